From an optimization exercise on the open Yosys and OpenROAD flow, aimed at small area, a short achievable clock period and few clock cycles per item; shortcuts taken in it are not production practice. Where RTL was checked, it was by simulation tests only, not by an equivalence proof against the original. The runs stand in the order in which they began. Some may have run side by side, so a run need not build on the results above it, and the first need not be the original design. The series may have gaps, and a smaller design here may also do less where the tests do not look. No functional check of the RTL was part of runs 2 and 3. Power is estimated from default activity; no workload was simulated.

==> flow/design.v <==
module mips_multicycle #(
    parameter logic [31:0] RESET_PC = 32'h0000_0000,
    parameter int unsigned ADDR_W   = 32,
    parameter int unsigned CNT_W    = 32
) (
    input  logic              clk,
    input  logic              rst,
    output logic              mem_req,
    output logic              mem_we,
    output logic [ADDR_W-1:0] mem_addr,
    output logic [31:0]       mem_wdata,
    input  logic [31:0]       mem_rdata,
    input  logic              mem_ready,
    output logic              halt,
    output logic [CNT_W-1:0]  instr_count
);
    typedef enum logic [2:0] {StFetch, StDecode, StExec, StMem, StWb, StHalt} state_e;
    localparam logic [5:0] OpRtype = 6'h00;
    localparam logic [5:0] OpJ     = 6'h02;
    localparam logic [5:0] OpBeq   = 6'h04;
    localparam logic [5:0] OpAddi  = 6'h08;
    localparam logic [5:0] OpLw    = 6'h23;
    localparam logic [5:0] OpSw    = 6'h2b;
    localparam logic [5:0] FnSll = 6'h00;
    localparam logic [5:0] FnAdd = 6'h20;
    localparam logic [5:0] FnSub = 6'h22;
    localparam logic [5:0] FnAnd = 6'h24;
    localparam logic [5:0] FnOr  = 6'h25;
    localparam logic [5:0] FnSlt = 6'h2a;
    state_e           state_q, state_d;
    logic [31:0]      pc_q, pc_d;
    logic [31:0]      ir_q, ir_d;
    logic [31:0]      a_q, a_d;
    logic [31:0]      b_q, b_d;
    logic [31:0]      alu_q, alu_d;
    logic [31:0]      mdr_q, mdr_d;
    logic [31:0]      target_q, target_d;
    logic [CNT_W-1:0] instr_count_q, instr_count_d;
    logic [31:0]      rf_q [32];
    logic [5:0]  opcode, funct;
    logic [4:0]  rs, rt, rd, shamt;
    logic [31:0] sext_imm, alu_r, ls_addr;
    logic        legal, retire;
    logic        rf_we;
    logic [4:0]  rf_waddr;
    logic [31:0] rf_wdata;
    assign opcode   = ir_q[31:26];
    assign rs       = ir_q[25:21];
    assign rt       = ir_q[20:16];
    assign rd       = ir_q[15:11];
    assign shamt    = ir_q[10:6];
    assign funct    = ir_q[5:0];
    assign sext_imm = {{16{ir_q[15]}}, ir_q[15:0]};
    assign ls_addr  = a_q + sext_imm;
    always_comb begin
        alu_r = '0;
        legal = 1'b0;
        case (funct)
            FnAdd:   alu_r = a_q + b_q;
            FnSub:   alu_r = a_q - b_q;
            FnAnd:   alu_r = a_q & b_q;
            FnOr:    alu_r = a_q | b_q;
            FnSlt:   alu_r = {31'b0, $signed(a_q) < $signed(b_q)};
            FnSll:   alu_r = b_q << shamt;
            default: alu_r = '0;
        endcase
        case (opcode)
            OpRtype:                       legal = (funct == FnSll) || (funct == FnAdd) ||
                                                   (funct == FnSub) || (funct == FnAnd) ||
                                                   (funct == FnOr)  || (funct == FnSlt);
            OpJ, OpBeq, OpAddi, OpLw, OpSw: legal = 1'b1;
            default:                       legal = 1'b0;
        endcase
    end
    always_comb begin
        state_d       = state_q;
        pc_d          = pc_q;
        ir_d          = ir_q;
        a_d           = a_q;
        b_d           = b_q;
        alu_d         = alu_q;
        mdr_d         = mdr_q;
        target_d      = target_q;
        mem_req       = 1'b0;
        mem_we        = 1'b0;
        mem_addr      = pc_q[ADDR_W-1:0];
        mem_wdata     = b_q;
        retire        = 1'b0;
        rf_we         = 1'b0;
        rf_waddr      = '0;
        rf_wdata      = '0;
        unique case (state_q)
            StFetch: begin
                mem_req = 1'b1;
                if (mem_ready) begin
                    ir_d    = mem_rdata;
                    pc_d    = pc_q + 32'd4;
                    state_d = StDecode;
                end
            end
            StDecode: begin
                a_d      = (rs == 5'd0) ? 32'h0 : rf_q[rs];
                b_d      = (rt == 5'd0) ? 32'h0 : rf_q[rt];
                target_d = pc_q + {sext_imm[29:0], 2'b00};
                state_d  = legal ? StExec : StHalt;
            end
            StExec: begin
                case (opcode)
                    OpRtype: begin
                        alu_d   = alu_r;
                        state_d = StWb;
                    end
                    OpAddi: begin
                        alu_d   = a_q + sext_imm;
                        state_d = StWb;
                    end
                    OpLw, OpSw: begin
                        alu_d   = ls_addr;
                        state_d = (ls_addr[1:0] != 2'b00) ? StHalt : StMem;
                    end
                    OpBeq: begin
                        if (a_q == b_q) pc_d = target_q;
                        retire  = 1'b1;
                        state_d = StFetch;
                    end
                    OpJ: begin
                        pc_d    = {pc_q[31:28], ir_q[25:0], 2'b00};
                        retire  = 1'b1;
                        state_d = StFetch;
                    end
                    default: state_d = StHalt;
                endcase
            end
            StMem: begin
                mem_req   = 1'b1;
                mem_we    = (opcode == OpSw);
                mem_addr  = alu_q[ADDR_W-1:0];
                mem_wdata = b_q;
                if (mem_ready) begin
                    if (opcode == OpSw) begin
                        retire  = 1'b1;
                        state_d = StFetch;
                    end else begin
                        mdr_d   = mem_rdata;
                        state_d = StWb;
                    end
                end
            end
            StWb: begin
                rf_we   = 1'b1;
                retire  = 1'b1;
                state_d = StFetch;
                case (opcode)
                    OpRtype: begin
                        rf_waddr = rd;
                        rf_wdata = alu_q;
                    end
                    OpLw: begin
                        rf_waddr = rt;
                        rf_wdata = mdr_q;
                    end
                    default: begin
                        rf_waddr = rt;
                        rf_wdata = alu_q;
                    end
                endcase
            end
            StHalt: state_d = StHalt;
            default: state_d = StHalt;
        endcase
        instr_count_d = instr_count_q + CNT_W'(retire);
    end
    always_ff @(posedge clk) begin
        if (rst) begin
            state_q       <= StFetch;
            pc_q          <= RESET_PC;
            ir_q          <= '0;
            a_q           <= '0;
            b_q           <= '0;
            alu_q         <= '0;
            mdr_q         <= '0;
            target_q      <= '0;
            instr_count_q <= '0;
            for (int i = 0; i < 32; i++) rf_q[i] <= '0;
        end else begin
            state_q       <= state_d;
            pc_q          <= pc_d;
            ir_q          <= ir_d;
            a_q           <= a_d;
            b_q           <= b_d;
            alu_q         <= alu_d;
            mdr_q         <= mdr_d;
            target_q      <= target_d;
            instr_count_q <= instr_count_d;
            if (rf_we && rf_waddr != 5'd0) rf_q[rf_waddr] <= rf_wdata;
        end
    end
    assign halt        = (state_q == StHalt);
    assign instr_count = instr_count_q;
endmodule
==> flow/run.sh <==
#!/bin/bash
# synth_recipe.tcl (not shown) runs the flow's synth.tcl, then flattens the netlist and writes it again
# the make line also repeats each setting of config.mk as NAME=value (left out here)
make -C /OpenROAD-flow-scripts/flow DESIGN_CONFIG=/design/flow/config.mk WORK_HOME=/design/flow/orfs CLKGATE_MAP_FILE= SYNTH_SCRIPT=/design/flow/synth_recipe.tcl finish
==> flow/config.mk <==
export PLATFORM = sky130hd
export DESIGN_NAME = mips_multicycle
export DESIGN_NICKNAME = mips_multicycle
export VERILOG_FILES = /design/flow/design.v
export SDC_FILE = /design/flow/constraint.sdc
export NUM_CORES = 4
export LEC_CHECK = 0
export CAP_MARGIN = 20
export CORE_MARGIN = 2
export CORE_UTILIZATION = 40
export SLEW_MARGIN = 20
==> flow/constraint.sdc <==
create_clock -name core_clock -period 6.0 [get_ports {clk}]
set_input_delay 1.2000 -clock core_clock [delete_from_list [all_inputs] [get_ports {clk}]]
set_output_delay 1.2000 -clock core_clock [all_outputs]
set_load 0.01 [all_outputs]
==> results of run 1 <==
[flip-flops by register name, summed over array words and instances (netlist names), named ones only]
signal,cells
a_q,32
alu_q,32
b_q,32
ir_q,32
instr_count_q,32
rf_q,1024
pc_q,32
state_q,3
mdr_q,32
target_q,32
[cells in the mapped netlist, types with 72 or more instances]
| library cell | n |
|---|---|
| o21ai_0 | 188 |
| edfxtp_1 | 1024 |
| a21oi_1 | 362 |
| ha_1 | 166 |
| clkbuf_1 | 380 |
| mux4_2 | 661 |
| buf_1 | 72 |
| mux2i_1 | 97 |
| nand2_1 | 617 |
| inv_1 | 118 |
| dfxtp_1 | 269 |
| buf_2 | 85 |
| nor2_1 | 1304 |
[per-stage QoR]
step,cells,area [um2],power (uW),setup slack (ns),util [%]
2_1_floorplan,6157,72700,14700,2.15,-
3_3_place_gp,8259,76400,17000,1.17,42.3
3_5_place_dp,8259,76400,17000,1.17,42.3
4_1_cts,8520,81200,26100,1.13,45.0
5_1_grt,8521,81200,26900,0.834,45.0
6_report,8522,81200,26100,1.03,45.0
[cells by family (layout without fill, tap and decap cells)]
kind of cell	Yosys count	count (layout)	share of synthesized area, %
xor gates and xnor gates	99	99	1.19
adders and majority gates	171	171	2.99
buffers and inverters	657	650	3.54
other	1	34	0.00517
and+or+nand+nor	2217	2217	12.4
AOI/OAI and AO/OA	890	890	7.58
DFF	1293	1293	49.8
muxes	798	798	22.5
[cell type report]
| cell class | instances | share of cell area, % |
|---|---|---|
| multi-input cells | 4207 | 42.2 |
| well taps | 2370 | 3.65 |
| flip-flops and latches | 1293 | 44.6 |
| repair buffers | 269 | 3.12 |
| clock inverters | 78 | 1.12 |
| clock buffers | 183 | 4.81 |
| diodes | 2 | 0.00616 |
| inverters | 120 | 0.555 |
[worst paths after layout]
| check | start | to | slack (ns) | depth (start not counted) |
|---|---|---|---|---|
| max | ir_q[27] | rf_q[10][16] | 1.03 | 7 |
| min | target_q[25] | target_q[25] | 0.45 | 2 |
| max reg2reg | ir_q[27] | rf_q[10][16] | 1.03 | 7 |
| min reg2reg | target_q[25] | target_q[25] | 0.45 | 2 |
[critical path, stage by stage (launching register included)]
cell,delay [ns]
dfxtp_1,0.41
or3_1,0.41
or4_1,0.74
mux2i_2,0.43
nand3_1,0.25
nor3_4,0.67
nand2_2,0.68
nand2_2,0.93
[layer usage]
layer  wire length (um)  track usage (%)
met5                 27                0
met4              11000             10.7
met3              25800             5.96
met2             114000             41.1
met1              95800             35.5
[power breakdown]
part / switching (uW) / leakage, uW / internal [uW] / total (uW)
Clock: 3870 / 0.00235 / 5290 / 9150
Sequential: 597 / 0.0127 / 10000 / 10600
Combinational: 3820 / 0.0114 / 2520 / 6350
==> flow_summary.yaml, run 1 <==
worst_setup_path:
  path_max_fanout: 33
  critPathLaunchType: "flop"
  endpoint_kind: "flop"
  crit_arrival_ns: 5.35
  required_ns: 6.38
  worstSetupPathType: "flop to flop"
yosys:
  post_synth_inst_count: 6126
  synth_ff_type: "edfxtp_1"
  synth_cell_types: 91
  postSynthAreaPerCell_um2: 11.8
  synth_seq_cells: 1293
  async_reset_ff_share_pct: 0
  syn_area_um2: 72600
  synth_top_area_cell: "edfxtp_1"
  ys_seq_area_share_pct: 49.8
  synth-edff-count: 1024
  synth_top_area_share_pct: 42.4
  yosys-top-cells-area: "edfxtp_1 (42%), mux4_2 (21%), dfxtp_1 (7.4%)"
  yosys_warnings: 1
place:
  hpwlAfterDp_um: 165000
  gp_congestion: 0.966
  numPortBuffers: 133
power:
  irDropWorstVdd_v: 0.000257
  p_per_area_nw_per_um2: 322
  power.static_leakage_uw: 0.0265
clock_tree:
  cts.sinks: 1293
  cts_made_buffers: 144
  clk_pin_slew_ns: 0.06
  cts_max_level: 4
  clkLatencyLatePin_ns: 0.79
  clockBufferDepth: 3
  cts.root.buffer_cell: "clkbuf_16"
  cts.repair.resized: 0
  postCtsSetupRepairBufs: 0
  cts_tree: "built"
  hold_buffers: 0
detailed_routing:
  wl_per_cell_um: 29.0
  drt-initial-drc-count: 7058
  firstDrtPassIters: 6
  ant_nets: 0
  routed_wl_um: 247000
  remaining_drc_errors: 0
  vias: 53300
  vias_per_cell: 6.25
timing:
  finalCritPeriodShare_pct: 82.9
  min_period_ns: 4.97
  finalClockSkew_ns: 0.0431
  slew_headroom_pct: 23.4
  slew_violations: 0
  worst_slew_pin_slew_ns: 1.14
  rsz0062_at_grt: "no"
  setup_viol: 0
  finalHoldViolations: 0
  tns_ns: 0
  fin_hold_ws_ns: 0.451
  max_freq_mhz: 201
global_routing:
  grt_antenna_before_repair: 7
  grt_pass1_vias: 51100
  grt-ovfl-total: 0
  grt_usage_pct: 26.3
  grt_pass1_wl_um: 357000
  grt_max_degree: 92
worst_hold_path:
  hp-class: "flop to flop"
floorplanning:
  die_h_um: 430
  start_util_pct: 40.2
  coreArea_um2: 181000
  io_pins: 134
  die_w_um: 430
  die-area_um2: 185000
  num_rows: 156
cells_and_area:
  drive_above_1_share_pct: 19.1
  syn2layout_area_growth_pct: 11.9
  regArea_um2: 36200
  fillCellCount: 16300
  layout_commonest_cell: "nor2_1"
  fin_nets: 6240
  layout_common_cells: "nor2_1 (1,304), edfxtp_1 (1,024), mux4_2 (661)"
  multi_input_area_um2: 34300
flow_run:
  drv_cap: 0
status:
  status: "timing/DRC/antenna clean"
Testbench counts, summed over its fixed seeds: cycles 237,968, instrs 60,900.
==> run 2, diff against run 1 <==
==> flow/design.v (replaced) <==
module mips_multicycle #(
    parameter logic [31:0] RESET_PC = 32'h0000_0000,
    parameter int unsigned ADDR_W   = 32,
    parameter int unsigned CNT_W    = 32
) (
    input  logic              clk,
    input  logic              rst,
    output logic              mem_req,
    output logic              mem_we,
    output logic [ADDR_W-1:0] mem_addr,
    output logic [31:0]       mem_wdata,
    input  logic [31:0]       mem_rdata,
    input  logic              mem_ready,
    output logic              halt,
    output logic [CNT_W-1:0]  instr_count
);
    localparam logic [5:0] OpRtype = 6'h00;
    localparam logic [5:0] OpJ     = 6'h02;
    localparam logic [5:0] OpBeq   = 6'h04;
    localparam logic [5:0] OpAddi  = 6'h08;
    localparam logic [5:0] OpLw    = 6'h23;
    localparam logic [5:0] OpSw    = 6'h2b;
    localparam logic [5:0] FnSll = 6'h00;
    localparam logic [5:0] FnAdd = 6'h20;
    localparam logic [5:0] FnSub = 6'h22;
    localparam logic [5:0] FnAnd = 6'h24;
    localparam logic [5:0] FnOr  = 6'h25;
    localparam logic [5:0] FnSlt = 6'h2a;
    logic             halt_q;
    logic [31:0]      na_q;          
    logic [31:0]      pcn_q;         
    logic [31:0]      tgt_q;         
    logic             m_q;           
    logic             mwe_q;
    logic [4:0]       mrt_q;
    logic [31:0]      res_q;         
    logic             wen_q;         
    logic [4:0]       wdst_q;
    logic [CNT_W-1:0] cnt_q;
    logic             v_e;
    logic [25:0]      imm_e;         
    logic             j_e;
    logic [4:0]       dst_e;
    logic             wr_e;          
    logic             s_add, s_sub, s_and, s_or, s_slt, s_sll, s_imm;
    logic             mem_e, sw_e, beq_e, ill_e;
    logic [31:0]      a_e, b_e;
    logic             dep_e;         
    logic             qa_e, qb_e;    
    logic             la_e, lb_e;    
    logic [31:0]      rf_q [1:31];
    logic [31:1]      rf_v;          
    logic go, exec, capture;
    assign go      = !halt_q && mem_ready;
    assign exec    = go && !m_q && v_e && !dep_e;    
    assign capture = go && !m_q && !(v_e && dep_e);  
    logic [31:0] sext, sum_i, sum_r, diff, alu, btgt;
    logic        eq, lt, taken, misal;
    assign sext  = {{16{imm_e[15]}}, imm_e[15:0]};
    assign sum_i = a_e + sext;
    assign sum_r = a_e + b_e;
    assign diff  = a_e - b_e;
    assign eq    = (a_e == b_e);
    assign lt    = (a_e[31] ^ b_e[31]) ? a_e[31] : diff[31];
    assign alu = ({32{s_imm}} & sum_i) | ({32{s_add}} & sum_r) | ({32{s_sub}} & diff) |
                 ({32{s_and}} & (a_e & b_e)) | ({32{s_or}} & (a_e | b_e)) |
                 {31'b0, s_slt & lt} | ({32{s_sll}} & (b_e << imm_e[10:6]));
    assign misal = (a_e[1:0] + imm_e[1:0]) != 2'b00;
    assign taken = beq_e && eq;
    assign btgt  = pcn_q + {sext[29:0], 2'b00};
    assign mem_req   = !halt_q;
    assign mem_we    = m_q && mwe_q;
    assign mem_addr  = na_q;
    assign mem_wdata = tgt_q;
    logic [5:0] op, fn;
    logic [4:0] rs, rt, rd, dst;
    logic       rtype, wr, legal_r, use_rs, use_rt, jcap;
    assign op = mem_rdata[31:26];
    assign fn = mem_rdata[5:0];
    assign rs = mem_rdata[25:21];
    assign rt = mem_rdata[20:16];
    assign rd = mem_rdata[15:11];
    assign rtype   = (op == OpRtype);
    assign legal_r = (fn == FnSll) || (fn == FnAdd) || (fn == FnSub) ||
                     (fn == FnAnd) || (fn == FnOr)  || (fn == FnSlt);
    assign dst    = rtype ? rd : rt;
    assign wr     = (rtype || op == OpAddi || op == OpLw) && (dst != 5'd0);
    assign use_rs = !(rtype && fn == FnSll) && op != OpJ;
    assign use_rt = rtype || op == OpBeq || op == OpSw;
    assign jcap   = (op == OpJ);
    logic [31:0] rfw [32];
    assign rfw[0] = 32'h0;
    for (genvar g = 1; g < 32; g++) begin : g_rfw
        assign rfw[g] = rf_q[g];
    end
    logic xw, xl, da, db, wa, wb, va, vb;
    assign xw = v_e && wr_e && !mem_e;
    assign xl = v_e && wr_e && mem_e;
    assign da = xw && dst_e == rs && use_rs;
    assign db = xw && dst_e == rt && use_rt;
    assign wa = wen_q && wdst_q == rs;           
    assign wb = wen_q && wdst_q == rt;
    assign va = rf_v[rs];
    assign vb = rf_v[rt];
    always_ff @(posedge clk) begin
        for (int i = 1; i < 32; i++)
            if (wen_q && wdst_q == 5'(i)) rf_q[i] <= res_q;
    end
    always_ff @(posedge clk) begin
        if (rst) rf_v <= '0;
        else
            for (int i = 1; i < 32; i++)
                if (wen_q && wdst_q == 5'(i)) rf_v[i] <= 1'b1;
    end
    logic [31:0] inc, pnext;
    assign inc   = na_q + 32'd4;
    assign pnext = jcap ? {inc[31:28], mem_rdata[25:0], 2'b00} : inc;
    always_ff @(posedge clk) begin
        if (rst) begin
            halt_q <= 1'b0;
            na_q   <= RESET_PC;
            m_q    <= 1'b0;
            v_e    <= 1'b0;
            dep_e  <= 1'b0;
            wen_q  <= 1'b0;
            cnt_q  <= '0;
        end else if (go) begin
            wen_q <= 1'b0;
            if (m_q) begin
                m_q   <= 1'b0;
                wen_q <= !mwe_q;
                cnt_q <= cnt_q + 1'b1;
                if (mwe_q && v_e && res_q + 32'd4 == pcn_q) begin
                    v_e  <= 1'b0;
                    na_q <= res_q;
                end else if (j_e) begin
                    na_q <= {pcn_q[31:28], imm_e, 2'b00};
                end else begin
                    na_q <= pcn_q;
                end
            end else if (v_e && dep_e) begin
                dep_e <= 1'b0;
            end else begin
                v_e   <= 1'b1;
                dep_e <= da || db;
                na_q  <= pnext;
                if (v_e) begin
                    if (ill_e || (mem_e && misal)) begin
                        halt_q <= 1'b1;
                    end else if (mem_e) begin
                        m_q  <= 1'b1;
                        na_q <= sum_i;
                    end else begin
                        cnt_q <= cnt_q + 1'b1;
                        wen_q <= wr_e;
                        if (taken) begin
                            v_e   <= 1'b0;
                            dep_e <= 1'b0;
                            na_q  <= btgt;
                        end
                    end
                end
            end
        end
    end
    always_ff @(posedge clk) begin
        if (go) begin
            if (m_q) begin
                if (la_e) a_e <= mem_rdata;
                if (lb_e) b_e <= mem_rdata;
                res_q <= mem_rdata;
            end else if (v_e && dep_e) begin
                if (qa_e) a_e <= res_q;
                if (qb_e) b_e <= res_q;
            end else begin
                if (v_e) begin
                    res_q  <= alu;
                    tgt_q  <= b_e;
                    mwe_q  <= sw_e;
                    wdst_q <= dst_e;
                end
                pcn_q <= inc;
                imm_e <= mem_rdata[25:0];
                j_e   <= jcap;
                dst_e <= dst;
                wr_e  <= wr;
                s_imm <= op == OpAddi || op == OpLw || op == OpSw;
                s_add <= rtype && fn == FnAdd;
                s_sub <= rtype && fn == FnSub;
                s_and <= rtype && fn == FnAnd;
                s_or  <= rtype && fn == FnOr;
                s_slt <= rtype && fn == FnSlt;
                s_sll <= rtype && fn == FnSll;
                mem_e <= op == OpLw || op == OpSw;
                sw_e  <= op == OpSw;
                beq_e <= op == OpBeq;
                ill_e <= !((rtype && legal_r) || op == OpJ || op == OpBeq || op == OpAddi ||
                           op == OpLw || op == OpSw);
                a_e   <= wa ? res_q : (va ? rfw[rs] : 32'h0);
                b_e   <= wb ? res_q : (vb ? rfw[rt] : 32'h0);
                qa_e  <= da;
                qb_e  <= db;
                la_e  <= xl && dst_e == rs;
                lb_e  <= xl && dst_e == rt;
            end
        end
    end
    assign halt        = halt_q;
    assign instr_count = cnt_q;
endmodule
==> run 2 against run 1 <==
Clock-buffer cell count fell by 14. Critical endpoint is now res_q[24]. Via count rose by 14%. Synthesized area fell by 7.8%. Total power fell by 14%. Sequential share of layout area rose by 4.7 points. Critical path depth rose by 5. Still clean. Sequential cell count rose by 13. Largest cell class unchanged. Largest power group unchanged. Clock skew rose by 0.010 ns. Worst hold slack got worse by 0.016 ns. Global-route usage rose by 13 points. Non-clock buffer count rose by 129. Synthesized cell count fell by 9.7%.
==> flow_summary.yaml, run 2 <==
status:
  status: "timing/DRC/antenna clean"
cells_and_area:
  design_area_um2: 77600
  layout_commonest_cell: "edfxtp_1"
  largest_reg_flops: 992
  layout_common_cells: "edfxtp_1 (1,206), a221oi_1 (410), a22o_1 (379)"
  drive_above_1_share_pct: 11.9
  final_cells: 8019
  largest-register: "rf_q"
  syn2layout_area_growth_pct: 16.0
  fin_nets: 5910
place:
  hpwlAfterDp_um: 216000
  gp_congestion: 1.03
  placed_cell_area_um2: 72700
  numPortBuffers: 133
  dp.cells: 7744
yosys:
  yosys.area_share.simple_pct: 9.02
  synth_ff_type: "edfxtp_1"
  ys_seq_area_share_pct: 57.1
  synth_compound_area_share_pct: 22.0
  syn_area_um2: 66900
  synth_comb_area_leader: "compound AO/OA/AOI/OAI gates"
  synth_cell_types: 87
  synthTopCellsByCount: "edfxtp_1 (1,206), a221oi_1 (410), nor2_1 (397), a22o_1 (379), clkbuf_1 (344)"
  post_synth_inst_count: 5534
  synthAdderAreaFrac_pct: 3.59
  synth_top_area_share_pct: 54.1
  synth_xor_area_share_pct: 2.40
  postSynthAreaPerCell_um2: 12.1
  async_reset_ff_share_pct: 0
  synth_mux_area_share_pct: 2.92
  yosys_warnings: 3
  synth_seq_cells: 1306
  synth_top_area_cell: "edfxtp_1"
  yosys-top-cells-area: "edfxtp_1 (54%), a221oi_1 (5.4%), a22o_1 (5.0%)"
  yosysMostFrequentCell: "edfxtp_1"
  synth-edff-count: 1206
timing:
  finalClockSkew_ns: 0.0535
  slew_headroom_pct: 8.20
  tns_ns: 0
  finalHoldViolations: 0
  min_period_ns: 5.12
  slew_violations: 0
  max_freq_mhz: 195
  setup_viol: 0
  worst_slew_pin_slew_ns: 1.37
  finalCritPeriodShare_pct: 85.3
  rsz0062_at_grt: "no"
detailed_routing:
  ant_nets: 0
  remaining_drc_errors: 0
  vias: 60700
  drt-initial-drc-count: 14300
  vias_per_cell: 7.57
  wl_per_cell_um: 42.6
  routed_wl_um: 342000
  firstDrtPassIters: 15
floorplanning:
  die-area_um2: 171000
  num_rows: 150
  die_h_um: 413
  die_w_um: 413
  coreArea_um2: 167000
  start_util_pct: 40.2
  io_pins: 134
worst_setup_path:
  rrSetupSlack_ns: 0.88
  endpoint_kind: "flop"
  path_max_fanout: 11
  crit_end: "res_q[24]"
  reg2reg_to: "res_q[24]"
  critPathLaunchType: "flop"
  crit_arrival_ns: 5.70
  worstSetupPathType: "flop to flop"
  required_ns: 6.58
  r2r_start: "b_e[7]"
  ff2ff_path_depth: 12
  critPathLaunch: "b_e[7]"
clock_tree:
  cts.repair.resized: 0
  clk_pin_slew_ns: 0.06
  cts_made_buffers: 140
  cts_tree: "built"
  clockBufferDepth: 3
  cts.root.buffer_cell: "clkbuf_16"
  clkLatencyLatePin_ns: 0.85
  hold_buffers: 0
  cts.sinks: 1306
  postCtsSetupRepairBufs: 0
  cts_max_level: 4
global_routing:
  grt_max_degree: 85
  grt_pass1_wl_um: 459000
  grt-ovfl-total: 0
  grt_antenna_before_repair: 21
  grt_usage_pct: 38.8
  grt_pass1_vias: 55900
power:
  irDropWorstVdd_v: 0.000223
  p_per_area_nw_per_um2: 291
  power.static_leakage_uw: 0.0260
flow_run:
  drv_cap: 0
worst_hold_path:
  hp-class: "flop to flop"
  min_from: "sw_e"
## run 2: cell types whose count changed after synthesis, moves of 169 or more
cell and change:
mux4_2 -623, nand2_1 -371, dfxtp_1 -169, edfxtp_1 +182
a22o_1 +377, nor2_1 -907, a221oi_1 +388
## run 2: worst max-delay path, stage by stage, from the launching register on
cell and delay (ns):
edfxtp_1 0.77, inv_1 0.14, ha_1 0.35, buf_4 0.20, nor4_1 0.81, o31a_1 0.34
nor4b_1 0.10, o41a_1 0.50, o311a_1 0.47, o41ai_1 0.37, a21oi_1 0.14, mux2_2 0.28
a31oi_1 0.39
## run 2: how the worst min path moves through the flow
| stage | endpoint | depth (start not counted) | slack, ns |
|---|---|---|---|
| global placement | mwe_q | 0 | 0.41 |
| finish | mwe_q | 0 | 0.44 |
| CTS | mwe_q | 0 | 0.42 |
| floorplan | mwe_q | 0 | 0.40 |
| global route | mwe_q | 0 | 0.44 |
| detailed placement | mwe_q | 0 | 0.41 |
## run 2: cell families (layout without fill, tap and decap cells)
logic type,count (synthesis),after routing
buffers and inverters,529,795
AO/OA/AOI/OAI,1944,1944
multiplexers,144,144
XOR/XNOR,183,183
adder cells (fa/ha/maj),189,189
flip-flops,1306,1306
other,0,15
AND/OR/NAND/NOR,1239,1239
## run 2: power breakdown
part           switching [uW]  total [uW]  internal [uW]
clock                    3970        9180           5200
sequential                225       10300          10100
combinational            2120        3080            968
## run 2: routing by layer
| layer | track usage, % | up-vias | routed length, um |
|---|---|---|---|
| li1 | - | 22800 | - |
| met1 | 47.2 | 29400 | 115000 |
| met5 | 0.480 | - | 419 |
| met2 | 55.7 | 6435 | 139000 |
| met4 | 28.9 | 22 | 33400 |
| met3 | 15.0 | 2023 | 53400 |
## run 2: area by class of cell
cell class,count,area (um2)
sequential,1306,38200
inverter,141,529
clock inverter,87,993
multi-input combinational,3699,27500
timing repair buffer,398,3870
tap,2204,2760
clock buffer,169,3730
fill,14900,89100
antenna,15,37.5
## run 2: per-stage QoR
step | util [%] | worst slack [ns] | hold slack [ns] | power [uW]
2_1_floorplan | - | 0.646 | 0.400 | 12100
3_3_place_gp | 43.5 | 0.654 | 0.411 | 13400
3_5_place_dp | 43.6 | 0.701 | 0.410 | 13400
4_1_cts | 46.5 | 1.08 | 0.424 | 22400
5_1_grt | 46.5 | 0.775 | 0.443 | 23000
6_report | 46.6 | 0.879 | 0.435 | 22600
==> run 3, diff against run 2 <==
--- a/flow/config.mk
+++ b/flow/config.mk
@@ -9,3 +9,4 @@
 export CORE_MARGIN = 2
 export CORE_UTILIZATION = 40
+export SETUP_SLACK_MARGIN = 2.8
 export SLEW_MARGIN = 20
==> run 3 against run 2 <==
Design area grew 9.2%. Die area is the same. Sequential share of layout area shrank 4.1 points. Worst hold slack lost 0.00060 ns. Via count grew 5.0%. Clock power grew 2%. Critical path type unchanged.
==> flow_summary.yaml, run 3 <==
status:
  status: "timing/DRC/antenna clean"
timing:
  slew_headroom_pct: 11.9
  tns_ns: 0
  max_freq_mhz: 254
  rsz0062_at_grt: "yes"
  finalCritPeriodShare_pct: 65.6
  fin_hold_ws_ns: 0.435
  worst_slew_pin_slew_ns: 1.32
  slew_violations: 0
  finalClockSkew_ns: 0.0457
  setup_viol: 0
  finalHoldViolations: 0
  min_period_ns: 3.93
detailed_routing:
  ant_nets: 0
  firstDrtPassIters: 15
  remaining_drc_errors: 0
  vias: 63800
  drt-initial-drc-count: 14300
  vias_per_cell: 7.58
  wl_per_cell_um: 43.5
  routed_wl_um: 366000
worst_setup_path:
  cp_slowest_cell: "fa_2"
  path_max_fanout: 3
  crit_buf_inv: 2
  critPathMostFrequentCell: "o211ai_1"
  cp_slowest_stage_delay_ns: 0.43
  worstSetupPathType: "flop to flop"
  critical-path-top-delay-family: "compound AO/OA/AOI/OAI gates"
  required_ns: 6.53
  crit_chain: "buf_4, buf_6, ha_1, o21ba_4, o21bai_4, a211oi_4, nor3_2, or2_4, o211ai_1, o21ai_2, a21oi_2, o31ai_2, fa_2, a221oi_2, o211a_1, o211ai_1"
  critPathLaunchType: "flop"
  crit_arrival_ns: 4.46
  endpoint_kind: "flop"
yosys:
  synth_comb_area_leader: "compound AO/OA/AOI/OAI gates"
  syn_area_um2: 66900
  synth_mux_area_share_pct: 2.92
  synth_ff_type: "edfxtp_1"
  synth_cell_types: 87
  yosys.area_share.simple_pct: 9.02
  ys_seq_area_share_pct: 57.1
  yosys_warnings: 3
  synth_top_area_cell: "edfxtp_1"
  async_reset_ff_share_pct: 0
  synthTopCellsByCount: "edfxtp_1 (1,206), a221oi_1 (410), nor2_1 (397), a22o_1 (379), clkbuf_1 (344)"
  post_synth_inst_count: 5534
  synth_compound_area_share_pct: 22.0
  postSynthAreaPerCell_um2: 12.1
  synthAdderAreaFrac_pct: 3.59
  synth_xor_area_share_pct: 2.40
  yosysMostFrequentCell: "edfxtp_1"
  yosys-top-cells-area: "edfxtp_1 (54%), a221oi_1 (5.4%), a22o_1 (5.0%)"
  synth_seq_cells: 1306
  synth-edff-count: 1206
  synth_top_area_share_pct: 54.1
power:
  irDropWorstVdd_v: 0.000218
  p_per_area_nw_per_um2: 281
  power.static_leakage_uw: 0.0289
clock_tree:
  cts.sinks: 1306
  clkLatencyLatePin_ns: 0.84
  clk_pin_slew_ns: 0.07
  clockBufferDepth: 3
  hold_buffers: 0
  cts_tree: "built"
  cts.root.buffer_cell: "clkbuf_16"
  cts_made_buffers: 145
  cts_max_level: 4
cells_and_area:
  design_area_um2: 84700
  largest_reg_flops: 992
  largest-register: "rf_q"
  layout_common_cells: "edfxtp_1 (1,206), buf_4 (487), a221oi_1 (382)"
  layout_commonest_cell: "edfxtp_1"
  fillCellCount: 14300
  syn2layout_area_growth_pct: 26.6
  fin_nets: 6300
  drive_above_1_share_pct: 24.5
global_routing:
  grt_pass1_vias: 58300
  grt-ovfl-total: 0
  grt_antenna_before_repair: 28
  grt_usage_pct: 41.3
  grt_max_degree: 65
  grt_pass1_wl_um: 485000
place:
  placed_cell_area_um2: 73000
  numPortBuffers: 133
  hpwlAfterDp_um: 219000
  gp_congestion: 1.03
floorplanning:
  die_h_um: 413
  num_rows: 150
  coreArea_um2: 167000
  die-area_um2: 171000
  die_w_um: 413
  io_pins: 134
  start_util_pct: 40.2
flow_run:
  drv_cap: 0
worst_hold_path:
  hp-class: "flop to flop"
==> run 3: metal layers <==
metal	GRT usage [%]	share of wire (%)
met1	49.6	33
met5	0.339	0.11
met3	16.5	16
met4	32.0	10
met2	58.8	40
==> run 3: cells by family after synthesis <==
| group | after synthesis |
|---|---|
| buffers and inverters | 529 |
| AND/OR/NAND/NOR | 1239 |
| flip-flops | 1306 |
| AO/OA/AOI/OAI | 1944 |
| adder cells (fa/ha/maj) | 189 |
| multiplexers | 144 |
| XOR/XNOR | 183 |
==> run 3: repair_timing <==
| action | in CTS | in global routing |
|---|---|---|
| pin swaps | 163 | 155 |
| cloned | 12 | 3 |
| setup buffers | 284 | 89 |
| gates resized for setup | 511 | 279 |
| endpoints found under the setup margin | 140 | 198 |
==> run 3: metrics by stage <==
stage	power [uW]	setup slack [ns]	instances	utilization (%)
final	23800	2.07	8411	50.8
after global routing	24100	1.95	8400	50.8
after CTS	23200	2.09	8304	49.6
after detailed placement	13500	0.223	7745	43.8
after global placement	13500	0.309	7744	43.8
after floorplan	12200	2.03	5534	-
==> run 3: report_power, final <==
part	internal, uW	switching, uW
clock network	5380	3990
registers	10100	173
logic	1480	2630
==> run 3: worst paths after layout <==
| check | start | end | slack [ns] | depth (start not counted) |
|---|---|---|---|---|
| setup reg to reg | a_e[1] | res_q[31] | 2.07 | 16 |
| setup / recovery | a_e[1] | res_q[31] | 2.07 | 16 |
| hold reg to reg | sw_e | mwe_q | 0.43 | 0 |
| hold / removal | sw_e | mwe_q | 0.43 | 0 |
==> run 3: layout make-up <==
| type | count | area (um2) | share of cell area [%] |
|---|---|---|---|
| timing repair buffer | 777 | 7540 | 8.90 |
| antenna | 15 | 37.5 | 0.0443 |
| inverter | 141 | 598 | 0.706 |
| multi-input combinational | 3704 | 30700 | 36.2 |
| sequential | 1306 | 38200 | 45.1 |
| tap | 2204 | 2760 | 3.26 |
| timing repair inverter | 1 | 5.00 | 0.00591 |
| clock inverter | 83 | 970 | 1.14 |
| clock buffer | 180 | 3900 | 4.60 |
==> run 4, diff against run 3 <==
==> flow/design.v (replaced) <==
module mips_multicycle #(
    parameter logic [31:0] RESET_PC = 32'h0000_0000,
    parameter int unsigned ADDR_W   = 32,
    parameter int unsigned CNT_W    = 32
) (
    input  logic              clk,
    input  logic              rst,
    output logic              mem_req,
    output logic              mem_we,
    output logic [ADDR_W-1:0] mem_addr,
    output logic [31:0]       mem_wdata,
    input  logic [31:0]       mem_rdata,
    input  logic              mem_ready,
    output logic              halt,
    output logic [CNT_W-1:0]  instr_count
);
    localparam logic [5:0] OpRtype = 6'h00;
    localparam logic [5:0] OpJ     = 6'h02;
    localparam logic [5:0] OpBeq   = 6'h04;
    localparam logic [5:0] OpAddi  = 6'h08;
    localparam logic [5:0] OpLw    = 6'h23;
    localparam logic [5:0] OpSw    = 6'h2b;
    localparam logic [5:0] FnSll = 6'h00;
    localparam logic [5:0] FnAdd = 6'h20;
    localparam logic [5:0] FnSub = 6'h22;
    localparam logic [5:0] FnAnd = 6'h24;
    localparam logic [5:0] FnOr  = 6'h25;
    localparam logic [5:0] FnSlt = 6'h2a;
    logic             halt_q;
    logic [31:0]      na_q;          
    logic [31:0]      pcn_q;         
    logic [11:2]      yp_q;          
    logic [31:0]      tgt_q;         
    logic             redir_q;       
    logic             m_q;           
    logic             mwe_q;
    logic             wen_q;         
    logic [4:0]       wdst_q;
    logic [CNT_W-1:0] cnt_q;
    logic [31:0]      ri_q;          
    logic [31:0]      rr_q;          
    logic             lx_q, la_q;    
    logic [31:0]      ro_q;          
    logic             ki_q, kr_q, kl_q, ko_q;
    logic             v_e;
    logic [25:0]      imm_e;         
    logic [4:0]       dst_e;
    logic             wr_e;          
    logic             s_imm, s_add, s_sub, s_slt, s_and, s_or, s_sll;
    logic             mem_e, sw_e, beq_e, ill_e;
    logic [31:0]      a_e, b_e;
    logic             dep_e;         
    logic             qa_e, qb_e;    
    logic             fa_e, fb_e;    
    logic             la_e, lb_e;    
    logic [31:0]      rf_q [1:31];
    logic [31:1]      rf_v;          
    logic go, ev;
    assign go = !halt_q && mem_ready;
    assign ev = v_e && !redir_q;                 
    logic [31:0] res;
    logic lt_r;
    assign lt_r = lx_q ? la_q : rr_q[31];
    assign res = ({32{ki_q}} & ri_q) | ({32{kr_q}} & rr_q) | {31'b0, kl_q & lt_r} |
                 ({32{ko_q}} & ro_q);
    logic [31:0] sext, sum_i, bx, sum_r, a_f, b_f, oth, btgt;
    logic        eq, taken, misal;
    assign sext  = {{16{imm_e[15]}}, imm_e[15:0]};
    assign sum_i = a_e + sext;
    assign bx    = b_e ^ {32{s_sub}};
    assign sum_r = a_e + bx + {31'b0, s_sub};
    assign a_f   = fa_e ? res : a_e;
    assign b_f   = fb_e ? res : b_e;
    assign eq    = (a_f == b_f);
    assign oth   = ({32{s_and}} & (a_f & b_f)) | ({32{s_or}} & (a_f | b_f)) |
                   ({32{s_sll}} & (b_f << imm_e[10:6]));
    assign misal = (a_e[1:0] + imm_e[1:0]) != 2'b00;
    assign taken = beq_e && eq;
    assign btgt  = pcn_q + {sext[29:0], 2'b00};
    assign mem_req   = !halt_q;
    assign mem_we    = m_q && mwe_q;
    logic [31:0] faddr;
    assign faddr     = redir_q ? tgt_q : na_q;
    assign mem_addr  = m_q ? ri_q : faddr;
    assign mem_wdata = tgt_q;
    logic [5:0] op, fn;
    logic [4:0] rs, rt, rd, dst;
    logic       rtype, wr, legal_r, jcap, add_rs, add_rt;
    assign op = mem_rdata[31:26];
    assign fn = mem_rdata[5:0];
    assign rs = mem_rdata[25:21];
    assign rt = mem_rdata[20:16];
    assign rd = mem_rdata[15:11];
    assign rtype   = (op == OpRtype);
    assign legal_r = (fn == FnSll) || (fn == FnAdd) || (fn == FnSub) ||
                     (fn == FnAnd) || (fn == FnOr)  || (fn == FnSlt);
    assign dst    = rtype ? rd : rt;
    assign wr     = (rtype || op == OpAddi || op == OpLw) && (dst != 5'd0);
    assign jcap   = (op == OpJ);
    assign add_rs = (rtype && (fn == FnAdd || fn == FnSub || fn == FnSlt)) || op == OpAddi ||
                    op == OpLw || op == OpSw;
    assign add_rt = rtype && (fn == FnAdd || fn == FnSub || fn == FnSlt);
    logic [31:0] rfw [32];
    assign rfw[0] = 32'h0;
    for (genvar g = 1; g < 32; g++) begin : g_rfw
        assign rfw[g] = rf_q[g];
    end
    function automatic logic [31:0] rf_rd(input logic [4:0] a);
        logic [31:0] l1 [8];
        logic [31:0] l2 [2];
        for (int i = 0; i < 8; i++) l1[i] = rfw[4*i + a[1:0]];
        for (int i = 0; i < 2; i++) l2[i] = l1[4*i + a[3:2]];
        rf_rd = l2[a[4]];
    endfunction
    logic xw, xl, ma, mb, da, db, wa, wb, va, vb;
    assign xw = ev && wr_e && !mem_e;
    assign xl = ev && wr_e && mem_e;
    assign ma = xw && dst_e == rs;
    assign mb = xw && dst_e == rt;
    assign da = ma && add_rs;
    assign db = mb && add_rt;
    assign wa = wen_q && wdst_q == rs;           
    assign wb = wen_q && wdst_q == rt;
    assign va = rf_v[rs];
    assign vb = rf_v[rt];
    always_ff @(posedge clk) begin
        for (int i = 1; i < 32; i++)
            if (wen_q && wdst_q == 5'(i)) rf_q[i] <= res;
    end
    always_ff @(posedge clk) begin
        if (rst) rf_v <= '0;
        else
            for (int i = 1; i < 32; i++)
                if (wen_q && wdst_q == 5'(i)) rf_v[i] <= 1'b1;
    end
    logic [31:0] inc, pnext;
    assign inc   = faddr + 32'd4;
    assign pnext = jcap ? {inc[31:28], mem_rdata[25:0], 2'b00} : inc;
    always_ff @(posedge clk) begin
        if (rst) begin
            halt_q <= 1'b0;
            na_q   <= RESET_PC;
            m_q    <= 1'b0;
            v_e    <= 1'b0;
            redir_q <= 1'b0;
            dep_e  <= 1'b0;
            wen_q  <= 1'b0;
            cnt_q  <= '0;
        end else if (go) begin
            wen_q <= 1'b0;
            if (m_q) begin
                m_q   <= 1'b0;
                wen_q <= !mwe_q && wdst_q != 5'd0;
                cnt_q <= cnt_q + 1'b1;
                if (mwe_q && ev && ri_q[11:2] == yp_q) begin
                    v_e  <= 1'b0;
                    na_q <= ri_q;
                end
            end else if (ev && dep_e) begin
                dep_e <= 1'b0;
            end else begin
                v_e     <= 1'b1;
                redir_q <= 1'b0;
                dep_e   <= da || db;
                na_q    <= pnext;
                if (ev) begin
                    if (ill_e || (mem_e && misal)) begin
                        halt_q <= 1'b1;
                    end else if (mem_e) begin
                        m_q <= 1'b1;
                    end else begin
                        cnt_q <= cnt_q + 1'b1;
                        wen_q <= wr_e;
                        redir_q <= taken;
                    end
                end
            end
        end
    end
    always_ff @(posedge clk) begin
        if (go) begin
            if (m_q) begin
                if (la_e) a_e <= mem_rdata;
                if (lb_e) b_e <= mem_rdata;
                ro_q <= mem_rdata;
                ki_q <= 1'b0;
                kr_q <= 1'b0;
                kl_q <= 1'b0;
                ko_q <= 1'b1;
            end else if (ev && dep_e) begin
                if (qa_e) a_e <= res;
                if (qb_e) b_e <= res;
                fa_e <= 1'b0;
                fb_e <= 1'b0;
            end else begin
                if (ev) begin
                    ri_q   <= sum_i;
                    rr_q   <= sum_r;
                    lx_q   <= a_e[31] ^ b_e[31];
                    la_q   <= a_e[31];
                    ro_q   <= oth;
                    ki_q   <= s_imm;
                    kr_q   <= (s_add || s_sub) && !s_slt;
                    kl_q   <= s_slt;
                    ko_q   <= s_and || s_or || s_sll;
                    tgt_q  <= beq_e ? btgt : b_f;
                    mwe_q  <= sw_e;
                    wdst_q <= dst_e;
                end
                pcn_q <= inc;
                yp_q  <= faddr[11:2];
                imm_e <= mem_rdata[25:0];
                dst_e <= dst;
                wr_e  <= wr;
                s_imm <= op == OpAddi || op == OpLw || op == OpSw;
                s_add <= rtype && fn == FnAdd;
                s_sub <= rtype && (fn == FnSub || fn == FnSlt);
                s_slt <= rtype && fn == FnSlt;
                s_and <= rtype && fn == FnAnd;
                s_or  <= rtype && fn == FnOr;
                s_sll <= rtype && fn == FnSll;
                mem_e <= op == OpLw || op == OpSw;
                sw_e  <= op == OpSw;
                beq_e <= op == OpBeq;
                ill_e <= !((rtype && legal_r) || op == OpJ || op == OpBeq || op == OpAddi ||
                           op == OpLw || op == OpSw);
                a_e   <= wa ? res : (va ? rf_rd(rs) : 32'h0);
                b_e   <= wb ? res : (vb ? rf_rd(rt) : 32'h0);
                qa_e  <= ma;
                qb_e  <= mb;
                fa_e  <= ma && !(da || db);
                fb_e  <= mb && !(da || db);
                la_e  <= xl && dst_e == rs;
                lb_e  <= xl && dst_e == rt;
            end
        end
    end
    assign halt        = halt_q;
    assign instr_count = cnt_q;
endmodule
--- a/flow/config.mk
+++ b/flow/config.mk
@@ -9,4 +9,7 @@
 export CORE_MARGIN = 2
 export CORE_UTILIZATION = 40
-export SETUP_SLACK_MARGIN = 2.8
+export CTS_BUF_LIST = sky130_fd_sc_hd__clkbuf_8
+export CTS_CLUSTER_SIZE = 20
+export PLACE_DENSITY = 0.5
+export SETUP_SLACK_MARGIN = 2.9
 export SLEW_MARGIN = 20
==> run 4 against run 3 <==
Clock-buffer cell count up 80. Routed wire length decreased by 15%. Non-clock buffer count decreased by 113. Sequential power grew 7%. Design area is 0.18% lower. Global-route usage decreased by 7.2 points. Critical path type is now flop to output pin. Critical endpoint is now mem_addr[7]. Register-to-register slack improved by 0.44 ns. Cell count is 5.1% higher. Still clean.
==> flow_summary.yaml, run 4 <==
worst_hold_path:
  min_from: "sw_e"
  hp-class: "flop to flop"
detailed_routing:
  wl_per_cell_um: 35.3
  vias: 58500
  ant_nets: 0
  remaining_drc_errors: 0
  vias_per_cell: 6.61
  drt-initial-drc-count: 8604
  firstDrtPassIters: 10
  routed_wl_um: 312000
clock_tree:
  cts.sinks: 1378
  hold_buffers: 0
  clockBufferDepth: 3
  cts_tree: "built"
  cts.root.buffer_cell: "clkbuf_8"
  clkLatencyLatePin_ns: 1.03
  cts_max_level: 4
  clk_pin_slew_ns: 0.06
  cts_made_buffers: 235
timing:
  worst_slew_pin_slew_ns: 1.19
  min_period_ns: 3.56
  rsz0062_at_grt: "yes"
  max_freq_mhz: 281
  finalHoldViolations: 0
  finalCritPeriodShare_pct: 59.3
  slew_violations: 0
  setup_ws_ns: 2.44
  tns_ns: 0
  slew_headroom_pct: 20.6
  finalClockSkew_ns: 0.0745
  setup_viol: 0
yosys:
  yosys-top-cells-area: "edfxtp_1 (55%), a22oi_1 (7.3%), a21oi_1 (3.3%)"
  synth_comb_area_leader: "compound AO/OA/AOI/OAI gates"
  post_synth_inst_count: 5880
  synth-edff-count: 1277
  synthAdderAreaFrac_pct: 3.08
  synth_top_area_share_pct: 55.2
  synth_seq_cells: 1378
  synth_mux_area_share_pct: 2.76
  async_reset_ff_share_pct: 0
  synth_compound_area_share_pct: 22.2
  yosys.area_share.simple_pct: 7.90
  synthTopCellsByCount: "edfxtp_1 (1,277), a22oi_1 (677), a21oi_1 (458), nor2_1 (387), clkbuf_1 (377)"
  synth_ff_type: "edfxtp_1"
  yosys_warnings: 7
  syn_area_um2: 69500
  synth_top_area_cell: "edfxtp_1"
  synth_xor_area_share_pct: 2.47
  synth_cell_types: 90
  ys_seq_area_share_pct: 58.1
  postSynthAreaPerCell_um2: 11.8
  yosysMostFrequentCell: "edfxtp_1"
floorplanning:
  start_util_pct: 40.4
  coreArea_um2: 172000
  io_pins: 134
  die-area_um2: 177000
  die_w_um: 421
  num_rows: 152
  die_h_um: 421
global_routing:
  grt_pass1_vias: 55200
  grt-ovfl-total: 0
  grt_antenna_before_repair: 9
  grt_max_degree: 107
  grt_pass1_wl_um: 427000
  grt_usage_pct: 34.1
cells_and_area:
  layout_common_cells: "edfxtp_1 (1,277), a22oi_1 (677), a21oi_1 (418)"
  syn2layout_area_growth_pct: 21.7
  largest-register: "rf_q"
  drive_above_1_share_pct: 20.6
  largest_reg_flops: 992
  fin_nets: 6534
  post-route-util_pct: 49.1
  layout_commonest_cell: "edfxtp_1"
worst_setup_path:
  rrSetupSlack_ns: 2.51
  required_ns: 4.80
  worstSetupPathType: "flop to output pin"
  critPathLaunchType: "flop"
  r2r_start: "s_sub"
  critPathLaunch: "redir_q"
  crit_arrival_ns: 2.36
  path_max_fanout: 6
  endpoint_kind: "output pin"
place:
  numPortBuffers: 133
  gp_congestion: 0.979
  dp_worst_setup_slack_ns: 0.768
  hpwlAfterDp_um: 186000
status:
  status: "timing/DRC/antenna clean"
power:
  irDropWorstVdd_v: 0.000178
  p_per_area_nw_per_um2: 273
  power.static_leakage_uw: 0.0296
flow_run:
  drv_cap: 0
[run 4: cell types whose count changed in the layout (fill, tap and decap cells not counted), sizes merged, moves of 78 or more]
cell	change
a22oi	+525
clkbuf	+80
nand4	-139
a221oi	-274
a22o	-269
inv	+89
buf	-82
o22ai	+78
a21oi	+139
clkdlybuf4s50	-96
nand3	+78
[run 4: layout make-up]
type | instances | area (um2)
timing repair inverter | 2 | 17.5
clock inverter | 175 | 997
sequential | 1378 | 40400
inverter | 162 | 653
fill | 15300 | 87600
antenna | 6 | 15.0
timing repair buffer | 664 | 6750
clock buffer | 260 | 3580
tap | 2310 | 2890
multi-input combinational | 3887 | 29300
[run 4: worst paths after layout]
| kind | endpoint | cells past startpoint |
|---|---|---|
| max reg2reg | rr_q[31] | 11 |
| max | mem_addr[7] | 6 |
| min reg2reg | mwe_q | 0 |
| min | mwe_q | 0 |
[run 4: worst max-delay path: stages (launching register included)]
cell,delay [ns]
dfxtp_4,0.41
buf_12,0.17
buf_16,0.16
mux2_4,0.32
nor2_1,0.09
nor2_1,0.05
buf_2,0.16
[run 4: logic make-up (layout without fill, tap and decap cells)]
logic type	Yosys count	in the layout
mux	151	151
simple gates	1166	1170
compound gates	2202	2202
other cells	0	6
buf+inv	619	1263
flops	1378	1378
fa+ha+maj	169	169
xor+xnor	195	195
[run 4: timing repair]
action	4_1_cts	5_1_grt
gates cloned	16	6
pin swaps	117	101
setup buffers	226	79
endpoints found under the setup margin	486	187
resized for setup	545	207
[run 4: stage by stage]
stage          area, um2  std cells  total power, uW  hold WS [ns]
3_3_place_gp       74700       8073            14200         0.402
3_5_place_dp       74700       8073            14200         0.407
2_1_floorplan      70000       5880            12900         0.400
4_1_cts            82700       8750            22900         0.445
6_report           84600       8844            23100         0.436
5_1_grt            84500       8839            23800         0.446
[run 4: where the power goes]
part / leakage, uW / switching, uW / total (uW) / internal, uW
Clock: 0.00261 / 4090 / 8470 / 4380
Combinational: 0.0145 / 2340 / 3660 / 1310
Sequential: 0.0124 / 172 / 11000 / 10800
Total: 0.0296 / 6600 / 23100 / 16500
[run 4: per-layer routing]
layer / vias to the layer above / wire length (um) / GRT usage (%)
met3: 748 / 31100 / 6.58
met5: - / 33 / 0
li1: 24400 / - / -
met2: 3794 / 141000 / 52.9
met4: 4 / 17200 / 16.9
met1: 29500 / 123000 / 45.7
Testbench counts for the RTL of run 4, summed over its fixed seeds: cycles 81,651, instrs 60,900.
==> run 5, diff against run 4 <==
--- a/flow/design.v
+++ b/flow/design.v
@@ -106,11 +106,4 @@
         assign rfw[g] = rf_q[g];
     end
-    function automatic logic [31:0] rf_rd(input logic [4:0] a);
-        logic [31:0] l1 [8];
-        logic [31:0] l2 [2];
-        for (int i = 0; i < 8; i++) l1[i] = rfw[4*i + a[1:0]];
-        for (int i = 0; i < 2; i++) l2[i] = l1[4*i + a[3:2]];
-        rf_rd = l2[a[4]];
-    endfunction
     logic xw, xl, ma, mb, da, db, wa, wb, va, vb;
     assign xw = ev && wr_e && !mem_e;
@@ -225,6 +218,6 @@
                 ill_e <= !((rtype && legal_r) || op == OpJ || op == OpBeq || op == OpAddi ||
                            op == OpLw || op == OpSw);
-                a_e   <= wa ? res : (va ? rf_rd(rs) : 32'h0);
-                b_e   <= wb ? res : (vb ? rf_rd(rt) : 32'h0);
+                a_e   <= wa ? res : (va ? rfw[rs] : 32'h0);
+                b_e   <= wb ? res : (vb ? rfw[rt] : 32'h0);
                 qa_e  <= ma;
                 qb_e  <= mb;
--- a/flow/config.mk
+++ b/flow/config.mk
@@ -9,7 +9,5 @@
 export CORE_MARGIN = 2
 export CORE_UTILIZATION = 40
-export CTS_BUF_LIST = sky130_fd_sc_hd__clkbuf_8
-export CTS_CLUSTER_SIZE = 20
 export PLACE_DENSITY = 0.5
-export SETUP_SLACK_MARGIN = 2.9
+export SETUP_SLACK_MARGIN = 2.8
 export SLEW_MARGIN = 20
==> run 5 against run 4 <==
Still clean. Routed wire length rose by 17%. Setup slack improved by 0.030 ns. Sequential share of layout area fell by 0.38 points. First-iteration DRC count rose by 36%. Die area fell by 2.4%. Cell count fell by 5.1%. Total power rose by 2.7%. Critical path type is now flop to flop. Critical endpoint is now rr_q[28]. Largest cell class unchanged.
==> flow_summary.yaml, run 5 <==
timing:
  max_freq_mhz: 283
  setup_viol: 0
  finalClockSkew_ns: 0.0523
  rsz0062_at_grt: "yes"
  tns_ns: 0
  fin_hold_ws_ns: 0.418
  finalCritPeriodShare_pct: 58.9
  worst_slew_pin_slew_ns: 1.21
  slew_violations: 0
  slew_headroom_pct: 19.3
  finalHoldViolations: 0
  min_period_ns: 3.53
cells_and_area:
  regArea_um2: 40400
  syn2layout_area_growth_pct: 25.8
  largest_reg_flops: 992
  multi_input_area_um2: 28100
  fin_nets: 6231
  largest-register: "rf_q"
  layout_commonest_cell: "edfxtp_1"
  drive_above_1_share_pct: 23.2
  fillCellCount: 14500
  layout_common_cells: "edfxtp_1 (1,277), buf_4 (500), a22o_1 (392)"
floorplanning:
  die-area_um2: 173000
  die_h_um: 416
  die_w_um: 416
  io_pins: 134
  coreArea_um2: 169000
  num_rows: 151
  start_util_pct: 40.2
yosys:
  syn_area_um2: 67700
  synth_comb_area_leader: "compound AO/OA/AOI/OAI gates"
  ys_seq_area_share_pct: 59.6
  synth_mux_area_share_pct: 3.26
  synth_ff_type: "edfxtp_1"
  yosysMostFrequentCell: "edfxtp_1"
  synth_xor_area_share_pct: 2.43
  async_reset_ff_share_pct: 0
  synth_seq_cells: 1378
  synthAdderAreaFrac_pct: 3.15
  yosys_warnings: 3
  synth-edff-count: 1277
  synth_compound_area_share_pct: 20.4
  synthTopCellsByCount: "edfxtp_1 (1,277), nor2_1 (459), a22o_1 (394), a221oi_1 (384), clkbuf_1 (315)"
  synth_top_area_share_pct: 56.6
  yosys.area_share.simple_pct: 8.16
  post_synth_inst_count: 5428
  synth_cell_types: 78
  synth_top_area_cell: "edfxtp_1"
  yosys-top-cells-area: "edfxtp_1 (57%), a22o_1 (5.1%), a221oi_1 (5.0%)"
  postSynthAreaPerCell_um2: 12.5
detailed_routing:
  remaining_drc_errors: 0
  firstDrtPassIters: 10
  ant_nets: 0
  routed_wl_um: 365000
  vias: 60700
  drt-initial-drc-count: 11700
  vias_per_cell: 7.24
  wl_per_cell_um: 43.6
global_routing:
  grt_pass1_wl_um: 487000
  grt.met1_usage_pct: 49.7
  grt_max_degree: 73
  grt-ovfl-total: 0
  use_met2_pct: 60.4
  grt_antenna_before_repair: 12
  grt_usage_pct: 40.9
  use_met3_pct: 15.1
  grt_pass1_vias: 57100
  busiest_layer: "met2"
status:
  status: "timing/DRC/antenna clean"
clock_tree:
  cts_made_buffers: 157
  cts.root.buffer_cell: "clkbuf_16"
  clk_pin_slew_ns: 0.06
  cts_max_level: 4
  clkLatencyLatePin_ns: 0.87
  clockBufferDepth: 3
  cts.sinks: 1378
  cts_tree: "built"
  hold_buffers: 0
worst_setup_path:
  path_max_fanout: 4
  crit_chain: "mux2_4, fa_2, a21o_1, a311o_1, and4b_2, o2111ai_4, a21boi_4, and3_4, or3_4, xor2_1"
  endpoint_kind: "flop"
  cp_slowest_stage_delay_ns: 0.56
  cp_slowest_cell: "edfxtp_1"
  worstSetupPathType: "flop to flop"
  crit_arrival_ns: 4.11
  critPathLaunchType: "flop"
  critical-path-top-delay-family: "compound AO/OA/AOI/OAI gates"
  required_ns: 6.58
  crit_buf_inv: 0
power:
  power_uw: 23700
  irDropWorstVdd_v: 0.000322
  power.static_leakage_uw: 0.0294
  p_per_area_nw_per_um2: 278
place:
  gp_congestion: 1.00
  numPortBuffers: 133
  hpwlAfterDp_um: 224000
flow_run:
  drv_cap: 0
worst_hold_path:
  hp-class: "flop to flop"
## run 5: logic make-up (layout without fill, tap and decap cells)
family,Yosys count,in the layout
compound gates,1830,1832
flops,1378,1378
simple gates,1158,1158
buf+inv,536,1260
xor+xnor,187,187
mux,170,170
fa+ha+maj,169,169
other cells,0,18
## run 5: area by class of cell
class                   instances  share of cell area [%]
clock buffers                 209                    5.02
well taps                    2218                    3.26
repair buffers                803                    9.75
diodes                         18                  0.0529
inverters                     170                   0.807
multi-input cells            3516                    32.9
repair inverters                1                  0.0103
clock inverters                77                   0.809
flip-flops and latches       1378                    47.4
## run 5: through the flow
stage	util (%)	std cells	area, um2	worst slack, ns
2_1_floorplan	-	5428	68200	1.91
3_3_place_gp	43.8	7675	73900	0.456
3_5_place_dp	43.8	7678	74000	0.283
4_1_cts	49.6	8287	83600	2.51
5_1_grt	50.5	8377	85200	2.46
6_report	50.5	8390	85200	2.47
## run 5: power breakdown
part,leakage [uW],switching (uW),internal [uW]
clock network,0.00242,4150,5410
logic,0.0146,2040,1170
registers,0.0124,160,10800
total,0.0294,6350,17300
## run 5: worst register-to-register path: cells and delay by family (launching register included)
family          cells  cell delay [ns]
fa+ha+maj           1             0.37
mux                 1             0.38
xor+xnor            1             0.15
simple gates        3             0.90
compound gates      4             0.92
flops               1             0.56
## run 5: repair_timing
| item | 4_1_cts | 5_1_grt |
|---|---|---|
| pin swaps | 136 | 77 |
| setup buffers | 310 | 79 |
| endpoints found under the setup margin | 410 | 246 |
| resized for setup | 486 | 189 |
| cloned | 13 | 3 |
## run 5: layer usage
metal | part of all wire [%] | wire (um)
met1 | 35 | 128000
met2 | 42 | 154000
met3 | 14 | 50000
met4 | 8.8 | 32300
met5 | 0.11 | 395
## run 5: worst paths after layout
path / start / end / slack (ns) / depth (start not counted)
hold / removal: sw_e / mwe_q / 0.42 / 0
setup / recovery: b_e[0] / rr_q[28] / 2.47 / 10
hold reg to reg: sw_e / mwe_q / 0.42 / 0
setup reg to reg: b_e[0] / rr_q[28] / 2.47 / 10
Testbench counts for the RTL of run 5, summed over its fixed seeds: cycles 81,651, instrs 60,900.
==> run 6, diff against run 5 <==
--- a/flow/config.mk
+++ b/flow/config.mk
@@ -6,8 +6,9 @@
 export NUM_CORES = 4
 export LEC_CHECK = 0
-export CAP_MARGIN = 20
+export CAP_MARGIN = 10
 export CORE_MARGIN = 2
 export CORE_UTILIZATION = 40
 export PLACE_DENSITY = 0.5
-export SETUP_SLACK_MARGIN = 2.8
-export SLEW_MARGIN = 20
+export SETUP_SLACK_MARGIN = 2.9
+export SLEW_MARGIN = 10
+export TNS_END_PERCENT = 5
==> run 6 against run 5 <==
Total power rose by 1.4%. Die area unchanged. Still clean. Critical path type unchanged. Design area is 1.1% lower. Combinational power hardly changed. Highest routed layer unchanged. Via count grew 0.37%. Utilization fell by 0.54 points.
==> flow_summary.yaml, run 6 <==
global_routing:
  grt_pass1_vias: 56100
  grt_antenna_before_repair: 20
  grt_usage_pct: 40.6
  grt_max_degree: 85
  grt-ovfl-total: 0
  grt_pass1_wl_um: 481000
power:
  power_uw: 24000
  irDropWorstVdd_v: 0.000316
  p_seq_share_pct: 45.5
  comb_power_share_pct: 13.4
  power_switching_uw: 6450
  power.static_leakage_uw: 0.0289
  p_per_area_nw_per_um2: 285
  intPower_uw: 17600
  pwr-share-clk_pct: 41.1
  switching_share_pct: 26.8
timing:
  tns_ns: 0
  slew_headroom_pct: 5.78
  slew_violations: 0
  worst_slew_pin_slew_ns: 1.41
  finalCritPeriodShare_pct: 62.2
  finalHoldViolations: 0
  setup_ws_ns: 2.27
  finalClockSkew_ns: 0.0340
  setup_viol: 0
  min_period_ns: 3.73
  max_freq_mhz: 268
  fin_hold_ws_ns: 0.420
  rsz0062_at_grt: "yes"
worst_setup_path:
  path_max_fanout: 19
  crit_arrival_ns: 4.18
  critPathLaunchType: "flop"
  reg2reg_to: "rf_q[25][22]"
  crit_chain: "nand4b_1, nor2_4, buf_4"
  crit_buf_inv: 1
  crit_end: "rf_q[25][22]"
  critPathLaunch: "wdst_q[0]"
  rrSetupSlack_ns: 2.27
  cp_slowest_stage_delay_ns: 1.18
  required_ns: 6.45
  ff2ff_path_depth: 3
  critical-path-top-delay-family: "simple AND/OR/NAND/NOR gates"
  endpoint_kind: "flop"
  r2r_start: "wdst_q[0]"
  cp_slowest_cell: "nor2_4"
  path_depth: 3
  worstSetupPathType: "flop to flop"
place:
  numPortBuffers: 133
  hpwlAfterDp_um: 220000
  placed_cell_area_um2: 73600
  gp_congestion: 0.998
  dp_worst_setup_slack_ns: 0.476
detailed_routing:
  wl_per_cell_um: 44.1
  ant_nets: 0
  vias_per_cell: 7.34
  vias: 60900
  routed_wl_um: 366000
  drt-initial-drc-count: 12300
  remaining_drc_errors: 0
  firstDrtPassIters: 12
floorplanning:
  start_util_pct: 40.2
  die_w_um: 416
  coreArea_um2: 169000
  die_h_um: 416
  io_pins: 134
  die-area_um2: 173000
  num_rows: 151
yosys:
  synth_top_area_cell: "edfxtp_1"
  synth_top_area_share_pct: 56.6
  async_reset_ff_share_pct: 0
  synth_cell_types: 78
  ys_seq_area_share_pct: 59.6
  yosysMostFrequentCell: "edfxtp_1"
  post_synth_inst_count: 5428
  yosys-top-cells-area: "edfxtp_1 (57%), a22o_1 (5.1%), a221oi_1 (5.0%)"
  syn_area_um2: 67700
  postSynthAreaPerCell_um2: 12.5
  synth-edff-count: 1277
  yosys_warnings: 3
  synth_seq_cells: 1378
  synthTopCellsByCount: "edfxtp_1 (1,277), nor2_1 (459), a22o_1 (394), a221oi_1 (384), clkbuf_1 (315)"
  synth_ff_type: "edfxtp_1"
cells_and_area:
  largest_reg_flops: 992
  design_area_um2: 84300
  syn2layout_area_growth_pct: 24.5
  fin_nets: 6137
  drive_above_1_share_pct: 21.6
  largest-register: "rf_q"
  layout_commonest_cell: "edfxtp_1"
  layout_common_cells: "edfxtp_1 (1,277), buf_4 (432), a22o_1 (391)"
clock_tree:
  cts_max_level: 4
  clkLatencyLatePin_ns: 0.83
  clockBufferDepth: 3
  cts_made_buffers: 156
  hold_buffers: 0
  cts_tree: "built"
  cts.sinks: 1378
  clk_pin_slew_ns: 0.06
  cts.root.buffer_cell: "clkbuf_16"
worst_hold_path:
  hp-class: "flop to flop"
flow_run:
  drv_cap: 0
status:
  status: "timing/DRC/antenna clean"
-- run 6: logic make-up (layout without fill, tap and decap cells) --
group / Yosys count / after routing / share of synthesized area, %
AOI/OAI and AO/OA: 1830 / 1831 / 20.4
DFF: 1378 / 1378 / 59.6
and+or+nand+nor: 1158 / 1160 / 8.16
buffers and inverters: 536 / 1169 / 3.02
xor gates and xnor gates: 187 / 187 / 2.43
muxes: 170 / 170 / 3.26
adders and majority gates: 169 / 169 / 3.15
other: 0 / 18 / 0
-- run 6: repair_timing --
item,in CTS,in global routing
cloned,10,5
endpoints found under the hold margin,0,0
pin swaps,109,114
setup endpoints to repair,677,563
resized for setup,342,319
setup buffers,193,116
-- run 6: metal layers --
layer,part of all wire [%],vias up,global-route usage [%]
met3,15,1877,17.7
met1,34,29800,48.3
met4,9.0,24,27.1
met2,41,6073,59.3
met5,0.16,-,1.36
li1,-,23100,-
-- run 6: worst min-delay path by stage --
| stage | start | endpoint | slack, ns | cells past startpoint |
|---|---|---|---|---|
| floorplan | sw_e | mwe_q | 0.40 | 0 |
| global placement | sw_e | mwe_q | 0.40 | 0 |
| detailed placement | sw_e | mwe_q | 0.41 | 0 |
| CTS | sw_e | mwe_q | 0.42 | 0 |
| global route | sw_e | mwe_q | 0.44 | 0 |
| finish | sw_e | mwe_q | 0.42 | 0 |
-- run 6: metrics by stage --
step / std cells / util (%)
after floorplan: 5428 / -
after global placement: 7668 / 43.6
after detailed placement: 7669 / 43.6
after CTS: 8161 / 48.5
after global routing: 8282 / 49.9
final: 8300 / 50.0
-- run 6: layout make-up --
cell class,instances,area (um2)
fillers,14600,84400
flip-flops and latches,1378,40400
multi-input cells,3517,28100
repair buffers,710,7170
clock buffers,193,4170
well taps,2218,2780
clock inverters,96,1000
inverters,170,669
diodes,18,45.0
-- run 6: power by group through the flow --
stage | Clock [uW] | Sequential (uW) | Combinational, uW
detailed placement | 0 | 11100 | 2580
global placement | 0 | 11100 | 2560
floorplan | 0 | 11000 | 1540
CTS | 9920 | 10900 | 2800
global route | 10300 | 10900 | 3340
finish | 9880 | 10900 | 3220
==> run 7, diff against run 6 <==
--- a/flow/design.v
+++ b/flow/design.v
@@ -29,5 +29,4 @@
     logic             halt_q;
     logic [31:0]      na_q;          
-    logic [31:0]      pcn_q;         
     logic [11:2]      yp_q;          
     logic [31:0]      tgt_q;         
@@ -41,6 +40,5 @@
     logic [31:0]      rr_q;          
     logic             lx_q, la_q;    
-    logic [31:0]      ro_q;          
-    logic             ki_q, kr_q, kl_q, ko_q;
+    logic             ki_q, kr_q, kl_q;
     logic             v_e;
     logic [25:0]      imm_e;         
@@ -56,5 +54,7 @@
     logic [31:0]      rf_q [1:31];
     logic [31:1]      rf_v;          
-    logic go, ev;
+    logic go, ev, sel_t, sel_n;
+    assign sel_t = !m_q && redir_q;
+    assign sel_n = !m_q && !redir_q;
     assign go = !halt_q && mem_ready;
     assign ev = v_e && !redir_q;                 
@@ -62,6 +62,5 @@
     logic lt_r;
     assign lt_r = lx_q ? la_q : rr_q[31];
-    assign res = ({32{ki_q}} & ri_q) | ({32{kr_q}} & rr_q) | {31'b0, kl_q & lt_r} |
-                 ({32{ko_q}} & ro_q);
+    assign res = ({32{ki_q}} & ri_q) | ({32{kr_q}} & rr_q) | {31'b0, kl_q & lt_r};
     logic [31:0] sext, sum_i, bx, sum_r, a_f, b_f, oth, btgt;
     logic        eq, taken, misal;
@@ -77,10 +76,11 @@
     assign misal = (a_e[1:0] + imm_e[1:0]) != 2'b00;
     assign taken = beq_e && eq;
-    assign btgt  = pcn_q + {sext[29:0], 2'b00};
+    assign btgt  = {na_q[31:2] + sext[29:0], 2'b00};
     assign mem_req   = !halt_q;
     assign mem_we    = m_q && mwe_q;
     logic [31:0] faddr;
     assign faddr     = redir_q ? tgt_q : na_q;
-    assign mem_addr  = m_q ? ri_q : faddr;
+    assign mem_addr  = ({32{m_q}} & {ri_q[31:2], 2'b00}) | ({32{sel_t}} & tgt_q) |
+                       ({32{sel_n}} & na_q);
     assign mem_wdata = tgt_q;
     logic [5:0] op, fn;
@@ -128,5 +128,5 @@
     end
     logic [31:0] inc, pnext;
-    assign inc   = faddr + 32'd4;
+    assign inc   = {faddr[31:2] + 30'd1, 2'b00};
     assign pnext = jcap ? {inc[31:28], mem_rdata[25:0], 2'b00} : inc;
     always_ff @(posedge clk) begin
@@ -148,5 +148,5 @@
                 if (mwe_q && ev && ri_q[11:2] == yp_q) begin
                     v_e  <= 1'b0;
-                    na_q <= ri_q;
+                    na_q <= {ri_q[31:2], 2'b00};
                 end
             end else if (ev && dep_e) begin
@@ -176,9 +176,8 @@
                 if (la_e) a_e <= mem_rdata;
                 if (lb_e) b_e <= mem_rdata;
-                ro_q <= mem_rdata;
-                ki_q <= 1'b0;
+                ri_q <= mem_rdata;
+                ki_q <= 1'b1;
                 kr_q <= 1'b0;
                 kl_q <= 1'b0;
-                ko_q <= 1'b1;
             end else if (ev && dep_e) begin
                 if (qa_e) a_e <= res;
@@ -188,18 +187,15 @@
             end else begin
                 if (ev) begin
-                    ri_q   <= sum_i;
+                    ri_q   <= s_imm ? sum_i : oth;
                     rr_q   <= sum_r;
                     lx_q   <= a_e[31] ^ b_e[31];
                     la_q   <= a_e[31];
-                    ro_q   <= oth;
-                    ki_q   <= s_imm;
+                    ki_q   <= s_imm || s_and || s_or || s_sll;
                     kr_q   <= (s_add || s_sub) && !s_slt;
                     kl_q   <= s_slt;
-                    ko_q   <= s_and || s_or || s_sll;
                     tgt_q  <= beq_e ? btgt : b_f;
                     mwe_q  <= sw_e;
                     wdst_q <= dst_e;
                 end
-                pcn_q <= inc;
                 yp_q  <= faddr[11:2];
                 imm_e <= mem_rdata[25:0];
--- a/flow/config.mk
+++ b/flow/config.mk
@@ -6,9 +6,10 @@
 export NUM_CORES = 4
 export LEC_CHECK = 0
-export CAP_MARGIN = 10
+export CAP_MARGIN = 20
 export CORE_MARGIN = 2
 export CORE_UTILIZATION = 40
+export CTS_CLUSTER_DIAMETER = 70
+export CTS_CLUSTER_SIZE = 20
 export PLACE_DENSITY = 0.5
-export SETUP_SLACK_MARGIN = 2.9
-export SLEW_MARGIN = 10
-export TNS_END_PERCENT = 5
+export SETUP_SLACK_MARGIN = 2.8
+export SLEW_MARGIN = 20
==> run 7 against run 6 <==
Still clean on timing, DRC and antenna. Routed wire length fell by 3.8%. Non-clock buffer count up 150. Critical path depth increased by 12. Clock skew rose by 0.038 ns. Global-route usage fell by 0.33 points. Total power shrank 12%. Setup slack improved by 0.24 ns. Clock power fell by 21%. Sequential cell count down 67. Utilization grew 1.0 points. Synthesized area shrank 3.6%. Critical path type unchanged.
==> flow_summary.yaml, run 7 <==
worst_setup_path:
  required_ns: 6.51
  endpoint_kind: "flop"
  critPathLaunchType: "flop"
  critPathMostFrequentCell: "buf_12"
  critPathLaunch: "s_sub"
  cp_slowest_cell: "edfxtp_1"
  crit_chain: "buf_12, buf_12, buf_8, xor2_1, ha_2, nand2_2, nor2_4, a211oi_2, buf_4, a2111oi_4, o31a_1, a311oi_4, o311ai_1, a21oi_1, xnor2_1"
  path_max_fanout: 6
  r2r_start: "s_sub"
  ff2ff_path_depth: 15
  worstSetupPathType: "flop to flop"
  reg2reg_to: "rr_q[30]"
  crit_arrival_ns: 4.00
  cp_slowest_stage_delay_ns: 0.45
  crit_end: "rr_q[30]"
  rrSetupSlack_ns: 2.51
place:
  gp_congestion: 1.01
  dp.cells: 7555
  hpwlAfterDp_um: 211000
  numPortBuffers: 133
global_routing:
  grt_pass1_wl_um: 464000
  grt_usage_pct: 40.3
  grt_antenna_before_repair: 24
  grt_pass1_vias: 54800
  grt-ovfl-total: 0
  grt_max_degree: 57
cells_and_area:
  syn2layout_area_growth_pct: 26.9
  fillCellCount: 14100
  layout_commonest_cell: "edfxtp_1"
  drive_above_1_share_pct: 25.2
  largest_reg_flops: 992
  regArea_um2: 38400
  largest-register: "rf_q"
  fin_nets: 6165
  final_cells: 8223
  multi_input_area_um2: 28200
  layout_common_cells: "edfxtp_1 (1,212), buf_4 (514), nor2_1 (385)"
yosys:
  synth_top_area_share_pct: 55.8
  ys_seq_area_share_pct: 58.8
  yosys-top-cells-area: "edfxtp_1 (56%), a221oi_1 (4.3%), a22o_1 (3.9%)"
  synth_cell_types: 95
  synthTopCellsByCount: "edfxtp_1 (1,212), nor2_1 (486), a22oi_1 (336), a221oi_1 (324), a21oi_1 (301)"
  post_synth_inst_count: 5337
  synth-edff-count: 1212
  yosysMostFrequentCell: "edfxtp_1"
  postSynthAreaPerCell_um2: 12.2
  yosys_warnings: 3
  synth_top_area_cell: "edfxtp_1"
  synth_ff_type: "edfxtp_1"
  synth_seq_cells: 1311
  async_reset_ff_share_pct: 0
  syn_area_um2: 65300
floorplanning:
  die_w_um: 408
  die-area_um2: 166000
  num_rows: 148
  start_util_pct: 40.2
  die_h_um: 408
  io_pins: 134
  coreArea_um2: 162000
power:
  power.static_leakage_uw: 0.0290
  p_per_area_nw_per_um2: 257
  irDropWorstVdd_v: 0.000318
detailed_routing:
  routed_wl_um: 352000
  drt-initial-drc-count: 11800
  remaining_drc_errors: 0
  ant_nets: 0
  firstDrtPassIters: 13
  wl_per_cell_um: 42.8
  vias_per_cell: 7.21
  vias: 59300
timing:
  slew_violations: 0
  finalClockSkew_ns: 0.0718
  setup_viol: 0
  max_freq_mhz: 287
  tns_ns: 0
  finalHoldViolations: 0
  finalCritPeriodShare_pct: 58.1
  worst_slew_pin_slew_ns: 1.21
  min_period_ns: 3.49
  slew_headroom_pct: 19.2
  rsz0062_at_grt: "yes"
clock_tree:
  cts_max_level: 3
  cts_tree: "built"
  clockBufferDepth: 3
  cts.sinks: 1311
  clkLatencyLatePin_ns: 0.81
  clk_pin_slew_ns: 0.08
  cts_made_buffers: 110
  hold_buffers: 0
  cts.root.buffer_cell: "clkbuf_16"
flow_run:
  drv_cap: 0
status:
  status: "timing/DRC/antenna clean"
worst_hold_path:
  hp-class: "flop to flop"
-- run 7: cell count changes in the layout (fill, tap and decap cells not counted), moves of 27 or more --
cell,before,now
edfxtp_1,1277,1212
clkbuf_16,163,121
or3_1,37,10
mux2i_1,56,116
a21oi_1,289,261
buf_4,432,514
a22oi_1,167,313
inv_1,143,115
a221oi_1,359,295
clkbuf_1,29,1
o22ai_1,49,9
a22o_1,391,289
a222oi_1,66,30
buf_6,44,73
-- run 7: worst min path at each step --
stage               start     to  slack, ns  cells past startpoint
finish               sw_e  mwe_q       0.43                      0
global route         sw_e  mwe_q       0.43                      0
CTS                  sw_e  mwe_q       0.42                      0
detailed placement   sw_e  mwe_q       0.41                      0
global placement     sw_e  mwe_q       0.40                      0
floorplan            sw_e  mwe_q       0.40                      0
-- run 7: per-layer routing --
layer	vias up	routed length [um]	GRT usage [%]	share of wire, %
li1	22700	-	-	-
met1	29000	120000	48.6	34
met2	5740	146000	59.3	42
met3	1775	50900	14.5	14
met4	30	34000	29.3	9.7
met5	-	499	0.460	0.14
-- run 7: cell type report --
type	instances	share of cell area (%)
antenna	8	0.0242
clock buffer	112	3.36
clock inverter	79	1.18
inverter	150	0.729
multi-input combinational	3525	34.0
sequential	1311	46.3
tap	2175	3.28
timing repair buffer	860	11.0
timing repair inverter	3	0.0272
-- run 7: worst max-delay path, delay by kind of cell (launching register included) --
kind / cells / cell delay [ns]
compound gates: 6 / 1.39
xor+xnor: 2 / 0.28
fa+ha+maj: 1 / 0.36
buf+inv: 4 / 0.60
flops: 1 / 0.45
simple gates: 2 / 0.16
-- run 7: stage by stage --
stage / util (%) / instance area [um2] / total power, uW / hold slack, ns / worst slack [ns]
6_report: 51.0 / 82800 / 21300 / 0.430 / 2.51
5_1_grt: 51.0 / 82800 / 21700 / 0.435 / 2.43
4_1_cts: 49.4 / 80300 / 20900 / 0.425 / 2.47
3_5_place_dp: 43.9 / 71300 / 12900 / 0.406 / 0.853
3_3_place_gp: 43.8 / 71100 / 12900 / 0.401 / 0.852
2_1_floorplan: - / 65700 / 11900 / 0.400 / 1.81
-- run 7: logic make-up after synthesis --
kind of cell    Yosys count  share of synthesized area (%)
simple gates           1184                           8.69
buf+inv                 502                           2.97
flops                  1311                           58.8
mux                     211                           3.61
xor+xnor                193                           2.60
fa+ha+maj               169                           3.27
compound gates         1767                           20.1
-- run 7: report_power, final --
| part | internal, uW | leakage, uW | switching [uW] | total (uW) |
|---|---|---|---|---|
| combinational | 1230 | 0.0154 | 1930 | 3160 |
| sequential | 10200 | 0.0119 | 139 | 10300 |
| clock | 3720 | 0.00182 | 4060 | 7780 |
-- run 7: timing repair --
| action | in CTS | in global routing |
|---|---|---|
| resized for setup | 575 | 292 |
| setup buffers | 310 | 125 |
| endpoints found under the setup margin | 400 | 268 |
| cloned | 22 | 10 |
| pin swaps | 139 | 133 |
Testbench counts for the RTL of run 7, summed over its fixed seeds: cycles 81,651, instrs 60,900.
==> run 8, diff against run 7 <==
--- a/flow/config.mk
+++ b/flow/config.mk
@@ -9,6 +9,4 @@
 export CORE_MARGIN = 2
 export CORE_UTILIZATION = 40
-export CTS_CLUSTER_DIAMETER = 70
-export CTS_CLUSTER_SIZE = 20
 export PLACE_DENSITY = 0.5
 export SETUP_SLACK_MARGIN = 2.8
==> run 8 against run 7 <==
Utilization grew 0.69 points. Cell count up 1.4%. Clock skew shrank 0.036 ns. Fmax is 1.1% lower. Largest power group unchanged. Via count up 0.66%. Combinational power about the same. Sequential power about the same. Routed wire length up 0.14%. Register-to-register slack about the same. Global-route usage up 0.22 points. Critical path depth shrank 8.
==> flow_summary.yaml, run 8 <==
floorplanning:
  io_pins: 134
  die_w_um: 408
  die_h_um: 408
  num_rows: 148
  start_util_pct: 40.2
  die-area_um2: 166000
  coreArea_um2: 162000
yosys:
  synth_seq_cells: 1311
  synth-edff-count: 1212
  syn_area_um2: 65300
  synth_top_area_cell: "edfxtp_1"
  synthTopCellsByCount: "edfxtp_1 (1,212), nor2_1 (486), a22oi_1 (336), a221oi_1 (324), a21oi_1 (301)"
  async_reset_ff_share_pct: 0
  ys_seq_area_share_pct: 58.8
  synth_ff_type: "edfxtp_1"
  synth_top_area_share_pct: 55.8
  synth_cell_types: 95
  yosys_warnings: 3
  postSynthAreaPerCell_um2: 12.2
  yosysMostFrequentCell: "edfxtp_1"
  post_synth_inst_count: 5337
  yosys-top-cells-area: "edfxtp_1 (56%), a221oi_1 (4.3%), a22o_1 (3.9%)"
worst_setup_path:
  required_ns: 4.80
  cp_slowest_cell: "dfxtp_4"
  cp_slowest_stage_delay_ns: 0.38
  critPathLaunchType: "flop"
  endpoint_kind: "output pin"
  worstSetupPathType: "flop to output pin"
  critPathMostFrequentCell: "buf_6"
  ff2ff_path_depth: 15
  crit_chain: "buf_12, buf_8, buf_16, buf_6, a21o_1, mux2_4, buf_6"
  crit_arrival_ns: 2.33
  path_max_fanout: 5
power:
  power_uw: 22700
  intPower_uw: 16500
  p_seq_share_pct: 45.6
  p_per_area_nw_per_um2: 270
  comb_power_share_pct: 14.0
  switching_share_pct: 27.1
  irDropWorstVdd_v: 0.000341
  power_switching_uw: 6140
  pwr-share-clk_pct: 40.4
  power.static_leakage_uw: 0.0297
clock_tree:
  hold_buffers: 0
  clkLatencyLatePin_ns: 0.85
  clk_pin_slew_ns: 0.06
  cts.sinks: 1311
  cts.root.buffer_cell: "clkbuf_16"
  cts_max_level: 4
  cts_made_buffers: 150
  clockBufferDepth: 3
  cts_tree: "built"
place:
  gp_congestion: 1.01
  dp.cells: 7555
  dp_worst_setup_slack_ns: 0.853
  hpwlAfterDp_um: 211000
  numPortBuffers: 133
worst_hold_path:
  hp-class: "flop to flop"
  hold_depth: 0
timing:
  rsz0062_at_grt: "yes"
  tns_ns: 0
  min_period_ns: 3.53
  slew_headroom_pct: 19.6
  max_freq_mhz: 284
  finalCritPeriodShare_pct: 58.8
  finalClockSkew_ns: 0.0356
  setup_ws_ns: 2.47
  worst_slew_pin_slew_ns: 1.21
  fin_hold_ws_ns: 0.427
  slew_violations: 0
  setup_viol: 0
  finalHoldViolations: 0
cells_and_area:
  largest-register: "rf_q"
  layout_commonest_cell: "edfxtp_1"
  largest_reg_flops: 992
  layout_common_cells: "edfxtp_1 (1,212), buf_4 (543), nor2_1 (385)"
  syn2layout_area_growth_pct: 28.6
  drive_above_1_share_pct: 25.8
  fin_nets: 6232
  final_cells: 8338
detailed_routing:
  ant_nets: 0
  vias_per_cell: 7.16
  drt-initial-drc-count: 11900
  firstDrtPassIters: 13
  remaining_drc_errors: 0
  routed_wl_um: 352000
  vias: 59700
  wl_per_cell_um: 42.3
global_routing:
  use_met3_pct: 15.1
  grt_max_degree: 57
  grt-ovfl-total: 0
  use_met2_pct: 59.8
  grt_pass1_vias: 55300
  grt.met1_usage_pct: 48.7
  grt_antenna_before_repair: 21
  busiest_layer: "met2"
  grt_usage_pct: 40.5
  grt_pass1_wl_um: 466000
flow_run:
  drv_cap: 0
status:
  status: "timing/DRC/antenna clean"
==> run 8: changes by cell type in the layout (fill, tap and decap cells not counted), moves of 14 or more <==
cell       delta
clkbuf_16    +45
clkbuf_1     +26
inv_8        -14
clkinv_8     -15
clkinv_2     +26
buf_4        +29
clkinv_1     +22
==> run 8: cell type report <==
type,count,area (um2)
Fill cell,14000,78400
Multi-Input combinational cell,3526,28200
Clock inverter,87,743
Antenna cell,11,27.5
Tap cell,2175,2720
Timing Repair inverter,2,13.8
Clock buffer,189,4070
Inverter,150,608
Sequential cell,1311,38400
Timing Repair Buffer,887,9230
==> run 8: cell families (layout without fill, tap and decap cells) <==
| logic type | count (synthesis) | after routing | share of synthesized area, % |
|---|---|---|---|
| AO/OA/AOI/OAI | 1767 | 1767 | 20.1 |
| XOR/XNOR | 193 | 193 | 2.60 |
| adder cells (fa/ha/maj) | 169 | 169 | 3.27 |
| buffers and inverters | 502 | 1315 | 2.97 |
| flip-flops | 1311 | 1311 | 58.8 |
| multiplexers | 211 | 211 | 3.61 |
| other | 0 | 11 | 0 |
| AND/OR/NAND/NOR | 1184 | 1186 | 8.69 |
==> run 8: worst paths after layout <==
path                 from      endpoint  slack (ns)
setup reg to reg    s_sub      rr_q[24]        2.51
hold reg to reg      sw_e         mwe_q        0.43
setup / recovery  redir_q  mem_addr[29]        2.47
hold / removal       sw_e         mwe_q        0.43
==> run 8: metrics by stage <==
| stage | area, um2 | utilization [%] |
|---|---|---|
| detailed placement | 71300 | 43.9 |
| CTS | 81300 | 50.1 |
| floorplan | 65700 | - |
| global route | 83900 | 51.7 |
| finish | 84000 | 51.7 |
| global placement | 71100 | 43.8 |
==> run 8: routing by layer <==
metal | share of wire (%) | routed length [um]
met4 | 9.3 | 32700
met5 | 0.072 | 254
met3 | 14 | 51000
met1 | 34 | 121000
met2 | 42 | 147000
==> run 8: timing repair <==
item,CTS,global route
resized for setup,578,283
setup endpoints to repair,409,273
setup buffers,313,148
pin swaps,150,160
endpoints found under the hold margin,0,0
gates cloned,20,13
==> run 8: worst max-delay path: cells and delay by family (launching register included) <==
kind                   cells  cell delay (ns)
buffers and inverters      5             0.68
flip-flops                 1             0.38
multiplexers               1             0.26
AO/OA/AOI/OAI              1             0.17
==> run 8: power groups by stage <==
stage | clock, uW | sequential [uW] | combinational [uW]
detailed placement | 0 | 10500 | 2360
global placement | 0 | 10500 | 2350
global route | 9530 | 10300 | 3310
floorplan | 0 | 10400 | 1450
CTS | 9180 | 10300 | 2780
finish | 9150 | 10300 | 3180
==> run 9, diff against run 8 <==
--- a/flow/design.v
+++ b/flow/design.v
@@ -39,6 +39,7 @@
     logic [31:0]      ri_q;          
     logic [31:0]      rr_q;          
+    logic [31:0]      rd_q;          
     logic             lx_q, la_q;    
-    logic             ki_q, kr_q, kl_q;
+    logic             ki_q, kr_q, kd_q, kl_q;
     logic             v_e;
     logic [25:0]      imm_e;         
@@ -61,12 +62,13 @@
     logic [31:0] res;
     logic lt_r;
-    assign lt_r = lx_q ? la_q : rr_q[31];
-    assign res = ({32{ki_q}} & ri_q) | ({32{kr_q}} & rr_q) | {31'b0, kl_q & lt_r};
-    logic [31:0] sext, sum_i, bx, sum_r, a_f, b_f, oth, btgt;
+    assign lt_r = lx_q ? la_q : rd_q[31];
+    assign res = ({32{ki_q}} & ri_q) | ({32{kr_q}} & rr_q) | ({32{kd_q}} & rd_q) |
+                 {31'b0, kl_q & lt_r};
+    logic [31:0] sext, sum_i, sum_r, dif_r, a_f, b_f, oth, btgt;
     logic        eq, taken, misal;
     assign sext  = {{16{imm_e[15]}}, imm_e[15:0]};
     assign sum_i = a_e + sext;
-    assign bx    = b_e ^ {32{s_sub}};
-    assign sum_r = a_e + bx + {31'b0, s_sub};
+    assign sum_r = a_e + b_e;
+    assign dif_r = a_e - b_e;
     assign a_f   = fa_e ? res : a_e;
     assign b_f   = fb_e ? res : b_e;
@@ -179,4 +181,5 @@
                 ki_q <= 1'b1;
                 kr_q <= 1'b0;
+                kd_q <= 1'b0;
                 kl_q <= 1'b0;
             end else if (ev && dep_e) begin
@@ -189,8 +192,10 @@
                     ri_q   <= s_imm ? sum_i : oth;
                     rr_q   <= sum_r;
+                    rd_q   <= dif_r;
                     lx_q   <= a_e[31] ^ b_e[31];
                     la_q   <= a_e[31];
                     ki_q   <= s_imm || s_and || s_or || s_sll;
-                    kr_q   <= (s_add || s_sub) && !s_slt;
+                    kr_q   <= s_add;
+                    kd_q   <= s_sub && !s_slt;
                     kl_q   <= s_slt;
                     tgt_q  <= beq_e ? btgt : b_f;
--- a/flow/config.mk
+++ b/flow/config.mk
@@ -9,4 +9,6 @@
 export CORE_MARGIN = 2
 export CORE_UTILIZATION = 40
+export CTS_CLUSTER_DIAMETER = 70
+export CTS_CLUSTER_SIZE = 20
 export PLACE_DENSITY = 0.5
 export SETUP_SLACK_MARGIN = 2.8
==> run 9 against run 8 <==
Still clean. Sequential share of layout area is 0.16 points higher. Sequential power hardly changed. Routed wire length is 5.9% higher.
==> flow_summary.yaml, run 9 <==
status:
  status: "timing/DRC/antenna clean"
yosys:
  yosysMostFrequentCell: "edfxtp_1"
  synthTopCellsByCount: "edfxtp_1 (1,244), nor2_1 (507), a221oi_1 (391), a22o_1 (384), a21oi_1 (374)"
  post_synth_inst_count: 5522
  syn_area_um2: 67500
  yosys.area_share.simple_pct: 8.14
  postSynthAreaPerCell_um2: 12.2
  async_reset_ff_share_pct: 0
  synth_comb_area_leader: "compound AO/OA/AOI/OAI gates"
  synth_cell_types: 85
  synthAdderAreaFrac_pct: 3.79
  synth_xor_area_share_pct: 2.58
  ys_seq_area_share_pct: 58.3
  synth_seq_cells: 1343
  synth_top_area_share_pct: 55.4
  synth_top_area_cell: "edfxtp_1"
  synth_compound_area_share_pct: 20.9
  synth_ff_type: "edfxtp_1"
  synth-edff-count: 1244
  yosys-top-cells-area: "edfxtp_1 (55%), a221oi_1 (5.1%), a22o_1 (5.0%)"
  synth_mux_area_share_pct: 2.88
  yosys_warnings: 3
power:
  power_uw: 21500
  power_switching_uw: 6070
  pwr-share-clk_pct: 36.1
  power.static_leakage_uw: 0.0298
  irDropWorstVdd_v: 0.000242
  p_seq_share_pct: 49.2
  comb_power_share_pct: 14.7
  p_per_area_nw_per_um2: 250
  switching_share_pct: 28.3
  intPower_uw: 15400
worst_setup_path:
  crit_arrival_ns: 4.22
  crit_chain: "buf_6, buf_6, buf_6, buf_6, ha_4, buf_4, a211oi_4, o21bai_2, a2111o_1, buf_6, buf_6, a31o_2, o21a_1, nor2_2, o21ai_0, xnor2_1, a211oi_1"
  critical-path-top-delay-family: "compound AO/OA/AOI/OAI gates"
  crit_buf_inv: 7
  cp_slowest_cell: "edfxtp_1"
  required_ns: 6.48
  path_max_fanout: 3
  endpoint_kind: "flop"
  worstSetupPathType: "flop to flop"
  cp_slowest_stage_delay_ns: 0.52
  critPathMostFrequentCell: "buf_6"
  critPathLaunchType: "flop"
  rrSetupSlack_ns: 2.26
floorplanning:
  die-area_um2: 172000
  start_util_pct: 40.3
  die_h_um: 415
  io_pins: 134
  num_rows: 150
  die_w_um: 415
  coreArea_um2: 167000
detailed_routing:
  firstDrtPassIters: 11
  drt-initial-drc-count: 12400
  ant_nets: 0
  wl_per_cell_um: 44.0
  vias: 61300
  remaining_drc_errors: 0
  routed_wl_um: 373000
  vias_per_cell: 7.22
cells_and_area:
  regArea_um2: 39300
  drive_above_1_share_pct: 26.7
  largest-register: "rf_q"
  design_area_um2: 85800
  layout_commonest_cell: "edfxtp_1"
  multi_input_area_um2: 29800
  fillCellCount: 14500
  final_cells: 8490
  syn2layout_area_growth_pct: 27.1
  fin_nets: 6424
  largest_reg_flops: 992
  layout_common_cells: "edfxtp_1 (1,244), buf_4 (577), nor2_1 (392)"
clock_tree:
  cts.root.buffer_cell: "clkbuf_16"
  clk_pin_slew_ns: 0.09
  cts_max_level: 3
  cts_made_buffers: 110
  cts_tree: "built"
  hold_buffers: 0
  clockBufferDepth: 3
  clkLatencyLatePin_ns: 0.80
  cts.sinks: 1343
timing:
  finalHoldViolations: 0
  min_period_ns: 3.74
  worst_slew_pin_slew_ns: 1.24
  slew_violations: 0
  setup_viol: 0
  rsz0062_at_grt: "yes"
  finalClockSkew_ns: 0.0448
  finalCritPeriodShare_pct: 62.3
  slew_headroom_pct: 17.4
  fin_hold_ws_ns: 0.426
  max_freq_mhz: 267
  tns_ns: 0
global_routing:
  grt_max_degree: 73
  grt-ovfl-total: 0
  grt_usage_pct: 41.8
  grt_pass1_vias: 57300
  grt_pass1_wl_um: 496000
  grt_antenna_before_repair: 23
place:
  placed_cell_area_um2: 73500
  gp_congestion: 0.985
  numPortBuffers: 133
  hpwlAfterDp_um: 228000
  dp.cells: 7753
worst_hold_path:
  hp-class: "flop to flop"
flow_run:
  drv_cap: 0
## run 9: cell count changes after synthesis, moves of 48 or more
cell and delta:
a22oi_1 -197, a22o_1 +95, mux2i_1 -84, a21oi_1 +73, inv_1 +70, a221oi_1 +67
a222oi_1 +62, o21bai_1 +48
## run 9: repair_timing
item	in CTS	in global routing
setup buffers	363	135
pin swaps	212	207
resized for setup	702	304
setup endpoints to repair	487	244
gates cloned	23	2
## run 9: cell families after synthesis
| kind of cell | count (synthesis) |
|---|---|
| flops | 1343 |
| xor+xnor | 199 |
| buf+inv | 583 |
| compound gates | 1875 |
| simple gates | 1168 |
| mux | 152 |
| fa+ha+maj | 202 |
## run 9: worst paths after layout
| kind | endpoint | depth (start not counted) | from |
|---|---|---|---|
| hold reg to reg | mwe_q | 0 | sw_e |
| hold / removal | mwe_q | 0 | sw_e |
| setup / recovery | ri_q[17] | 17 | a_e[0] |
| setup reg to reg | ri_q[17] | 17 | a_e[0] |
## run 9: layout make-up
class / count / area share [%]
clock buffers: 121 / 3.28
inverters: 217 / 1.05
flip-flops and latches: 1343 / 45.9
multi-input cells: 3596 / 34.7
diodes: 16 / 0.0467
well taps: 2204 / 3.22
repair inverters: 3 / 0.0175
clock inverters: 74 / 0.980
repair buffers: 916 / 10.8
## run 9: through the flow
stage | setup WS, ns | utilization [%]
4_1_cts | 2.34 | 49.7
2_1_floorplan | 1.33 | -
3_3_place_gp | 0.333 | 43.8
6_report | 2.26 | 51.2
3_5_place_dp | 0.367 | 43.9
5_1_grt | 2.20 | 51.2
## run 9: layer usage
layer | vias up | global-route usage (%) | part of all wire [%]
li1 | 23500 | - | -
met1 | 30400 | 53.2 | 36
met2 | 5727 | 60.5 | 41
met3 | 1664 | 14.2 | 14
met4 | 28 | 27.3 | 8.4
met5 | - | 0.472 | 0.068
## run 9: power by group through the flow
stage / Sequential [uW] / Combinational (uW) / Clock [uW]
final: 10600 / 3160 / 7740
after global routing: 10600 / 3280 / 8070
after CTS: 10600 / 2820 / 7720
after detailed placement: 10800 / 2310 / 0
after global placement: 10800 / 2300 / 0
after floorplan: 10700 / 1430 / 0
Testbench counts for the RTL of run 9, summed over its fixed seeds: cycles 81,651, instrs 60,900.
==> run 10, diff against run 9 <==
--- a/flow/design.v
+++ b/flow/design.v
@@ -39,7 +39,6 @@
     logic [31:0]      ri_q;          
     logic [31:0]      rr_q;          
-    logic [31:0]      rd_q;          
     logic             lx_q, la_q;    
-    logic             ki_q, kr_q, kd_q, kl_q;
+    logic             ki_q, kr_q, kl_q;
     logic             v_e;
     logic [25:0]      imm_e;         
@@ -62,13 +61,12 @@
     logic [31:0] res;
     logic lt_r;
-    assign lt_r = lx_q ? la_q : rd_q[31];
-    assign res = ({32{ki_q}} & ri_q) | ({32{kr_q}} & rr_q) | ({32{kd_q}} & rd_q) |
-                 {31'b0, kl_q & lt_r};
-    logic [31:0] sext, sum_i, sum_r, dif_r, a_f, b_f, oth, btgt;
+    assign lt_r = lx_q ? la_q : rr_q[31];
+    assign res = ({32{ki_q}} & ri_q) | ({32{kr_q}} & rr_q) | {31'b0, kl_q & lt_r};
+    logic [31:0] sext, sum_i, bx, sum_r, a_f, b_f, oth, btgt;
     logic        eq, taken, misal;
     assign sext  = {{16{imm_e[15]}}, imm_e[15:0]};
     assign sum_i = a_e + sext;
-    assign sum_r = a_e + b_e;
-    assign dif_r = a_e - b_e;
+    assign bx    = b_e ^ {32{s_sub}};
+    assign sum_r = a_e + bx + {31'b0, s_sub};
     assign a_f   = fa_e ? res : a_e;
     assign b_f   = fb_e ? res : b_e;
@@ -181,5 +179,4 @@
                 ki_q <= 1'b1;
                 kr_q <= 1'b0;
-                kd_q <= 1'b0;
                 kl_q <= 1'b0;
             end else if (ev && dep_e) begin
@@ -192,10 +189,8 @@
                     ri_q   <= s_imm ? sum_i : oth;
                     rr_q   <= sum_r;
-                    rd_q   <= dif_r;
                     lx_q   <= a_e[31] ^ b_e[31];
                     la_q   <= a_e[31];
                     ki_q   <= s_imm || s_and || s_or || s_sll;
-                    kr_q   <= s_add;
-                    kd_q   <= s_sub && !s_slt;
+                    kr_q   <= (s_add || s_sub) && !s_slt;
                     kl_q   <= s_slt;
                     tgt_q  <= beq_e ? btgt : b_f;
--- a/flow/config.mk
+++ b/flow/config.mk
@@ -12,4 +12,4 @@
 export CTS_CLUSTER_SIZE = 20
 export PLACE_DENSITY = 0.5
-export SETUP_SLACK_MARGIN = 2.8
+export SETUP_SLACK_MARGIN = 3.3
 export SLEW_MARGIN = 20
==> run 10 against run 9 <==
Cell count increased by 0.67%. Clock-buffer cell count decreased by 8. Global-route usage about the same. Clock skew about the same. Total power increased by 0.53%. Setup slack improved by 0.12 ns. Fmax increased by 3.2%. Non-clock buffer count increased by 263. Via count decreased by 0.80%. Clock power decreased by 2%. Synthesized cell count decreased by 3.4%. First-iteration DRC count decreased by 12%. Critical path type unchanged. Largest cell class unchanged. Highest routed layer unchanged.
==> flow_summary.yaml, run 10 <==
status:
  status: "timing/DRC/antenna clean"
cells_and_area:
  layout_commonest_cell: "edfxtp_1"
  design_area_um2: 88800
  largest-register: "rf_q"
  drive_above_1_share_pct: 34.5
  largest_reg_flops: 992
  layout_common_cells: "edfxtp_1 (1,212), buf_4 (645), nor2_1 (351)"
  final_cells: 8547
  fillCellCount: 13400
  fin_nets: 6485
  post-route-util_pct: 54.7
  syn2layout_area_growth_pct: 36.1
global_routing:
  grt-ovfl-total: 0
  grt_usage_pct: 41.8
  grt_pass1_vias: 56200
  grt_max_degree: 61
  grt_antenna_before_repair: 15
  grt_pass1_wl_um: 481000
clock_tree:
  clkLatencyLatePin_ns: 0.78
  cts.root.buffer_cell: "clkbuf_16"
  cts_max_level: 3
  clk_pin_slew_ns: 0.08
  cts_tree: "built"
  cts.sinks: 1311
  clockBufferDepth: 3
  cts_made_buffers: 109
timing:
  rsz0062_at_grt: "yes"
  worst_slew_pin_slew_ns: 1.21
  slew_headroom_pct: 19.6
  min_period_ns: 3.62
  tns_ns: 0
  finalClockSkew_ns: 0.0450
  finalHoldViolations: 0
  setup_viol: 0
  slew_violations: 0
  max_freq_mhz: 276
  finalCritPeriodShare_pct: 60.4
worst_setup_path:
  endpoint_kind: "flop"
  crit_chain: "buf_6, buf_12, xor2_1, ha_2, o211ai_1, a21oi_4, o211ai_1, buf_4, a2111oi_4, o31a_1, a311oi_4, buf_4, o21bai_1, a21oi_1, xnor2_1"
  cp_slowest_cell: "edfxtp_1"
  r2r_start: "s_sub"
  critPathLaunch: "s_sub"
  required_ns: 6.51
  path_max_fanout: 7
  worstSetupPathType: "flop to flop"
  cp_slowest_stage_delay_ns: 0.47
  crit_arrival_ns: 4.13
  critPathLaunchType: "flop"
worst_hold_path:
  min_from: "sw_e"
  hp-class: "flop to flop"
yosys:
  syn_area_um2: 65300
  async_reset_ff_share_pct: 0
  yosys-top-cells-area: "edfxtp_1 (56%), a221oi_1 (4.3%), a22o_1 (3.9%)"
  synth-edff-count: 1212
  synth_top_area_cell: "edfxtp_1"
  postSynthAreaPerCell_um2: 12.2
  synth_seq_cells: 1311
  yosys_warnings: 3
  synth_top_area_share_pct: 55.8
  synth_cell_types: 95
  synthTopCellsByCount: "edfxtp_1 (1,212), nor2_1 (486), a22oi_1 (336), a221oi_1 (324), a21oi_1 (301)"
  post_synth_inst_count: 5337
  synth_ff_type: "edfxtp_1"
  yosysMostFrequentCell: "edfxtp_1"
  ys_seq_area_share_pct: 58.8
place:
  dp.cells: 7557
  numPortBuffers: 133
  gp_congestion: 0.997
  placed_cell_area_um2: 71400
  hpwlAfterDp_um: 216000
detailed_routing:
  vias: 60800
  drt-initial-drc-count: 10900
  wl_met1_um: 127000
  ant_nets: 0
  wl_met2_um: 154000
  routed_wl_um: 365000
  maxUsedRoutingLayer: "met5"
  dr_wl_met3_um: 49300
  vias_per_cell: 7.12
  remaining_drc_errors: 0
  wl_per_cell_um: 42.7
  firstDrtPassIters: 12
floorplanning:
  die_w_um: 408
  start_util_pct: 40.2
  num_rows: 148
  die-area_um2: 166000
  die_h_um: 408
  io_pins: 134
  coreArea_um2: 162000
flow_run:
  drv_cap: 0
power:
  power.static_leakage_uw: 0.0317
  irDropWorstVdd_v: 0.000226
  p_per_area_nw_per_um2: 243
[run 10: routing by layer]
layer,vias up,GRT usage (%)
met5,-,0.172
met4,30,30.1
met3,1794,15.0
met2,5602,61.8
met1,30100,50.4
li1,23300,-
[run 10: final cells by class]
type	instances	area [um2]	area share (%)
timing repair buffer	1179	12700	14.3
multi-input combinational	3528	30600	34.4
clock inverter	82	955	1.07
clock buffer	113	2740	3.09
timing repair inverter	2	13.8	0.0155
inverter	150	632	0.711
antenna	7	17.5	0.0197
sequential	1311	38400	43.2
tap	2175	2720	3.06
[run 10: what timing repair did]
action	4_1_cts	5_1_grt
cloned	32	11
hold buffers	0	0
endpoints found under the setup margin	1070	462
pin swaps	325	314
gates resized for setup	1190	556
setup buffers	530	212
[run 10: worst max-delay path: cells and delay by family, from the launching register on]
kind,cells,cell delay [ns]
compound gates,8,1.58
buf+inv,4,0.65
flops,1,0.47
fa+ha+maj,1,0.37
xor+xnor,2,0.27
[run 10: final timing paths]
path	endpoint	slack, ns	cells past startpoint
max	rr_q[24]	2.38	15
max reg2reg	rr_q[24]	2.38	15
min	mwe_q	0.44	0
min reg2reg	mwe_q	0.44	0
[run 10: logic make-up (layout without fill, tap and decap cells)]
kind of cell / Yosys count / after routing / share of synthesized area [%]
AO/OA/AOI/OAI: 1767 / 1767 / 20.1
flip-flops: 1311 / 1311 / 58.8
AND/OR/NAND/NOR: 1184 / 1188 / 8.69
multiplexers: 211 / 211 / 3.61
buffers and inverters: 502 / 1526 / 2.97
XOR/XNOR: 193 / 193 / 2.60
adder cells (fa/ha/maj): 169 / 169 / 3.27
other: 0 / 7 / 0
[run 10: power by group]
group	leakage, uW	internal (uW)	switching, uW
logic	0.0181	1510	2120
clock network	0.00178	3620	4000
registers	0.0119	10200	144
[run 10: per-stage QoR]
step / worst slack, ns / hold slack (ns) / power [uW]
detailed placement: 0.235 / 0.430 / 12900
finish: 2.38 / 0.442 / 21600
floorplan: 1.81 / 0.400 / 11900
CTS: 2.30 / 0.450 / 21000
global placement: 0.168 / 0.401 / 12900
global route: 2.31 / 0.459 / 22100
Testbench counts for the RTL of run 10, summed over its fixed seeds: cycles 81,651, instrs 60,900.
==> run 11, diff against run 10 <==
--- a/flow/design.v
+++ b/flow/design.v
@@ -54,7 +54,6 @@
     logic [31:0]      rf_q [1:31];
     logic [31:1]      rf_v;          
-    logic go, ev, sel_t, sel_n;
-    assign sel_t = !m_q && redir_q;
-    assign sel_n = !m_q && !redir_q;
+    logic go, ev;
+    logic sel_t, sel_n;                          
     assign go = !halt_q && mem_ready;
     assign ev = v_e && !redir_q;                 
@@ -137,4 +136,6 @@
             v_e    <= 1'b0;
             redir_q <= 1'b0;
+            sel_t  <= 1'b0;
+            sel_n  <= 1'b1;
             dep_e  <= 1'b0;
             wen_q  <= 1'b0;
@@ -144,4 +145,6 @@
             if (m_q) begin
                 m_q   <= 1'b0;
+                sel_t <= 1'b0;
+                sel_n <= 1'b1;
                 wen_q <= !mwe_q && wdst_q != 5'd0;
                 cnt_q <= cnt_q + 1'b1;
@@ -155,4 +158,6 @@
                 v_e     <= 1'b1;
                 redir_q <= 1'b0;
+                sel_t   <= 1'b0;
+                sel_n   <= 1'b1;
                 dep_e   <= da || db;
                 na_q    <= pnext;
@@ -161,9 +166,12 @@
                         halt_q <= 1'b1;
                     end else if (mem_e) begin
-                        m_q <= 1'b1;
+                        m_q   <= 1'b1;
+                        sel_n <= 1'b0;
                     end else begin
                         cnt_q <= cnt_q + 1'b1;
                         wen_q <= wr_e;
                         redir_q <= taken;
+                        sel_t   <= taken;
+                        sel_n   <= !taken;
                     end
                 end
--- a/flow/config.mk
+++ b/flow/config.mk
@@ -12,4 +12,4 @@
 export CTS_CLUSTER_SIZE = 20
 export PLACE_DENSITY = 0.5
-export SETUP_SLACK_MARGIN = 3.3
+export SETUP_SLACK_MARGIN = 2.8
 export SLEW_MARGIN = 20
==> run 11 against run 10 <==
Clock-buffer cell count increased by 9. Cell count decreased by 5.6%. Design area decreased by 7.8%. Routed wire length decreased by 3.0%. Synthesized area about the same. Critical endpoint is now rr_q[31]. Largest power group unchanged.
==> flow_summary.yaml, run 11 <==
status:
  status: "timing/DRC/antenna clean"
detailed_routing:
  vias_per_cell: 7.26
  vias: 58500
  remaining_drc_errors: 0
  firstDrtPassIters: 11
  wl_per_cell_um: 43.9
  ant_nets: 0
  routed_wl_um: 354000
  drt-initial-drc-count: 11200
yosys:
  yosys-top-cells-area: "edfxtp_1 (56%), a221oi_1 (5.6%), a22o_1 (5.5%)"
  synth_ff_type: "edfxtp_1"
  synth_seq_cells: 1313
  postSynthAreaPerCell_um2: 12.4
  post_synth_inst_count: 5245
  synth-edff-count: 1212
  synth_cell_types: 85
  yosys_warnings: 3
  synth_top_area_cell: "edfxtp_1"
  async_reset_ff_share_pct: 0
  yosysMostFrequentCell: "edfxtp_1"
  syn_area_um2: 65300
  ys_seq_area_share_pct: 58.9
  synth_top_area_share_pct: 55.8
  synthTopCellsByCount: "edfxtp_1 (1,212), a221oi_1 (417), a22o_1 (411), nor2_1 (395), a21oi_1 (326)"
floorplanning:
  coreArea_um2: 162000
  num_rows: 148
  start_util_pct: 40.2
  io_pins: 134
  die_h_um: 408
  die_w_um: 408
  die-area_um2: 166000
worst_hold_path:
  min_to: "mwe_q"
  hold_depth: 0
  hp-class: "flop to flop"
  min_from: "sw_e"
cells_and_area:
  drive_above_1_share_pct: 24.4
  layout_common_cells: "edfxtp_1 (1,212), buf_4 (461), a22o_1 (410)"
  largest-register: "rf_q"
  layout_commonest_cell: "edfxtp_1"
  syn2layout_area_growth_pct: 25.4
  largest_reg_flops: 992
  fin_nets: 6001
  fillCellCount: 14000
  post-route-util_pct: 50.4
power:
  intPower_uw: 15200
  power.static_leakage_uw: 0.0284
  comb_power_share_pct: 15.9
  irDropWorstVdd_v: 0.000270
  p_seq_share_pct: 48.4
  p_per_area_nw_per_um2: 263
  pwr-share-clk_pct: 35.7
  switching_share_pct: 29.2
  power_switching_uw: 6270
flow_run:
  drv_cap: 0
clock_tree:
  cts_tree: "built"
  cts.sinks: 1313
  clk_pin_slew_ns: 0.08
  cts.root.buffer_cell: "clkbuf_16"
  cts_max_level: 3
  clkLatencyLatePin_ns: 0.79
  clockBufferDepth: 3
  cts_made_buffers: 108
place:
  numPortBuffers: 133
  hpwlAfterDp_um: 212000
  gp_congestion: 0.989
timing:
  tns_ns: 0
  setup_viol: 0
  rsz0062_at_grt: "yes"
  worst_slew_pin_slew_ns: 1.28
  max_freq_mhz: 273
  fin_hold_ws_ns: 0.423
  slew_headroom_pct: 14.6
  finalCritPeriodShare_pct: 61.0
  finalClockSkew_ns: 0.0516
  min_period_ns: 3.66
  finalHoldViolations: 0
  slew_violations: 0
worst_setup_path:
  crit_arrival_ns: 4.16
  rrSetupSlack_ns: 2.34
  ff2ff_path_depth: 11
  critPathMostFrequentCell: "a221o_1"
  worstSetupPathType: "flop to flop"
  reg2reg_to: "rr_q[31]"
  r2r_start: "b_e[8]"
  critPathLaunchType: "flop"
  required_ns: 6.50
  cp_slowest_stage_delay_ns: 0.62
  cp_slowest_cell: "edfxtp_1"
  crit_chain: "xor2_2, ha_1, a21o_1, a21oi_4, o221ai_4, o31a_1, a221o_1, a41o_1, a221o_1, a21oi_2, xnor2_1"
  endpoint_kind: "flop"
  path_max_fanout: 3
global_routing:
  grt_usage_pct: 40.4
  grt_antenna_before_repair: 16
  grt_max_degree: 57
  grt_pass1_vias: 54400
  grt_pass1_wl_um: 465000
  grt-ovfl-total: 0
## run 11: cell types whose count changed in the layout (fill, tap and decap cells not counted), sizes merged, moves of 31 or more
| cell | change |
|---|---|
| buf | -410 |
| a22oi | -207 |
| a22o | +122 |
| a221oi | +94 |
| nor2 | -91 |
| clkdlybuf4s50 | +74 |
| a222oi | +52 |
| nor3 | -32 |
| dlygate4sd2 | -31 |
## run 11: layout make-up
class | count | area (um2) | share of cell area (%)
Sequential cell | 1313 | 38400 | 46.9
Antenna cell | 7 | 17.5 | 0.0214
Inverter | 165 | 672 | 0.821
Clock inverter | 75 | 883 | 1.08
Timing Repair Buffer | 796 | 8410 | 10.3
Clock buffer | 122 | 2820 | 3.44
Multi-Input combinational cell | 3413 | 27900 | 34.1
Tap cell | 2175 | 2720 | 3.32
## run 11: routing by layer
layer,track usage [%],wire (um),vias to the layer above
li1,-,-,22500
met1,48.2,121000,28800
met2,60.8,150000,5529
met3,14.9,50600,1712
met4,27.5,32100,16
met5,0.259,135,-
## run 11: repair_timing
action,4_1_cts,5_1_grt
setup buffers,255,118
cloned,9,18
endpoints found under the setup margin,365,152
pin swaps,136,152
resized for setup,423,366
hold buffers,0,0
## run 11: power by group through the flow
| stage | clock (uW) | combinational [uW] | sequential, uW |
|---|---|---|---|
| detailed placement | 0 | 2540 | 10600 |
| global route | 8030 | 3550 | 10400 |
| CTS | 7710 | 2910 | 10400 |
| global placement | 0 | 2520 | 10600 |
| finish | 7680 | 3410 | 10400 |
| floorplan | 0 | 1570 | 10500 |
## run 11: how the worst max path moves through the flow
stage	start	endpoint	slack, ns	cells past startpoint
after floorplan	mem_rdata[16]	b_e[27]	2.52	14
after global placement	mem_rdata[17]	b_e[21]	0.88	10
after detailed placement	mem_rdata[17]	b_e[19]	0.80	13
after CTS	s_sub	rr_q[31]	2.39	13
after global routing	s_sub	rr_q[31]	2.31	14
final	b_e[8]	rr_q[31]	2.34	11
## run 11: logic make-up (layout without fill, tap and decap cells)
logic type / after synthesis / in the layout / synth area share (%)
AOI/OAI and AO/OA: 1834 / 1834 / 21.3
DFF: 1313 / 1313 / 58.9
and+or+nand+nor: 1026 / 1027 / 7.45
buffers and inverters: 520 / 1158 / 3.03
xor gates and xnor gates: 202 / 202 / 2.71
muxes: 181 / 181 / 3.41
adders and majority gates: 169 / 169 / 3.27
other: 0 / 7 / 0
## run 11: critical path: cells and delay by family (launching register included)
kind / cells / cell delay (ns)
compound gates: 8 / 2.09
fa+ha+maj: 1 / 0.33
flops: 1 / 0.62
xor+xnor: 2 / 0.33
## run 11: per-stage QoR
| step | instance area, um2 | setup WS [ns] | cells | power, uW |
|---|---|---|---|---|
| 3_3_place_gp | 71200 | 0.881 | 7453 | 13100 |
| 4_1_cts | 79000 | 2.39 | 7923 | 21000 |
| 3_5_place_dp | 71400 | 0.797 | 7462 | 13200 |
| 5_1_grt | 81800 | 2.31 | 8060 | 22000 |
| 6_report | 81900 | 2.34 | 8066 | 21500 |
| 2_1_floorplan | 65600 | 2.52 | 5245 | 12100 |
Testbench counts for the RTL of run 11, summed over its fixed seeds: cycles 81,651, instrs 60,900.
==> run 12, diff against run 11 <==
--- a/flow/design.v
+++ b/flow/design.v
@@ -54,6 +54,7 @@
     logic [31:0]      rf_q [1:31];
     logic [31:1]      rf_v;          
-    logic go, ev;
-    logic sel_t, sel_n;                          
+    logic go, ev, sel_t, sel_n;
+    assign sel_t = !m_q && redir_q;
+    assign sel_n = !m_q && !redir_q;
     assign go = !halt_q && mem_ready;
     assign ev = v_e && !redir_q;                 
@@ -136,6 +137,4 @@
             v_e    <= 1'b0;
             redir_q <= 1'b0;
-            sel_t  <= 1'b0;
-            sel_n  <= 1'b1;
             dep_e  <= 1'b0;
             wen_q  <= 1'b0;
@@ -145,6 +144,4 @@
             if (m_q) begin
                 m_q   <= 1'b0;
-                sel_t <= 1'b0;
-                sel_n <= 1'b1;
                 wen_q <= !mwe_q && wdst_q != 5'd0;
                 cnt_q <= cnt_q + 1'b1;
@@ -158,6 +155,4 @@
                 v_e     <= 1'b1;
                 redir_q <= 1'b0;
-                sel_t   <= 1'b0;
-                sel_n   <= 1'b1;
                 dep_e   <= da || db;
                 na_q    <= pnext;
@@ -166,12 +161,9 @@
                         halt_q <= 1'b1;
                     end else if (mem_e) begin
-                        m_q   <= 1'b1;
-                        sel_n <= 1'b0;
+                        m_q <= 1'b1;
                     end else begin
                         cnt_q <= cnt_q + 1'b1;
                         wen_q <= wr_e;
                         redir_q <= taken;
-                        sel_t   <= taken;
-                        sel_n   <= !taken;
                     end
                 end
--- a/flow/config.mk
+++ b/flow/config.mk
@@ -12,4 +12,4 @@
 export CTS_CLUSTER_SIZE = 20
 export PLACE_DENSITY = 0.5
-export SETUP_SLACK_MARGIN = 2.8
+export SETUP_SLACK_MARGIN = 2.4
 export SLEW_MARGIN = 20
==> run 12 against run 11 <==
Still clean. Clock power grew 6.3%. Cell count is 1.4% lower. Setup slack got worse by 0.073 ns. Synthesized cell count is 1.8% higher. Sequential share of layout area up 2.2 points. Total power is 1.6% lower. Global-route usage shrank 0.67 points. Clock-buffer cell count shrank 6. Critical path type unchanged.
==> flow_summary.yaml, run 12 <==
clock_tree:
  clk_pin_slew_ns: 0.08
  cts.root.buffer_cell: "clkbuf_16"
  clockBufferDepth: 3
  cts_tree: "built"
  cts.sinks: 1311
  cts_max_level: 3
  cts_made_buffers: 109
  clkLatencyLatePin_ns: 0.78
  hold_buffers: 0
cells_and_area:
  largest_reg_flops: 992
  syn2layout_area_growth_pct: 19.6
  largest-register: "rf_q"
  design_area_um2: 78100
  layout_common_cells: "edfxtp_1 (1,212), nor2_1 (390), buf_4 (365)"
  fin_nets: 5888
  drive_above_1_share_pct: 17.1
  layout_commonest_cell: "edfxtp_1"
  fillCellCount: 14500
worst_setup_path:
  crit_arrival_ns: 4.21
  required_ns: 6.48
  cp_slowest_stage_delay_ns: 0.48
  critical-path-top-delay-family: "multiplexers"
  critPathLaunchType: "flop"
  endpoint_kind: "flop"
  crit_chain: "buf_4, buf_4, a22oi_1, inv_1, buf_4, mux2i_4, mux2i_1, mux2i_1, mux2i_2, mux2i_1, o21ai_0, a21oi_2, o22ai_2"
  path_max_fanout: 34
  ff2ff_path_depth: 13
  r2r_start: "kr_q"
  crit_buf_inv: 4
  worstSetupPathType: "flop to flop"
  rrSetupSlack_ns: 2.27
  reg2reg_to: "ri_q[21]"
  cp_slowest_cell: "o22ai_2"
  path_depth: 13
  critPathLaunch: "kr_q"
timing:
  tns_ns: 0
  max_freq_mhz: 268
  rsz0062_at_grt: "yes"
  worst_slew_pin_slew_ns: 1.34
  finalClockSkew_ns: 0.0532
  slew_violations: 0
  finalCritPeriodShare_pct: 62.2
  setup_viol: 0
  min_period_ns: 3.73
  slew_headroom_pct: 10.8
  finalHoldViolations: 0
place:
  gp_congestion: 0.995
  numPortBuffers: 133
  placed_cell_area_um2: 71400
  hpwlAfterDp_um: 218000
worst_hold_path:
  min_to: "mwe_q"
  hp-class: "flop to flop"
  min_from: "sw_e"
  hold_depth: 0
yosys:
  postSynthAreaPerCell_um2: 12.2
  synth_ff_type: "edfxtp_1"
  yosys-top-cells-area: "edfxtp_1 (56%), a221oi_1 (4.3%), a22o_1 (3.9%)"
  synth_top_area_cell: "edfxtp_1"
  synth_seq_cells: 1311
  synth-edff-count: 1212
  synthTopCellsByCount: "edfxtp_1 (1,212), nor2_1 (486), a22oi_1 (336), a221oi_1 (324), a21oi_1 (301)"
  synth_cell_types: 95
  post_synth_inst_count: 5337
  syn_area_um2: 65300
  ys_seq_area_share_pct: 58.8
  yosysMostFrequentCell: "edfxtp_1"
  synth_top_area_share_pct: 55.8
  yosys_warnings: 3
  async_reset_ff_share_pct: 0
detailed_routing:
  vias_per_cell: 7.15
  firstDrtPassIters: 10
  vias: 56800
  remaining_drc_errors: 0
  wl_per_cell_um: 43.1
  drt-initial-drc-count: 10900
  routed_wl_um: 343000
  ant_nets: 0
flow_run:
  drv_cap: 0
floorplanning:
  die_h_um: 408
  die-area_um2: 166000
  num_rows: 148
  coreArea_um2: 162000
  start_util_pct: 40.2
  io_pins: 134
  die_w_um: 408
global_routing:
  grt_usage_pct: 39.8
  grt_antenna_before_repair: 19
  grt_max_degree: 98
  grt_pass1_vias: 53800
  grt_pass1_wl_um: 458000
  grt-ovfl-total: 0
power:
  irDropWorstVdd_v: 0.000217
  power.static_leakage_uw: 0.0271
  p_per_area_nw_per_um2: 271
status:
  status: "timing/DRC/antenna clean"
## run 12: cell types whose count changed after synthesis, sizes merged, moves of 30 or more
cell and change:
a211oi +30, a221oi -94, a222oi -52, a22o -122, a22oi +207, nor2 +92
nor3 +32
## run 12: what timing repair did
| item | 4_1_cts | 5_1_grt |
|---|---|---|
| pin swaps | 36 | 29 |
| cloned | 8 | 3 |
| setup buffers | 109 | 45 |
| setup endpoints to repair | 150 | 101 |
| gates resized for setup | 182 | 91 |
## run 12: area by class of cell
type	instances	area, um2	area share [%]
repair buffers	584	5780	7.39
diodes	10	25.0	0.0320
well taps	2175	2720	3.48
multi-input cells	3528	26600	34.1
clock inverters	78	1160	1.49
inverters	150	579	0.742
clock buffers	116	2860	3.66
flip-flops and latches	1311	38400	49.1
## run 12: logic make-up after synthesis
group / share of synthesized area (%)
simple gates: 8.69
xor+xnor: 2.60
mux: 3.61
flops: 58.8
buf+inv: 2.97
fa+ha+maj: 3.27
compound gates: 20.1
## run 12: power by group
group,switching (uW),leakage [uW],internal (uW)
sequential,138,0.0119,10200
combinational,1760,0.0133,930
clock,3940,0.00195,4230
## run 12: per-layer routing
| layer | up-vias | track usage [%] | share of wire [%] |
|---|---|---|---|
| li1 | 22100 | - | - |
| met1 | 28100 | 48.9 | 36 |
| met2 | 5081 | 60.5 | 43 |
| met3 | 1533 | 12.0 | 12 |
| met4 | 8 | 26.2 | 8.3 |
| met5 | - | 0 | 0.018 |
## run 12: worst register-to-register path: cells and delay by family (launching register included)
kind,cells,cell delay [ns]
flops,1,0.33
compound gates,4,1.06
buf+inv,4,0.85
mux,5,1.21
## run 12: worst max path at each step
stage	to	slack, ns
finish	ri_q[21]	2.27
floorplan	la_q	1.81
global placement	b_e[30]	0.67
CTS	ri_q[21]	2.23
global route	rr_q[24]	2.25
detailed placement	b_e[30]	0.66
## run 12: metrics by stage
stage | setup slack, ns | hold slack, ns | instances | power [uW] | util (%)
after CTS | 2.23 | 0.419 | 7891 | 21000 | 47.5
final | 2.27 | 0.411 | 7952 | 21200 | 48.1
after global routing | 2.25 | 0.422 | 7945 | 21700 | 48.1
after detailed placement | 0.658 | 0.406 | 7580 | 12900 | 44.0
after floorplan | 1.81 | 0.400 | 5337 | 11900 | -
after global placement | 0.669 | 0.403 | 7576 | 12900 | 43.9
Testbench counts for the RTL of run 12, summed over its fixed seeds: cycles 81,651, instrs 60,900.
==> run 13, diff against run 12 <==
--- a/flow/config.mk
+++ b/flow/config.mk
@@ -8,8 +8,8 @@
 export CAP_MARGIN = 20
 export CORE_MARGIN = 2
-export CORE_UTILIZATION = 40
+export CORE_UTILIZATION = 45
 export CTS_CLUSTER_DIAMETER = 70
 export CTS_CLUSTER_SIZE = 20
-export PLACE_DENSITY = 0.5
-export SETUP_SLACK_MARGIN = 2.4
+export PLACE_DENSITY = 0.55
+export SETUP_SLACK_MARGIN = 2.8
 export SLEW_MARGIN = 20
==> run 13 against run 12 <==
Register-to-register slack better by 0.30 ns. Routed wire length is 0.37% lower. Design area rose by 4.7%. Clock skew fell by 0.0077 ns. Worst hold slack better by 0.014 ns. Setup slack gained 0.30 ns. Via count increased by 3.7%. Sequential share of layout area decreased by 2.2 points. Synthesized area stayed put. Sequential power barely moved. Critical path depth down 7. Highest routed layer unchanged.
==> flow_summary.yaml, run 13 <==
status:
  status: "timing/DRC/antenna clean"
yosys:
  synth_cell_types: 95
  ys_seq_area_share_pct: 58.8
  synth_ff_type: "edfxtp_1"
  yosysMostFrequentCell: "edfxtp_1"
  async_reset_ff_share_pct: 0
  postSynthAreaPerCell_um2: 12.2
  synth-edff-count: 1212
  synth_top_area_share_pct: 55.8
  synth_seq_cells: 1311
  yosys_warnings: 3
  synth_top_area_cell: "edfxtp_1"
  synthTopCellsByCount: "edfxtp_1 (1,212), nor2_1 (486), a22oi_1 (336), a221oi_1 (324), a21oi_1 (301)"
  post_synth_inst_count: 5337
  syn_area_um2: 65300
  yosys-top-cells-area: "edfxtp_1 (56%), a221oi_1 (4.3%), a22o_1 (3.9%)"
worst_hold_path:
  min_to: "mwe_q"
  hold_depth: 0
  min_from: "sw_e"
  hp-class: "flop to flop"
worst_setup_path:
  worstSetupPathType: "flop to output pin"
  crit_buf_inv: 4
  cp_slowest_cell: "dfxtp_4"
  rrSetupSlack_ns: 2.57
  endpoint_kind: "output pin"
  critPathLaunchType: "flop"
  reg2reg_to: "rr_q[30]"
  cp_slowest_stage_delay_ns: 0.48
  ff2ff_path_depth: 13
  critical-path-top-delay-family: "buffers and inverters"
  r2r_start: "b_e[0]"
  critPathMostFrequentCell: "buf_12"
  crit_arrival_ns: 2.24
  path_max_fanout: 6
  crit_chain: "buf_12, buf_16, buf_12, mux2_4, o21a_1, buf_6"
  required_ns: 4.80
detailed_routing:
  drt-initial-drc-count: 11600
  routed_wl_um: 342000
  firstDrtPassIters: 12
  vias: 58900
  vias_per_cell: 7.45
  wl_per_cell_um: 43.2
  ant_nets: 0
  remaining_drc_errors: 0
global_routing:
  grt_antenna_before_repair: 14
  grt-ovfl-total: 0
  grt_pass1_wl_um: 453000
  grt_pass1_vias: 54400
  grt_usage_pct: 44.5
  grt_max_degree: 69
clock_tree:
  cts_made_buffers: 106
  clk_pin_slew_ns: 0.08
  cts.root.buffer_cell: "clkbuf_16"
  cts_tree: "built"
  hold_buffers: 0
  clockBufferDepth: 3
  clkLatencyLatePin_ns: 0.77
  cts_max_level: 3
  cts.sinks: 1311
timing:
  min_period_ns: 3.44
  finalHoldViolations: 0
  finalClockSkew_ns: 0.0455
  setup_viol: 0
  finalCritPeriodShare_pct: 57.3
  max_freq_mhz: 291
  rsz0062_at_grt: "yes"
  tns_ns: 0
  slew_headroom_pct: 18.6
  worst_slew_pin_slew_ns: 1.22
  slew_violations: 0
floorplanning:
  start_util_pct: 45.4
  io_pins: 134
  die_h_um: 385
  die-area_um2: 148000
  num_rows: 139
  die_w_um: 385
  coreArea_um2: 144000
power:
  p_per_area_nw_per_um2: 257
  comb_power_share_pct: 14.8
  switching_share_pct: 28.1
  pwr-share-clk_pct: 36.1
  power_switching_uw: 5900
  power_uw: 21000
  p_seq_share_pct: 49.1
  intPower_uw: 15100
  irDropWorstVdd_v: 0.000291
  power.static_leakage_uw: 0.0287
flow_run:
  drv_cap: 0
place:
  hpwlAfterDp_um: 206000
  placed_cell_area_um2: 70800
  gp_congestion: 0.998
  numPortBuffers: 133
cells_and_area:
  largest-register: "rf_q"
  fin_nets: 6125
  fillCellCount: 11700
  largest_reg_flops: 992
  post-route-util_pct: 56.8
  layout_commonest_cell: "edfxtp_1"
  layout_common_cells: "edfxtp_1 (1,212), buf_4 (511), nor2_1 (386)"
  design_area_um2: 81800
  drive_above_1_share_pct: 24.3
  syn2layout_area_growth_pct: 25.2
-- run 13: cell type report --
| cell class | instances | area (um2) | share of cell area, % |
|---|---|---|---|
| flip-flops and latches | 1311 | 38400 | 47.0 |
| multi-input cells | 3528 | 28200 | 34.5 |
| repair buffers | 821 | 8480 | 10.4 |
| clock buffers | 116 | 2790 | 3.41 |
| well taps | 1903 | 2380 | 2.91 |
| clock inverters | 68 | 860 | 1.05 |
| inverters | 150 | 614 | 0.751 |
| repair inverters | 3 | 27.5 | 0.0337 |
| diodes | 11 | 27.5 | 0.0337 |
-- run 13: worst max-delay path by stage --
stage / depth (start not counted) / startpoint / to / slack, ns
global route: 15 / s_sub / rr_q[30] / 2.51
finish: 6 / redir_q / mem_addr[13] / 2.56
CTS: 6 / redir_q / mem_addr[13] / 2.53
floorplan: 3 / mem_ready / la_q / 1.81
detailed placement: 13 / mem_rdata[21] / a_e[31] / 0.63
global placement: 13 / mem_rdata[21] / a_e[31] / 0.62
-- run 13: timing repair --
action / CTS / global route
setup endpoints to repair: 252 / 215
setup buffers: 260 / 144
pin swaps: 121 / 107
gates cloned: 25 / 9
resized for setup: 551 / 270
-- run 13: stage by stage --
stage,instances,setup slack [ns],hold WS (ns)
2_1_floorplan,5337,1.81,0.400
3_3_place_gp,7265,0.616,0.401
3_5_place_dp,7277,0.632,0.407
4_1_cts,7746,2.53,0.426
5_1_grt,7900,2.51,0.438
6_report,7911,2.56,0.424
-- run 13: worst register-to-register path, stage by stage (launching register included) --
cell       delay, ns
edfxtp_1        0.51
mux2i_1         0.22
fa_2            0.40
nand2b_4        0.17
a21oi_4         0.18
o211ai_1        0.12
buf_4           0.16
a2111oi_4       0.38
o31a_1          0.33
a311oi_4        0.13
buf_6           0.17
o311ai_4        0.22
a21oi_2         0.09
xnor2_1         0.13
-- run 13: power by group through the flow --
stage	combinational [uW]	sequential (uW)	clock (uW)
after floorplan	1450	10400	0
after global placement	2310	10500	0
after detailed placement	2340	10500	0
after CTS	2710	10300	7600
after global routing	3220	10300	7950
final	3110	10300	7590
-- run 13: metal layers --
layer | up-vias | track usage (%) | wire length, um | part of all wire, %
li1 | 22600 | - | - | -
met1 | 28800 | 53.9 | 116000 | 34
met2 | 5810 | 64.2 | 141000 | 41
met3 | 1724 | 17.6 | 52300 | 15
met4 | 16 | 32.0 | 32500 | 9.5
met5 | - | 1.07 | 240 | 0.070
-- run 13: cells by family after synthesis --
family          count (synthesis)  synth area share, %
mux                           211                 3.61
fa+ha+maj                     169                 3.27
simple gates                 1184                 8.69
compound gates               1767                 20.1
buf+inv                       502                 2.97
xor+xnor                      193                 2.60
flops                        1311                 58.8
==> run 14, diff against run 13 <==
--- a/flow/config.mk
+++ b/flow/config.mk
@@ -12,4 +12,4 @@
 export CTS_CLUSTER_SIZE = 20
 export PLACE_DENSITY = 0.55
-export SETUP_SLACK_MARGIN = 2.8
+export SETUP_SLACK_MARGIN = 2.5
 export SLEW_MARGIN = 20
==> run 14 against run 13 <==
Still clean. Sequential cell count unchanged. Clock-buffer cell count down 7. Die area unchanged. Combinational power down 13%. Synthesized area unchanged. Synthesized cell count unchanged. Cell count down 2.7%. Sequential power about the same. First-iteration DRC count up 2.5%. Via count down 2.4%. Critical endpoint is now rr_q[30].
==> flow_summary.yaml, run 14 <==
worst_setup_path:
  reg2reg_to: "rr_q[30]"
  endpoint_kind: "flop"
  critical-path-top-delay-family: "compound AO/OA/AOI/OAI gates"
  crit_arrival_ns: 4.13
  ff2ff_path_depth: 12
  path_max_fanout: 4
  r2r_start: "b_e[0]"
  required_ns: 6.53
  cp_slowest_cell: "edfxtp_1"
  critPathLaunch: "b_e[0]"
  cp_slowest_stage_delay_ns: 0.57
  crit_chain: "mux2i_4, fa_2, nand2b_4, a21oi_4, o211ai_1, buf_4, a2111oi_4, o31a_1, a311oi_4, o311ai_1, a21oi_1, xnor2_1"
  crit_end: "rr_q[30]"
  rrSetupSlack_ns: 2.40
  crit_buf_inv: 1
  critPathLaunchType: "flop"
  worstSetupPathType: "flop to flop"
  path_depth: 12
cells_and_area:
  layout_commonest_cell: "edfxtp_1"
  largest_reg_flops: 992
  post-route-util_pct: 54.3
  fin_nets: 5920
  final_cells: 7697
  largest-register: "rf_q"
  syn2layout_area_growth_pct: 19.6
  fillCellCount: 12000
  layout_common_cells: "edfxtp_1 (1,212), nor2_1 (390), buf_4 (372)"
  drive_above_1_share_pct: 18.3
yosys:
  synth_top_area_share_pct: 55.8
  syn_area_um2: 65300
  post_synth_inst_count: 5337
  synth_seq_cells: 1311
  synth_top_area_cell: "edfxtp_1"
  ys_seq_area_share_pct: 58.8
  synth-edff-count: 1212
  yosys_warnings: 3
  yosys-top-cells-area: "edfxtp_1 (56%), a221oi_1 (4.3%), a22o_1 (3.9%)"
  synthTopCellsByCount: "edfxtp_1 (1,212), nor2_1 (486), a22oi_1 (336), a221oi_1 (324), a21oi_1 (301)"
  synth_cell_types: 95
  postSynthAreaPerCell_um2: 12.2
  yosysMostFrequentCell: "edfxtp_1"
  async_reset_ff_share_pct: 0
  synth_ff_type: "edfxtp_1"
global_routing:
  grt_max_degree: 59
  grt_pass1_wl_um: 440000
  grt_pass1_vias: 53400
  grt_usage_pct: 43.1
  grt-ovfl-total: 0
  grt_antenna_before_repair: 11
detailed_routing:
  remaining_drc_errors: 0
  vias_per_cell: 7.47
  ant_nets: 0
  wl_per_cell_um: 42.6
  routed_wl_um: 328000
  drt-initial-drc-count: 11900
  firstDrtPassIters: 13
  vias: 57500
status:
  status: "timing/DRC/antenna clean"
clock_tree:
  hold_buffers: 0
  clkLatencyLatePin_ns: 0.78
  cts.sinks: 1311
  cts_tree: "built"
  clockBufferDepth: 3
  cts.root.buffer_cell: "clkbuf_16"
  cts_max_level: 3
  cts_made_buffers: 103
  clk_pin_slew_ns: 0.09
floorplanning:
  die_w_um: 385
  num_rows: 139
  die_h_um: 385
  io_pins: 134
  start_util_pct: 45.4
  coreArea_um2: 144000
  die-area_um2: 148000
timing:
  tns_ns: 0
  min_period_ns: 3.60
  slew_headroom_pct: 17.3
  max_freq_mhz: 277
  finalHoldViolations: 0
  finalClockSkew_ns: 0.0757
  worst_slew_pin_slew_ns: 1.24
  finalCritPeriodShare_pct: 60.1
  rsz0062_at_grt: "yes"
  setup_viol: 0
  slew_violations: 0
power:
  irDropWorstVdd_v: 0.000245
  p_per_area_nw_per_um2: 263
  power.static_leakage_uw: 0.0271
place:
  dp.cells: 7307
  hpwlAfterDp_um: 207000
  gp_congestion: 1.02
  numPortBuffers: 133
flow_run:
  drv_cap: 0
worst_hold_path:
  hp-class: "flop to flop"
-- run 14: cell counts after synthesis --
No cell type changed its count.
-- run 14: power breakdown --
group,total (uW),switching [uW],leakage (uW),internal (uW)
Sequential,10300,134,0.0119,10200
Clock,7470,3890,0.00174,3590
Combinational,2720,1750,0.0135,976
Total,20500,5770,0.0271,14700
-- run 14: layout make-up --
cell class / count / area [um2] / share of cell area [%]
inverter: 150 / 584 / 0.749
tap: 1903 / 2380 / 3.05
clock inverter: 71 / 942 / 1.21
clock buffer: 109 / 2620 / 3.36
multi-input combinational: 3525 / 26900 / 34.4
timing repair inverter: 1 / 5.00 / 0.00641
antenna: 3 / 7.51 / 0.00962
timing repair buffer: 624 / 6280 / 8.04
sequential: 1311 / 38400 / 49.2
-- run 14: routing by layer --
metal / vias up / GRT usage, % / part of all wire (%)
li1: 22200 / - / -
met2: 5631 / 62.9 / 42
met4: 28 / 30.2 / 9.0
met3: 1652 / 15.4 / 14
met5: - / 0.260 / 0.11
met1: 28000 / 53.1 / 35
-- run 14: how the worst min path moves through the flow --
stage               startpoint  depth (start not counted)     to
floorplan                 sw_e                          0  mwe_q
global placement          sw_e                          0  mwe_q
detailed placement        sw_e                          0  mwe_q
CTS                       sw_e                          0  mwe_q
global route              sw_e                          0  mwe_q
finish                    sw_e                          0  mwe_q
-- run 14: cell families (layout without fill, tap and decap cells) --
| group | after synthesis | in the layout | synth area share [%] |
|---|---|---|---|
| adders and majority gates | 169 | 169 | 3.27 |
| buffers and inverters | 502 | 955 | 2.97 |
| and+or+nand+nor | 1184 | 1185 | 8.69 |
| muxes | 211 | 211 | 3.61 |
| other | 0 | 3 | 0 |
| AOI/OAI and AO/OA | 1767 | 1767 | 20.1 |
| DFF | 1311 | 1311 | 58.8 |
| xor gates and xnor gates | 193 | 193 | 2.60 |
-- run 14: what timing repair did --
action / 4_1_cts / 5_1_grt
gates resized for setup: 289 / 156
pin swaps: 32 / 50
setup buffers: 112 / 79
setup endpoints to repair: 153 / 112
gates cloned: 7 / 3
-- run 14: metrics by stage --
step | total power (uW) | hold WS, ns | cell area [um2] | setup slack (ns)
2_1_floorplan | 11900 | 0.400 | 65500 | 1.81
3_3_place_gp | 12800 | 0.408 | 70800 | 0.643
3_5_place_dp | 12900 | 0.407 | 71000 | 0.690
4_1_cts | 20200 | 0.428 | 76600 | 2.36
5_1_grt | 21000 | 0.464 | 78100 | 2.35
6_report | 20500 | 0.427 | 78100 | 2.40
==> run 15, diff against run 14 <==
--- a/flow/config.mk
+++ b/flow/config.mk
@@ -8,8 +8,8 @@
 export CAP_MARGIN = 20
 export CORE_MARGIN = 2
-export CORE_UTILIZATION = 45
+export CORE_UTILIZATION = 50
 export CTS_CLUSTER_DIAMETER = 70
 export CTS_CLUSTER_SIZE = 20
-export PLACE_DENSITY = 0.55
-export SETUP_SLACK_MARGIN = 2.5
+export PLACE_DENSITY = 0.6
+export SETUP_SLACK_MARGIN = 2.8
 export SLEW_MARGIN = 20
==> run 15 against run 14 <==
Still clean on timing, DRC and antenna. Global-route usage up 4.2 points. Design area up 3.1%. Die area down 9.9%. Clock power down 8.2%. Utilization up 7.9 points. Via count up 3.1%. Routed wire length about the same. Setup slack better by 0.078 ns. Critical path depth up 2. Worst hold slack better by 0.029 ns. Sequential share of layout area down 1.5 points. Combinational power up 12%. Critical path type unchanged. Largest cell class unchanged. Highest routed layer unchanged.
==> flow_summary.yaml, run 15 <==
place:
  numPortBuffers: 133
  gp_congestion: 1.03
  hpwlAfterDp_um: 194000
  dp.cells: 7097
worst_setup_path:
  required_ns: 6.48
  endpoint_kind: "flop"
  critPathLaunchType: "flop"
  path_depth: 14
  critical-path-top-delay-family: "compound AO/OA/AOI/OAI gates"
  path_max_fanout: 7
  crit_buf_inv: 3
  reg2reg_to: "rr_q[30]"
  crit_arrival_ns: 4.01
  r2r_start: "s_sub"
  cp_slowest_stage_delay_ns: 0.42
  crit_chain: "buf_12, xor2_2, inv_1, fa_2, nand2b_4, a21oi_4, o211ai_1, buf_4, a2111oi_4, o31a_1, a311oi_4, o311ai_2, a21oi_1, xnor2_1"
  worstSetupPathType: "flop to flop"
  cp_slowest_cell: "edfxtp_1"
  ff2ff_path_depth: 14
  rrSetupSlack_ns: 2.47
floorplanning:
  io_pins: 134
  start_util_pct: 50.4
  num_rows: 132
  die_h_um: 365
  die-area_um2: 133000
  coreArea_um2: 129000
  die_w_um: 365
worst_hold_path:
  hp-class: "flop to flop"
  hold_depth: 0
  min_to: "mwe_q"
  min_from: "sw_e"
clock_tree:
  cts.root.buffer_cell: "clkbuf_16"
  cts_tree: "built"
  clkLatencyLatePin_ns: 0.76
  clk_pin_slew_ns: 0.09
  cts.sinks: 1311
  cts_made_buffers: 97
  cts_max_level: 3
  hold_buffers: 0
  clockBufferDepth: 3
timing:
  min_period_ns: 3.53
  tns_ns: 0
  worst_slew_pin_slew_ns: 1.34
  slew_headroom_pct: 10.2
  finalHoldViolations: 0
  slew_violations: 0
  finalCritPeriodShare_pct: 58.8
  setup_viol: 0
  finalClockSkew_ns: 0.0449
  rsz0062_at_grt: "yes"
  max_freq_mhz: 284
  fin_hold_ws_ns: 0.456
cells_and_area:
  layout_commonest_cell: "edfxtp_1"
  largest-register: "rf_q"
  layout_common_cells: "edfxtp_1 (1,212), buf_4 (469), nor2_1 (381)"
  post-route-util_pct: 62.2
  final_cells: 7691
  drive_above_1_share_pct: 23.3
  syn2layout_area_growth_pct: 23.4
  largest_reg_flops: 992
  fin_nets: 6077
yosys:
  async_reset_ff_share_pct: 0
  synth_seq_cells: 1311
  synth_mux_area_share_pct: 3.61
  yosysMostFrequentCell: "edfxtp_1"
  synthTopCellsByCount: "edfxtp_1 (1,212), nor2_1 (486), a22oi_1 (336), a221oi_1 (324), a21oi_1 (301)"
  synth_top_area_cell: "edfxtp_1"
  synthAdderAreaFrac_pct: 3.27
  yosys-top-cells-area: "edfxtp_1 (56%), a221oi_1 (4.3%), a22o_1 (3.9%)"
  synth_top_area_share_pct: 55.8
  synth_comb_area_leader: "compound AO/OA/AOI/OAI gates"
  synth-edff-count: 1212
  ys_seq_area_share_pct: 58.8
  synth_cell_types: 95
  synth_ff_type: "edfxtp_1"
  syn_area_um2: 65300
  post_synth_inst_count: 5337
  yosys_warnings: 3
  synth_compound_area_share_pct: 20.1
  synth_xor_area_share_pct: 2.60
  yosys.area_share.simple_pct: 8.69
  postSynthAreaPerCell_um2: 12.2
global_routing:
  grt_usage_pct: 47.3
  grt_max_degree: 88
  grt_pass1_wl_um: 433000
  grt_pass1_vias: 54100
  grt_antenna_before_repair: 12
  grt-ovfl-total: 0
detailed_routing:
  drt-initial-drc-count: 13800
  remaining_drc_errors: 0
  vias: 59300
  wl_per_cell_um: 42.6
  firstDrtPassIters: 12
  routed_wl_um: 328000
  ant_nets: 0
  vias_per_cell: 7.71
status:
  status: "timing/DRC/antenna clean"
power:
  irDropWorstVdd_v: 0.000224
  power.static_leakage_uw: 0.0282
  p_per_area_nw_per_um2: 251
  power_uw: 20200
flow_run:
  drv_cap: 0
run 15: cell counts after synthesis:
No cell type changed its count.
run 15: repair_timing:
| action | 4_1_cts | 5_1_grt |
|---|---|---|
| setup buffers | 257 | 129 |
| resized for setup | 554 | 254 |
| gates cloned | 15 | 13 |
| setup endpoints to repair | 365 | 199 |
| pin swaps | 120 | 99 |
run 15: cells by family (layout without fill, tap and decap cells):
logic type | after synthesis | after routing
compound gates | 1767 | 1767
flops | 1311 | 1311
simple gates | 1184 | 1185
buf+inv | 502 | 1103
mux | 211 | 211
xor+xnor | 193 | 193
fa+ha+maj | 169 | 169
other cells | 0 | 10
run 15: worst reg2reg max path, stage by stage, from the launching register on:
cell and delay [ns]:
edfxtp_1 0.42, buf_12 0.17, xor2_2 0.18, inv_1 0.07
fa_2 0.34, nand2b_4 0.16, a21oi_4 0.19, o211ai_1 0.10
buf_4 0.16, a2111oi_4 0.39, o31a_1 0.33, a311oi_4 0.17
o311ai_2 0.32, a21oi_1 0.13, xnor2_1 0.13
run 15: routing by layer:
layer	vias up	track usage, %	part of all wire (%)	routed length (um)
li1	22500	-	-	-
met1	28300	56.6	33	107000
met2	6417	67.4	40	132000
met3	2064	20.2	16	54000
met4	16	35.5	11	34500
met5	-	0.327	0.14	472
run 15: worst max-delay path by stage:
stage / start / to / slack [ns]
after global routing: s_sub / rr_q[24] / 2.39
final: s_sub / rr_q[30] / 2.47
after global placement: mem_rdata[21] / a_e[21] / 0.59
after detailed placement: mem_rdata[16] / b_e[22] / 0.61
after CTS: redir_q / mem_addr[3] / 2.49
after floorplan: mem_ready / la_q / 1.81
run 15: stage by stage:
stage,worst slack (ns),area [um2]
global placement,0.588,70400
detailed placement,0.614,70400
CTS,2.49,78000
finish,2.47,80500
floorplan,1.81,65700
global route,2.39,80500
run 15: cell type report:
class / instances / area (um2)
repair buffers: 786 / 8260
fillers: 10000 / 49000
inverters: 150 / 613
diodes: 10 / 25.0
multi-input cells: 3525 / 27900
clock buffers: 106 / 2550
well taps: 1742 / 2180
repair inverters: 2 / 13.8
clock inverters: 59 / 607
flip-flops and latches: 1311 / 38400
run 15: power by group:
part | internal, uW | switching, uW | total [uW]
combinational | 1180 | 1880 | 3060
clock | 3240 | 3620 | 6860
sequential | 10200 | 145 | 10300
==> run 16, diff against run 15 <==
--- a/flow/config.mk
+++ b/flow/config.mk
@@ -11,5 +11,5 @@
 export CTS_CLUSTER_DIAMETER = 70
 export CTS_CLUSTER_SIZE = 20
-export PLACE_DENSITY = 0.6
-export SETUP_SLACK_MARGIN = 2.8
+export PLACE_DENSITY = 0.65
+export SETUP_SLACK_MARGIN = 2.7
 export SLEW_MARGIN = 20
==> run 16 against run 15 <==
Still clean on timing, DRC and antenna. Die area is the same. Setup slack lost 0.026 ns. Critical path depth is the same. Critical path type unchanged. Largest power group unchanged. Highest routed layer unchanged.
==> flow_summary.yaml, run 16 <==
detailed_routing:
  ant_nets: 0
  vias: 59900
  drt-initial-drc-count: 14300
  wl_per_cell_um: 42.2
  routed_wl_um: 322000
  firstDrtPassIters: 22
  remaining_drc_errors: 0
  vias_per_cell: 7.86
worst_setup_path:
  required_ns: 6.53
  critPathLaunchType: "flop"
  reg2reg_to: "rr_q[24]"
  endpoint_kind: "flop"
  crit_end: "rr_q[24]"
  r2r_start: "b_e[3]"
  critPathLaunch: "b_e[3]"
  path_max_fanout: 3
  ff2ff_path_depth: 14
  crit_arrival_ns: 4.08
  rrSetupSlack_ns: 2.45
  worstSetupPathType: "flop to flop"
status:
  status: "timing/DRC/antenna clean"
cells_and_area:
  fin_nets: 5999
  design_area_um2: 79400
  largest-register: "rf_q"
  drive_above_1_share_pct: 21.5
  layout_commonest_cell: "edfxtp_1"
  layout_common_cells: "edfxtp_1 (1,212), buf_4 (412), nor2_1 (383)"
  largest_reg_flops: 992
  syn2layout_area_growth_pct: 21.6
yosys:
  yosysMostFrequentCell: "edfxtp_1"
  synth_top_area_share_pct: 55.8
  yosys_warnings: 3
  syn_area_um2: 65300
  synth_top_area_cell: "edfxtp_1"
  synth_ff_type: "edfxtp_1"
  synth_cell_types: 95
  post_synth_inst_count: 5337
  yosys-top-cells-area: "edfxtp_1 (56%), a221oi_1 (4.3%), a22o_1 (3.9%)"
  synthTopCellsByCount: "edfxtp_1 (1,212), nor2_1 (486), a22oi_1 (336), a221oi_1 (324), a21oi_1 (301)"
  async_reset_ff_share_pct: 0
  ys_seq_area_share_pct: 58.8
  synth-edff-count: 1212
  synth_seq_cells: 1311
  postSynthAreaPerCell_um2: 12.2
place:
  gp_congestion: 1.06
  numPortBuffers: 133
  placed_cell_area_um2: 70300
  hpwlAfterDp_um: 191000
  dp_worst_setup_slack_ns: 0.721
timing:
  max_freq_mhz: 281
  min_period_ns: 3.55
  finalHoldViolations: 0
  setup_viol: 0
  finalClockSkew_ns: 0.0556
  slew_headroom_pct: 13.7
  rsz0062_at_grt: "yes"
  fin_hold_ws_ns: 0.429
  setup_ws_ns: 2.45
  tns_ns: 0
  worst_slew_pin_slew_ns: 1.29
  finalCritPeriodShare_pct: 59.2
  slew_violations: 0
floorplanning:
  num_rows: 132
  die-area_um2: 133000
  start_util_pct: 50.4
  die_w_um: 365
  die_h_um: 365
  io_pins: 134
  coreArea_um2: 129000
power:
  irDropWorstVdd_v: 0.000278
  power_uw: 20400
  p_per_area_nw_per_um2: 257
  power.static_leakage_uw: 0.0276
flow_run:
  drv_cap: 0
global_routing:
  grt_antenna_before_repair: 18
  grt_usage_pct: 46.9
  grt_max_degree: 59
  grt-ovfl-total: 0
  grt_pass1_vias: 54900
  grt_pass1_wl_um: 433000
clock_tree:
  cts_made_buffers: 100
  clk_pin_slew_ns: 0.08
  cts.root.buffer_cell: "clkbuf_16"
  cts_max_level: 3
  hold_buffers: 0
  clkLatencyLatePin_ns: 0.80
  cts.sinks: 1311
  clockBufferDepth: 3
  cts_tree: "built"
worst_hold_path:
  hp-class: "flop to flop"
run 16: critical path, cell delays in order, from the launching register on:
cell,delay (ns)
edfxtp_1,0.61
xor2_2,0.25
ha_1,0.33
o211ai_1,0.28
a21oi_4,0.07
o211ai_1,0.21
buf_4,0.20
a2111oi_4,0.07
o31a_1,0.37
a311oi_4,0.32
buf_6,0.18
buf_6,0.11
o21bai_4,0.06
a21oi_2,0.16
xnor2_1,0.08
run 16: per-stage QoR:
step / cells / util [%]
after floorplan: 5337 / -
after global placement: 7080 / 54.2
after detailed placement: 7087 / 54.3
after CTS: 7492 / 59.8
after global routing: 7606 / 61.3
final: 7615 / 61.3
run 16: area by class of cell:
| class | count | area [um2] |
|---|---|---|
| fillers | 9958 | 50100 |
| inverters | 150 | 602 |
| clock inverters | 58 | 686 |
| flip-flops and latches | 1311 | 38400 |
| well taps | 1742 | 2180 |
| multi-input cells | 3527 | 27800 |
| repair inverters | 5 | 28.8 |
| clock buffers | 112 | 2640 |
| diodes | 10 | 25.0 |
| repair buffers | 700 | 7030 |
run 16: how the worst min path moves through the flow:
stage / cells after the start / to / startpoint
3_3_place_gp: 0 / mwe_q / sw_e
4_1_cts: 0 / mwe_q / sw_e
5_1_grt: 0 / mwe_q / sw_e
3_5_place_dp: 0 / mwe_q / sw_e
6_report: 0 / mwe_q / sw_e
2_1_floorplan: 0 / mwe_q / sw_e
run 16: cell families after synthesis:
| family | count (synthesis) | synth area share, % |
|---|---|---|
| buffers and inverters | 502 | 2.97 |
| AND/OR/NAND/NOR | 1184 | 8.69 |
| AO/OA/AOI/OAI | 1767 | 20.1 |
| XOR/XNOR | 193 | 2.60 |
| adder cells (fa/ha/maj) | 169 | 3.27 |
| flip-flops | 1311 | 58.8 |
| multiplexers | 211 | 3.61 |
run 16: what timing repair did:
| action | CTS | global route |
|---|---|---|
| pin swaps | 111 | 81 |
| setup buffers | 220 | 107 |
| setup endpoints to repair | 178 | 182 |
| gates resized for setup | 511 | 215 |
| gates cloned | 15 | 3 |
run 16: where the power goes:
group          switching, uW  internal, uW  leakage (uW)
sequential               139         10200        0.0119
combinational           1870          1110        0.0142
clock                   3690          3430       0.00161
total                   5700         14700        0.0276
run 16: per-layer routing:
layer | vias to the layer above | GRT usage (%) | wire length [um]
li1 | 22300 | - | -
met1 | 28300 | 55.7 | 103000
met2 | 6847 | 65.2 | 127000
met3 | 2314 | 22.6 | 56200
met4 | 49 | 35.3 | 34400
met5 | - | 2.40 | 835

-- separate check: timing with driven ports --
The results above use ideal ports. As a check the final layouts listed here were re-extracted and re-timed, cells and wires unchanged. Step 1 sets driving cells, clkbuf_16 on the clock port and buf_2 on the other inputs (assumed; they add their load-dependent delay and slew). Step 2 also shifts input and output timing later by t, the mid clock arrival at the registers, as if the neighbouring blocks saw the same clock. a / b / c = ideal / step 1 / step 2; a / b = the first two.
run | t (ns) | slack for setup (ns) | hold slack, ns | worst data-port slew with drivers (ns)
run 1 | 0.849 | 1.029 / 1.029 / 1.029 | 0.451 / 0.451 / 0.451 | 0.08
run 2 | 0.904 | 0.879 / 0.879 / 0.269 | 0.435 / 0.435 / 0.435 | 0.10
run 3 | 0.899 | 2.067 / 2.067 / 1.738 | 0.435 / 0.435 / 0.435 | 0.10
run 4 | 1.078 | 2.439 / 2.359 / 1.800 | 0.436 / 0.436 / 0.436 | 0.04
run 5 | 0.930 | 2.469 / 2.462 / 1.775 | 0.418 / 0.418 / 0.418 | 0.16
run 6 | 0.898 | 2.267 / 2.267 / 1.394 | 0.420 / 0.420 / 0.420 | 0.22
run 7 | 0.856 | 2.511 / 2.434 / 1.888 | 0.430 / 0.430 / 0.430 | 0.06
run 8 | 0.911 | 2.474 / 2.393 / 1.808 | 0.427 / 0.427 / 0.427 | 0.07
run 9 | 0.861 | 2.259 / 2.259 / 1.729 | 0.426 / 0.426 / 0.426 | 0.26
run 10 | 0.843 | 2.377 / 2.357 / 1.950 | 0.442 / 0.442 / 0.442 | 0.19
run 11 | 0.850 | 2.339 / 2.339 / 1.921 | 0.423 / 0.423 / 0.423 | 0.06
run 12 | 0.834 | 2.266 / 2.266 / 1.553 | 0.411 / 0.411 / 0.411 | 0.08
run 13 | 0.826 | 2.565 / 2.484 / 1.912 | 0.424 / 0.424 / 0.424 | 0.04
run 14 | 0.829 | 2.395 / 2.389 / 1.652 | 0.427 / 0.427 / 0.427 | 0.07
run 15 | 0.814 | 2.473 / 2.473 / 1.927 | 0.456 / 0.456 / 0.456 | 0.13
run 16 | 0.847 | 2.447 / 2.384 / 1.794 | 0.429 / 0.429 / 0.429 | 0.05
After both steps every run listed still meets setup and hold. For run 6, which loses most, drivers alone change the setup slack by 0.000 ns; drivers and shift together by -0.873 ns.
